This is an optimization exercise on Yosys and OpenROAD, whose aim is small area, a short achievable clock period and few clock cycles per item, not a production implementation. At most, simulation tests tie the RTL to the original design; equivalence was not proved. Order is by start time. A run may have started before the one above it ended, and the first run may already hold edits. Not every run is shown, and edits may drop behaviour that the tests do not exercise. Function not checked in runs 1, 2, 5 and 8 to 10: the RTL went through the layout flow alone.

$ cat flow/config.mk
export PLATFORM = sky130hd
export DESIGN_NAME = cvn_top
export DESIGN_NICKNAME = cvn_top
export VERILOG_FILES = /design/flow/design.v
export SDC_FILE = /design/flow/constraint.sdc
export NUM_CORES = 4
export LEC_CHECK = 0
export CAP_MARGIN = 20
export CORE_MARGIN = 2
export CORE_UTILIZATION = 40
export PLACE_DENSITY = 0.6
export SLEW_MARGIN = 20
$ cat flow/design.v
module cvn_top #(
	parameter int SAMPLE_WIDTH = 24
) (
	input  logic                    clk,
	input  logic                    arst_n,
	input  logic                    psel,
	input  logic                    penable,
	input  logic                    pwrite,
	input  logic [1:0]              paddr,
	input  logic [31:0]             pwdata,
	output logic [31:0]             prdata,
	output logic                    pready,
	input  logic                    cmd_valid,
	output logic                    cmd_ready,
	input  logic [1:0]              cmd_opcode,
	input  logic [SAMPLE_WIDTH-1:0] cmd_re,
	input  logic [SAMPLE_WIDTH-1:0] cmd_im,
	output logic                    rsp_valid,
	input  logic                    rsp_ready,
	output logic                    rsp_kind,
	output logic [SAMPLE_WIDTH-1:0] rsp_re,
	output logic [SAMPLE_WIDTH-1:0] rsp_im,
	output logic [31:0]             rsp_norm,
	output logic                    rsp_zero,
	output logic                    rsp_sat
);
	localparam logic [1:0] OP_ACCUM  = 2'd0;
	localparam logic [1:0] OP_FINISH = 2'd1;
	localparam logic [1:0] OP_SCALE  = 2'd2;
	localparam logic [31:0] ONE_Q24  = 32'h0100_0000;
	localparam int I_IDLE = 0;   
	localparam int I_P1 = 1;   
	localparam int I_P2 = 2;   
	localparam int I_F0 = 3;   
	localparam int I_F1 = 4;   
	localparam int I_F2 = 5;   
	localparam int I_F3 = 6;   
	localparam int I_F4 = 7;   
	localparam int I_SQ = 8;   
	localparam int I_DV0 = 9;   
	localparam int I_DV = 10;  
	localparam logic [10:0] S_IDLE = 11'd1 << I_IDLE;
	localparam logic [10:0] S_P1 = 11'd1 << I_P1;
	localparam logic [10:0] S_P2 = 11'd1 << I_P2;
	localparam logic [10:0] S_F0 = 11'd1 << I_F0;
	localparam logic [10:0] S_F1 = 11'd1 << I_F1;
	localparam logic [10:0] S_F2 = 11'd1 << I_F2;
	localparam logic [10:0] S_F3 = 11'd1 << I_F3;
	localparam logic [10:0] S_F4 = 11'd1 << I_F4;
	localparam logic [10:0] S_SQ = 11'd1 << I_SQ;
	localparam logic [10:0] S_DV0 = 11'd1 << I_DV0;
	localparam logic [10:0] S_DV = 11'd1 << I_DV;
	localparam logic [1:0] K_ACC = 2'd0;
	localparam logic [1:0] K_SCL = 2'd1;
	localparam logic [1:0] K_FIN = 2'd2;
	logic [10:0] state_q;   
	logic        rdy_q;
	logic [31:0] grid_q;
	logic [63:0] sum_q;
	logic [31:0] recip_q;
	logic        addr0_q;
	logic [1:0]  op_q;
	logic [23:0] re_mag_q, im_mag_q;
	logic        re_neg_q, im_neg_q;
	logic [4:0]  cnt_q;
	logic [31:0] rem_q;
	logic [28:0] root_q;
	logic        s2_valid_q;
	logic [1:0]  s2_kind_q;
	logic        s2_second_q;
	logic        s2_neg_q;
	logic [1:0]  s2_pass_q;
	logic [43:0] m_lo_q, m_hi_q;
	logic [23:0] pend_re_q;
	logic        pend_sat_q;
	logic        out_valid_q;
	logic        out_kind_q;
	logic [23:0] out_re_q, out_im_q;
	logic        out_zero_q, out_sat_q;
	logic cfg_write;
	assign cfg_write = psel && penable && pwrite && (paddr == 2'd0);
	assign pready    = 1'b1;
	assign prdata    = addr0_q ? grid_q : 32'd0;
	logic accept, out_free, stall;
	assign cmd_ready = rdy_q;
	assign accept    = cmd_valid && rdy_q;
	assign out_free  = !out_valid_q || rsp_ready;
	assign stall     = s2_valid_q && (s2_kind_q == K_SCL) && s2_second_q && !out_free;
	logic [23:0] in_re, in_im;
	assign in_re = cmd_re[23] ? (24'd0 - cmd_re) : cmd_re;
	assign in_im = cmd_im[23] ? (24'd0 - cmd_im) : cmd_im;
	logic        sa_re_q, sa_im_q, sa_c0_q, sa_c1_q, sa_c2_q;
	logic        sb_re_q, sb_im_q, sb_rc_q, sb_gr_q;
	logic [23:0] mul_a;
	logic [31:0] mul_b;
	assign mul_a = ({24{sa_re_q}} & re_mag_q) | ({24{sa_im_q}} & im_mag_q) |
		({24{sa_c0_q}} & sum_q[23:0]) | ({24{sa_c1_q}} & sum_q[47:24]) |
		({24{sa_c2_q}} & {8'd0, sum_q[63:48]});
	assign mul_b = ({32{sb_re_q}} & {8'd0, re_mag_q}) | ({32{sb_im_q}} & {8'd0, im_mag_q}) |
		({32{sb_rc_q}} & recip_q) | ({32{sb_gr_q}} & grid_q);
	logic [43:0] m_lo, m_hi;
	assign m_lo = mul_a[11:0] * mul_b;
	assign m_hi = mul_a[23:12] * mul_b;
	logic [63:0] addend;
	logic [64:0] total;
	always_comb begin
		case (s2_kind_q)
			K_ACC:   addend = sum_q;
			K_SCL:   addend = s2_neg_q ? 64'hFFFF_FFFF_FF80_0000 : 64'h0000_0000_0080_0000;
			default: addend = (s2_pass_q == 2'd0) ? 64'd0 : {32'd0, rem_q};
		endcase
	end
	assign total = {1'b0, addend} + {21'd0, m_lo_q} + {9'd0, m_hi_q, 12'd0};
	logic        scl_sat;
	logic [23:0] scl_val, scl_res;
	assign scl_sat = !total[63] && (total[62:47] != '0);
	assign scl_val = scl_sat ? 24'h7F_FFFF : total[47:24];
	assign scl_res = s2_neg_q ? ~scl_val : scl_val;
	logic s2_go;
	assign s2_go = s2_valid_q && !stall;
	function automatic logic [33:0] rstep(input logic sq, input logic [31:0] r,
			input logic [28:0] q, input logic [1:0] d);
		logic [31:0] a, b;
		logic [32:0] df;
		logic        ge;
		a  = sq ? {r[29:0], d} : {r[30:0], 1'b0};
		b  = sq ? {1'b0, q, 2'b01} : {3'd0, q};
		df = {1'b0, a} - {1'b0, b};
		ge = !df[32];
		rstep = {ge, 1'b0, ge ? df[31:0] : a};
	endfunction
	logic        mode_sq;
	logic [33:0] st1, st2;
	logic [28:0] q1, q2;
	assign mode_sq = state_q[I_SQ];
	assign st1 = rstep(mode_sq, rem_q, root_q, sum_q[59:58]);
	assign q1  = mode_sq ? {root_q[27:0], st1[33]} : root_q;
	assign st2 = rstep(mode_sq, st1[31:0], q1, sum_q[57:56]);
	assign q2  = mode_sq ? {q1[27:0], st2[33]} : q1;
	logic sq_zero, sq_skip;
	assign sq_zero = (root_q == '0) && (sum_q[59:0] == '0);
	assign sq_skip = (root_q == '0) && (sum_q[59:44] == '0) && (cnt_q >= 5'd4);
	logic        root_small;
	logic [31:0] dv_rem;
	logic [4:0]  dv_cnt;
	always_comb begin
		dv_rem = '0;
		dv_cnt = '0;
		for (int p = 6; p <= 26; p += 2) begin
			if ((root_q[p+1] || root_q[p+2]) && ((root_q >> (p + 3)) == '0)) begin
				dv_rem = 32'd1 << p;
				dv_cnt = 5'((40 - p) / 2);
			end
		end
	end
	assign root_small = (root_q[28:9] == '0) && !(root_q[8] && (root_q[7:0] != '0));
	logic [10:0] state_nx;
	logic       rdy_nx;
	logic       issue;
	logic       fin_write, fin_zero, fin_sat;
	logic [10:0] acc_state;
	always_comb begin
		case (cmd_opcode)
			OP_ACCUM, OP_SCALE: acc_state = S_P1;
			OP_FINISH:          acc_state = S_F0;
			default:            acc_state = S_IDLE;
		endcase
	end
	always_comb begin
		state_nx  = state_q;
		issue     = 1'b0;
		fin_write = 1'b0;
		fin_zero  = 1'b0;
		fin_sat   = 1'b0;
		case (1'b1)
			state_q[I_IDLE]: begin
				if (accept) state_nx = acc_state;
			end
			state_q[I_P1]: begin
				if (!stall) begin
					issue    = 1'b1;
					state_nx = S_P2;
				end
			end
			state_q[I_P2]: begin
				issue    = 1'b1;
				state_nx = accept ? acc_state : S_IDLE;
			end
			state_q[I_F0]: state_nx = S_F1;
			state_q[I_F1]: begin
				if (!s2_valid_q && out_free) begin
					if (sum_q == '0) begin
						fin_write = 1'b1;
						fin_zero  = 1'b1;
						state_nx  = S_IDLE;
					end else begin
						issue    = 1'b1;
						state_nx = S_F2;
					end
				end
			end
			state_q[I_F2]: begin
				issue    = 1'b1;
				state_nx = S_F3;
			end
			state_q[I_F3]: begin
				issue    = 1'b1;
				state_nx = S_F4;
			end
			state_q[I_F4]: state_nx = S_SQ;
			state_q[I_SQ]: begin
				if (sq_zero || (!sq_skip && cnt_q == 5'd1)) state_nx = S_DV0;
			end
			state_q[I_DV0]: begin
				if (root_small) begin
					fin_write = 1'b1;
					fin_sat   = 1'b1;
					state_nx  = S_IDLE;
				end else begin
					state_nx = S_DV;
				end
			end
			state_q[I_DV]: begin
				if (cnt_q == 5'd1) begin
					fin_write = 1'b1;
					state_nx  = accept ? acc_state : S_IDLE;
				end
			end
			default: state_nx = S_IDLE;
		endcase
	end
	logic [4:0] cnt_nx;
	logic [1:0] op_nx;
	assign op_nx = accept ? cmd_opcode : op_q;
	always_comb begin
		cnt_nx = cnt_q;
		case (1'b1)
			state_q[I_F4]:  cnt_nx = 5'd15;
			state_q[I_SQ]:  cnt_nx = sq_skip ? cnt_q - 5'd4 : cnt_q - 5'd1;
			state_q[I_DV0]: cnt_nx = dv_cnt;
			state_q[I_DV]:  cnt_nx = cnt_q - 5'd1;
			default: ;
		endcase
	end
	assign rdy_nx = state_nx[I_IDLE] || state_nx[I_P2] ||
		(state_nx[I_DV] && (cnt_nx == 5'd1));
	always_ff @(posedge clk or negedge arst_n) begin
		if (!arst_n) begin
			state_q     <= S_IDLE;
			rdy_q       <= 1'b1;
			grid_q      <= ONE_Q24;
			sum_q       <= '0;
			recip_q     <= ONE_Q24;
			s2_valid_q  <= 1'b0;
			out_valid_q <= 1'b0;
		end else begin
			state_q <= state_nx;
			rdy_q   <= rdy_nx;
			if (cfg_write) grid_q <= pwdata;
			if (!stall) s2_valid_q <= issue;
			if (fin_write || (s2_go && s2_kind_q == K_SCL && s2_second_q)) begin
				out_valid_q <= 1'b1;
			end else if (rsp_ready) begin
				out_valid_q <= 1'b0;
			end
			if (s2_go && s2_kind_q == K_ACC) begin
				sum_q <= total[64] ? '1 : total[63:0];
			end else if (s2_go && s2_kind_q == K_FIN && s2_pass_q == 2'd1) begin
				sum_q[9:0] <= total[23:14];
			end else if (s2_go && s2_kind_q == K_FIN && s2_pass_q == 2'd2) begin
				sum_q <= {6'd0, total[47:0], sum_q[9:0]};
			end else if (state_q[I_SQ]) begin
				sum_q <= sq_skip ? {4'd0, sum_q[43:0], 16'd0} : {4'd0, sum_q[55:0], 4'd0};
			end
			if (fin_write && fin_zero) begin
				recip_q <= ONE_Q24;
			end else if (fin_write && fin_sat) begin
				recip_q <= 32'hFFFF_FFFF;
			end else if (state_q[I_DV0]) begin
				recip_q <= '0;
			end else if (state_q[I_DV]) begin
				recip_q <= {recip_q[29:0], st1[33], st2[33]};
			end
		end
	end
	always_ff @(posedge clk) begin
		addr0_q <= (paddr == 2'd0);
		if (accept) begin
			op_q     <= cmd_opcode;
			re_mag_q <= in_re;
			im_mag_q <= in_im;
			re_neg_q <= cmd_re[23];
			im_neg_q <= cmd_im[23];
		end
		if (!stall) begin
			m_lo_q      <= m_lo;
			m_hi_q      <= m_hi;
			s2_kind_q   <= (state_q[I_P1] || state_q[I_P2]) ?
				((op_q == OP_SCALE) ? K_SCL : K_ACC) : K_FIN;
			s2_second_q <= state_q[I_P2];
			s2_neg_q    <= state_q[I_P1] ? re_neg_q : im_neg_q;
			s2_pass_q   <= state_q[I_F1] ? 2'd0 : (state_q[I_F2] ? 2'd1 : 2'd2);
		end
		cnt_q <= cnt_nx;
		sa_re_q <= state_nx[I_P1];
		sa_im_q <= state_nx[I_P2];
		sa_c0_q <= state_nx[I_F1];
		sa_c1_q <= state_nx[I_F2];
		sa_c2_q <= state_nx[I_F3];
		sb_re_q <= state_nx[I_P1] && !op_nx[1];
		sb_im_q <= state_nx[I_P2] && !op_nx[1];
		sb_rc_q <= (state_nx[I_P1] || state_nx[I_P2]) && op_nx[1];
		sb_gr_q <= state_nx[I_F1] || state_nx[I_F2] || state_nx[I_F3];
		if (state_q[I_F4]) begin
			rem_q <= '0;
		end else if (s2_go && s2_kind_q == K_FIN) begin
			rem_q <= total[55:24];
		end else if (state_q[I_SQ]) begin
			rem_q <= sq_skip ? rem_q : st2[31:0];
		end else if (state_q[I_DV0]) begin
			rem_q <= dv_rem;
		end else if (state_q[I_DV]) begin
			rem_q <= st2[31:0];
		end
		if (state_q[I_F1] && !s2_valid_q && out_free) begin
			root_q <= '0;
		end else if (state_q[I_SQ] && !sq_skip) begin
			root_q <= q2;
		end
		if (s2_go && s2_kind_q == K_SCL && !s2_second_q) begin
			pend_re_q  <= scl_res;
			pend_sat_q <= scl_sat;
		end
		if (s2_go && s2_kind_q == K_SCL && s2_second_q) begin
			out_kind_q <= 1'b0;
			out_re_q   <= pend_re_q;
			out_im_q   <= scl_res;
			out_zero_q <= 1'b0;
			out_sat_q  <= pend_sat_q | scl_sat;
		end else if (fin_write) begin
			out_kind_q <= 1'b1;
			out_re_q   <= '0;
			out_im_q   <= '0;
			out_zero_q <= fin_zero;
			out_sat_q  <= fin_sat;
		end
	end
	assign rsp_valid = out_valid_q;
	assign rsp_kind  = out_kind_q;
	assign rsp_re    = out_re_q;
	assign rsp_im    = out_im_q;
	assign rsp_norm  = out_kind_q ? {3'd0, root_q} : 32'd0;
	assign rsp_zero  = out_zero_q;
	assign rsp_sat   = out_sat_q;
endmodule
$ cat flow/run.sh
#!/bin/bash
# synth_recipe.tcl (not shown) runs the flow's synth.tcl, then flattens the netlist and writes it again
# the make line also repeats each setting of config.mk as NAME=value (left out here)
make -C /OpenROAD-flow-scripts/flow DESIGN_CONFIG=/design/flow/config.mk WORK_HOME=/design/flow/orfs CLKGATE_MAP_FILE= SYNTH_SCRIPT=/design/flow/synth_recipe.tcl finish
$ cat flow/constraint.sdc
create_clock -name core_clock -period 11.0 [get_ports {clk}]
set_input_delay 2.2000 -clock core_clock [delete_from_list [all_inputs] [get_ports {clk}]]
set_output_delay 2.2000 -clock core_clock [all_outputs]
set_load 0.01 [all_outputs]
==> metrics.md, run 1 <==
| Metric | Value |
|---|---|
| Pin count of the biggest net entering global routing | between 80 and 90 |
| Worst path most repeated cell | o21ai_0 |
| Synthesis-to-layout area growth | 10.7% |
| RSZ-0062 raised after global routing | false |
| Period utilization | between 80% and 90% |
| Area of the core | roughly 130000 µm² |
| R2R cell count | 27 |
| Final worst slack | about 1.6 ns |
| Multi-input logic area | 37500 µm² |
| Area share of the largest cell type after synthesis | between 20% and 30% |
| Worst min path class | flop to flop |
| Worst EP arrival | 9.98 ns |
| DR vias/cell | ~5.8 |
| Die X-Extent | 369 µm |
| Hold buffer count at CTS | 0 |
| Gpl congestion | roughly 0.96 |
| Top delay family on crit path | compound AO/OA/AOI/OAI gates |
| Area leader, netlist | fa_1 |
| Finish-stage setup viols | 0 |
| Endpoints failing hold | 0 |
| Worst Setup SP | state_q[8] |
| Clock latency (worst-skew pair) | roughly 0.67 ns |
| Clk sinks | 440 |
| Port Buffers | between 200 and 250 |
| R2R Path Start | state_q[8] |
| Seq/Total Area, Yosys | between 20% and 30% |
| Setup Fix Bufs, Post-CTS | 0 |
| GRT overflow | 0 |
| Post-route ant nets | 0 |
| Most area-consuming cells after synthesis | fa_1 (24%), edfxtp_1 (12%), ha_1 (7.3%), dfrtp_1 (6.5%), nand2_1 (6.1%) |
| FF+latch count, synth | 440 |
| Vias in the first global route | around 46000 |
| Hold_sp | out_zero_q |
| Fmax | between 0.1 and 0.15 GHz |
| TNS Setup | 0 ns |
| Cts bufs inserted | 53 |
| Worst Hold Margin | 0.455 ns |
| # DRC | 0 |
| Clock Tree Buf Depth | 3 |
| Max-Cap Viols | 0 |
| Final wirelength | around 190 mm |
| Clock Skews | between 0.03 and 0.04 ns |
| Synth cell count leaders | nand2_1 (867), inv_1 (794), fa_1 (635) |
| Pre-CTS worst setup slack | 1.40 ns |
| Global-route wire length before repair | approximately 300 mm |
| Post-synthesis cell count | between 6000 and 7000 |
| Worst setup SP type | flop |
| Detailed Place HPWL | roughly 150 mm |
| Vias | around 46000 |
| Gr usage total | 28.5% |
| Min Tclk post-route | between 9 and 10 ns |
| Ys async rst share | approximately 32% |
| Worst Setup End Kind | flop |
| R2r endpoint | rem_q[10] |
| DRT Pass-1 Iters | 8 |
| Die H | approximately 370 µm |
| CTS tree | built |
| I/O pin cnt | 209 |
| YS warnings | 1 |
| Layout Nets | 7186 |
| Routed len/inst | between 20 and 25 µm |
| Die Area | ~140000 µm² |
| Post-Syn Area | 53400 µm² |
| H-Tree Depth | 2 |
| Synth cell types | 89 |
| Worst path buffer plus inverter count | 0 |
| Worst-path clk slew | 0.07 ns |
| Post-CTS sizing | 0 |
| WP data required | roughly 12 ns |
| Slew margin rel. | 16.6% |
| Initial Util | 40.2% |
| Post-synth EDFFs | 219 |
| Share of cells above drive strength 1 | 5.20% |
| Crit path largest cell delay | 1.05 ns |
| Pins Over Slew Limit | 0 |
| Status | no timing/DRC/antenna violations |
| Critical path type | flop to flop |
| Cell row count | roughly 130 |
| DRT iter0 DRCs | 4733 |
| FF+latch area | 11700 µm² |
| Dominant synthesized flop cell | edfxtp_1 |
| WHS Path Cells | 2 |
| Clock root buffer | clkbuf_16 |
| Syn avg cell area | between 8 and 9 µm² |
| Initial antenna violation count | 14 |
| Worst slew pin tran | 1.24 ns |
| Cell with the most instances after synthesis | nand2_1 |
| # fillers | about 13000 |
| R2R Setup Slk | 1.57 ns |
| Crit-path max FO | 87 |
| Hold EP | out_zero_q |
| Slowest-stage cell, CP | dfrtp_4 |
==> through the flow <==
step,utilization (%),std cells,area (µm²)
2_1_floorplan,-,6113,53400
3_3_place_gp,43.1,7861,57300
3_5_place_dp,43.1,7861,57300
4_1_cts,44.5,7960,59100
5_1_grt,44.5,7961,59100
6_report,44.5,7963,59100
==> layer usage <==
| metal | GRT usage (%) | up-vias | share of wire, % |
|---|---|---|---|
| li1 | - | 20500 | - |
| met3 | 6.02 | 496 | 8.5 |
| met4 | 14.4 | 18 | 5.9 |
| met1 | 37.0 | 22800 | 41 |
| met2 | 44.8 | 2109 | 44 |
| met5 | 0 | - | 0.068 |
==> registers in the layout, summed over array words and instances, names as in the netlist, 5 cells and up <==
signal     flops
pend_re_q     24
state_q       11
cnt_q          5
out_re_q      24
sum_q         64
root_q        29
rem_q         32
m_hi_q        44
m_lo_q        44
im_mag_q      24
recip_q       32
re_mag_q      24
out_im_q      24
grid_q        32
==> how the worst max path moves through the flow <==
stage | endpoint | slack [ns] | cells past startpoint
finish | rem_q[10] | 1.57 | 27
global route | rem_q[10] | 1.16 | 27
CTS | rem_q[10] | 1.36 | 26
detailed placement | rem_q[10] | 1.40 | 26
global placement | rem_q[10] | 1.62 | 26
floorplan | rem_q[24] | 2.47 | 37
==> cells by family (layout without fill, tap and decap cells) <==
logic type	count (synthesis)	count (layout)	share of synthesized area [%]
muxes	159	159	3.29
buffers and inverters	1135	1215	8.04
xor gates and xnor gates	223	223	3.66
adders and majority gates	946	946	31.1
AOI/OAI and AO/OA	1303	1303	16.1
other	2	6	0.0141
DFF	440	440	21.9
and+or+nand+nor	1903	1903	15.9
==> worst min-delay path, cell delays in order, from the launching register on <==
cell and delay (ns):
dfxtp_1 0.31, nand2_1 0.05, a21oi_1 0.05
==> placed cells by master (no fill, tap or decap), types with 14 or more instances in the layout <==
master / synthesis / layout
a211oi_1: 42 / 42
a21o_1: 127 / 127
a21oi_1: 400 / 400
a22o_1: 33 / 33
a22oi_1: 104 / 104
a31oi_1: 43 / 42
and2_1: 118 / 117
and3_1: 49 / 49
and4_1: 14 / 14
buf_4: 6 / 117
clkbuf_16: 0 / 53
clkdlybuf4s50_1: 0 / 203
dfrtp_1: 138 / 136
dfxtp_1: 79 / 79
edfxtp_1: 219 / 219
fa_1: 635 / 635
ha_1: 311 / 311
inv_1: 794 / 793
mux2_2: 64 / 64
mux2i_1: 88 / 88
nand2_1: 867 / 863
nand2b_1: 55 / 55
nand3_1: 79 / 78
nand4_1: 35 / 35
nor2_1: 477 / 474
nor2b_1: 61 / 61
nor3_1: 45 / 44
nor4_1: 33 / 33
o211ai_1: 40 / 40
o21a_1: 62 / 62
o21ai_0: 173 / 173
o21bai_1: 33 / 33
o221ai_1: 27 / 27
o22a_1: 27 / 27
o22ai_1: 41 / 41
o31ai_1: 24 / 23
or3_1: 23 / 23
or4_1: 16 / 16
xnor2_1: 183 / 182
xor2_1: 40 / 40
==> cell type report <==
class | count | area share [%]
multi-input combinational | 4538 | 63.4
sequential | 440 | 19.8
clock buffer | 60 | 2.29
inverter | 795 | 5.05
tap | 1768 | 3.74
timing repair buffer | 321 | 4.94
clock inverter | 39 | 0.747
antenna | 2 | 0.00846
Power of run 1 is not shown: the default activity estimate is doubtful for this run.
==> run 2: changes to the inputs <==
--- a/flow/config.mk
+++ b/flow/config.mk
@@ -5,8 +5,10 @@
 export SDC_FILE = /design/flow/constraint.sdc
 export NUM_CORES = 4
 export LEC_CHECK = 0
+export ABC_CLOCK_PERIOD_IN_PS = 5000
 export CAP_MARGIN = 20
 export CORE_MARGIN = 2
 export CORE_UTILIZATION = 40
 export PLACE_DENSITY = 0.6
+export SETUP_SLACK_MARGIN = 4
 export SLEW_MARGIN = 20
==> run 2 against run 1 <==
Routed wire length up 5.2%. Utilization up 2.5 points. Die area unchanged. Synthesized cell count unchanged. Global-route usage up 0.82 points. Hold slack worse by 0.00067 ns. Still clean. Worst setup slack better by 2.4 ns. Via count up 2.6%. Cell area up 5.7%. Register-to-register slack better by 2.4 ns.
==> metrics.md, run 2 <==
| Metric | Value |
|---|---|
| Die X-Extent | 369 µm (unchanged) |
| DRT Pass-1 Iters | 9 (+1) |
| Inst Count DP | 7846 (-0.19%) |
| CTS tree | built |
| Max-Cap Viols | 0 (unchanged) |
| Detailed Place HPWL | 155 mm (+0.80%) |
| Clock latency (worst-skew pair) | 0.66 ns (about the same) |
| Vias | 47200 (+2.6%) |
| Worst EP arrival | 7.47 ns (-2.51 ns) |
| Synth cell count leaders | nand2_1 (867), inv_1 (794), fa_1 (635) |
| Largest registers | sum_q: 64 flops, m_hi_q: 44 flops, m_lo_q: 44 flops |
| Critical path type | flop to flop |
| DRT iter0 DRCs | 4918 (+3.9%) |
| Initial antenna violation count | 13 (-1) |
| Period utilization | 64.3% (-21 points) |
| Fmax | 0.141 GHz (+33%) |
| Clock root buffer | clkbuf_16 |
| Placed inst area | 57200 µm² (-0.16%) |
| FF+latch count, synth | 440 (unchanged) |
| # fillers | 12800 (-2.4%) |
| Min Tclk post-route | 7.07 ns (-2.36 ns) |
| Worst Setup End Kind | flop |
| Port Buffers | 204 (unchanged) |
| Most common cell after layout, fill and taps aside | nand2_1 |
| Die H | 369 µm (unchanged) |
| # DRC | 0 (unchanged) |
| Area share of the largest cell type after synthesis | 23.8% (unchanged) |
| Slew margin rel. | 18.7% (+2.1 points) |
| Cts bufs inserted | 51 (-3.8%) |
| Seq/Total Area, Yosys | 21.9% (unchanged) |
| Most frequent cells in the layout | nand2_1 (831), inv_1 (782), fa_1 (629) |
| WP data required | 11.40 ns (-0.15 ns) |
| Initial Util | 40.2% (unchanged) |
| Cell row count | 134 (unchanged) |
| Worst min path class | flop to flop |
| Worst Hold Margin | 0.454 ns (-0.000670 ns) |
| Syn avg cell area | 8.74 µm² (unchanged) |
| Worst slew pin tran | 1.21 ns (-0.0313 ns) |
| Max FFs per register | 64 (unchanged) |
| Dominant synthesized flop cell | edfxtp_1 |
| YS warnings | 1 (unchanged) |
| Cell with the most instances after synthesis | nand2_1 |
| Post-synthesis cell count | 6111 (unchanged) |
| Worst setup SP type | flop |
| Post-synth EDFFs | 219 (unchanged) |
| Worst-path clk slew | 0.07 ns (about the same) |
| Synthesis-to-layout area growth | 17.1% |
| Most flop-heavy register | sum_q |
| Most area-consuming cells after synthesis | fa_1 (24%), edfxtp_1 (12%), ha_1 (7.3%), dfrtp_1 (6.5%), nand2_1 (6.1%) |
| Die Area | 136000 µm² (unchanged) |
| Design Area, Final | 62500 µm² (+5.7%) |
| Crit-path max FO | 7 (-92%) |
| Share of cells above drive strength 1 | 11.6% (+6.4 points) |
| DR vias/cell | 5.82 (+0.78%) |
| R2R Setup Slk | 3.93 ns (+2.36 ns) |
| Clk sinks | 440 (unchanged) |
| TNS Setup | 0 ns (unchanged) |
| Vias in the first global route | 46500 (+0.99%) |
| Endpoints failing hold | 0 (unchanged) |
| RSZ-0062 raised after global routing | true |
| Ys async rst share | 32.3% (unchanged) |
| Layout Nets | 7334 (+2.1%) |
| Gr usage total | 29.3% (+0.82 points) |
| Final wirelength | 205 mm (+5.2%) |
| Routed len/inst | 25.3 µm (+3.3%) |
| Global-route wire length before repair | 302 mm (+2.7%) |
| Hold buffer count at CTS | 0 (unchanged) |
| Finish-stage setup viols | 0 (unchanged) |
| GRT overflow | 0 (unchanged) |
| Cell Count, Final, Fillers Out | 8110 (+1.8%) |
| Status | no timing/DRC/antenna violations |
| Pins Over Slew Limit | 0 (unchanged) |
| Post-route ant nets | 0 (unchanged) |
| Gpl congestion | 0.998 (+3.7%) |
| Pin count of the biggest net entering global routing | 77 (-13%) |
| I/O pin cnt | 209 (unchanged) |
| Clock Tree Buf Depth | 3 (unchanged) |
| Synth cell types | 89 (unchanged) |
| Clock Skews | 0.0331 ns (-0.00504 ns) |
| Area leader, netlist | fa_1 |
| Post-Syn Area | 53400 µm² (unchanged) |
| H-Tree Depth | 2 (unchanged) |
| Area of the core | 133000 µm² (unchanged) |
[run 2: cell counts after synthesis]
Identical to the previous run, type by type.
[run 2: path summary, 6_finish.rpt]
path,start,end,depth (start not counted)
max,sum_q[32],m_lo_q[42],26
min,out_zero_q,out_zero_q,2
max reg2reg,sum_q[32],m_lo_q[42],26
min reg2reg,out_zero_q,out_zero_q,2
max in group asynchronous,arst_n,sum_q[56],2
min in group asynchronous,arst_n,grid_q[15],1
[run 2: final cells by class]
class                           instances  area [µm²]  area share [%]
Multi-Input combinational cell       4543       38800            62.1
Timing Repair Buffer                  466        4840            7.74
Inverter                              795        2990            4.77
Antenna cell                            5        12.5          0.0200
Tap cell                             1768        2210            3.54
Clock buffer                           53        1310            2.09
Clock inverter                         40         543           0.869
Sequential cell                       440       11800            18.8
[run 2: timing repair]
action	4_1_cts	5_1_grt
cloned	11	9
gates resized for setup	262	186
endpoints found under the setup margin	138	109
setup buffers	78	68
hold endpoints to repair	0	0
pin swaps	49	123
[run 2: worst max-delay path, cell delays in order, from the launching register on]
cell,delay [ns]
dfrtp_1,0.53
a22oi_2,0.21
buf_4,0.18
and4_4,0.35
nor2_1,0.08
fa_1,0.48
inv_1,0.05
fa_1,0.59
inv_1,0.07
fa_1,0.49
fa_1,0.50
inv_1,0.05
fa_1,0.48
inv_1,0.08
ha_4,0.24
a21oi_2,0.23
a211oi_4,0.10
a2111o_1,0.49
a31oi_4,0.29
o311ai_4,0.13
a211oi_2,0.36
o21ai_2,0.12
a211oi_2,0.23
buf_4,0.16
o21ai_0,0.07
a21oi_1,0.18
xnor2_1,0.08
[run 2: per-layer routing]
metal / up-vias / share of wire (%) / track usage [%]
li1: 20800 / - / -
met1: 23400 / 40 / 38.7
met5: - / 0.064 / 0.107
met4: 12 / 6.4 / 14.5
met2: 2393 / 44 / 45.7
met3: 597 / 9.4 / 5.99
[run 2: kinds of logic after synthesis]
group | Yosys count | synth area share, %
muxes | 159 | 3.29
xor gates and xnor gates | 223 | 3.66
AOI/OAI and AO/OA | 1303 | 16.1
buffers and inverters | 1135 | 8.04
other | 2 | 0.0141
and+or+nand+nor | 1903 | 15.9
adders and majority gates | 946 | 31.1
DFF | 440 | 21.9
[run 2: through the flow]
| stage | worst slack, ns | util (%) |
|---|---|---|
| after global placement | 2.34 | 43.0 |
| after global routing | 3.77 | 47.0 |
| after detailed placement | 2.22 | 43.0 |
| after CTS | 3.94 | 45.9 |
| final | 3.93 | 47.0 |
| after floorplan | 4.01 | - |
Power of run 2 is not shown: the default activity estimate is doubtful for this run.
--- run 3: outline of the changes from run 2 ---
flow/design.v: 355 -> 1450 lines; modules unchanged: 0
  cvn_top: edited, 355 -> 1450 lines, shown in part
==> module cvn_top, changes in run 3, first 44 of 1368 lines <==
@@ -29,42 +29,43 @@
 	localparam logic [1:0] OP_SCALE  = 2'd2;
 	localparam logic [31:0] ONE_Q24  = 32'h0100_0000;
 	localparam int I_IDLE = 0;   
-	localparam int I_P1 = 1;   
-	localparam int I_P2 = 2;   
-	localparam int I_F0 = 3;   
-	localparam int I_F1 = 4;   
-	localparam int I_F2 = 5;   
-	localparam int I_F3 = 6;   
-	localparam int I_F4 = 7;   
-	localparam int I_SQ = 8;   
-	localparam int I_DV0 = 9;   
-	localparam int I_DV = 10;  
-	localparam logic [10:0] S_IDLE = 11'd1 << I_IDLE;
-	localparam logic [10:0] S_P1 = 11'd1 << I_P1;
-	localparam logic [10:0] S_P2 = 11'd1 << I_P2;
-	localparam logic [10:0] S_F0 = 11'd1 << I_F0;
-	localparam logic [10:0] S_F1 = 11'd1 << I_F1;
-	localparam logic [10:0] S_F2 = 11'd1 << I_F2;
-	localparam logic [10:0] S_F3 = 11'd1 << I_F3;
-	localparam logic [10:0] S_F4 = 11'd1 << I_F4;
-	localparam logic [10:0] S_SQ = 11'd1 << I_SQ;
-	localparam logic [10:0] S_DV0 = 11'd1 << I_DV0;
-	localparam logic [10:0] S_DV = 11'd1 << I_DV;
+	localparam int I_P1   = 1;   
+	localparam int I_P2   = 2;   
+	localparam int I_PA   = 3;   
+	localparam int I_F0   = 4;   
+	localparam int I_F1   = 5;   
+	localparam int I_F2   = 6;   
+	localparam int I_F3   = 7;   
+	localparam int I_F4   = 8;   
+	localparam int I_SQ   = 9;   
+	localparam int I_DV   = 10;  
+	localparam int NS     = 11;
+	localparam logic [NS-1:0] S_IDLE = NS'(1) << I_IDLE;
+	localparam logic [NS-1:0] S_P1   = NS'(1) << I_P1;
+	localparam logic [NS-1:0] S_P2   = NS'(1) << I_P2;
+	localparam logic [NS-1:0] S_PA   = NS'(1) << I_PA;
+	localparam logic [NS-1:0] S_F0   = NS'(1) << I_F0;
+	localparam logic [NS-1:0] S_F1   = NS'(1) << I_F1;
+	localparam logic [NS-1:0] S_F2   = NS'(1) << I_F2;
+	localparam logic [NS-1:0] S_F3   = NS'(1) << I_F3;
==> flow/config.mk (replaced) <==
export PLATFORM = sky130hd
export DESIGN_NAME = cvn_top
export DESIGN_NICKNAME = cvn_top
export VERILOG_FILES = /design/flow/design.v
export SDC_FILE = /design/flow/constraint.sdc
export NUM_CORES = 4
export LEC_CHECK = 0
export ABC_CLOCK_PERIOD_IN_PS = 4000
export CAP_MARGIN = 20
export CORE_MARGIN = 2
export CORE_UTILIZATION = 40
export PLACE_DENSITY = 0.6
export SETUP_SLACK_MARGIN = 5
export SLEW_MARGIN = 20
==> run 3 against run 2 <==
Area after synthesis grew 7.2%. Die area grew 7.1%. Clock skew increased by 0.045 ns. Worst setup slack got worse by 0.030 ns. Cell area up 13%. Still clean. Via count increased by 16%. Flip-flop and latch count is 2 lower. Critical endpoint is now m_lo_q[43]. Register-to-register slack worse by 0.03 ns.
==> metrics.md, run 3 <==
| Metric | Value |
|---|---|
| Top delay family on crit path | adder cells |
| DR vias/cell | 6.39 (+9.7%) |
| Area share of the largest cell type after synthesis | 22.3% (-1.5 points) |
| Die X-Extent | 382 µm (+3.5%) |
| Max FFs per register | 64 (unchanged) |
| Worst path depth | 20 (-23%) |
| I/O pin cnt | 209 (unchanged) |
| TNS Setup | 0 ns (unchanged) |
| Pins Over Slew Limit | 0 (unchanged) |
| Most frequent cells in the layout | inv_1 (689), fa_1 (608), a22o_1 (478) |
| Worst path buffer plus inverter count | 2 (-4) |
| Pin count of the biggest net entering global routing | 104 (+35%) |
| Wl on met1 | 92.5 mm (+13%) |
| Clock Skews | 0.0777 ns (+0.0445 ns) |
| Critical path type | flop to flop |
| R2R cell count | 20 (-23%) |
| DRT Pass-1 Iters | 7 (-2) |
| Cell row count | 138 (+3.0%) |
| Clk sinks | 438 (-0.45%) |
| YS warnings | 1 (unchanged) |
| WP data required | 11.41 ns (about the same) |
| GRT overflow | 0 (unchanged) |
| Final wirelength | 250 mm (+22%) |
| Most common cell after layout, fill and taps aside | inv_1 |
| Syn avg cell area | 9.11 µm² (+4.3%) |
| Post-synth EDFFs | 219 (unchanged) |
| Routed len/inst | 29.3 µm (+16%) |
| R2R Path Start | sum_q[3] |
| Post-synthesis cell count | 6282 (+2.8%) |
| Layout Nets | 7656 (+4.4%) |
| Worst slew pin tran | 1.19 ns (-0.0236 ns) |
| Routed length on met3 | 33.2 mm (+72%) |
| Most area-consuming cells after synthesis | fa_1 (22%), edfxtp_1 (11%), a22o_1 (7.5%), ha_1 (7.1%), dfrtp_1 (6.0%) |
| Gpl congestion | 0.987 (-1.1%) |
| RSZ-0062 raised after global routing | true |
| Initial antenna violation count | 12 (-1) |
| Ys async rst share | 32.4% (+0.15 points) |
| Min Tclk post-route | 7.10 ns (+0.0300 ns) |
| Global-route wire length before repair | 364 mm (+20%) |
| Dominant synthesized flop cell | edfxtp_1 |
| # fillers | 13000 (+1.8%) |
| Gr usage total | 33.4% (+4.1 points) |
| Area leader, netlist | fa_1 |
| Die H | 382 µm (+3.5%) |
| Post-route ant nets | 0 (unchanged) |
| Cts bufs inserted | 53 (+3.9%) |
| DRT iter0 DRCs | 7070 (+44%) |
| Vias in the first global route | 53700 (+15%) |
| Synth cell count leaders | inv_1 (718), fa_1 (639), nand2_1 (490) |
| Post-Syn Area | 57300 µm² (+7.2%) |
| Largest registers | sum_q: 64 flops, m_hi_q: 44 flops, m_lo_q: 44 flops |
| Vias | 54600 (+16%) |
| Worst Setup End Kind | flop |
| Initial Util | 40.4% (+0.22 points) |
| Synthesis-to-layout area growth | 23.3% |
| Share of cells above drive strength 1 | 18.9% (+7.3 points) |
| Worst-path clk slew | 0.07 ns (about the same) |
| CTS tree | built |
| Clock latency (worst-skew pair) | 0.71 ns (+0.05 ns) |
| Slowest-stage cell, CP | a22oi_2 |
| Area of the core | 142000 µm² (+6.6%) |
| Synth cell types | 103 (+16%) |
| Worst path most repeated cell | fa_1 |
| Clock Tree Buf Depth | 3 (unchanged) |
| Max-Cap Viols | 0 (unchanged) |
| Slew margin rel. | 20.0% (+1.3 points) |
| R2r endpoint | m_lo_q[43] |
| Worst Setup SP | sum_q[3] |
| Endpoints failing hold | 0 (unchanged) |
| R2R Setup Slk | 3.90 ns (-0.03 ns) |
| Clock root buffer | clkbuf_16 |
| Most flop-heavy register | sum_q |
| CP Cell Sequence | a22oi_2 > nand2_4 > a22o_1 > fa_1 > fa_1 > fa_1 > fa_1 > inv_1 > fa_1 > inv_1 > ha_1 > nand2_1 > o31ai_4 > o221ai_4 > o311a_1 > o211a_1 > a21oi_2 > a21o_1 > a21oi_2 > xnor2_1 |
| Cell with the most instances after synthesis | inv_1 |
| Detailed Place HPWL | 169 mm (+8.7%) |
| Worst EP arrival | 7.51 ns (+0.04 ns) |
| Status | no timing/DRC/antenna violations |
| FF+latch count, synth | 438 (-0.45%) |
| H-Tree Depth | 2 (unchanged) |
| # DRC | 0 (unchanged) |
| WL met2 | 105 mm (+16%) |
| Port Buffers | 204 (unchanged) |
| Finish-stage setup viols | 0 (unchanged) |
| Crit-path max FO | 17 (+10) |
| Period utilization | 64.5% (+0.27 points) |
| Seq/Total Area, Yosys | 20.4% (-1.5 points) |
| Highest metal used | met5 |
| Worst min path class | flop to flop |
| Worst Setup EP | m_lo_q[43] |
| Worst setup SP type | flop |
| Fmax | 0.141 GHz (-0.42%) |
| Crit path largest cell delay | 0.61 ns (+0.02 ns) |
| Die Area | 146000 µm² (+7.1%) |
## run 3: changes by cell type in the layout (fill, tap and decap cells not counted), moves of 53 or more
cell / before / now
buf_6: 14 / 73
nor2_1: 467 / 296
nand2_1: 831 / 463
a22o_1: 33 / 478
and2_1: 99 / 154
a21oi_1: 378 / 323
o21ai_1: 9 / 62
inv_1: 782 / 689
buf_4: 193 / 372
a22oi_1: 45 / 122
## run 3: worst reg2reg max path, stage by stage, from the launching register on
cell,delay (ns)
dfrtp_1,0.52
a22oi_2,0.61
nand2_4,0.41
a22o_1,0.35
fa_1,0.49
fa_1,0.58
fa_1,0.44
fa_1,0.50
inv_1,0.05
fa_1,0.59
inv_1,0.07
ha_1,0.39
nand2_1,0.13
o31ai_4,0.34
o221ai_4,0.23
o311a_1,0.37
o211a_1,0.28
a21oi_2,0.16
a21o_1,0.14
a21oi_2,0.06
xnor2_1,0.11
## run 3: logic make-up after synthesis
| logic type | after synthesis | share of synthesized area [%] |
|---|---|---|
| other cells | 2 | 0.0131 |
| fa+ha+maj | 965 | 29.5 |
| mux | 180 | 3.69 |
| flops | 438 | 20.4 |
| compound gates | 1876 | 23.2 |
| simple gates | 1390 | 11.7 |
| buf+inv | 1203 | 8.07 |
| xor+xnor | 228 | 3.49 |
## run 3: layer usage
metal / track usage (%) / up-vias
li1: - / 22700
met1: 41.8 / 26800
met2: 49.4 / 3968
met3: 12.1 / 1157
met4: 19.3 / 18
met5: 0.926 / -
## run 3: per-stage QoR
step           hold WS [ns]  setup WS (ns)  utilization, %  cell area, µm²  cells
2_1_floorplan         0.423           4.45               -           58300   6284
4_1_cts               0.460           4.00            48.4           68600   8444
6_report              0.453           3.90            49.8           70600   8546
3_3_place_gp          0.453           3.18            43.5           61600   8059
3_5_place_dp          0.452           2.98            43.5           61600   8059
5_1_grt               0.491           3.79            49.8           70600   8538
## run 3: worst min-delay path by stage
stage,start,depth (start not counted),end,slack [ns]
2_1_floorplan,state_q[2],0,s2_second_q,0.42
3_3_place_gp,out_zero_q,2,out_zero_q,0.45
3_5_place_dp,out_zero_q,2,out_zero_q,0.45
4_1_cts,out_zero_q,2,out_zero_q,0.46
5_1_grt,out_zero_q,2,out_zero_q,0.49
6_report,out_zero_q,2,out_zero_q,0.45
## run 3: cell type report
class                      instances  area (µm²)  area share, %
timing repair buffer             737        7680           10.9
sequential                       438       11700           16.6
inverter                         718        2700           3.83
tap                             1890        2360           3.35
antenna                           11        27.5         0.0390
multi-input combinational       4652       44200           62.7
clock inverter                    29         464          0.658
clock buffer                      71        1410           2.00
## run 3: what timing repair did
item / in CTS / in global routing
cloned: 35 / 4
setup endpoints to repair: 173 / 148
resized for setup: 500 / 249
setup buffers: 250 / 87
hold buffers: 0 / 0
pin swaps: 181 / 155
Testbench counts for the RTL of run 3, summed over its fixed seeds: cycles 13,135, items 5,556.
Power of run 3 is left out: the tool's default activity adds up to more than one toggle a clock period on the data nets, which glitch-free logic cannot reach.
==> run 4: changes to the inputs <==
==> flow/config.mk (replaced) <==
export PLATFORM = sky130hd
export DESIGN_NAME = cvn_top
export DESIGN_NICKNAME = cvn_top
export VERILOG_FILES = /design/flow/design.v
export SDC_FILE = /design/flow/constraint.sdc
export NUM_CORES = 4
export LEC_CHECK = 0
export ABC_CLOCK_PERIOD_IN_PS = 5000
export CAP_MARGIN = 20
export CORE_MARGIN = 2
export CORE_UTILIZATION = 40
export PLACE_DENSITY = 0.6
export SETUP_SLACK_MARGIN = 4
export SLEW_MARGIN = 20
==> run 4 against run 3 <==
Hold slack improved by 0.032 ns. Clock skew down 0.0049 ns. Maximum frequency is 1.4% lower. Largest cell class unchanged. Area after synthesis did not move. Die area unchanged. Sequential share of layout area up 1.1 points. Via count shrank 3.1%. Register-to-register slack got worse by 0.10 ns. Global-route usage fell by 0.83 points. Still clean on timing, DRC and antenna. Synthesized cell count is the same.
==> metrics.md, run 4 <==
| Metric | Value |
|---|---|
| YS warnings | 1 (unchanged) |
| Clk sinks | 438 (unchanged) |
| RSZ-0062 raised after global routing | true |
| Vias | 52900 (-3.1%) |
| Post-synth EDFFs | 219 (unchanged) |
| GRT overflow | 0 (unchanged) |
| Syn avg cell area | 9.11 µm² (unchanged) |
| Most common cell after layout, fill and taps aside | inv_1 |
| Worst setup SP type | flop |
| Die Area | 146000 µm² (unchanged) |
| DR vias/cell | 6.35 (-0.66%) |
| Fmax | 0.139 GHz (-1.4%) |
| Area share of the largest cell type after synthesis | 22.3% (unchanged) |
| Cell with the most instances after synthesis | inv_1 |
| Dominant synthesized flop cell | edfxtp_1 |
| Status | no timing/DRC/antenna violations |
| Detailed Place HPWL | 174 mm (+3.5%) |
| Port Buffers | 204 (unchanged) |
| CTS tree | built |
| Initial Util | 40.4% (unchanged) |
| Synth cell count leaders | inv_1 (718), fa_1 (639), nand2_1 (490) |
| Clock root buffer | clkbuf_16 |
| Critical path type | flop to flop |
| Hold buffer count at CTS | 0 (unchanged) |
| H-Tree Depth | 2 (unchanged) |
| Synth cell types | 103 (unchanged) |
| Most frequent cells in the layout | inv_1 (713), fa_1 (625), a22o_1 (474) |
| I/O pin cnt | 209 (unchanged) |
| Die X-Extent | 382 µm (unchanged) |
| Routed len/inst | 29.6 µm (+1.0%) |
| Final worst slack | 3.80 ns (-0.102 ns) |
| Endpoints failing hold | 0 (unchanged) |
| Period utilization | 65.5% (+0.93 points) |
| Clock Tree Buf Depth | 3 (unchanged) |
| Clock latency (worst-skew pair) | 0.71 ns (about the same) |
| Post-route ant nets | 0 (unchanged) |
| Min Tclk post-route | 7.20 ns (+0.102 ns) |
| Post-Syn Area | 57300 µm² (unchanged) |
| WP data required | 11.42 ns (about the same) |
| Die H | 382 µm (unchanged) |
| Mux share of post-synthesis cell area | 3.69% (unchanged) |
| # fillers | 13500 (+3.8%) |
| Inst Count DP | 8069 (+0.12%) |
| Worst EP arrival | 7.62 ns (+0.11 ns) |
| Cell Count, Final, Fillers Out | 8340 (-2.4%) |
| Vias in the first global route | 51200 (-4.6%) |
| Clock Skews | 0.0728 ns (-0.00492 ns) |
| DRT Pass-1 Iters | 13 (+6) |
| Gr usage total | 32.6% (-0.83 points) |
| Max FFs per register | 64 (unchanged) |
| DRT iter0 DRCs | 7634 (+8.0%) |
| Area leader, netlist | fa_1 |
| Gpl congestion | 1.01 (+2.0%) |
| Most flop-heavy register | sum_q |
| Pins Over Slew Limit | 0 (unchanged) |
| # DRC | 0 (unchanged) |
| Worst-path clk slew | 0.06 ns (about the same) |
| Pre-CTS worst setup slack | 2.22 ns (-0.759 ns) |
| Largest family of logic cells by synthesized area | adder cells |
| Worst Setup End Kind | flop |
| Area share of fa/ha/maj cells after synthesis | 29.5% (unchanged) |
| Max-Cap Viols | 0 (unchanged) |
| Slew margin rel. | 18.1% (-1.9 points) |
| Global-route wire length before repair | 353 mm (-3.0%) |
| Cts bufs inserted | 53 (unchanged) |
| Post-synthesis cell count | 6282 (unchanged) |
| Area of the core | 142000 µm² (unchanged) |
| Worst slew pin tran | 1.22 ns (+0.0350 ns) |
| Ys async rst share | 32.4% (unchanged) |
| Pin count of the biggest net entering global routing | 104 (unchanged) |
| Share of cells above drive strength 1 | 12.2% (-6.7 points) |
| XOR/XNOR Fraction of Synth Area | 3.49% (unchanged) |
| Largest registers | sum_q: 64 flops, m_hi_q: 44 flops, m_lo_q: 44 flops |
| Synthesis-to-layout area growth | 15.3% |
| Seq/Total Area, Yosys | 20.4% (unchanged) |
| Finish-stage setup viols | 0 (unchanged) |
| Final wirelength | 247 mm (-1.4%) |
| TNS Setup | 0 ns (unchanged) |
| Crit-path max FO | 5 (-12) |
| Layout Nets | 7455 (-2.6%) |
| Post-synthesis compound-gate area fraction | 23.2% (unchanged) |
| Worst min path class | flop to flop |
| Cell row count | 138 (unchanged) |
| Post-synthesis simple-gate area fraction | 11.7% (unchanged) |
| Initial antenna violation count | 10 (-2) |
| FF+latch count, synth | 438 (unchanged) |
| Most area-consuming cells after synthesis | fa_1 (22%), edfxtp_1 (11%), a22o_1 (7.5%), ha_1 (7.1%), dfrtp_1 (6.0%) |
run 4: cell counts after synthesis:
No cell type changed its count.
run 4: area by class of cell:
cell class	count	area [µm²]	area share (%)
timing repair buffer	538	5220	7.90
tap	1890	2360	3.58
antenna	7	17.5	0.0265
multi-input combinational	4650	42300	64.0
inverter	718	2700	4.08
clock inverter	38	393	0.595
sequential	438	11700	17.7
clock buffer	61	1380	2.08
run 4: path summary, 6_finish.rpt:
path	from	to	slack [ns]	depth (start not counted)
worst max-delay path	im_mag_q[5]	m_lo_q[43]	3.80	25
worst min-delay path	out_zero_q	out_zero_q	0.48	2
worst max register to register	im_mag_q[5]	m_lo_q[43]	3.80	25
worst min register to register	out_zero_q	out_zero_q	0.48	2
max in group asynchronous	arst_n	state_q[9]	7.90	2
min in group asynchronous	arst_n	out_valid_q	1.50	1
run 4: layer usage:
metal  up-vias  routed length (µm)  global-route usage, %  part of all wire [%]
li1      22300                   -                      -                     -
met1     26000               93800                   41.6                    38
met2      3652              104000                   48.3                    42
met3      1030               30900                   10.9                    13
met4        20               18100                   17.7                   7.3
met5         -                 278                  0.661                  0.11
run 4: logic make-up (layout without fill, tap and decap cells):
logic type      after synthesis  in the layout
mux                         180            180
xor+xnor                    228            228
compound gates             1876           1876
simple gates               1390           1397
flops                       438            438
fa+ha+maj                   965            965
other cells                   2             11
buf+inv                    1203           1355
run 4: per-stage QoR:
stage,utilization (%),hold WS [ns],instance area (µm²)
6_report,46.6,0.485,66000
5_1_grt,46.6,0.507,66000
4_1_cts,45.4,0.493,64400
3_5_place_dp,43.2,0.478,61300
3_3_place_gp,43.2,0.466,61300
2_1_floorplan,-,0.423,57300
run 4: repair_timing:
action	CTS	global route
setup buffers	72	78
resized for setup	171	167
gates cloned	5	10
pin swaps	50	87
endpoints found under the setup margin	122	116
run 4: critical path, stage by stage, from the launching register on:
cell	delay, ns
edfxtp_1	0.58
a222oi_1	0.54
nand2_4	0.23
buf_12	0.19
buf_4	0.13
a22o_1	0.24
fa_1	0.51
fa_1	0.58
fa_1	0.44
fa_1	0.49
inv_1	0.05
fa_1	0.51
inv_1	0.06
ha_2	0.37
nand3_2	0.11
nor2_4	0.14
nand2_1	0.11
nor2_4	0.20
or4_4	0.16
o221ai_4	0.13
o311a_4	0.42
o211a_1	0.26
a21oi_2	0.17
a21o_1	0.15
a21oi_2	0.06
xnor2_1	0.12
Power of run 4 is left out for the same reason.
==> run 5: too many edits to list; what changed since run 4 <==
flow/design.v: 1450 -> 3969 lines; modules unchanged: 0
  cvn_top: edited, 1450 -> 3969 lines, shown in part
==> module cvn_top, changes in run 5, first 75 of 4857 lines <==
@@ -71,7 +71,7 @@
 	logic        s2_second_q;
 	logic        s2_neg_q;
 	logic [1:0]  s2_pass_q;
-	logic [43:0] m_lo_q, m_hi_q;
+	logic [55:0] cs_s_q, cs_c_q;
 	logic [23:0] pend_re_q;
 	logic        pend_sat_q;
 	logic        out_valid_q;
@@ -90,1113 +90,3609 @@
 	logic [23:0] in_re, in_im;
 	assign in_re = cmd_re[23] ? (24'd0 - cmd_re) : cmd_re;
 	assign in_im = cmd_im[23] ? (24'd0 - cmd_im) : cmd_im;
-	logic        sa_re_q, sa_im_q, sa_c0_q, sa_c1_q, sa_c2_q;
-	logic        sb_rc_q, sb_gr_q, sq_q;
+	logic        mul_q, sq_q;
 	logic [23:0] mul_a;
 	logic [31:0] mul_b;
 	logic [23:0] sq_re, sq_im;
-	assign mul_a = ({24{sa_re_q}} & re_mag_q) | ({24{sa_im_q}} & im_mag_q) |
-		({24{sa_c0_q}} & sum_q[23:0]) | ({24{sa_c1_q}} & sum_q[47:24]) |
-		({24{sa_c2_q}} & {8'd0, sum_q[63:48]});
-	assign mul_b = ({32{sb_rc_q}} & recip_q) | ({32{sb_gr_q}} & grid_q);
+	assign mul_a = {24{mul_q}} & re_mag_q;
+	assign mul_b = recip_q;
 	assign sq_re = {24{sq_q}} & re_mag_q;
 	assign sq_im = {24{sq_q}} & im_mag_q;
-	logic [43:0] m_lo, m_hi;
+	logic [55:0] cs_s, cs_c;
 	logic [1:0] sq_ha;
+	logic pt_p0;
+	logic pt_p1;
+	logic pt_p2;
+	logic pt_p3;
+	logic pt_p4;
+	logic pt_p5;
+	logic pt_p6;
+	logic pt_p7;
+	logic pt_p8;
+	logic pt_p9;
+	logic pt_p10;
+	logic pt_p11;
+	logic pt_p12;
+	logic pt_p13;
+	logic pt_p14;
+	logic pt_p15;
+	logic pt_p16;
+	logic pt_p17;
+	logic pt_p18;
+	logic pt_p19;
+	logic pt_p20;
+	logic pt_p21;
+	logic pt_p22;
+	logic pt_p23;
+	logic pt_p24;
+	logic pt_p25;
+	logic pt_p26;
+	logic pt_p27;
+	logic pt_p28;
+	logic pt_p29;
+	logic pt_p30;
+	logic pt_p31;
+	logic pt_p32;
+	logic pt_p33;
+	logic pt_p34;
+	logic pt_p35;
+	logic pt_p36;
+	logic pt_p37;
+	logic pt_p38;
+	logic pt_p39;
+	logic pt_p40;
+	logic pt_p41;
+	logic pt_p42;
+	logic pt_p43;
+	logic pt_p44;
==> run 5 against run 4 <==
Highest routed layer unchanged. Critical path type unchanged. Final cell count barely moved. Hold slack lost 0.020 ns. Utilization is 2.3 points lower. Non-clock buffer count shrank 159. Count of clock-buffer cells in the layout grew 17. Cell area fell by 2.2%. Register-to-register slack improved by 0.57 ns. Flip-flop and latch count is 18 higher. Critical endpoint is now recip_q[1]. Largest cell class unchanged.
==> metrics.md, run 5 <==
| Metric | Value |
|---|---|
| Hold buffer count at CTS | 0 (unchanged) |
| Util after Layout | 44.3% (-2.3 points) |
| Pins Over Slew Limit | 0 (unchanged) |
| Cell row count | 140 (+1.4%) |
| Cts bufs inserted | 58 (+9.4%) |
| Largest registers | sum_q: 64 flops, cs_s_q: 55 flops, cs_c_q: 54 flops |
| Slew margin rel. | 16.0% (-2.2 points) |
| Inst Count DP | 8229 (+2.0%) |
| Post-synth EDFFs | 243 (+11%) |
| Die X-Extent | 387 µm (+1.3%) |
| Vias in the first global route | 53100 (+3.7%) |
| Clock Tree Buf Depth | 3 (unchanged) |
| Ys async rst share | 31.1% (-1.3 points) |
| Synth cell types | 104 (+0.97%) |
| Die H | 387 µm (+1.3%) |
| Synth cell count leaders | inv_1 (857), fa_1 (746), nand2_1 (554) |
| Clock root buffer | clkbuf_16 |
| Most area-consuming cells after synthesis | fa_1 (25%), edfxtp_1 (12%), dfrtp_1 (5.9%), inv_1 (5.5%), a22o_1 (5.1%) |
| Pin count of the biggest net entering global routing | 82 (-21%) |
| GRT overflow | 0 (unchanged) |
| Post-CTS sizing | 3 (-98%) |
| Design Area, Final | 64600 µm² (-2.2%) |
| TNS Setup | 0 ns (unchanged) |
| Area of the core | 146000 µm² (+2.8%) |
| Crit path largest cell delay | 0.91 ns (+0.33 ns) |
| DRT Pass-1 Iters | 7 (-6) |
| Initial Util | 40.3% (-0.083 points) |
| Share of cells above drive strength 1 | 6.85% (-5.4 points) |
| Endpoints failing hold | 0 (unchanged) |
| Crit-path max FO | 72 (+67) |
| Initial antenna violation count | 8 (-2) |
| Global-route wire length before repair | 368 mm (+4.2%) |
| Worst-path clk slew | 0.06 ns (about the same) |
| Worst min path class | flop to flop |
| Post-Syn Area | 58700 µm² (+2.6%) |
| Area leader, netlist | fa_1 |
| Cell with the most instances after synthesis | inv_1 |
| Dominant synthesized flop cell | edfxtp_1 |
| Worst setup SP type | flop |
| CP Cell Sequence | buf_6 > nand2_1 > and2_1 > fa_1 > inv_1 > fa_1 > inv_1 > ha_1 > nor2_1 > a311o_1 > o31ai_1 > a31o_2 > a31oi_1 > o21ai_0 > o21ai_4 > buf_4 > nand2_1 > a221oi_1 > o21ai_0 |
| YS warnings | 1 (unchanged) |
| CTS tree | built |
| Routed len/inst | 30.4 µm (+2.8%) |
| H-Tree Depth | 2 (unchanged) |
| Clock latency (worst-skew pair) | 0.72 ns (about the same) |
| Clock Skews | 0.0742 ns (+0.00146 ns) |
| Seq/Total Area, Yosys | 20.9% (+0.51 points) |
| Synthesis-to-layout area growth | 9.95% |
| Post-route ant nets | 0 (unchanged) |
| Most frequent cells in the layout | inv_1 (855), fa_1 (746), nand2_1 (552) |
| Slowest-stage cell, CP | o31ai_1 |
| Vias | 53100 (+0.31%) |
| Placed inst area | 62500 µm² (+2.0%) |
| # fillers | 14300 (+6.0%) |
| DRT iter0 DRCs | 6200 (-19%) |
| Worst slew pin tran | 1.25 ns (+0.0270 ns) |
| Most common cell after layout, fill and taps aside | inv_1 |
| Fmax | 0.151 GHz (+8.7%) |
| Cell Count, Final, Fillers Out | 8342 (+0.024%) |
| # DRC | 0 (unchanged) |
| Port Buffers | 204 (unchanged) |
| Gr usage total | 33.0% (+0.48 points) |
| Status | no timing/DRC/antenna violations |
| Max FFs per register | 64 (unchanged) |
| Finish-stage setup viols | 0 (unchanged) |
| Die Area | 150000 µm² (+2.6%) |
| Worst Setup End Kind | flop |
| I/O pin cnt | 209 (unchanged) |
| Critical path type | flop to flop |
| Max-Cap Viols | 0 (unchanged) |
| Post-synthesis cell count | 6487 (+3.3%) |
| Most flop-heavy register | sum_q |
| Clk sinks | 456 (+4.1%) |
| Setup Fix Bufs, Post-CTS | 0 (-100%) |
| Period utilization | 60.3% (-5.2 points) |
| DR vias/cell | 6.36 (+0.28%) |
| Layout Nets | 7438 (-0.23%) |
| FF+latch count, synth | 456 (+4.1%) |
| Worst EP arrival | 7.20 ns (-0.42 ns) |
| RSZ-0062 raised after global routing | false |
| WP data required | 11.57 ns (+0.15 ns) |
| Min Tclk post-route | 6.63 ns (-0.574 ns) |
| Detailed Place HPWL | 185 mm (+6.1%) |
| Final wirelength | 254 mm (+2.9%) |
| Area share of the largest cell type after synthesis | 25.4% (+3.1 points) |
| Syn avg cell area | 9.06 µm² (-0.64%) |
| Gpl congestion | 0.986 (-2.0%) |
run 5: cell types whose count changed after synthesis, moves of 79 or more:
| cell | delta |
|---|---|
| ha_1 | -98 |
| a22oi_1 | +87 |
| inv_1 | +139 |
| o21ai_0 | +79 |
| and3_1 | +90 |
| a22o_1 | -146 |
| fa_1 | +107 |
run 5: final cells by class:
class / instances / area, µm² / share of cell area [%]
Tap cell: 1917 / 2400 / 3.71
Sequential cell: 456 / 12300 / 19.0
Timing Repair Buffer: 379 / 3390 / 5.25
Clock inverter: 31 / 397 / 0.614
Clock buffer: 78 / 1620 / 2.50
Antenna cell: 3 / 7.51 / 0.0116
Inverter: 858 / 3220 / 4.99
Multi-Input combinational cell: 4620 / 41300 / 63.9
run 5: cell families (layout without fill, tap and decap cells):
| kind of cell | count (synthesis) | count (layout) | share of synthesized area (%) |
|---|---|---|---|
| AO/OA/AOI/OAI | 1839 | 1839 | 22.2 |
| XOR/XNOR | 184 | 184 | 2.76 |
| adder cells (fa/ha/maj) | 974 | 974 | 30.3 |
| buffers and inverters | 1413 | 1346 | 9.17 |
| flip-flops | 456 | 456 | 20.9 |
| multiplexers | 112 | 112 | 2.04 |
| other | 2 | 7 | 0.0128 |
| AND/OR/NAND/NOR | 1507 | 1507 | 12.7 |
run 5: layer usage:
layer  share of wire (%)  up-vias  GRT usage [%]
met2                  44     3501           51.0
met5               0.022        -              0
li1                    -    22300              -
met1                  38    26400           42.0
met4                 6.6        8           17.6
met3                  11      848           9.22
run 5: per-stage QoR:
stage,setup slack [ns],hold slack [ns]
final,4.37,0.465
after global routing,4.05,0.486
after CTS,4.19,0.465
after detailed placement,3.81,0.450
after global placement,3.82,0.445
after floorplan,4.55,0.449
run 5: worst paths after layout:
check                                start         end  slack [ns]  depth (start not counted)
worst max register to register  state_q[9]  recip_q[1]        4.37                         19
max in group asynchronous           arst_n  state_q[4]        7.77                          2
worst max-delay path            state_q[9]  recip_q[1]        4.37                         19
worst min register to register  out_zero_q  out_zero_q        0.46                          1
worst min-delay path            out_zero_q  out_zero_q        0.46                          1
min in group asynchronous           arst_n  grid_q[21]        1.57                          1
run 5: critical path: cells and delay by family, from the launching register on:
family / cells / cell delay, ns
compound gates: 8 / 2.61
fa+ha+maj: 3 / 1.26
buf+inv: 4 / 0.93
flops: 1 / 0.65
simple gates: 4 / 0.99
Power of run 5 is not shown: the default activity estimate is doubtful for this run.
==> run 6: changes to the inputs <==
--- a/flow/design.v
+++ b/flow/design.v
@@ -65,19 +65,23 @@
 	logic [4:0]  cnt_q;
 	logic [31:0] rem_q;
 	logic [28:0] root_q;
-	logic        f_small_q;
+	logic        f_small_q, sq_first_q;
+	logic [1:0]  fpass_q;
+	logic        fsat_q;
 	logic        s2_valid_q;
 	logic [1:0]  s2_kind_q;
 	logic        s2_second_q;
 	logic        s2_neg_q;
 	logic [1:0]  s2_pass_q;
+	logic        s2_last_q;
 	logic [55:0] cs_s_q, cs_c_q;
 	logic [23:0] pend_re_q;
-	logic        pend_sat_q;
+	logic        pend_sat_q, pend_neg_q;
 	logic        out_valid_q;
 	logic        out_kind_q;
 	logic [23:0] out_re_q, out_im_q;
-	logic        out_zero_q, out_sat_q;
+	logic        out_rsat_q, out_isat_q, out_rneg_q, out_ineg_q;
+	logic        out_zero_q;
 	logic cfg_write;
 	assign cfg_write = psel && penable && pwrite && (paddr == 2'd0);
 	assign pready    = 1'b1;
@@ -94,7 +98,7 @@
 	logic [23:0] mul_a;
 	logic [31:0] mul_b;
 	logic [23:0] sq_re, sq_im;
-	assign mul_a = {24{mul_q}} & re_mag_q;
+	assign mul_a = {24{mul_q}} & (re_mag_q | {24{fsat_q}});
 	assign mul_b = recip_q;
 	assign sq_re = {24{sq_q}} & re_mag_q;
 	assign sq_im = {24{sq_q}} & im_mag_q;
@@ -3693,16 +3697,14 @@
 		({64{s2_add_rnd_q}} & {{40{s2_neg_q}}, 1'b1, 23'd0}) |
 		({64{s2_add_rem_q}} & {32'd0, rem_q});
 	assign total = {1'b0, addend} + {9'd0, cs_s_q} + {9'd0, cs_c_q};
-	logic        scl_sat;
-	logic [23:0] scl_val, scl_res;
+	logic scl_sat;
 	assign scl_sat = !total[63] && (total[62:47] != '0);
-	assign scl_val = scl_sat ? 24'h7F_FFFF : total[47:24];
-	assign scl_res = s2_neg_q ? ~scl_val : scl_val;
 	logic s2_go;
 	assign s2_go = s2_valid_q && !stall;
-	logic [63:0] sum_acc, sum_d;
+	logic [63:0] sum_acc;
+	logic        s2_acc;
 	assign sum_acc = total[64] ? '1 : total[63:0];
-	assign sum_d   = (s2_go && s2_kind_q == K_ACC) ? sum_acc : sum_q;
+	assign s2_acc  = s2_go && s2_kind_q == K_ACC;
 	logic        mode_sq;
 	logic [33:0] rx;
 	logic [32:0] rm1, rm2;
@@ -3750,8 +3752,38 @@
 			end
 		end
 	end
-	logic f_small;
-	assign f_small = (total[47:7] == '0) && ({total[6:0], sum_q[9:0]} < 17'h1_0201);
+	logic [57:0] f_v;
+	logic [63:0] f_d;
+	always_comb begin
+		case (s2_pass_q)
+			2'd0: begin
+				f_v = {40'd0, total[55:38]};
+				f_d = {6'd0, total[55:38], 40'd0};
+			end
+			2'd1: begin
+				f_v = {15'd0, total[56:14]};
+				f_d = {5'd0, total[56:14], 16'd0};
+			end
+			default: begin
+				f_v = {total[47:0], sum_q[9:0]};
+				f_d = {6'd0, total[47:0], sum_q[9:0]};
+			end
+		endcase
+	end
+	logic [57:0] f_al;
+	logic        f_small_c, f_small;
+	always_comb begin
+		case (fpass_q)
+			2'd0:    f_al = {40'd0, sum_q[57:40]};
+			2'd1:    f_al = {15'd0, sum_q[58:16]};
+			default: f_al = sum_q[57:0];
+		endcase
+	end
+	assign f_small_c = (f_al[57:17] == '0) && (f_al[16:0] < 17'h1_0201);
+	assign f_small   = sq_first_q ? f_small_c : f_small_q;
+	logic nz1, nz2;
+	assign nz1 = (sum_q[63:24] != '0);
+	assign nz2 = (sum_q[63:48] != '0);
 	logic [NS-1:0] state_nx;
 	logic       rdy_nx;
 	logic       issue;
@@ -3800,13 +3832,13 @@
 						state_nx  = S_IDLE;
 					end else begin
 						issue    = 1'b1;
-						state_nx = S_F2;
+						state_nx = nz1 ? S_F2 : S_F4;
 					end
 				end
 			end
 			state_q[I_F2]: begin
 				issue    = 1'b1;
-				state_nx = S_F3;
+				state_nx = nz2 ? S_F3 : S_F4;
 			end
 			state_q[I_F3]: begin
 				issue    = 1'b1;
@@ -3815,7 +3847,7 @@
 			state_q[I_F4]: state_nx = S_SQ;
 			state_q[I_SQ]: begin
 				if (sq_last) begin
-					if (f_small_q) begin
+					if (f_small) begin
 						fin_write = 1'b1;
 						fin_sat   = 1'b1;
 						state_nx  = accept ? acc_state : S_IDLE;
@@ -3837,7 +3869,7 @@
 	always_comb begin
 		cnt_nx = cnt_q;
 		case (1'b1)
-			state_q[I_F4]: cnt_nx = 5'd15;
+			state_q[I_F4]: cnt_nx = (s2_pass_q == 2'd0) ? 5'd5 : ((s2_pass_q == 2'd1) ? 5'd11 : 5'd15);
 			state_q[I_SQ]: begin
 				if (sq_last) cnt_nx = dv_cnt;
 				else if (sq_skip) cnt_nx = cnt_q - 5'd4;
@@ -3851,7 +3883,7 @@
 	assign pa_safe = state_q[I_P2] ? out_free : !stall;
 	assign rdy_nx = state_nx[I_IDLE] || state_nx[I_P2] || (state_nx[I_PA] && pa_safe) ||
 		(state_nx[I_DV] && cnt_nx == 5'd1) ||
-		(state_nx[I_SQ] && cnt_nx == 5'd1 && f_small_q);
+		(state_nx[I_SQ] && cnt_nx == 5'd1 && f_small);
 	always_ff @(posedge clk or negedge arst_n) begin
 		if (!arst_n) begin
 			state_q     <= S_IDLE;
@@ -3873,10 +3905,10 @@
 			end
 			if (s2_go && s2_kind_q == K_ACC) begin
 				sum_q <= sum_acc;
+			end else if (s2_go && s2_kind_q == K_FIN && s2_last_q) begin
+				sum_q <= f_d;
 			end else if (s2_go && s2_kind_q == K_FIN && s2_pass_q == 2'd1) begin
 				sum_q[9:0] <= total[23:14];
-			end else if (s2_go && s2_kind_q == K_FIN && s2_pass_q == 2'd2) begin
-				sum_q <= {6'd0, total[47:0], sum_q[9:0]};
 			end else if (state_q[I_SQ]) begin
 				sum_q <= sq_skip ? {4'd0, sum_q[43:0], 16'd0} : {4'd0, sum_q[55:0], 4'd0};
 			end
@@ -3903,7 +3935,7 @@
 		end else if (state_q[I_P1] && !stall) begin
 			re_mag_q <= im_mag_q;
 		end else if (state_q[I_F0]) begin
-			re_mag_q <= sum_d[23:0];
+			re_mag_q <= s2_acc ? total[23:0] : sum_q[23:0];
 		end else if (state_q[I_F1] && !s2_valid_q && out_free) begin
 			re_mag_q <= sum_q[47:24];
 		end else if (state_q[I_F2]) begin
@@ -3917,6 +3949,7 @@
 			s2_second_q <= state_q[I_P2];
 			s2_neg_q    <= state_q[I_P1] ? re_neg_q : im_neg_q;
 			s2_pass_q   <= state_q[I_F1] ? 2'd0 : (state_q[I_F2] ? 2'd1 : 2'd2);
+			s2_last_q   <= state_q[I_F1] ? !nz1 : (state_q[I_F2] ? !nz2 : 1'b1);
 			s2_add_sum_q <= state_q[I_PA];
 			s2_add_rnd_q <= state_q[I_P1] || state_q[I_P2];
 			s2_add_rem_q <= state_q[I_F2] || state_q[I_F3];
@@ -3925,7 +3958,10 @@
 		mul_q <= state_nx[I_P1] || state_nx[I_P2] || state_nx[I_F1] || state_nx[I_F2] ||
 			state_nx[I_F3];
 		sq_q  <= state_nx[I_PA];
-		if (state_q[I_F4]) f_small_q <= f_small;
+		if (state_q[I_F4]) fpass_q <= s2_pass_q;
+		sq_first_q <= state_q[I_F4];
+		if (sq_first_q) f_small_q <= f_small_c;
+		fsat_q <= state_q[I_F0] && s2_acc && total[64];
 		if (state_q[I_F4]) begin
 			rem_q <= '0;
 		end else if (s2_go && s2_kind_q == K_FIN) begin
@@ -3942,28 +3978,31 @@
 			root_q <= {root_q[26:0], rk};
 		end
 		if (s2_go && s2_kind_q == K_SCL && !s2_second_q) begin
-			pend_re_q  <= scl_res;
+			pend_re_q  <= total[47:24];
 			pend_sat_q <= scl_sat;
+			pend_neg_q <= s2_neg_q;
 		end
 		if (s2_go && s2_kind_q == K_SCL && s2_second_q) begin
 			out_kind_q <= 1'b0;
 			out_re_q   <= pend_re_q;
-			out_im_q   <= scl_res;
-			out_zero_q <= 1'b0;
-			out_sat_q  <= pend_sat_q | scl_sat;
+			out_rsat_q <= pend_sat_q;
+			out_rneg_q <= pend_neg_q;
+			out_im_q   <= total[47:24];
+			out_isat_q <= scl_sat;
+			out_ineg_q <= s2_neg_q;
 		end else if (fin_write) begin
 			out_kind_q <= 1'b1;
-			out_re_q   <= '0;
-			out_im_q   <= '0;
 			out_zero_q <= fin_zero;
-			out_sat_q  <= fin_sat;
+			out_rsat_q <= fin_sat;
 		end
 	end
 	assign rsp_valid = out_valid_q;
 	assign rsp_kind  = out_kind_q;
-	assign rsp_re    = out_re_q;
-	assign rsp_im    = out_im_q;
+	assign rsp_re    = out_kind_q ? 24'd0 :
+		((out_rsat_q ? 24'h7F_FFFF : out_re_q) ^ {24{out_rneg_q}});
+	assign rsp_im    = out_kind_q ? 24'd0 :
+		((out_isat_q ? 24'h7F_FFFF : out_im_q) ^ {24{out_ineg_q}});
 	assign rsp_norm  = out_kind_q ? {3'd0, root_q} : 32'd0;
-	assign rsp_zero  = out_zero_q;
-	assign rsp_sat   = out_sat_q;
+	assign rsp_zero  = out_kind_q && out_zero_q;
+	assign rsp_sat   = out_rsat_q || (!out_kind_q && out_isat_q);
 endmodule
--- a/flow/config.mk
+++ b/flow/config.mk
@@ -10,5 +10,5 @@
 export CORE_MARGIN = 2
 export CORE_UTILIZATION = 40
 export PLACE_DENSITY = 0.6
-export SETUP_SLACK_MARGIN = 4
+export SETUP_SLACK_MARGIN = 5
 export SLEW_MARGIN = 20
==> run 6 against run 5 <==
Global-route usage shrank 0.16 points. Hold slack worse by 0.047 ns. Synthesized cell count increased by 3.4%. Flip-flop and latch count rose by 9. Via count is 0.30% lower. Worst setup slack better by 0.70 ns. Critical path depth is 6 lower. Utilization increased by 0.23 points. Non-clock buffer count increased by 22. Still clean. Highest routed layer unchanged. Register-to-register slack improved by 0.70 ns. Critical path type unchanged. First-iteration DRC count increased by 0.44%. Die area is 1.2% higher.
==> metrics.md, run 6 <==
| Metric | Value |
|---|---|
| Most common cell after layout, fill and taps aside | inv_1 |
| H-Tree Depth | 2 (unchanged) |
| Critical path type | flop to flop |
| WP data required | 11.41 ns (-0.16 ns) |
| Clock Tree Buf Depth | 3 (unchanged) |
| Min Tclk post-route | 5.93 ns (-0.699 ns) |
| Worst slew pin tran | 1.22 ns (-0.0247 ns) |
| Synth cell types | 98 (-5.8%) |
| Most frequent cells in the layout | inv_1 (1057), fa_1 (746), nand2_1 (501) |
| Dominant synthesized flop cell | edfxtp_1 |
| Die X-Extent | 390 µm (+0.59%) |
| Share of cells above drive strength 1 | 6.92% (+0.073 points) |
| Port Buffers | 204 (unchanged) |
| Cell with the most instances after synthesis | inv_1 |
| Largest registers | sum_q: 64 flops, cs_s_q: 55 flops, cs_c_q: 54 flops |
| Post-Syn Area | 59400 µm² (+1.2%) |
| WHS Path Cells | 0 (-1) |
| Hold buffer count at CTS | 0 (unchanged) |
| Detailed Place HPWL | 191 mm (+3.2%) |
| Post-synthesis cell count | 6705 (+3.4%) |
| Cts bufs inserted | 59 (+1.7%) |
| Gpl congestion | 1.01 (+2.7%) |
| Synthesis-to-layout area growth | 10.7% |
| Most area-consuming cells after synthesis | fa_1 (25%), edfxtp_1 (13%), inv_1 (6.7%), dfrtp_1 (5.8%), ha_1 (5.0%) |
| Pin count of the biggest net entering global routing | 82 (unchanged) |
| I/O pin cnt | 209 (unchanged) |
| Routed len/inst | 29.4 µm (-3.4%) |
| Crit path largest cell delay | 0.72 ns (-0.19 ns) |
| Post-route ant nets | 0 (unchanged) |
| DRT iter0 DRCs | 6227 (+0.44%) |
| Area leader, netlist | fa_1 |
| CP Cell Sequence | o21a_2 > buf_4 > a22oi_1 > fa_1 > fa_1 > fa_1 > inv_1 > fa_1 > fa_1 > inv_1 > fa_1 > inv_1 > fa_1 |
| Pins Over Slew Limit | 0 (unchanged) |
| # fillers | 14400 (+0.62%) |
| Ys async rst share | 30.5% (-0.60 points) |
| Worst-path clk slew | 0.06 ns (about the same) |
| DR vias/cell | 6.14 (-3.6%) |
| Initial Util | 40.3% (-0.047 points) |
| Slowest-stage cell, CP | o21a_2 |
| Status | no timing/DRC/antenna violations |
| TNS Setup | 0 ns (unchanged) |
| DRT Pass-1 Iters | 6 (-1) |
| Initial antenna violation count | 17 (+9) |
| R2R cell count | 13 (-6) |
| Post-synth EDFFs | 250 (+2.9%) |
| # DRC | 0 (unchanged) |
| YS warnings | 1 (unchanged) |
| Seq/Total Area, Yosys | 21.1% (+0.17 points) |
| Crit-path max FO | 24 (-67%) |
| Gr usage total | 32.9% (-0.16 points) |
| Fmax | 0.169 GHz (+12%) |
| Worst path most repeated cell | fa_1 |
| XOR/XNOR Fraction of Synth Area | 3.33% (+0.57 points) |
| Worst setup SP type | flop |
| Area share of fa/ha/maj cells after synthesis | 30.1% (-0.19 points) |
| Vias | 52900 (-0.30%) |
| Post-synthesis simple-gate area fraction | 12.5% (-0.12 points) |
| Clock Skews | 0.0420 ns (-0.0322 ns) |
| Design Area, Final | 65800 µm² (+1.9%) |
| Worst Setup End Kind | flop |
| Layout Nets | 7710 (+3.7%) |
| FF+latch count, synth | 465 (+2.0%) |
| Cell row count | 141 (+0.71%) |
| Clock latency (worst-skew pair) | 0.71 ns (about the same) |
| FF+latch area | 12500 µm² (+2.0%) |
| Clock root buffer | clkbuf_16 |
| Die H | 390 µm (+0.59%) |
| Placed inst area | 63500 µm² (+1.6%) |
| Area of the core | 148000 µm² (+1.3%) |
| Mux share of post-synthesis cell area | 1.78% (-0.26 points) |
| Vias in the first global route | 53400 (+0.58%) |
| CTS tree | built |
| Largest family of logic cells by synthesized area | adder cells |
| GRT overflow | 0 (unchanged) |
| Final wirelength | 253 mm (-0.14%) |
| Finish-stage setup viols | 0 (unchanged) |
| Period utilization | 53.9% (-6.4 points) |
| RSZ-0062 raised after global routing | false |
| Synth cell count leaders | inv_1 (1058), fa_1 (746), nand2_1 (504) |
| Max FFs per register | 64 (unchanged) |
| Area share of the largest cell type after synthesis | 25.1% (-0.30 points) |
| Worst min path class | flop to flop |
| Post-synthesis compound-gate area fraction | 21.1% (-1.1 points) |
| Global-route wire length before repair | 369 mm (+0.43%) |
| Syn avg cell area | 8.87 µm² (-2.1%) |
| Worst EP arrival | 6.34 ns (-0.86 ns) |
| Endpoints failing hold | 0 (unchanged) |
| Slew margin rel. | 17.7% (+1.7 points) |
| Die Area | 152000 µm² (+1.2%) |
| Multi-input logic area | 41200 µm² (-0.23%) |
| Max-Cap Viols | 0 (unchanged) |
| Most flop-heavy register | sum_q |
| Clk sinks | 465 (+2.0%) |
-- run 6: changes by cell type after synthesis, moves of 26 or more --
cell / before / now
a22oi_1: 245 / 331
inv_1: 857 / 1058
nor2_1: 240 / 356
a31oi_1: 61 / 35
buf_2: 30 / 4
and2_1: 205 / 279
and3_1: 140 / 35
nand3_1: 71 / 107
xor2_1: 80 / 112
nand2_1: 554 / 504
a22o_1: 343 / 300
-- run 6: through the flow --
stage	setup slack, ns	hold slack (ns)	util, %	std cells
2_1_floorplan	5.08	0.399	-	6707
3_3_place_gp	4.53	0.401	43.0	8499
3_5_place_dp	4.52	0.405	43.0	8500
4_1_cts	4.88	0.419	44.5	8614
5_1_grt	4.96	0.424	44.5	8617
6_report	5.07	0.417	44.5	8626
-- run 6: cell type report --
type / instances / area share [%]
diodes: 10 / 0.0380
clock inverters: 35 / 0.603
multi-input cells: 4650 / 62.6
well taps: 1930 / 3.67
inverters: 1060 / 6.05
clock buffers: 75 / 2.56
flip-flops and latches: 465 / 19.1
repair buffers: 401 / 5.44
-- run 6: layer usage --
metal  vias up  GRT usage [%]  wire length (µm)
li1      22600              -                 -
met4        16           18.1             16300
met1     26300           41.9             98000
met5         -          0.191               124
met2      3201           50.9            112000
met3       816           8.61             27100
-- run 6: kinds of logic after synthesis --
group | Yosys count
muxes | 99
xor gates and xnor gates | 226
AOI/OAI and AO/OA | 1789
adders and majority gates | 982
buffers and inverters | 1592
other | 2
DFF | 465
and+or+nand+nor | 1550
-- run 6: final timing paths --
check                               from            to  slack [ns]
min in group asynchronous         arst_n    s2_valid_q        1.59
setup reg to reg                   mul_q    cs_c_q[24]        5.07
hold / removal             pend_re_q[20]  out_re_q[20]        0.42
max in group asynchronous         arst_n     sum_q[21]        7.90
setup / recovery                   mul_q    cs_c_q[24]        5.07
hold reg to reg            pend_re_q[20]  out_re_q[20]        0.42
-- run 6: critical path, delay by kind of cell (launching register included) --
kind / cells / cell delay [ns]
flip-flops: 1 / 0.69
adder cells (fa/ha/maj): 7 / 3.49
buffers and inverters: 4 / 0.57
AO/OA/AOI/OAI: 2 / 0.89
-- run 6: repair_timing --
| item | 4_1_cts | 5_1_grt |
|---|---|---|
| setup endpoints to repair | 50 | 82 |
| setup buffers | 4 | 2 |
| gates resized for setup | 9 | 24 |
Testbench counts for the RTL of run 6, summed over its fixed seeds: cycles 12,328, items 5,556.
Power of run 6 is not shown: default switching activity piles up to over one toggle a cycle in this logic, so the estimate is an artifact.
==> run 7: changes to the inputs <==
--- a/flow/design.v
+++ b/flow/design.v
@@ -65,9 +65,7 @@
 	logic [4:0]  cnt_q;
 	logic [31:0] rem_q;
 	logic [28:0] root_q;
-	logic        f_small_q, sq_first_q;
-	logic [1:0]  fpass_q;
-	logic        fsat_q;
+	logic        f_small_q;
 	logic        s2_valid_q;
 	logic [1:0]  s2_kind_q;
 	logic        s2_second_q;
@@ -98,7 +96,7 @@
 	logic [23:0] mul_a;
 	logic [31:0] mul_b;
 	logic [23:0] sq_re, sq_im;
-	assign mul_a = {24{mul_q}} & (re_mag_q | {24{fsat_q}});
+	assign mul_a = {24{mul_q}} & re_mag_q;
 	assign mul_b = recip_q;
 	assign sq_re = {24{sq_q}} & re_mag_q;
 	assign sq_im = {24{sq_q}} & im_mag_q;
@@ -3701,10 +3699,9 @@
 	assign scl_sat = !total[63] && (total[62:47] != '0);
 	logic s2_go;
 	assign s2_go = s2_valid_q && !stall;
-	logic [63:0] sum_acc;
-	logic        s2_acc;
+	logic [63:0] sum_acc, sum_d;
 	assign sum_acc = total[64] ? '1 : total[63:0];
-	assign s2_acc  = s2_go && s2_kind_q == K_ACC;
+	assign sum_d   = (s2_go && s2_kind_q == K_ACC) ? sum_acc : sum_q;
 	logic        mode_sq;
 	logic [33:0] rx;
 	logic [32:0] rm1, rm2;
@@ -3770,17 +3767,8 @@
 			end
 		endcase
 	end
-	logic [57:0] f_al;
-	logic        f_small_c, f_small;
-	always_comb begin
-		case (fpass_q)
-			2'd0:    f_al = {40'd0, sum_q[57:40]};
-			2'd1:    f_al = {15'd0, sum_q[58:16]};
-			default: f_al = sum_q[57:0];
-		endcase
-	end
-	assign f_small_c = (f_al[57:17] == '0) && (f_al[16:0] < 17'h1_0201);
-	assign f_small   = sq_first_q ? f_small_c : f_small_q;
+	logic f_small;
+	assign f_small = (f_v[57:17] == '0) && (f_v[16:0] < 17'h1_0201);
 	logic nz1, nz2;
 	assign nz1 = (sum_q[63:24] != '0);
 	assign nz2 = (sum_q[63:48] != '0);
@@ -3847,7 +3835,7 @@
 			state_q[I_F4]: state_nx = S_SQ;
 			state_q[I_SQ]: begin
 				if (sq_last) begin
-					if (f_small) begin
+					if (f_small_q) begin
 						fin_write = 1'b1;
 						fin_sat   = 1'b1;
 						state_nx  = accept ? acc_state : S_IDLE;
@@ -3883,7 +3871,7 @@
 	assign pa_safe = state_q[I_P2] ? out_free : !stall;
 	assign rdy_nx = state_nx[I_IDLE] || state_nx[I_P2] || (state_nx[I_PA] && pa_safe) ||
 		(state_nx[I_DV] && cnt_nx == 5'd1) ||
-		(state_nx[I_SQ] && cnt_nx == 5'd1 && f_small);
+		(state_nx[I_SQ] && cnt_nx == 5'd1 && f_small_q);
 	always_ff @(posedge clk or negedge arst_n) begin
 		if (!arst_n) begin
 			state_q     <= S_IDLE;
@@ -3935,7 +3923,7 @@
 		end else if (state_q[I_P1] && !stall) begin
 			re_mag_q <= im_mag_q;
 		end else if (state_q[I_F0]) begin
-			re_mag_q <= s2_acc ? total[23:0] : sum_q[23:0];
+			re_mag_q <= sum_d[23:0];
 		end else if (state_q[I_F1] && !s2_valid_q && out_free) begin
 			re_mag_q <= sum_q[47:24];
 		end else if (state_q[I_F2]) begin
@@ -3958,10 +3946,7 @@
 		mul_q <= state_nx[I_P1] || state_nx[I_P2] || state_nx[I_F1] || state_nx[I_F2] ||
 			state_nx[I_F3];
 		sq_q  <= state_nx[I_PA];
-		if (state_q[I_F4]) fpass_q <= s2_pass_q;
-		sq_first_q <= state_q[I_F4];
-		if (sq_first_q) f_small_q <= f_small_c;
-		fsat_q <= state_q[I_F0] && s2_acc && total[64];
+		if (state_q[I_F4]) f_small_q <= f_small;
 		if (state_q[I_F4]) begin
 			rem_q <= '0;
 		end else if (s2_go && s2_kind_q == K_FIN) begin
==> run 7 against run 6 <==
Cell area is 0.76% higher. Maximum frequency shrank 2.0%. Non-clock buffer count grew 15. Largest cell class unchanged.
==> metrics.md, run 7 <==
| Metric | Value |
|---|---|
| Top delay family on crit path | compound AO/OA/AOI/OAI gates |
| DRT iter0 DRCs | 6994 (+12%) |
| FF+latch count, synth | 461 (-0.86%) |
| Layout Nets | 7727 (+0.22%) |
| Cell row count | 141 (unchanged) |
| Worst-path clk slew | 0.07 ns (about the same) |
| Slowest-stage cell, CP | o31ai_1 |
| Endpoints failing hold | 0 (unchanged) |
| Most flop-heavy register | sum_q |
| Worst min path class | flop to flop |
| Cell Count, Final, Fillers Out | 8645 (+0.22%) |
| Area leader, netlist | fa_1 |
| Max FFs per register | 64 (unchanged) |
| Clock latency (worst-skew pair) | 0.76 ns (+0.05 ns) |
| Cell with the most instances after synthesis | inv_1 |
| DR vias/cell | 6.44 (+5.0%) |
| Initial Util | 40.3% (+0.057 points) |
| WHS Path Cells | 0 (unchanged) |
| RSZ-0062 raised after global routing | true |
| Multi-input logic area | 41800 µm² (+1.5%) |
| Worst Hold Margin | 0.409 ns (-0.00783 ns) |
| Util after Layout | 44.8% (+0.23 points) |
| Slew margin rel. | 18.0% (+0.29 points) |
| Die H | 390 µm (+0.19%) |
| Cts bufs inserted | 61 (+3.4%) |
| Crit path largest cell delay | 0.60 ns (-0.12 ns) |
| CTS tree | built |
| Worst setup SP type | flop |
| Initial antenna violation count | 12 (-5) |
| Synthesis-to-layout area growth | 11.1% |
| FF+latch area | 12500 µm² (-0.67%) |
| Post-synthesis cell count | 6722 (+0.25%) |
| Synth cell count leaders | inv_1 (962), fa_1 (746), nand2_1 (510) |
| Syn avg cell area | 8.88 µm² (+0.13%) |
| Clock Skews | 0.0514 ns (+0.00939 ns) |
| Vias in the first global route | 55400 (+3.8%) |
| Gpl congestion | 1.08 (+7.2%) |
| Die Area | 152000 µm² (+0.38%) |
| Worst slew pin tran | 1.23 ns (+0.00197 ns) |
| DRT Pass-1 Iters | 7 (+1) |
| Area share of the largest cell type after synthesis | 25.0% (-0.095 points) |
| Crit-path max FO | 30 (+25%) |
| Post-route ant nets | 0 (unchanged) |
| Routed len/inst | 31.0 µm (+5.7%) |
| Max-Cap Viols | 0 (unchanged) |
| Critical path type | flop to flop |
| Clock root buffer | clkbuf_16 |
| Dominant synthesized flop cell | edfxtp_1 |
| Global-route wire length before repair | 385 mm (+4.3%) |
| Worst EP arrival | 6.50 ns (+0.16 ns) |
| Inst Count DP | 8506 (+0.071%) |
| Port Buffers | 204 (unchanged) |
| Final wirelength | 268 mm (+5.9%) |
| CP Cell Sequence | buf_4 > inv_1 > o21ai_1 > fa_1 > ha_1 > a21oi_1 > o21ai_1 > a21oi_1 > a2111oi_1 > buf_4 > o31ai_1 > nand2_1 > a31oi_1 > or4_1 > o211ai_1 > nor4_1 > a41oi_1 |
| Worst path depth | 17 (+4) |
| Most frequent cells in the layout | inv_1 (962), fa_1 (746), nand2_1 (508) |
| Most common cell after layout, fill and taps aside | inv_1 |
| Hold buffer count at CTS | 0 (unchanged) |
| GRT overflow | 0 (unchanged) |
| Status | no timing/DRC/antenna violations |
| # DRC | 0 (unchanged) |
| Post-Syn Area | 59700 µm² (+0.38%) |
| Clk sinks | 461 (-0.86%) |
| WP data required | 11.45 ns (+0.04 ns) |
| Gr usage total | 34.5% (+1.6 points) |
| Period utilization | 55.0% (+1.1 points) |
| Finish-stage setup viols | 0 (unchanged) |
| Largest registers | sum_q: 64 flops, cs_s_q: 55 flops, cs_c_q: 54 flops |
| Ys async rst share | 30.8% (+0.26 points) |
| Pin count of the biggest net entering global routing | 86 (+4.9%) |
| YS warnings | 1 (unchanged) |
| R2R cell count | 17 (+4) |
| H-Tree Depth | 2 (unchanged) |
| Fmax | 0.165 GHz (-2.0%) |
| Post-synth EDFFs | 249 (-0.40%) |
| Min Tclk post-route | 6.05 ns (+0.123 ns) |
| Worst Setup End Kind | flop |
| Share of cells above drive strength 1 | 7.17% (+0.25 points) |
| Worst path buffer plus inverter count | 3 (-1) |
| # fillers | 14400 (+0.42%) |
| Vias | 55700 (+5.2%) |
| TNS Setup | 0 ns (unchanged) |
| Pins Over Slew Limit | 0 (unchanged) |
| Detailed Place HPWL | 192 mm (+0.33%) |
| Area of the core | 148000 µm² (+0.24%) |
| Die X-Extent | 390 µm (+0.19%) |
| Seq/Total Area, Yosys | 20.8% (-0.23 points) |
| Most area-consuming cells after synthesis | fa_1 (25%), edfxtp_1 (13%), inv_1 (6.1%), dfrtp_1 (5.8%), ha_1 (4.9%) |
| Synth cell types | 96 (-2.0%) |
| Clock Tree Buf Depth | 3 (unchanged) |
| I/O pin cnt | 209 (unchanged) |
-- run 7: cell count changes after synthesis, moves of 13 or more --
cell,delta
a221oi_1,+15
a21oi_1,+46
a22oi_1,-46
a22o_1,+17
and2_1,-94
inv_1,-96
and3_1,+130
nor2_1,-27
a211oi_1,+15
nor3_1,+24
mux2i_1,-13
a31oi_1,+40
buf_1,+15
nand3_1,-26
-- run 7: kinds of logic after synthesis --
family	count (synthesis)	share of synthesized area, %
xor+xnor	224	3.29
simple gates	1592	13.0
buf+inv	1512	9.56
flops	461	20.8
compound gates	1860	21.7
mux	89	1.61
other cells	2	0.0126
fa+ha+maj	982	30.0
-- run 7: through the flow --
stage / instance area [µm²] / setup WS [ns]
after floorplan: 59700 / 5.23
after global placement: 63700 / 4.06
after detailed placement: 63700 / 4.03
after CTS: 66100 / 5.00
after global routing: 66300 / 4.97
final: 66300 / 4.95
-- run 7: final cells by class --
type	count	area share, %
multi-input cells	4751	63.0
repair buffers	416	5.67
clock inverters	31	0.657
inverters	963	5.45
clock buffers	83	2.71
diodes	10	0.0378
well taps	1930	3.64
flip-flops and latches	461	18.8
-- run 7: final timing paths --
kind,from,endpoint,slack [ns]
max reg2reg,s2_add_sum_q,out_isat_q,4.95
max in group asynchronous,arst_n,sum_q[0],8.26
min,pend_re_q[12],out_re_q[12],0.41
max,s2_add_sum_q,out_isat_q,4.95
min reg2reg,pend_re_q[12],out_re_q[12],0.41
min in group asynchronous,arst_n,grid_q[19],1.44
-- run 7: metal layers --
layer  wire length [µm]  vias up  track usage [%]
li1                   -    22900                -
met1              99700    27600             43.4
met2             113000     4021             51.2
met3              34500     1092             11.2
met4              20700       24             21.0
met5                356        -             1.02
-- run 7: worst reg2reg max path: cells and delay by family, from the launching register on --
family          cells  cell delay [ns]
flops               1             0.34
fa+ha+maj           2             0.89
simple gates        3             0.78
buf+inv             3             0.86
compound gates      9             2.89
-- run 7: repair_timing --
item,in CTS,in global routing
cloned,1,0
pin swaps,1,0
setup endpoints to repair,96,60
resized for setup,15,27
setup buffers,6,8
Testbench counts for the RTL of run 7, summed over its fixed seeds: cycles 12,328, items 5,556.
Power of run 7 is left out for the same reason.
==> run 8: changes to the inputs <==
--- a/flow/design.v
+++ b/flow/design.v
@@ -58,14 +58,18 @@
 	logic        rdy_q;
 	logic [31:0] grid_q;
 	logic [63:0] sum_q;
+	logic        sat_q;     
+	logic [63:0] sum_e;
 	logic [31:0] recip_q;
 	logic        addr0_q;
 	logic [23:0] re_mag_q, im_mag_q;
 	logic        re_neg_q, im_neg_q;
 	logic [4:0]  cnt_q;
-	logic [31:0] rem_q;
+	logic [33:0] rem_q;
 	logic [28:0] root_q;
-	logic        f_small_q;
+	logic        f_small_q, sq_first_q;
+	logic [1:0]  fpass_q;
+	logic        fsat_q;
 	logic        s2_valid_q;
 	logic [1:0]  s2_kind_q;
 	logic        s2_second_q;
@@ -79,7 +83,7 @@
 	logic        out_kind_q;
 	logic [23:0] out_re_q, out_im_q;
 	logic        out_rsat_q, out_isat_q, out_rneg_q, out_ineg_q;
-	logic        out_zero_q;
+	logic        out_zero_q, out_fsat_q;
 	logic cfg_write;
 	assign cfg_write = psel && penable && pwrite && (paddr == 2'd0);
 	assign pready    = 1'b1;
@@ -96,7 +100,7 @@
 	logic [23:0] mul_a;
 	logic [31:0] mul_b;
 	logic [23:0] sq_re, sq_im;
-	assign mul_a = {24{mul_q}} & re_mag_q;
+	assign mul_a = {24{mul_q}} & (re_mag_q | {24{fsat_q}});
 	assign mul_b = recip_q;
 	assign sq_re = {24{sq_q}} & re_mag_q;
 	assign sq_im = {24{sq_q}} & im_mag_q;
@@ -3691,17 +3695,20 @@
 	logic [63:0] addend;
 	logic [64:0] total;
 	logic s2_add_sum_q, s2_add_rnd_q, s2_add_rem_q;
-	assign addend = ({64{s2_add_sum_q}} & sum_q) |
+	assign sum_e  = sum_q | {64{sat_q}};
+	assign addend = ({64{s2_add_sum_q}} & sum_e) |
 		({64{s2_add_rnd_q}} & {{40{s2_neg_q}}, 1'b1, 23'd0}) |
-		({64{s2_add_rem_q}} & {32'd0, rem_q});
+		({64{s2_add_rem_q}} & {32'd0, rem_q[31:0]});
 	assign total = {1'b0, addend} + {9'd0, cs_s_q} + {9'd0, cs_c_q};
-	logic scl_sat;
-	assign scl_sat = !total[63] && (total[62:47] != '0);
+	logic [56:0] scl_cmp;
+	logic        scl_sat;
+	assign scl_cmp = {1'b0, cs_s_q} + {1'b0, cs_c_q} +
+		(s2_neg_q ? 57'h0FF_7FFF_FF80_0000 : 57'h0FF_8000_0080_0000);
+	assign scl_sat = scl_cmp[56];
 	logic s2_go;
 	assign s2_go = s2_valid_q && !stall;
-	logic [63:0] sum_acc, sum_d;
-	assign sum_acc = total[64] ? '1 : total[63:0];
-	assign sum_d   = (s2_go && s2_kind_q == K_ACC) ? sum_acc : sum_q;
+	logic        s2_acc;
+	assign s2_acc  = s2_go && s2_kind_q == K_ACC;
 	logic        mode_sq;
 	logic [33:0] rx;
 	logic [32:0] rm1, rm2;
@@ -3710,7 +3717,7 @@
 	logic [1:0]  rk;
 	logic [31:0] rnext;
 	assign mode_sq = state_q[I_SQ];
-	assign rx  = mode_sq ? {rem_q[29:0], sum_q[59:56]} : {rem_q[31:0], 2'b00};
+	assign rx  = rem_q;
 	assign rm1 = mode_sq ? {1'b0, root_q, 3'b001} : {4'd0, root_q};
 	assign rm2 = mode_sq ? {root_q, 4'b0100} : {3'd0, root_q, 1'b0};
 	assign rp3 = mode_sq ? {1'b0, root_q, 4'b0000} : {4'd0, root_q, 1'b0};
@@ -3767,11 +3774,23 @@
 			end
 		endcase
 	end
-	logic f_small;
-	assign f_small = (f_v[57:17] == '0) && (f_v[16:0] < 17'h1_0201);
-	logic nz1, nz2;
-	assign nz1 = (sum_q[63:24] != '0);
-	assign nz2 = (sum_q[63:48] != '0);
+	logic [57:0] f_al;
+	logic        f_small_c, f_small;
+	always_comb begin
+		case (fpass_q)
+			2'd0:    f_al = {40'd0, sum_q[57:40]};
+			2'd1:    f_al = {15'd0, sum_q[58:16]};
+			default: f_al = sum_q[57:0];
+		endcase
+	end
+	assign f_small_c = (f_al[57:17] == '0) && (f_al[16:0] < 17'h1_0201);
+	assign f_small   = sq_first_q ? f_small_c : f_small_q;
+	logic        nz1, nz2, zsum_q, nz1_q, nz2_q, sat_n;
+	logic [63:0] sum_n;
+	assign sum_n = s2_acc ? total[63:0] : sum_q;
+	assign sat_n = sat_q || (s2_acc && total[64]);
+	assign nz1 = nz1_q;
+	assign nz2 = nz2_q;
 	logic [NS-1:0] state_nx;
 	logic       rdy_nx;
 	logic       issue;
@@ -3814,7 +3833,7 @@
 			state_q[I_F0]: state_nx = S_F1;
 			state_q[I_F1]: begin
 				if (!s2_valid_q && out_free) begin
-					if (sum_q == '0) begin
+					if (zsum_q) begin
 						fin_write = 1'b1;
 						fin_zero  = 1'b1;
 						state_nx  = S_IDLE;
@@ -3835,7 +3854,7 @@
 			state_q[I_F4]: state_nx = S_SQ;
 			state_q[I_SQ]: begin
 				if (sq_last) begin
-					if (f_small_q) begin
+					if (f_small) begin
 						fin_write = 1'b1;
 						fin_sat   = 1'b1;
 						state_nx  = accept ? acc_state : S_IDLE;
@@ -3871,13 +3890,14 @@
 	assign pa_safe = state_q[I_P2] ? out_free : !stall;
 	assign rdy_nx = state_nx[I_IDLE] || state_nx[I_P2] || (state_nx[I_PA] && pa_safe) ||
 		(state_nx[I_DV] && cnt_nx == 5'd1) ||
-		(state_nx[I_SQ] && cnt_nx == 5'd1 && f_small_q);
+		(state_nx[I_SQ] && cnt_nx == 5'd1 && f_small);
 	always_ff @(posedge clk or negedge arst_n) begin
 		if (!arst_n) begin
 			state_q     <= S_IDLE;
 			rdy_q       <= 1'b1;
 			grid_q      <= ONE_Q24;
 			sum_q       <= '0;
+			sat_q       <= 1'b0;
 			recip_q     <= ONE_Q24;
 			s2_valid_q  <= 1'b0;
 			out_valid_q <= 1'b0;
@@ -3892,9 +3912,11 @@
 				out_valid_q <= 1'b0;
 			end
 			if (s2_go && s2_kind_q == K_ACC) begin
-				sum_q <= sum_acc;
+				sum_q <= total[63:0];
+				sat_q <= sat_q || total[64];
 			end else if (s2_go && s2_kind_q == K_FIN && s2_last_q) begin
 				sum_q <= f_d;
+				sat_q <= 1'b0;
 			end else if (s2_go && s2_kind_q == K_FIN && s2_pass_q == 2'd1) begin
 				sum_q[9:0] <= total[23:14];
 			end else if (state_q[I_SQ]) begin
@@ -3923,11 +3945,11 @@
 		end else if (state_q[I_P1] && !stall) begin
 			re_mag_q <= im_mag_q;
 		end else if (state_q[I_F0]) begin
-			re_mag_q <= sum_d[23:0];
+			re_mag_q <= s2_acc ? total[23:0] : sum_q[23:0];
 		end else if (state_q[I_F1] && !s2_valid_q && out_free) begin
-			re_mag_q <= sum_q[47:24];
+			re_mag_q <= sum_e[47:24];
 		end else if (state_q[I_F2]) begin
-			re_mag_q <= {8'd0, sum_q[63:48]};
+			re_mag_q <= {8'd0, sum_e[63:48]};
 		end
 		if (!stall) begin
 			cs_s_q      <= cs_s;
@@ -3946,16 +3968,25 @@
 		mul_q <= state_nx[I_P1] || state_nx[I_P2] || state_nx[I_F1] || state_nx[I_F2] ||
 			state_nx[I_F3];
 		sq_q  <= state_nx[I_PA];
-		if (state_q[I_F4]) f_small_q <= f_small;
+		if (state_q[I_F4]) fpass_q <= s2_pass_q;
+		sq_first_q <= state_q[I_F4];
+		if (sq_first_q) f_small_q <= f_small_c;
+		fsat_q <= state_q[I_F0] && sat_n;
+		if (state_q[I_F0]) begin
+			zsum_q <= (sum_n == '0) && !sat_n;
+			nz1_q  <= (sum_n[63:24] != '0) || sat_n;
+			nz2_q  <= (sum_n[63:48] != '0) || sat_n;
+		end
 		if (state_q[I_F4]) begin
-			rem_q <= '0;
+			rem_q <= {30'd0, f_d[59:56]};
 		end else if (s2_go && s2_kind_q == K_FIN) begin
-			rem_q <= total[55:24];
+			rem_q <= {2'd0, total[55:24]};
 		end else if (state_q[I_SQ]) begin
-			if (sq_last) rem_q <= dv_rem;
-			else if (!sq_skip) rem_q <= rnext;
+			if (sq_last) rem_q <= {dv_rem, 2'b00};
+			else if (sq_skip) rem_q <= {30'd0, sum_q[43:40]};
+			else rem_q <= {rnext[29:0], sum_q[55:52]};
 		end else if (state_q[I_DV]) begin
-			rem_q <= rnext;
+			rem_q <= {rnext, 2'b00};
 		end
 		if (state_q[I_F1] && !s2_valid_q && out_free) begin
 			root_q <= '0;
@@ -3963,7 +3994,7 @@
 			root_q <= {root_q[26:0], rk};
 		end
 		if (s2_go && s2_kind_q == K_SCL && !s2_second_q) begin
-			pend_re_q  <= total[47:24];
+			pend_re_q  <= total[47:24] ^ {24{s2_neg_q}};
 			pend_sat_q <= scl_sat;
 			pend_neg_q <= s2_neg_q;
 		end
@@ -3972,22 +4003,26 @@
 			out_re_q   <= pend_re_q;
 			out_rsat_q <= pend_sat_q;
 			out_rneg_q <= pend_neg_q;
-			out_im_q   <= total[47:24];
+			out_im_q   <= total[47:24] ^ {24{s2_neg_q}};
 			out_isat_q <= scl_sat;
 			out_ineg_q <= s2_neg_q;
+			out_zero_q <= 1'b0;
+			out_fsat_q <= 1'b0;
 		end else if (fin_write) begin
 			out_kind_q <= 1'b1;
+			out_re_q   <= '0;
+			out_rsat_q <= 1'b0;
+			out_im_q   <= '0;
+			out_isat_q <= 1'b0;
 			out_zero_q <= fin_zero;
-			out_rsat_q <= fin_sat;
+			out_fsat_q <= fin_sat;
 		end
 	end
 	assign rsp_valid = out_valid_q;
 	assign rsp_kind  = out_kind_q;
-	assign rsp_re    = out_kind_q ? 24'd0 :
-		((out_rsat_q ? 24'h7F_FFFF : out_re_q) ^ {24{out_rneg_q}});
-	assign rsp_im    = out_kind_q ? 24'd0 :
-		((out_isat_q ? 24'h7F_FFFF : out_im_q) ^ {24{out_ineg_q}});
+	assign rsp_re    = out_rsat_q ? {out_rneg_q, {23{!out_rneg_q}}} : out_re_q;
+	assign rsp_im    = out_isat_q ? {out_ineg_q, {23{!out_ineg_q}}} : out_im_q;
 	assign rsp_norm  = out_kind_q ? {3'd0, root_q} : 32'd0;
-	assign rsp_zero  = out_kind_q && out_zero_q;
-	assign rsp_sat   = out_rsat_q || (!out_kind_q && out_isat_q);
+	assign rsp_zero  = out_zero_q;
+	assign rsp_sat   = out_rsat_q || out_isat_q || out_fsat_q;
 endmodule
==> flow/flow/run.sh (new file) <==
#!/bin/bash
set -euo pipefail
MARGIN=$(cat flow/margin.txt)
bash standard.sh SETUP_SLACK_MARGIN="$MARGIN" finish > flow_make.log 2>&1
==> flow/flow/margin.txt (new file) <==
6.0
==> flow/standard.sh (new file) <==
#!/bin/bash
# synth_recipe.tcl (not shown) runs the flow's synth.tcl, then flattens the netlist and writes it again
# the make line also repeats each setting of config.mk as NAME=value (left out here)
make -C /OpenROAD-flow-scripts/flow DESIGN_CONFIG=/design/flow/config.mk WORK_HOME=/design/flow/orfs CLKGATE_MAP_FILE= SYNTH_SCRIPT=/design/flow/synth_recipe.tcl "${@:-finish}"
--- a/flow/config.mk
+++ b/flow/config.mk
@@ -10,5 +10,4 @@
 export CORE_MARGIN = 2
 export CORE_UTILIZATION = 40
 export PLACE_DENSITY = 0.6
-export SETUP_SLACK_MARGIN = 5
 export SLEW_MARGIN = 20
removed: flow/run.sh
==> run 8 against run 7 <==
Area after synthesis increased by 4.7%. Register-to-register slack improved by 0.87 ns. Clock skew decreased by 0.013 ns. Cell area up 12%. Still clean on timing, DRC and antenna. Final cell count rose by 7.6%. Via count rose by 5.1%.
==> metrics.md, run 8 <==
| Metric | Value |
|---|---|
| Status | no timing/DRC/antenna violations |
| Critical path type | flop to flop |
| Cts bufs inserted | 61 (unchanged) |
| Syn avg cell area | 8.86 µm² (-0.20%) |
| Worst setup SP type | flop |
| Post-Syn Area | 62500 µm² (+4.7%) |
| Global-route wire length before repair | 401 mm (+4.2%) |
| Placed inst area | 66600 µm² (+4.6%) |
| Post-route ant nets | 0 (unchanged) |
| Pin count of the biggest net entering global routing | 87 (+1.2%) |
| Area leader, netlist | fa_1 |
| Post-synthesis cell count | 7055 (+5.0%) |
| DR vias/cell | 6.29 (-2.3%) |
| Worst Setup End Kind | flop |
| Largest registers | sum_q: 64 flops, cs_s_q: 55 flops, cs_c_q: 54 flops |
| YS warnings | 1 (unchanged) |
| Worst-path clk slew | 0.06 ns (about the same) |
| Most common cell after layout, fill and taps aside | inv_1 |
| I/O pin cnt | 209 (unchanged) |
| H-Tree Depth | 2 (unchanged) |
| # DRC | 0 (unchanged) |
| Endpoints failing hold | 0 (unchanged) |
| Dominant synthesized flop cell | edfxtp_1 |
| Most frequent cells in the layout | inv_1 (954), fa_1 (639), nand2_1 (566) |
| Vias in the first global route | 57600 (+4.0%) |
| XOR/XNOR Fraction of Synth Area | 2.69% (-0.60 points) |
| # fillers | 14900 (+3.1%) |
| Post-synthesis simple-gate area fraction | 12.6% (-0.42 points) |
| Layout Nets | 8367 (+8.3%) |
| TNS Setup | 0 ns (unchanged) |
| Clock root buffer | clkbuf_16 |
| Grt met2 use | 50.7% (-0.48 points) |
| Initial antenna violation count | 14 (+2) |
| Post-synth EDFFs | 256 (+2.8%) |
| Area share of fa/ha/maj cells after synthesis | 31.2% (+1.2 points) |
| Share of cells above drive strength 1 | 15.6% (+8.4 points) |
| Worst min path class | flop to flop |
| Design Area, Final | 74000 µm² (+12%) |
| CTS tree | built |
| Vias | 58500 (+5.1%) |
| Routed len/inst | 30.2 µm (-2.6%) |
| Util after Layout | 47.5% (+2.7 points) |
| Top Usage Layer GRT | met2 |
| Cell row count | 145 (+2.8%) |
| Met1 usage | 44.0% (+0.55 points) |
| Slew margin rel. | 17.5% (-0.46 points) |
| Clock Skews | 0.0381 ns (-0.0133 ns) |
| Worst slew pin tran | 1.23 ns (+0.00618 ns) |
| Mux share of post-synthesis cell area | 1.69% (+0.077 points) |
| Period utilization | 47.1% (-7.9 points) |
| Final wirelength | 281 mm (+4.8%) |
| Min Tclk post-route | 5.19 ns (-0.867 ns) |
| Seq/Total Area, Yosys | 20.4% (-0.47 points) |
| Most flop-heavy register | sum_q |
| Synth cell types | 100 (+4.2%) |
| WP data required | 11.48 ns (+0.03 ns) |
| Detailed Place HPWL | 200 mm (+4.1%) |
| Post-synthesis compound-gate area fraction | 21.9% (+0.22 points) |
| Initial Util | 40.2% (-0.16 points) |
| Crit-path max FO | 7 (-77%) |
| Area of the core | 156000 µm² (+5.2%) |
| Port Buffers | 204 (unchanged) |
| Max FFs per register | 64 (unchanged) |
| Gr usage total | 34.2% (-0.24 points) |
| Max-Cap Viols | 0 (unchanged) |
| GRT overflow | 0 (unchanged) |
| RSZ-0062 raised after global routing | true |
| FF+latch count, synth | 472 (+2.4%) |
| Clk sinks | 472 (+2.4%) |
| Area share of the largest cell type after synthesis | 24.8% (-0.24 points) |
| DRT iter0 DRCs | 7333 (+4.8%) |
| Gpl congestion | 1.05 (-3.5%) |
| Clock Tree Buf Depth | 3 (unchanged) |
| Most area-consuming cells after synthesis | fa_1 (25%), edfxtp_1 (12%), ha_1 (6.4%), inv_1 (6.2%), dfrtp_1 (5.6%) |
| Met3 Use GR | 11.0% (-0.25 points) |
| Hold buffer count at CTS | 0 (unchanged) |
| Cell with the most instances after synthesis | inv_1 |
| Worst Hold Margin | 0.431 ns (+0.0213 ns) |
| Finish-stage setup viols | 0 (unchanged) |
| Ys async rst share | 30.3% (-0.51 points) |
| Synth cell count leaders | inv_1 (1039), fa_1 (774), nand2_1 (576) |
| Clock latency (worst-skew pair) | 0.74 ns (-0.02 ns) |
| Largest family of logic cells by synthesized area | adder cells |
| Die H | 399 µm (+2.3%) |
| Die X-Extent | 399 µm (+2.3%) |
| Fmax | 0.193 GHz (+17%) |
| Synthesis-to-layout area growth | 18.3% |
| Worst EP arrival | 5.66 ns (-0.84 ns) |
| Pins Over Slew Limit | 0 (unchanged) |
| Die Area | 159000 µm² (+4.7%) |
| DRT Pass-1 Iters | 7 (unchanged) |
run 8: cell count changes in the layout (fill, tap and decap cells not counted), sizes merged, moves of 28 or more:
cell   delta
a21oi    +59
buf     +164
fa       +28
and3    -109
nor2     -77
and2    +117
o21ai   +135
a21o     -31
inv      +77
ha       +84
nand2    +67
run 8: worst paths after layout:
path	start	end	slack, ns	depth (start not counted)
max	re_mag_q[10]	cs_c_q[34]	5.81	17
min in group asynchronous	arst_n	sum_q[62]	1.56	1
min reg2reg	pend_neg_q	out_rneg_q	0.43	0
max reg2reg	re_mag_q[10]	cs_c_q[34]	5.81	17
min	pend_neg_q	out_rneg_q	0.43	0
max in group asynchronous	arst_n	recip_q[0]	7.79	2
run 8: final cells by class:
class,count,area [µm²],share of cell area (%)
clock buffers,76,1690,2.28
multi-input cells,5011,46100,62.3
inverters,1039,3910,5.28
well taps,2058,2570,3.48
clock inverters,40,493,0.667
flip-flops and latches,472,12800,17.3
diodes,8,20.0,0.0271
repair buffers,597,6410,8.66
run 8: worst max-delay path: stages (launching register included):
cell      delay, ns
edfxtp_1       0.53
buf_6          0.20
and2_4         0.16
buf_12         0.15
buf_6          0.12
buf_6          0.11
a22o_1         0.19
fa_2           0.55
inv_2          0.04
fa_2           0.44
fa_1           0.52
inv_2          0.04
fa_2           0.52
inv_2          0.04
fa_2           0.35
fa_1           0.47
inv_2          0.08
fa_2           0.42
run 8: cell families (layout without fill, tap and decap cells):
kind of cell               after synthesis  after routing
and+or+nand+nor                       1609           1610
AOI/OAI and AO/OA                     2011           2012
other                                    2             12
xor gates and xnor gates               191            191
DFF                                    472            472
muxes                                  100            100
adders and majority gates             1094           1094
buffers and inverters                 1576           1752
run 8: layer usage:
metal | up-vias | share of wire (%)
met1 | 28800 | 38
met4 | 10 | 7.4
met5 | - | 0.029
met3 | 1021 | 13
li1 | 24400 | -
met2 | 4222 | 42
run 8: repair_timing:
item,CTS,global route
gates cloned,17,12
pin swaps,122,163
gates resized for setup,447,356
setup buffers,140,63
setup endpoints to repair,267,178
run 8: through the flow:
step	std cells	setup slack, ns
6_report	9301	5.81
4_1_cts	9218	5.83
3_5_place_dp	8945	4.81
3_3_place_gp	8944	4.84
2_1_floorplan	7057	5.62
5_1_grt	9293	5.77
Power of run 8 is not shown: the default activity estimate is doubtful for this run.
==> run 9: changes to the inputs <==
==> flow/flow/margin.txt (replaced) <==
5.6
==> run 9 against run 8 <==
Synthesized cell count unchanged. Routed wire length down 2.8%. Sequential share of layout area up 0.89 points. Still clean. Worst setup slack worse by 0.23 ns. Hold slack worse by 0.010 ns. Final cell count down 1.6%. Highest routed layer unchanged. Cell area down 5.0%. First-iteration DRC count down 1.8%. Utilization down 2.4 points.
==> metrics.md, run 9 <==
| Metric | Value |
|---|---|
| Most flop-heavy register | sum_q |
| Worst setup SP type | flop |
| Worst EP arrival | 5.81 ns (+0.15 ns) |
| YS warnings | 1 (unchanged) |
| Initial Util | 40.2% (unchanged) |
| Global-route wire length before repair | 391 mm (-2.4%) |
| Top delay family on crit path | adder cells |
| Cell with the most instances after synthesis | inv_1 |
| Initial antenna violation count | 9 (-5) |
| Pins Over Slew Limit | 0 (unchanged) |
| Syn avg cell area | 8.86 µm² (unchanged) |
| Post-route ant nets | 0 (unchanged) |
| Ys async rst share | 30.3% (unchanged) |
| CP Cell Sequence | buf_6 > o21a_2 > a22oi_1 > fa_1 > inv_1 > fa_1 > inv_1 > fa_1 > fa_1 > fa_1 > inv_1 > fa_1 |
| RSZ-0062 raised after global routing | true |
| DRT Pass-1 Iters | 11 (+4) |
| Max FFs per register | 64 (unchanged) |
| Synth cell count leaders | inv_1 (1039), fa_1 (774), nand2_1 (576) |
| DRT iter0 DRCs | 7198 (-1.8%) |
| Dominant synthesized flop cell | edfxtp_1 |
| TNS Setup | 0 ns (unchanged) |
| Layout Nets | 8220 (-1.8%) |
| Worst Setup End Kind | flop |
| Synth cell types | 100 (unchanged) |
| Crit-path max FO | 32 (+25) |
| Area of the core | 156000 µm² (unchanged) |
| Clock root buffer | clkbuf_16 |
| Hold EP | out_rneg_q |
| Status | no timing/DRC/antenna violations |
| Largest registers | sum_q: 64 flops, cs_s_q: 55 flops, cs_c_q: 54 flops |
| R2R Path Start | fsat_q |
| R2R cell count | 12 (-5) |
| Design Area, Final | 70300 µm² (-5.0%) |
| Placed inst area | 66500 µm² (-0.25%) |
| Area leader, netlist | fa_1 |
| Endpoints failing hold | 0 (unchanged) |
| Routed len/inst | 29.9 µm (-1.2%) |
| Clock Skews | 0.0657 ns (+0.0276 ns) |
| Clock latency (worst-skew pair) | 0.74 ns (about the same) |
| Worst path most repeated cell | fa_1 |
| Gr usage total | 33.3% (-0.95 points) |
| Worst min path class | flop to flop |
| Slowest-stage cell, CP | o21a_2 |
| Cell row count | 145 (unchanged) |
| # DRC | 0 (unchanged) |
| DR vias/cell | 6.32 (+0.37%) |
| Most frequent cells in the layout | inv_1 (1036), fa_1 (773), nand2_1 (571) |
| Die Area | 159000 µm² (unchanged) |
| Vias | 57800 (-1.3%) |
| Die H | 399 µm (unchanged) |
| Final wirelength | 274 mm (-2.8%) |
| GRT overflow | 0 (unchanged) |
| WHS Path Cells | 0 (unchanged) |
| H-Tree Depth | 2 (unchanged) |
| Pin count of the biggest net entering global routing | 81 (-6.9%) |
| Worst path buffer plus inverter count | 4 (-4) |
| Detailed Place HPWL | 196 mm (-1.6%) |
| Fmax | 0.185 GHz (-4.2%) |
| Slew margin rel. | 20.0% (+2.5 points) |
| Cell Count, Final, Fillers Out | 9150 (-1.6%) |
| Worst slew pin tran | 1.20 ns (-0.0325 ns) |
| Vias in the first global route | 57000 (-1.1%) |
| Clk sinks | 472 (unchanged) |
| Period utilization | 49.2% (+2.0 points) |
| Util after Layout | 45.2% (-2.4 points) |
| Port Buffers | 204 (unchanged) |
| R2R Setup Slk | 5.59 ns (-0.23 ns) |
| R2r endpoint | cs_c_q[21] |
| Seq/Total Area, Yosys | 20.4% (unchanged) |
| Max-Cap Viols | 0 (unchanged) |
| CTS tree | built |
| Inst Count DP | 8948 (+0.034%) |
| I/O pin cnt | 209 (unchanged) |
| Hold_sp | pend_neg_q |
| Most common cell after layout, fill and taps aside | inv_1 |
| Cts bufs inserted | 61 (unchanged) |
| Post-Syn Area | 62500 µm² (unchanged) |
| Worst-path clk slew | 0.07 ns (about the same) |
| Finish-stage setup viols | 0 (unchanged) |
| Critical path type | flop to flop |
| Area share of the largest cell type after synthesis | 24.8% (unchanged) |
| Gpl congestion | 1.04 (-0.43%) |
| Crit path largest cell delay | 0.94 ns (+0.39 ns) |
| # fillers | 15200 (+2.3%) |
| Clock Tree Buf Depth | 3 (unchanged) |
| Most area-consuming cells after synthesis | fa_1 (25%), edfxtp_1 (12%), ha_1 (6.4%), inv_1 (6.2%), dfrtp_1 (5.6%) |
| Min Tclk post-route | 5.41 ns (+0.225 ns) |
| WP data required | 11.40 ns (-0.08 ns) |
| Post-synth EDFFs | 256 (unchanged) |
| FF+latch count, synth | 472 (unchanged) |
| Synthesis-to-layout area growth | 12.5% |
| Post-synthesis cell count | 7055 (unchanged) |
| Share of cells above drive strength 1 | 8.45% (-7.1 points) |
| Die X-Extent | 399 µm (unchanged) |
run 9: cell counts after synthesis:
Identical to the previous run, type by type.
run 9: area by class of cell:
type | instances | area, µm² | share of cell area (%)
Multi-Input combinational cell | 5014 | 44600 | 63.5
Tap cell | 2058 | 2570 | 3.66
Timing Repair inverter | 1 | 7.51 | 0.0107
Clock buffer | 67 | 1570 | 2.23
Timing Repair Buffer | 446 | 4250 | 6.05
Antenna cell | 4 | 10.0 | 0.0142
Inverter | 1039 | 3900 | 5.55
Sequential cell | 472 | 12800 | 18.1
Clock inverter | 49 | 592 | 0.842
run 9: how the worst max path moves through the flow:
stage          depth (start not counted)  startpoint         end  slack [ns]
3_5_place_dp                          18  state_q[9]   rem_q[21]        4.76
3_3_place_gp                          16       sat_q       nz1_q        4.84
2_1_floorplan                         19    s2_neg_q       nz1_q        5.58
5_1_grt                               19       sat_q       nz1_q        5.46
6_report                              12      fsat_q  cs_c_q[21]        5.59
4_1_cts                               15        sq_q  cs_c_q[22]        5.58
run 9: layer usage:
layer | vias to the layer above | wire length (µm) | global-route usage, %
li1 | 24200 | - | -
met2 | 4005 | 115000 | 49.4
met5 | - | 150 | 0
met1 | 28500 | 105000 | 43.2
met4 | 12 | 18800 | 17.1
met3 | 1088 | 35100 | 11.1
run 9: timing repair:
item,CTS,global route
hold buffers,0,0
gates resized for setup,112,122
endpoints found under the setup margin,105,97
setup buffers,20,49
cloned,2,9
pin swaps,5,16
run 9: worst register-to-register path, stage by stage (launching register included):
cell     delay (ns)
dfxtp_4        0.45
buf_6          0.22
o21a_2         0.95
a22oi_1        0.23
fa_1           0.59
inv_1          0.05
fa_1           0.52
inv_1          0.08
fa_1           0.47
fa_1           0.40
fa_1           0.54
inv_1          0.07
fa_1           0.52
run 9: logic make-up (layout without fill, tap and decap cells):
logic type / after synthesis / after routing / synth area share (%)
mux: 100 / 100 / 1.69
fa+ha+maj: 1094 / 1094 / 31.2
compound gates: 2011 / 2016 / 21.9
flops: 472 / 472 / 20.4
simple gates: 1609 / 1609 / 12.6
xor+xnor: 191 / 191 / 2.69
buf+inv: 1576 / 1602 / 9.53
other cells: 2 / 8 / 0.0120
run 9: per-stage QoR:
| step | worst slack (ns) | hold slack [ns] |
|---|---|---|
| global placement | 4.84 | 0.408 |
| floorplan | 5.58 | 0.400 |
| CTS | 5.58 | 0.422 |
| detailed placement | 4.76 | 0.407 |
| finish | 5.59 | 0.420 |
| global route | 5.46 | 0.427 |
Power of run 9 is not shown: the default activity estimate is doubtful for this run.
==> run 10: changes to the inputs <==
==> flow/flow/margin.txt (replaced) <==
5.3
==> run 10 against run 9 <==
Still clean on timing, DRC and antenna. Area after synthesis stayed put. Maximum frequency fell by 5.4%. Routed wire length down 1.4%. First-iteration DRC count is 5.4% higher. Largest cell class unchanged.
==> metrics.md, run 10 <==
| Metric | Value |
|---|---|
| Worst setup SP type | flop |
| WP data required | 11.40 ns (about the same) |
| Area leader, netlist | fa_1 |
| Pin count of the biggest net entering global routing | 81 (unchanged) |
| Most frequent cells in the layout | inv_1 (1036), fa_1 (774), nand2_1 (574) |
| Clock latency (worst-skew pair) | 0.73 ns (about the same) |
| Clock root buffer | clkbuf_16 |
| Max-Cap Viols | 0 (unchanged) |
| Gpl congestion | 1.09 (+4.7%) |
| Worst EP arrival | 6.12 ns (+0.31 ns) |
| Die Area | 159000 µm² (unchanged) |
| Most flop-heavy register | sum_q |
| GRT overflow | 0 (unchanged) |
| Die H | 399 µm (unchanged) |
| Vias | 57500 (-0.48%) |
| CP Cell Sequence | and2_1 > buf_6 > ha_1 > a21oi_1 > fa_1 > fa_1 > fa_1 > fa_1 > fa_1 > fa_1 > inv_1 > fa_1 |
| Worst-path clk slew | 0.06 ns (about the same) |
| Most area-consuming cells after synthesis | fa_1 (25%), edfxtp_1 (12%), ha_1 (6.4%), inv_1 (6.2%), dfrtp_1 (5.6%) |
| Dominant synthesized flop cell | edfxtp_1 |
| Layout Nets | 8162 (-0.71%) |
| Seq/Total Area, Yosys | 20.4% (unchanged) |
| I/O pin cnt | 209 (unchanged) |
| Cell with the most instances after synthesis | inv_1 |
| Global-route wire length before repair | 390 mm (-0.37%) |
| Synth cell types | 100 (unchanged) |
| Largest registers | sum_q: 64 flops, cs_s_q: 55 flops, cs_c_q: 54 flops |
| TNS Setup | 0 ns (unchanged) |
| Post-Syn Area | 62500 µm² (unchanged) |
| Post-synthesis cell count | 7055 (unchanged) |
| Syn avg cell area | 8.86 µm² (unchanged) |
| Vias in the first global route | 56700 (-0.54%) |
| Cts bufs inserted | 61 (unchanged) |
| # DRC | 0 (unchanged) |
| Slew margin rel. | 18.0% (-2.0 points) |
| Worst min path class | flop to flop |
| Finish-stage setup viols | 0 (unchanged) |
| Synth cell count leaders | inv_1 (1039), fa_1 (774), nand2_1 (576) |
| Period utilization | 52.0% (+2.8 points) |
| Synthesis-to-layout area growth | 10.5% |
| Clk sinks | 472 (unchanged) |
| Top delay family on crit path | adder cells |
| DRT Pass-1 Iters | 8 (-3) |
| Port Buffers | 204 (unchanged) |
| FF+latch count, synth | 472 (unchanged) |
| Area of the core | 156000 µm² (unchanged) |
| Die X-Extent | 399 µm (unchanged) |
| Initial Util | 40.2% (unchanged) |
| Max FFs per register | 64 (unchanged) |
| Gr usage total | 33.1% (-0.19 points) |
| Final wirelength | 270 mm (-1.4%) |
| Slowest-stage cell, CP | edfxtp_1 |
| CTS tree | built |
| Detailed Place HPWL | 200 mm (+1.8%) |
| Most common cell after layout, fill and taps aside | inv_1 |
| Min Tclk post-route | 5.72 ns (+0.311 ns) |
| Endpoints failing hold | 0 (unchanged) |
| Worst path buffer plus inverter count | 2 (-2) |
| Area share of the largest cell type after synthesis | 24.8% (unchanged) |
| RSZ-0062 raised after global routing | true |
| Clock Tree Buf Depth | 3 (unchanged) |
| Critical path type | flop to flop |
| Crit path largest cell delay | 0.75 ns (-0.19 ns) |
| Share of cells above drive strength 1 | 6.61% (-1.8 points) |
| H-Tree Depth | 2 (unchanged) |
| Status | no timing/DRC/antenna violations |
| Ys async rst share | 30.3% (unchanged) |
| Initial antenna violation count | 17 (+8) |
| Crit-path max FO | 16 (-50%) |
| Fmax | 0.175 GHz (-5.4%) |
| Pins Over Slew Limit | 0 (unchanged) |
| Worst Setup End Kind | flop |
| DRT iter0 DRCs | 7584 (+5.4%) |
| Post-route ant nets | 0 (unchanged) |
| DR vias/cell | 6.32 (about the same) |
| Routed len/inst | 29.6 µm (-0.83%) |
| Worst slew pin tran | 1.22 ns (+0.0234 ns) |
| Worst path most repeated cell | fa_1 |
| Post-synth EDFFs | 256 (unchanged) |
| YS warnings | 1 (unchanged) |
| Clock Skews | 0.0339 ns (-0.0318 ns) |
| Cell row count | 145 (unchanged) |
run 10: cell counts after synthesis:
No cell type changed its count.
run 10: cell families after synthesis:
logic type,after synthesis,synth area share [%]
AND/OR/NAND/NOR,1609,12.6
buffers and inverters,1576,9.53
other,2,0.0120
multiplexers,100,1.69
flip-flops,472,20.4
AO/OA/AOI/OAI,2011,21.9
XOR/XNOR,191,2.69
adder cells (fa/ha/maj),1094,31.2
run 10: routing by layer:
layer  wire (µm)  vias to the layer above  global-route usage, %  share of wire, %
met5         234                        -                      0             0.087
met2      113000                     4102                   48.7                42
li1            -                    24100                      -                 -
met1      106000                    28400                   43.5                39
met4       16900                       10                   16.7               6.3
met3       34100                      976                   10.8                13
run 10: through the flow:
step / setup slack (ns) / hold WS [ns] / std cells / area (µm²) / utilization, %
floorplan: 5.31 / 0.400 / 7057 / 62500 / -
global placement: 4.81 / 0.406 / 8963 / 66600 / 42.8
detailed placement: 4.75 / 0.423 / 8963 / 66600 / 42.8
CTS: 5.29 / 0.440 / 9079 / 68900 / 44.2
global route: 5.23 / 0.460 / 9089 / 69100 / 44.4
finish: 5.28 / 0.433 / 9100 / 69100 / 44.4
run 10: layout make-up:
cell class / instances / area, µm²
Timing Repair Buffer: 394 / 3530
Fill cell: 15300 / 86600
Multi-Input combinational cell: 5009 / 44100
Sequential cell: 472 / 12700
Clock buffer: 89 / 1810
Tap cell: 2058 / 2570
Inverter: 1039 / 3900
Antenna cell: 12 / 30.0
Clock inverter: 27 / 393
run 10: timing repair:
action / in CTS / in global routing
pin swaps: 0 / 1
cloned: 0 / 0
setup buffers: 0 / 9
hold buffers: 0 / 0
resized for setup: 45 / 30
endpoints found under the setup margin: 85 / 75
run 10: worst paths after layout:
kind | from | cells past startpoint | slack [ns] | end
max | re_mag_q[10] | 12 | 5.28 | cs_c_q[21]
min | pend_neg_q | 0 | 0.43 | out_rneg_q
max reg2reg | re_mag_q[10] | 12 | 5.28 | cs_c_q[21]
min reg2reg | pend_neg_q | 0 | 0.43 | out_rneg_q
max in group asynchronous | arst_n | 3 | 7.64 | recip_q[16]
min in group asynchronous | arst_n | 1 | 1.46 | grid_q[31]
Power of run 10 is not shown: the default activity estimate is doubtful for this run.
==> run 11: changes to the inputs <==
==> flow/design.v: back to that of run 6 <==
==> flow/flow/margin.txt (replaced) <==
5.6
==> run 11 against run 10 <==
Utilization is 1.5 points higher. Critical path type unchanged. Final cell count is 4.1% lower. Routed wire length is 5.0% lower. Clock skew is 0.015 ns higher. Count of clock-buffer cells in the layout is 12 lower. Maximum frequency is 5.4% higher. Cell area is 2.0% lower. Worst setup slack better by 0.29 ns. Area after synthesis is 4.9% lower. Critical path depth is 3 higher. Largest cell class unchanged. Non-clock buffer count is 106 higher. Still clean on timing, DRC and antenna. Synthesized cell count is 5.0% lower.
==> metrics.md, run 11 <==
| Metric | Value |
|---|---|
| Pin count of the biggest net entering global routing | 79 (-2.5%) |
| Synth cell types | 98 (-2.0%) |
| Design Area, Final | 67700 µm² (-2.0%) |
| Post-synth EDFFs | 250 (-2.3%) |
| # DRC | 0 (unchanged) |
| Area leader, netlist | fa_1 |
| Worst setup SP type | flop |
| Ys async rst share | 30.5% (+0.24 points) |
| Synthesis-to-layout area growth | 13.9% |
| Clock latency (worst-skew pair) | 0.72 ns (about the same) |
| Port Buffers | 204 (unchanged) |
| DRT Pass-1 Iters | 7 (-1) |
| Most common cell after layout, fill and taps aside | inv_1 |
| Most frequent cells in the layout | inv_1 (1055), fa_1 (736), nand2_1 (500) |
| RSZ-0062 raised after global routing | true |
| Cell row count | 141 (-2.8%) |
| Worst min path class | flop to flop |
| Initial Util | 40.3% (+0.10 points) |
| Post-Syn Area | 59400 µm² (-4.9%) |
| Global-route wire length before repair | 368 mm (-5.6%) |
| Clk sinks | 465 (-1.5%) |
| FF+latch area | 12500 µm² (-1.5%) |
| Met3 Use GR | 9.43% (-1.3 points) |
| Detailed Place HPWL | 187 mm (-6.4%) |
| Syn avg cell area | 8.87 µm² (about the same) |
| WP data required | 11.52 ns (+0.12 ns) |
| Seq/Total Area, Yosys | 21.1% (+0.70 points) |
| Max FFs per register | 64 (unchanged) |
| Top Usage Layer GRT | met2 |
| Max-Cap Viols | 0 (unchanged) |
| Worst-path clk slew | 0.06 ns (about the same) |
| Die Area | 152000 µm² (-4.8%) |
| Cell with the most instances after synthesis | inv_1 |
| Gpl congestion | 1.02 (-6.9%) |
| Status | no timing/DRC/antenna violations |
| Worst Setup End Kind | flop |
| DRT iter0 DRCs | 6906 (-8.9%) |
| Grt met2 use | 50.2% (+1.4 points) |
| Pins Over Slew Limit | 0 (unchanged) |
| Routed len/inst | 29.4 µm (-0.92%) |
| Vias | 54100 (-5.9%) |
| Post-route ant nets | 0 (unchanged) |
| Final worst slack | 5.57 ns (+0.294 ns) |
| Die H | 390 µm (-2.5%) |
| Most flop-heavy register | sum_q |
| # fillers | 14300 (-6.1%) |
| Worst slew pin tran | 1.20 ns (-0.0197 ns) |
| Placed inst area | 63500 µm² (-4.6%) |
| Finish-stage setup viols | 0 (unchanged) |
| Clock Skews | 0.0493 ns (+0.0153 ns) |
| Slew margin rel. | 19.2% (+1.2 points) |
| Crit-path max FO | 57 (+41) |
| Period utilization | 49.3% (-2.7 points) |
| DR vias/cell | 6.20 (-1.9%) |
| Synth cell count leaders | inv_1 (1058), fa_1 (746), nand2_1 (504) |
| Area share of fa/ha/maj cells after synthesis | 30.1% (-1.1 points) |
| Endpoints failing hold | 0 (unchanged) |
| Clock root buffer | clkbuf_16 |
| YS warnings | 1 (unchanged) |
| Worst EP arrival | 5.94 ns (-0.18 ns) |
| Share of cells above drive strength 1 | 9.79% (+3.2 points) |
| Dominant synthesized flop cell | edfxtp_1 |
| FF+latch count, synth | 465 (-1.5%) |
| Largest family of logic cells by synthesized area | adder cells |
| Critical path type | flop to flop |
| Clock Tree Buf Depth | 3 (unchanged) |
| Multi-input logic area | 41800 µm² (-5.1%) |
| Largest registers | sum_q: 64 flops, cs_s_q: 55 flops, cs_c_q: 54 flops |
| GRT overflow | 0 (unchanged) |
| Min Tclk post-route | 5.43 ns (-0.294 ns) |
| Fmax | 0.184 GHz (+5.4%) |
| Area of the core | 148000 µm² (-5.1%) |
| Post-synthesis simple-gate area fraction | 12.5% (-0.075 points) |
| Post-synthesis cell count | 6705 (-5.0%) |
| TNS Setup | 0 ns (unchanged) |
| Gr usage total | 32.6% (-0.49 points) |
| XOR/XNOR Fraction of Synth Area | 3.33% (+0.64 points) |
| H-Tree Depth | 2 (unchanged) |
| Most area-consuming cells after synthesis | fa_1 (25%), edfxtp_1 (13%), inv_1 (6.7%), dfrtp_1 (5.8%), ha_1 (5.0%) |
| Post-synthesis compound-gate area fraction | 21.1% (-0.82 points) |
| Pre-CTS worst setup slack | 4.34 ns (-0.406 ns) |
| Cts bufs inserted | 58 (-4.9%) |
| Util after Layout | 45.8% (+1.5 points) |
| Area share of the largest cell type after synthesis | 25.1% (+0.33 points) |
| Final wirelength | 256 mm (-5.0%) |
| Met1 usage | 41.4% (-2.1 points) |
| Die X-Extent | 390 µm (-2.5%) |
| I/O pin cnt | 209 (unchanged) |
| Vias in the first global route | 53500 (-5.7%) |
| Mux share of post-synthesis cell area | 1.78% (+0.091 points) |
| Layout Nets | 7814 (-4.3%) |
| CTS tree | built |
| Initial antenna violation count | 10 (-7) |
## run 11: cell count changes after synthesis, sizes merged, moves of 22 or more
cell	change
nand4	-28
a31oi	-23
nand2	-72
a21oi	-105
a221oi	-43
o21ai	-135
a21o	+26
a22oi	+68
nand3	+22
nor2	+105
ha	-84
xor2	+22
and2	-30
fa	-28
## run 11: path summary, 6_finish.rpt
kind	start	depth (start not counted)	end	slack [ns]
min in group asynchronous	arst_n	1	sum_q[61]	1.56
worst max-delay path	state_q[9]	15	rem_q[9]	5.57
worst min register to register	pend_re_q[1]	0	out_re_q[1]	0.42
max in group asynchronous	arst_n	2	state_q[9]	8.23
worst min-delay path	pend_re_q[1]	0	out_re_q[1]	0.42
worst max register to register	state_q[9]	15	rem_q[9]	5.57
## run 11: cell type report
| cell class | count | area share (%) |
|---|---|---|
| inverters | 1060 | 5.88 |
| well taps | 1930 | 3.57 |
| clock inverters | 32 | 0.695 |
| clock buffers | 77 | 2.34 |
| diodes | 3 | 0.0111 |
| multi-input cells | 4656 | 61.8 |
| flip-flops and latches | 465 | 18.5 |
| repair buffers | 500 | 7.16 |
## run 11: timing repair
item	CTS	global route
resized for setup	109	148
setup buffers	21	75
hold buffers	0	0
endpoints found under the setup margin	143	84
cloned	2	16
pin swaps	5	35
hold endpoints to repair	0	0
## run 11: worst max-delay path, stage by stage (launching register included)
cell,delay [ns]
dfrtp_4,0.46
buf_4,0.13
buf_12,0.28
mux2i_2,0.63
inv_1,0.16
ha_1,0.45
a21oi_2,0.47
nand3_1,0.17
a211oi_2,0.54
nor4_1,0.19
nor2_4,0.14
buf_4,0.48
nand2_1,0.10
o311ai_0,0.15
a31oi_2,0.22
o22ai_1,0.56
## run 11: metrics by stage
stage               cells  hold slack [ns]
CTS                  8628            0.418
global route         8721            0.421
floorplan            6707            0.399
detailed placement   8496            0.405
global placement     8495            0.401
finish               8723            0.418
## run 11: cells by family after synthesis
| kind of cell | count (synthesis) |
|---|---|
| XOR/XNOR | 226 |
| AND/OR/NAND/NOR | 1550 |
| other | 2 |
| multiplexers | 99 |
| AO/OA/AOI/OAI | 1789 |
| buffers and inverters | 1592 |
| flip-flops | 465 |
| adder cells (fa/ha/maj) | 982 |
## run 11: routing by layer
layer / part of all wire [%] / wire (µm) / vias to the layer above
li1: - / - / 22800
met1: 38 / 97400 / 26800
met2: 43 / 111000 / 3537
met3: 12 / 29700 / 946
met4: 7.2 / 18400 / 12
met5: 0.031 / 79 / -
Testbench counts for the RTL of run 11, summed over its fixed seeds: cycles 12,328, items 5,556.
Power of run 11 is not shown: default switching activity piles up to over one toggle a cycle in this logic, so the estimate is an artifact.
==> run 12: changes to the inputs <==
--- a/flow/design.v
+++ b/flow/design.v
@@ -63,7 +63,7 @@
 	logic [23:0] re_mag_q, im_mag_q;
 	logic        re_neg_q, im_neg_q;
 	logic [4:0]  cnt_q;
-	logic [31:0] rem_q;
+	logic [33:0] rem_q;
 	logic [28:0] root_q;
 	logic        f_small_q, sq_first_q;
 	logic [1:0]  fpass_q;
@@ -73,7 +73,6 @@
 	logic        s2_second_q;
 	logic        s2_neg_q;
 	logic [1:0]  s2_pass_q;
-	logic        s2_last_q;
 	logic [55:0] cs_s_q, cs_c_q;
 	logic [23:0] pend_re_q;
 	logic        pend_sat_q, pend_neg_q;
@@ -81,7 +80,7 @@
 	logic        out_kind_q;
 	logic [23:0] out_re_q, out_im_q;
 	logic        out_rsat_q, out_isat_q, out_rneg_q, out_ineg_q;
-	logic        out_zero_q;
+	logic        out_zero_q, out_fsat_q;
 	logic cfg_write;
 	assign cfg_write = psel && penable && pwrite && (paddr == 2'd0);
 	assign pready    = 1'b1;
@@ -3695,7 +3694,7 @@
 	logic s2_add_sum_q, s2_add_rnd_q, s2_add_rem_q;
 	assign addend = ({64{s2_add_sum_q}} & sum_q) |
 		({64{s2_add_rnd_q}} & {{40{s2_neg_q}}, 1'b1, 23'd0}) |
-		({64{s2_add_rem_q}} & {32'd0, rem_q});
+		({64{s2_add_rem_q}} & {32'd0, rem_q[31:0]});
 	assign total = {1'b0, addend} + {9'd0, cs_s_q} + {9'd0, cs_c_q};
 	logic scl_sat;
 	assign scl_sat = !total[63] && (total[62:47] != '0);
@@ -3713,7 +3712,7 @@
 	logic [1:0]  rk;
 	logic [31:0] rnext;
 	assign mode_sq = state_q[I_SQ];
-	assign rx  = mode_sq ? {rem_q[29:0], sum_q[59:56]} : {rem_q[31:0], 2'b00};
+	assign rx  = rem_q;
 	assign rm1 = mode_sq ? {1'b0, root_q, 3'b001} : {4'd0, root_q};
 	assign rm2 = mode_sq ? {root_q, 4'b0100} : {3'd0, root_q, 1'b0};
 	assign rp3 = mode_sq ? {1'b0, root_q, 4'b0000} : {4'd0, root_q, 1'b0};
@@ -3781,9 +3780,8 @@
 	end
 	assign f_small_c = (f_al[57:17] == '0) && (f_al[16:0] < 17'h1_0201);
 	assign f_small   = sq_first_q ? f_small_c : f_small_q;
-	logic nz1, nz2;
-	assign nz1 = (sum_q[63:24] != '0);
-	assign nz2 = (sum_q[63:48] != '0);
+	logic zsum_q, nz1_q, nz2_q, fwait;
+	assign fwait = (state_q[I_F2] && !nz1_q) || (state_q[I_F3] && !nz2_q) || state_q[I_F4];
 	logic [NS-1:0] state_nx;
 	logic       rdy_nx;
 	logic       issue;
@@ -3826,25 +3824,24 @@
 			state_q[I_F0]: state_nx = S_F1;
 			state_q[I_F1]: begin
 				if (!s2_valid_q && out_free) begin
-					if (sum_q == '0) begin
+					issue    = 1'b1;
+					state_nx = S_F2;
+				end
+			end
+			state_q[I_F2], state_q[I_F3], state_q[I_F4]: begin
+				if (fwait) begin
+					if (zsum_q) begin
 						fin_write = 1'b1;
 						fin_zero  = 1'b1;
 						state_nx  = S_IDLE;
 					end else begin
-						issue    = 1'b1;
-						state_nx = nz1 ? S_F2 : S_F4;
+						state_nx = S_SQ;
 					end
+				end else begin
+					issue    = 1'b1;
+					state_nx = state_q[I_F2] ? S_F3 : S_F4;
 				end
 			end
-			state_q[I_F2]: begin
-				issue    = 1'b1;
-				state_nx = nz2 ? S_F3 : S_F4;
-			end
-			state_q[I_F3]: begin
-				issue    = 1'b1;
-				state_nx = S_F4;
-			end
-			state_q[I_F4]: state_nx = S_SQ;
 			state_q[I_SQ]: begin
 				if (sq_last) begin
 					if (f_small) begin
@@ -3869,7 +3866,8 @@
 	always_comb begin
 		cnt_nx = cnt_q;
 		case (1'b1)
-			state_q[I_F4]: cnt_nx = (s2_pass_q == 2'd0) ? 5'd5 : ((s2_pass_q == 2'd1) ? 5'd11 : 5'd15);
+			state_q[I_F2], state_q[I_F3], state_q[I_F4]:
+				cnt_nx = (s2_pass_q == 2'd0) ? 5'd5 : ((s2_pass_q == 2'd1) ? 5'd11 : 5'd15);
 			state_q[I_SQ]: begin
 				if (sq_last) cnt_nx = dv_cnt;
 				else if (sq_skip) cnt_nx = cnt_q - 5'd4;
@@ -3905,7 +3903,7 @@
 			end
 			if (s2_go && s2_kind_q == K_ACC) begin
 				sum_q <= sum_acc;
-			end else if (s2_go && s2_kind_q == K_FIN && s2_last_q) begin
+			end else if (s2_go && s2_kind_q == K_FIN && fwait) begin
 				sum_q <= f_d;
 			end else if (s2_go && s2_kind_q == K_FIN && s2_pass_q == 2'd1) begin
 				sum_q[9:0] <= total[23:14];
@@ -3949,7 +3947,6 @@
 			s2_second_q <= state_q[I_P2];
 			s2_neg_q    <= state_q[I_P1] ? re_neg_q : im_neg_q;
 			s2_pass_q   <= state_q[I_F1] ? 2'd0 : (state_q[I_F2] ? 2'd1 : 2'd2);
-			s2_last_q   <= state_q[I_F1] ? !nz1 : (state_q[I_F2] ? !nz2 : 1'b1);
 			s2_add_sum_q <= state_q[I_PA];
 			s2_add_rnd_q <= state_q[I_P1] || state_q[I_P2];
 			s2_add_rem_q <= state_q[I_F2] || state_q[I_F3];
@@ -3958,19 +3955,25 @@
 		mul_q <= state_nx[I_P1] || state_nx[I_P2] || state_nx[I_F1] || state_nx[I_F2] ||
 			state_nx[I_F3];
 		sq_q  <= state_nx[I_PA];
-		if (state_q[I_F4]) fpass_q <= s2_pass_q;
-		sq_first_q <= state_q[I_F4];
+		if (fwait) fpass_q <= s2_pass_q;
+		sq_first_q <= fwait;
+		if (state_q[I_F1]) begin
+			zsum_q <= (sum_q == '0);
+			nz1_q  <= (sum_q[63:24] != '0);
+			nz2_q  <= (sum_q[63:48] != '0);
+		end
 		if (sq_first_q) f_small_q <= f_small_c;
 		fsat_q <= state_q[I_F0] && s2_acc && total[64];
-		if (state_q[I_F4]) begin
-			rem_q <= '0;
+		if (fwait) begin
+			rem_q <= {30'd0, f_d[59:56]};
 		end else if (s2_go && s2_kind_q == K_FIN) begin
-			rem_q <= total[55:24];
+			rem_q <= {2'd0, total[55:24]};
 		end else if (state_q[I_SQ]) begin
-			if (sq_last) rem_q <= dv_rem;
-			else if (!sq_skip) rem_q <= rnext;
+			if (sq_last) rem_q <= {dv_rem, 2'b00};
+			else if (sq_skip) rem_q <= {30'd0, sum_q[43:40]};
+			else rem_q <= {rnext[29:0], sum_q[55:52]};
 		end else if (state_q[I_DV]) begin
-			rem_q <= rnext;
+			rem_q <= {rnext, 2'b00};
 		end
 		if (state_q[I_F1] && !s2_valid_q && out_free) begin
 			root_q <= '0;
@@ -3978,7 +3981,7 @@
 			root_q <= {root_q[26:0], rk};
 		end
 		if (s2_go && s2_kind_q == K_SCL && !s2_second_q) begin
-			pend_re_q  <= total[47:24];
+			pend_re_q  <= total[47:24] ^ {24{s2_neg_q}};
 			pend_sat_q <= scl_sat;
 			pend_neg_q <= s2_neg_q;
 		end
@@ -3987,22 +3990,26 @@
 			out_re_q   <= pend_re_q;
 			out_rsat_q <= pend_sat_q;
 			out_rneg_q <= pend_neg_q;
-			out_im_q   <= total[47:24];
+			out_im_q   <= total[47:24] ^ {24{s2_neg_q}};
 			out_isat_q <= scl_sat;
 			out_ineg_q <= s2_neg_q;
+			out_zero_q <= 1'b0;
+			out_fsat_q <= 1'b0;
 		end else if (fin_write) begin
 			out_kind_q <= 1'b1;
+			out_re_q   <= '0;
+			out_rsat_q <= 1'b0;
+			out_im_q   <= '0;
+			out_isat_q <= 1'b0;
 			out_zero_q <= fin_zero;
-			out_rsat_q <= fin_sat;
+			out_fsat_q <= fin_sat;
 		end
 	end
 	assign rsp_valid = out_valid_q;
 	assign rsp_kind  = out_kind_q;
-	assign rsp_re    = out_kind_q ? 24'd0 :
-		((out_rsat_q ? 24'h7F_FFFF : out_re_q) ^ {24{out_rneg_q}});
-	assign rsp_im    = out_kind_q ? 24'd0 :
-		((out_isat_q ? 24'h7F_FFFF : out_im_q) ^ {24{out_ineg_q}});
+	assign rsp_re    = out_rsat_q ? {out_rneg_q, {23{!out_rneg_q}}} : out_re_q;
+	assign rsp_im    = out_isat_q ? {out_ineg_q, {23{!out_ineg_q}}} : out_im_q;
 	assign rsp_norm  = out_kind_q ? {3'd0, root_q} : 32'd0;
-	assign rsp_zero  = out_kind_q && out_zero_q;
-	assign rsp_sat   = out_rsat_q || (!out_kind_q && out_isat_q);
+	assign rsp_zero  = out_zero_q;
+	assign rsp_sat   = out_rsat_q || out_isat_q || out_fsat_q;
 endmodule
==> flow/flow/margin.txt (replaced) <==
5.8
==> run 12 against run 11 <==
Utilization rose by 0.71 points. Critical path depth is 2 higher. Global-route usage up 0.93 points. First-iteration DRC count is essentially flat. Die area increased by 1.0%. Routed wire length is 3.0% higher. Critical path type unchanged. Critical endpoint is now cs_c_q[25]. Largest cell class unchanged.
==> metrics.md, run 12 <==
| Metric | Value |
|---|---|
| Slew margin rel. | 25.5% (+6.4 points) |
| Final worst slack | 5.67 ns (+0.101 ns) |
| Initial antenna violation count | 7 (-3) |
| R2R Setup Slk | 5.67 ns (+0.10 ns) |
| Routed len/inst | 29.7 µm (+1.1%) |
| Area leader, netlist | fa_1 |
| YS warnings | 1 (unchanged) |
| FF+latch count, synth | 470 (+1.1%) |
| Vias | 55500 (+2.6%) |
| Min Tclk post-route | 5.33 ns (-0.101 ns) |
| Most frequent cells in the layout | inv_1 (991), fa_1 (679), nand2_1 (529) |
| Clock root buffer | clkbuf_16 |
| Crit path largest cell delay | 0.55 ns (-0.08 ns) |
| Period utilization | 48.4% (-0.92 points) |
| Worst Setup End Kind | flop |
| # DRC | 0 (unchanged) |
| DRT Pass-1 Iters | 7 (unchanged) |
| Detailed Place HPWL | 189 mm (+1.1%) |
| CTS tree | built |
| Fmax | 0.188 GHz (+1.9%) |
| Area of the core | 149000 µm² (+1.2%) |
| Slowest-stage cell, CP | fa_1 |
| Cts bufs inserted | 57 (-1.7%) |
| Worst-path clk slew | 0.06 ns (about the same) |
| Gpl congestion | 1.02 (+0.85%) |
| Synth cell count leaders | inv_1 (1027), fa_1 (750), nand2_1 (537) |
| Pre-CTS worst setup slack | 4.31 ns (-0.0313 ns) |
| Post-route ant nets | 0 (unchanged) |
| Worst EP arrival | 5.76 ns (-0.18 ns) |
| Die Area | 153000 µm² (+1.0%) |
| Design Area, Final | 69600 µm² (+2.8%) |
| WP data required | 11.43 ns (-0.09 ns) |
| Post-synthesis cell count | 6722 (+0.25%) |
| Worst setup SP type | flop |
| Clock Skews | 0.0616 ns (+0.0123 ns) |
| Clk sinks | 470 (+1.1%) |
| Final wirelength | 264 mm (+3.0%) |
| Worst min path class | flop to flop |
| Global-route wire length before repair | 380 mm (+3.2%) |
| Die X-Extent | 391 µm (+0.50%) |
| TNS Setup | 0 ns (unchanged) |
| Crit-path max FO | 5 (-91%) |
| Max FFs per register | 64 (unchanged) |
| Ys async rst share | 30.2% (-0.32 points) |
| Cell with the most instances after synthesis | inv_1 |
| Dominant synthesized flop cell | edfxtp_1 |
| Initial Util | 40.2% (-0.070 points) |
| RSZ-0062 raised after global routing | true |
| Port Buffers | 204 (unchanged) |
| Pins Over Slew Limit | 0 (unchanged) |
| Critical path type | flop to flop |
| Placed inst area | 64000 µm² (+0.75%) |
| Cell row count | 142 (+0.71%) |
| Top delay family on crit path | adder cells |
| Finish-stage setup viols | 0 (unchanged) |
| Layout Nets | 7897 (+1.1%) |
| Max-Cap Viols | 0 (unchanged) |
| Gr usage total | 33.6% (+0.93 points) |
| DRT iter0 DRCs | 6902 (-0.058%) |
| Synthesis-to-layout area growth | 15.8% |
| Post-synth EDFFs | 255 (+2.0%) |
| I/O pin cnt | 209 (unchanged) |
| Worst slew pin tran | 1.11 ns (-0.0947 ns) |
| Vias in the first global route | 54600 (+2.2%) |
| Clock Tree Buf Depth | 3 (unchanged) |
| GRT overflow | 0 (unchanged) |
| Worst path buffer plus inverter count | 7 (+3) |
| Die H | 391 µm (+0.50%) |
| Most area-consuming cells after synthesis | fa_1 (25%), edfxtp_1 (13%), inv_1 (6.4%), dfrtp_1 (5.8%), ha_1 (5.0%) |
| DR vias/cell | 6.25 (+0.72%) |
| Status | no timing/DRC/antenna violations |
| CP Cell Sequence | buf_12 > buf_12 > and2_4 > buf_12 > ha_4 > a21o_1 > fa_1 > inv_1 > fa_2 > inv_2 > fa_1 > inv_2 > fa_2 > fa_2 > fa_1 > inv_2 > fa_2 |
| Clock latency (worst-skew pair) | 0.71 ns (about the same) |
| H-Tree Depth | 2 (unchanged) |
| Pin count of the biggest net entering global routing | 74 (-6.3%) |
| Share of cells above drive strength 1 | 13.0% (+3.2 points) |
| Most common cell after layout, fill and taps aside | inv_1 |
| Largest registers | sum_q: 64 flops, cs_s_q: 55 flops, cs_c_q: 54 flops |
| Area share of the largest cell type after synthesis | 25.0% (-0.12 points) |
| Synth cell types | 93 (-5.1%) |
| Post-Syn Area | 60000 µm² (+1.0%) |
| Syn avg cell area | 8.93 µm² (+0.76%) |
| Seq/Total Area, Yosys | 21.1% (+0.038 points) |
| Most flop-heavy register | sum_q |
| Worst path most repeated cell | fa_2 |
| Endpoints failing hold | 0 (unchanged) |
## run 12: cell types whose count changed in the layout (fill, tap and decap cells not counted), moves of 29 or more
cell     change
a22oi_1     -43
nand3_1     -46
fa_1        -57
nor3_2      +34
a21oi_1     +36
nor2_1      -54
inv_2       +31
a21o_1      -31
inv_1       -64
fa_2        +61
buf_4       +39
nand2_1     +29
## run 12: metrics by stage
stage / cells / hold WS [ns] / utilization [%]
3_5_place_dp: 8580 / 0.437 / 42.8
4_1_cts: 8789 / 0.456 / 45.5
5_1_grt: 8883 / 0.466 / 46.5
3_3_place_gp: 8580 / 0.439 / 42.8
2_1_floorplan: 6724 / 0.400 / -
6_report: 8888 / 0.453 / 46.6
## run 12: worst paths after layout
path	startpoint	end	cells past startpoint
min in group asynchronous	arst_n	out_valid_q	1
worst min-delay path	pend_neg_q	out_rneg_q	0
worst max register to register	sq_q	cs_c_q[25]	17
worst min register to register	pend_neg_q	out_rneg_q	0
max in group asynchronous	arst_n	recip_q[19]	2
worst max-delay path	sq_q	cs_c_q[25]	17
## run 12: cells by family (layout without fill, tap and decap cells)
group / Yosys count / count (layout) / share of synthesized area (%)
fa+ha+maj: 988 / 988 / 30.0
mux: 75 / 75 / 1.34
compound gates: 1852 / 1853 / 21.8
flops: 470 / 470 / 21.1
simple gates: 1568 / 1572 / 12.9
xor+xnor: 204 / 204 / 2.98
buf+inv: 1563 / 1701 / 9.89
other cells: 2 / 9 / 0.0125
## run 12: final cells by class
| class | instances | area (µm²) |
|---|---|---|
| Antenna cell | 5 | 12.5 |
| Clock buffer | 75 | 1550 |
| Clock inverter | 33 | 459 |
| Fill cell | 14300 | 79900 |
| Inverter | 1029 | 3870 |
| Multi-Input combinational cell | 4696 | 42700 |
| Sequential cell | 470 | 12700 |
| Tap cell | 2016 | 2520 |
| Timing Repair Buffer | 564 | 5730 |
## run 12: routing by layer
metal / track usage, % / wire [µm]
met5: 0 / 91
met4: 17.5 / 17700
met3: 9.97 / 32100
met2: 50.8 / 114000
met1: 43.3 / 100000
## run 12: what timing repair did
action | CTS | global route
pin swaps | 51 | 115
endpoints found under the setup margin | 230 | 159
hold endpoints to repair | 0 | 0
gates resized for setup | 266 | 214
setup buffers | 88 | 81
hold buffers | 0 | 0
cloned | 13 | 13
Testbench counts for the RTL of run 12, summed over its fixed seeds: cycles 12,343, items 5,556.
Power of run 12 is not shown: the default activity estimate is doubtful for this run.
==> run 13: changes to the inputs <==
==> flow/flow/margin.txt (replaced) <==
5.4
==> run 13 against run 12 <==
Critical path depth down 5. Count of clock-buffer cells in the layout down 1. Via count down 2.1%. Sequential share of layout area up 0.71 points. Non-clock buffer count down 153.
==> metrics.md, run 13 <==
| Metric | Value |
|---|---|
| Fmax | 0.180 GHz (-4.4%) |
| Worst EP arrival | 6.02 ns (+0.26 ns) |
| Die Area | 153000 µm² (unchanged) |
| Min Tclk post-route | 5.57 ns (+0.244 ns) |
| R2R Path Start | im_mag_q[5] |
| Worst Setup SP | im_mag_q[5] |
| Largest registers | sum_q: 64 flops, cs_s_q: 55 flops, cs_c_q: 54 flops |
| Vias in the first global route | 54300 (-0.62%) |
| Finish-stage setup viols | 0 (unchanged) |
| Worst Setup End Kind | flop |
| Worst setup SP type | flop |
| Most area-consuming cells after synthesis | fa_1 (25%), edfxtp_1 (13%), inv_1 (6.4%), dfrtp_1 (5.8%), ha_1 (5.0%) |
| Detailed Place HPWL | 190 mm (+0.54%) |
| WP data required | 11.45 ns (+0.02 ns) |
| Die H | 391 µm (unchanged) |
| Most common cell after layout, fill and taps aside | inv_1 |
| CTS tree | built |
| Clock latency (worst-skew pair) | 0.72 ns (about the same) |
| Worst min path class | flop to flop |
| Clock Skews | 0.0675 ns (+0.00589 ns) |
| Vias | 54400 (-2.1%) |
| Area leader, netlist | fa_1 |
| Cell Count, Final, Fillers Out | 8730 (-1.8%) |
| H-Tree Depth | 2 (unchanged) |
| GRT overflow | 0 (unchanged) |
| DRT Pass-1 Iters | 6 (-1) |
| # DRC | 0 (unchanged) |
| Worst Setup EP | cs_c_q[30] |
| YS warnings | 1 (unchanged) |
| Most flop-heavy register | sum_q |
| Gr usage total | 33.2% (-0.34 points) |
| Area of the core | 149000 µm² (unchanged) |
| Synthesis-to-layout area growth | 11.5% |
| DR vias/cell | 6.23 (-0.31%) |
| Dominant synthesized flop cell | edfxtp_1 |
| FF+latch count, synth | 470 (unchanged) |
| Synth cell types | 93 (unchanged) |
| Max FFs per register | 64 (unchanged) |
| Post-Syn Area | 60000 µm² (unchanged) |
| Ys async rst share | 30.2% (unchanged) |
| Status | no timing/DRC/antenna violations |
| Routed len/inst | 29.7 µm (about the same) |
| Syn avg cell area | 8.93 µm² (unchanged) |
| Clk sinks | 470 (unchanged) |
| Initial Util | 40.2% (unchanged) |
| Cts bufs inserted | 59 (+3.5%) |
| Pins Over Slew Limit | 0 (unchanged) |
| WHS Path Cells | 0 (unchanged) |
| TNS Setup | 0 ns (unchanged) |
| Final wirelength | 259 mm (-1.7%) |
| Clock Tree Buf Depth | 3 (unchanged) |
| Cell row count | 142 (unchanged) |
| Die X-Extent | 391 µm (unchanged) |
| Max-Cap Viols | 0 (unchanged) |
| I/O pin cnt | 209 (unchanged) |
| Gpl congestion | 1.03 (+0.60%) |
| Synth cell count leaders | inv_1 (1027), fa_1 (750), nand2_1 (537) |
| Post-synth EDFFs | 255 (unchanged) |
| RSZ-0062 raised after global routing | true |
| Worst slew pin tran | 1.09 ns (-0.0190 ns) |
| R2R Setup Slk | 5.43 ns (-0.24 ns) |
| Cell with the most instances after synthesis | inv_1 |
| Clock root buffer | clkbuf_16 |
| Most frequent cells in the layout | inv_1 (1025), fa_1 (750), nand2_1 (531) |
| R2R cell count | 12 (-5) |
| Seq/Total Area, Yosys | 21.1% (unchanged) |
| R2r endpoint | cs_c_q[30] |
| Pin count of the biggest net entering global routing | 72 (-2.7%) |
| Endpoints failing hold | 0 (unchanged) |
| Share of cells above drive strength 1 | 8.28% (-4.7 points) |
| Inst Count DP | 8590 (+0.12%) |
| Post-route ant nets | 0 (unchanged) |
| Layout Nets | 7741 (-2.0%) |
| DRT iter0 DRCs | 6499 (-5.8%) |
| Slew margin rel. | 26.8% (+1.3 points) |
| Crit-path max FO | 18 (+13) |
| Critical path type | flop to flop |
| Worst-path clk slew | 0.06 ns (about the same) |
| Period utilization | 50.6% (+2.2 points) |
| Global-route wire length before repair | 374 mm (-1.4%) |
| Port Buffers | 204 (unchanged) |
| Area share of the largest cell type after synthesis | 25.0% (unchanged) |
| Post-synthesis cell count | 6722 (unchanged) |
| Initial antenna violation count | 8 (+1) |
run 13: cell counts after synthesis:
No cell type changed its count.
run 13: cell families (layout without fill, tap and decap cells):
kind of cell    Yosys count  in the layout  share of synthesized area (%)
compound gates         1852           1852                           21.8
buf+inv                1563           1552                           9.89
flops                   470            470                           21.1
mux                      75             75                           1.34
simple gates           1568           1568                           12.9
fa+ha+maj               988            988                           30.0
xor+xnor                204            204                           2.98
other cells               2              5                         0.0125
run 13: how the worst min path moves through the flow:
stage          startpoint  slack, ns         end
2_1_floorplan  pend_neg_q       0.40  out_rneg_q
3_3_place_gp   pend_neg_q       0.45  out_rneg_q
3_5_place_dp   pend_neg_q       0.45  out_rneg_q
4_1_cts        pend_neg_q       0.46  out_rneg_q
5_1_grt        pend_neg_q       0.47  out_rneg_q
6_report       pend_neg_q       0.46  out_rneg_q
run 13: layout make-up:
type                       instances  area (µm²)
multi-input combinational       4691       41900
clock inverter                    38         552
inverter                        1029        3870
tap                             2016        2520
antenna                            1        2.50
sequential                       470       12700
timing repair buffer             411        3800
fill                           14600       82500
clock buffer                      74        1630
run 13: metrics by stage:
step | instance area [µm²] | hold slack (ns) | util (%) | setup slack (ns)
after detailed placement | 64100 | 0.446 | 42.9 | 4.28
after global placement | 64000 | 0.446 | 42.8 | 4.19
final | 66900 | 0.462 | 44.8 | 5.43
after CTS | 66500 | 0.460 | 44.5 | 5.40
after floorplan | 60100 | 0.400 | - | 5.41
after global routing | 66900 | 0.468 | 44.8 | 5.31
run 13: timing repair:
action / in CTS / in global routing
gates resized for setup: 64 / 58
endpoints found under the hold margin: 0 / 0
hold buffers: 0 / 0
pin swaps: 1 / 6
cloned: 0 / 3
setup buffers: 14 / 10
endpoints found under the setup margin: 178 / 105
run 13: metal layers:
metal	global-route usage (%)	part of all wire, %	routed length [µm]
met4	17.0	6.3	16300
met3	9.09	12	30500
met1	42.9	39	99900
met2	50.9	43	113000
met5	0	0.022	57
run 13: worst max-delay path, cell delays in order (launching register included):
cell and delay [ns]:
edfxtp_1 0.87, and2_4 0.51, a22oi_1 0.18, fa_1 0.45
inv_1 0.18, fa_1 0.47, fa_1 0.60, fa_1 0.57
inv_1 0.05, fa_1 0.38, fa_1 0.51, inv_1 0.06
fa_1 0.45
Power of run 13 is not shown: the default activity estimate is doubtful for this run.
==> run 14: changes to the inputs <==
==> flow/flow/margin.txt (replaced) <==
5.6
==> run 14 against run 13 <==
Still clean on timing, DRC and antenna. Count of clock-buffer cells in the layout is 7 lower. Hold slack worse by 0.034 ns. Final cell count rose by 0.46%. Worst setup slack gained 0.14 ns. Sequential share of layout area is 0.16 points lower. Global-route usage grew 0.19 points. Cell area rose by 0.87%. First-iteration DRC count increased by 3.8%. Synthesized cell count unchanged. Clock skew rose by 0.0093 ns. Critical path depth grew 2. Area after synthesis is the same. Largest cell class unchanged.
==> metrics.md, run 14 <==
| Metric | Value |
|---|---|
| Status | no timing/DRC/antenna violations |
| H-Tree Depth | 2 (unchanged) |
| Worst Setup End Kind | flop |
| Largest registers | sum_q: 64 flops, cs_s_q: 55 flops, cs_c_q: 54 flops |
| Pin count of the biggest net entering global routing | 120 (+67%) |
| Synthesis-to-layout area growth | 12.5% |
| Area leader, netlist | fa_1 |
| Final wirelength | 261 mm (+0.81%) |
| Share of cells above drive strength 1 | 9.37% (+1.1 points) |
| DRT Pass-1 Iters | 9 (+3) |
| GRT overflow | 0 (unchanged) |
| Hold_sp | pend_neg_q |
| Slowest-stage cell, CP | o21ai_0 |
| Max-Cap Viols | 0 (unchanged) |
| Area of the core | 149000 µm² (unchanged) |
| R2R Path Start | s2_neg_q |
| Gr usage total | 33.4% (+0.19 points) |
| Worst setup SP type | flop |
| Cts bufs inserted | 57 (-3.4%) |
| Worst path most repeated cell | or4_1 |
| R2R cell count | 14 (+2) |
| Vias in the first global route | 55000 (+1.3%) |
| R2R Setup Slk | 5.57 ns (+0.14 ns) |
| Die H | 391 µm (unchanged) |
| Syn avg cell area | 8.93 µm² (unchanged) |
| Ys async rst share | 30.2% (unchanged) |
| CTS tree | built |
| RSZ-0062 raised after global routing | true |
| Cell row count | 142 (unchanged) |
| Routed len/inst | 29.8 µm (+0.36%) |
| Multi-input logic area | 42100 µm² (+0.64%) |
| Vias | 54900 (+0.93%) |
| Post-route ant nets | 0 (unchanged) |
| # fillers | 14500 (-0.86%) |
| Dominant synthesized flop cell | edfxtp_1 |
| FF+latch count, synth | 470 (unchanged) |
| # DRC | 0 (unchanged) |
| Critical path type | flop to flop |
| I/O pin cnt | 209 (unchanged) |
| Most common cell after layout, fill and taps aside | inv_1 |
| Synth cell types | 93 (unchanged) |
| Synth cell count leaders | inv_1 (1027), fa_1 (750), nand2_1 (537) |
| Routed length on met3 | 30.7 mm (+0.77%) |
| Seq/Total Area, Yosys | 21.1% (unchanged) |
| Clock root buffer | clkbuf_16 |
| WL met2 | 113 mm (about the same) |
| Crit-path max FO | 28 (+10) |
| Clock latency (worst-skew pair) | 0.73 ns (about the same) |
| Most frequent cells in the layout | inv_1 (1025), fa_1 (743), nand2_1 (531) |
| Post-synthesis cell count | 6722 (unchanged) |
| Period utilization | 49.3% (-1.3 points) |
| Endpoints failing hold | 0 (unchanged) |
| Min Tclk post-route | 5.43 ns (-0.143 ns) |
| Crit path largest cell delay | 0.91 ns (+0.04 ns) |
| Worst EP arrival | 5.94 ns (-0.08 ns) |
| Area share of the largest cell type after synthesis | 25.0% (unchanged) |
| WHS Path Cells | 0 (unchanged) |
| Max FFs per register | 64 (unchanged) |
| Fmax | 0.184 GHz (+2.6%) |
| Initial Util | 40.2% (unchanged) |
| Post-synth EDFFs | 255 (unchanged) |
| Clock Tree Buf Depth | 3 (unchanged) |
| Clk sinks | 470 (unchanged) |
| TNS Setup | 0 ns (unchanged) |
| Die Area | 153000 µm² (unchanged) |
| R2r endpoint | rem_q[26] |
| Initial antenna violation count | 9 (+1) |
| Worst min path class | flop to flop |
| Detailed Place HPWL | 189 mm (-0.44%) |
| Worst slew pin tran | 1.30 ns (+0.209 ns) |
| CP Cell Sequence | buf_12 > and2_4 > a221o_1 > fa_1 > ha_2 > nand4_1 > or4_1 > a2111oi_2 > nor4_1 > buf_4 > or4_1 > and3_1 > o21ai_0 > a211oi_1 |
| Most area-consuming cells after synthesis | fa_1 (25%), edfxtp_1 (13%), inv_1 (6.4%), dfrtp_1 (5.8%), ha_1 (5.0%) |
| Die X-Extent | 391 µm (unchanged) |
| WP data required | 11.51 ns (+0.06 ns) |
| Pins Over Slew Limit | 0 (unchanged) |
| Worst Hold Margin | 0.428 ns (-0.0341 ns) |
| Global-route wire length before repair | 378 mm (+0.90%) |
| Hold EP | out_rneg_q |
| Cell with the most instances after synthesis | inv_1 |
| Clock Skews | 0.0767 ns (+0.00930 ns) |
| DR vias/cell | 6.26 (+0.47%) |
| Wl on met1 | 99.5 mm (-0.43%) |
| Most flop-heavy register | sum_q |
| Gpl congestion | 1.06 (+2.8%) |
| Worst-path clk slew | 0.07 ns (about the same) |
| YS warnings | 1 (unchanged) |
| Layout Nets | 7778 (+0.48%) |
| FF+latch area | 12700 µm² (about the same) |
| Highest metal used | met5 |
| Slew margin rel. | 12.8% (-14 points) |
| DRT iter0 DRCs | 6746 (+3.8%) |
| Post-Syn Area | 60000 µm² (unchanged) |
| Port Buffers | 204 (unchanged) |
| Finish-stage setup viols | 0 (unchanged) |
-- run 14: cell counts after synthesis --
No cell type changed its count.
-- run 14: worst max path at each step --
| stage | slack [ns] | cells after the start | start | to |
|---|---|---|---|---|
| 6_report | 5.57 | 14 | s2_neg_q | rem_q[26] |
| 2_1_floorplan | 5.65 | 23 | state_q[9] | rem_q[27] |
| 5_1_grt | 5.58 | 15 | sq_q | cs_c_q[25] |
| 3_3_place_gp | 4.07 | 19 | state_q[9] | rem_q[22] |
| 3_5_place_dp | 4.01 | 20 | state_q[9] | rem_q[19] |
| 4_1_cts | 5.54 | 13 | im_mag_q[3] | cs_c_q[26] |
-- run 14: layout make-up --
class / count / area share, %
sequential: 470 / 18.8
inverter: 1029 / 5.74
antenna: 6 / 0.0222
multi-input combinational: 4693 / 62.4
clock buffer: 67 / 2.21
tap: 2016 / 3.74
timing repair buffer: 448 / 6.33
clock inverter: 41 / 0.750
-- run 14: logic make-up (layout without fill, tap and decap cells) --
group	Yosys count	count (layout)	synth area share (%)
AO/OA/AOI/OAI	1852	1853	21.8
XOR/XNOR	204	204	2.98
adder cells (fa/ha/maj)	988	988	30.0
buffers and inverters	1563	1585	9.89
flip-flops	470	470	21.1
multiplexers	75	75	1.34
other	2	10	0.0125
AND/OR/NAND/NOR	1568	1569	12.9
-- run 14: critical path: cells and delay by family (launching register included) --
kind | cells | cell delay (ns)
DFF | 1 | 0.43
and+or+nand+nor | 6 | 1.90
adders and majority gates | 2 | 0.86
AOI/OAI and AO/OA | 4 | 1.63
buffers and inverters | 2 | 0.41
-- run 14: timing repair --
item / CTS / global route
pin swaps: 1 / 16
resized for setup: 100 / 132
gates cloned: 1 / 7
endpoints found under the setup margin: 179 / 110
hold buffers: 0 / 0
setup buffers: 20 / 43
-- run 14: through the flow --
step / utilization, % / worst slack, ns / instances / cell area [µm²]
2_1_floorplan: - / 5.65 / 6724 / 60100
6_report: 45.2 / 5.57 / 8770 / 67500
5_1_grt: 45.2 / 5.58 / 8765 / 67500
4_1_cts: 44.5 / 5.54 / 8714 / 66500
3_5_place_dp: 42.8 / 4.01 / 8585 / 64000
3_3_place_gp: 42.8 / 4.07 / 8585 / 64000
-- run 14: metal layers --
metal	global-route usage, %	vias to the layer above
li1	-	22900
met1	42.3	27400
met2	50.2	3647
met3	10.3	936
met4	19.6	6
met5	0	-
Power of run 14 is not shown: the default activity estimate is doubtful for this run.

## re-timing with driven ports
Ports are ideal in the flow. The routed layouts listed here were re-timed in OpenROAD.
Step 1 (the two cells are an assumption about what drives the block):
set clk [get_ports {clk}]
set_driving_cell -lib_cell sky130_fd_sc_hd__clkbuf_16 $clk
set_driving_cell -lib_cell sky130_fd_sc_hd__buf_2 [delete_from_list [all_inputs] $clk]
Step 2 moves the port delays by t, midway between the first and last clock arrival at a register: inputs arrive t later, outputs are due t later. That takes back most of the time a late clock gives input paths.
a / b / c = no drivers / after step 1 / after step 2; a / b = the first two.
run	t, ns	slack for setup (ns)	hold slack, ns
run 1	0.718	1.574 / 1.574 / 1.574	0.455 / 0.455 / 0.455
run 2	0.712	3.930 / 3.930 / 3.930	0.454 / 0.454 / 0.454
run 3	0.754	3.900 / 3.900 / 3.900	0.453 / 0.453 / 0.453
run 4	0.760	3.798 / 3.798 / 3.798	0.485 / 0.485 / 0.485
run 5	0.755	4.371 / 4.371 / 4.371	0.465 / 0.465 / 0.465
run 6	0.765	5.070 / 5.070 / 5.070	0.417 / 0.417 / 0.417
run 7	0.814	4.948 / 4.948 / 4.481	0.409 / 0.409 / 0.409
run 8	0.809	5.815 / 5.815 / 5.358	0.431 / 0.431 / 0.431
run 9	0.792	5.589 / 5.589 / 5.210	0.420 / 0.420 / 0.420
run 10	0.796	5.279 / 5.279 / 5.223	0.433 / 0.433 / 0.433
run 11	0.768	5.573 / 5.573 / 5.488	0.418 / 0.418 / 0.418
run 12	0.764	5.674 / 5.674 / 5.311	0.453 / 0.453 / 0.453
run 13	0.764	5.430 / 5.430 / 5.302	0.462 / 0.462 / 0.462
run 14	0.776	5.573 / 5.573 / 5.439	0.428 / 0.428 / 0.428
After both steps every run listed still meets setup and hold. The setup slack of run 7, which loses most, moves by 0.000 ns with the drivers and by -0.467 ns with both steps.
